Context: an optimization exercise on an open-source flow, tuned for small area, a short achievable clock period and few clock cycles per item. The choices shown serve that exercise and are no tape-out recipe.
Where RTL was checked, it was by simulation tests only, not by an equivalence proof against the original.
The runs stand in the order in which they began. Some may have run side by side, so a run need not build on the results above it, and the first need not be the original design.
Some runs may be left out. An edit can pass the tests and still lose a function that they never use.
The RTL of runs 1, 7, 10, 11, 15, 23 and 24 was laid out without a check of its function.

--- flow/constraint.sdc ---
create_clock -name core_clock -period 12.0 [get_ports {GCLK}]
set_input_delay 2.4000 -clock core_clock [delete_from_list [all_inputs] [get_ports {GCLK}]]
set_output_delay 2.4000 -clock core_clock [all_outputs]
set_load 0.01 [all_outputs]
--- flow/design.v ---
`default_nettype none
package tomasulo_pkg;
  localparam int DATA_W   = 32;   
  localparam int NUM_REGS = 16;
  localparam int NUM_RS   = 4;    
  localparam logic [3:0] OP_ADD = 4'h0;
  localparam logic [3:0] OP_SUB = 4'h1;
  localparam logic [3:0] OP_MUL = 4'h2;
  localparam logic [3:0] OP_HLT = 4'hf;
  localparam logic FU_ADD = 1'b0;   
  localparam logic FU_MUL = 1'b1;
endpackage
`default_nettype wire
`default_nettype none
module exec_unit (
  input  logic        is_mul,
  input  logic        is_sub,
  input  logic [31:0] a,
  input  logic [31:0] b,
  output logic [31:0] y
);
  logic [32:0] bx;
  assign bx = {b, 1'b0};
  logic [15:0] one, two, neg;
  assign one[0] = is_mul ? bx[1] ^ bx[0] : 1'b1;
  assign two[0] = is_mul & ((bx[2] & ~bx[1] & ~bx[0]) | (~bx[2] & bx[1] & bx[0]));
  assign neg[0] = is_mul & bx[2];
  genvar gi;
  generate for (gi = 1; gi < 16; gi++) begin : g_booth
    assign one[gi] = is_mul & (bx[2*gi+1] ^ bx[2*gi]);
    assign two[gi] = is_mul & ((bx[2*gi+2] & ~bx[2*gi+1] & ~bx[2*gi]) | (~bx[2*gi+2] & bx[2*gi+1] & bx[2*gi]));
    assign neg[gi] = is_mul & bx[2*gi+2];
  end endgenerate
  wire pp0_0 = neg[0] ^ (one[0] & a[0]);
  wire pp0_1 = neg[0] ^ ((one[0] & a[1]) | (two[0] & a[0]));
  wire pp0_2 = neg[0] ^ ((one[0] & a[2]) | (two[0] & a[1]));
  wire pp0_3 = neg[0] ^ ((one[0] & a[3]) | (two[0] & a[2]));
  wire pp0_4 = neg[0] ^ ((one[0] & a[4]) | (two[0] & a[3]));
  wire pp0_5 = neg[0] ^ ((one[0] & a[5]) | (two[0] & a[4]));
  wire pp0_6 = neg[0] ^ ((one[0] & a[6]) | (two[0] & a[5]));
  wire pp0_7 = neg[0] ^ ((one[0] & a[7]) | (two[0] & a[6]));
  wire pp0_8 = neg[0] ^ ((one[0] & a[8]) | (two[0] & a[7]));
  wire pp0_9 = neg[0] ^ ((one[0] & a[9]) | (two[0] & a[8]));
  wire pp0_10 = neg[0] ^ ((one[0] & a[10]) | (two[0] & a[9]));
  wire pp0_11 = neg[0] ^ ((one[0] & a[11]) | (two[0] & a[10]));
  wire pp0_12 = neg[0] ^ ((one[0] & a[12]) | (two[0] & a[11]));
  wire pp0_13 = neg[0] ^ ((one[0] & a[13]) | (two[0] & a[12]));
  wire pp0_14 = neg[0] ^ ((one[0] & a[14]) | (two[0] & a[13]));
  wire pp0_15 = neg[0] ^ ((one[0] & a[15]) | (two[0] & a[14]));
  wire pp0_16 = neg[0] ^ ((one[0] & a[16]) | (two[0] & a[15]));
  wire pp0_17 = neg[0] ^ ((one[0] & a[17]) | (two[0] & a[16]));
  wire pp0_18 = neg[0] ^ ((one[0] & a[18]) | (two[0] & a[17]));
  wire pp0_19 = neg[0] ^ ((one[0] & a[19]) | (two[0] & a[18]));
  wire pp0_20 = neg[0] ^ ((one[0] & a[20]) | (two[0] & a[19]));
  wire pp0_21 = neg[0] ^ ((one[0] & a[21]) | (two[0] & a[20]));
  wire pp0_22 = neg[0] ^ ((one[0] & a[22]) | (two[0] & a[21]));
  wire pp0_23 = neg[0] ^ ((one[0] & a[23]) | (two[0] & a[22]));
  wire pp0_24 = neg[0] ^ ((one[0] & a[24]) | (two[0] & a[23]));
  wire pp0_25 = neg[0] ^ ((one[0] & a[25]) | (two[0] & a[24]));
  wire pp0_26 = neg[0] ^ ((one[0] & a[26]) | (two[0] & a[25]));
  wire pp0_27 = neg[0] ^ ((one[0] & a[27]) | (two[0] & a[26]));
  wire pp0_28 = neg[0] ^ ((one[0] & a[28]) | (two[0] & a[27]));
  wire pp0_29 = neg[0] ^ ((one[0] & a[29]) | (two[0] & a[28]));
  wire pp0_30 = neg[0] ^ ((one[0] & a[30]) | (two[0] & a[29]));
  wire pp0_31 = neg[0] ^ ((one[0] & a[31]) | (two[0] & a[30]));
  wire pp1_0 = neg[1] ^ (one[1] & a[0]);
  wire pp1_1 = neg[1] ^ ((one[1] & a[1]) | (two[1] & a[0]));
  wire pp1_2 = neg[1] ^ ((one[1] & a[2]) | (two[1] & a[1]));
  wire pp1_3 = neg[1] ^ ((one[1] & a[3]) | (two[1] & a[2]));
  wire pp1_4 = neg[1] ^ ((one[1] & a[4]) | (two[1] & a[3]));
  wire pp1_5 = neg[1] ^ ((one[1] & a[5]) | (two[1] & a[4]));
  wire pp1_6 = neg[1] ^ ((one[1] & a[6]) | (two[1] & a[5]));
  wire pp1_7 = neg[1] ^ ((one[1] & a[7]) | (two[1] & a[6]));
  wire pp1_8 = neg[1] ^ ((one[1] & a[8]) | (two[1] & a[7]));
  wire pp1_9 = neg[1] ^ ((one[1] & a[9]) | (two[1] & a[8]));
  wire pp1_10 = neg[1] ^ ((one[1] & a[10]) | (two[1] & a[9]));
  wire pp1_11 = neg[1] ^ ((one[1] & a[11]) | (two[1] & a[10]));
  wire pp1_12 = neg[1] ^ ((one[1] & a[12]) | (two[1] & a[11]));
  wire pp1_13 = neg[1] ^ ((one[1] & a[13]) | (two[1] & a[12]));
  wire pp1_14 = neg[1] ^ ((one[1] & a[14]) | (two[1] & a[13]));
  wire pp1_15 = neg[1] ^ ((one[1] & a[15]) | (two[1] & a[14]));
  wire pp1_16 = neg[1] ^ ((one[1] & a[16]) | (two[1] & a[15]));
  wire pp1_17 = neg[1] ^ ((one[1] & a[17]) | (two[1] & a[16]));
  wire pp1_18 = neg[1] ^ ((one[1] & a[18]) | (two[1] & a[17]));
  wire pp1_19 = neg[1] ^ ((one[1] & a[19]) | (two[1] & a[18]));
  wire pp1_20 = neg[1] ^ ((one[1] & a[20]) | (two[1] & a[19]));
  wire pp1_21 = neg[1] ^ ((one[1] & a[21]) | (two[1] & a[20]));
  wire pp1_22 = neg[1] ^ ((one[1] & a[22]) | (two[1] & a[21]));
  wire pp1_23 = neg[1] ^ ((one[1] & a[23]) | (two[1] & a[22]));
  wire pp1_24 = neg[1] ^ ((one[1] & a[24]) | (two[1] & a[23]));
  wire pp1_25 = neg[1] ^ ((one[1] & a[25]) | (two[1] & a[24]));
  wire pp1_26 = neg[1] ^ ((one[1] & a[26]) | (two[1] & a[25]));
  wire pp1_27 = neg[1] ^ ((one[1] & a[27]) | (two[1] & a[26]));
  wire pp1_28 = neg[1] ^ ((one[1] & a[28]) | (two[1] & a[27]));
  wire pp1_29 = neg[1] ^ ((one[1] & a[29]) | (two[1] & a[28]));
  wire pp2_0 = neg[2] ^ (one[2] & a[0]);
  wire pp2_1 = neg[2] ^ ((one[2] & a[1]) | (two[2] & a[0]));
  wire pp2_2 = neg[2] ^ ((one[2] & a[2]) | (two[2] & a[1]));
  wire pp2_3 = neg[2] ^ ((one[2] & a[3]) | (two[2] & a[2]));
  wire pp2_4 = neg[2] ^ ((one[2] & a[4]) | (two[2] & a[3]));
  wire pp2_5 = neg[2] ^ ((one[2] & a[5]) | (two[2] & a[4]));
  wire pp2_6 = neg[2] ^ ((one[2] & a[6]) | (two[2] & a[5]));
  wire pp2_7 = neg[2] ^ ((one[2] & a[7]) | (two[2] & a[6]));
  wire pp2_8 = neg[2] ^ ((one[2] & a[8]) | (two[2] & a[7]));
  wire pp2_9 = neg[2] ^ ((one[2] & a[9]) | (two[2] & a[8]));
  wire pp2_10 = neg[2] ^ ((one[2] & a[10]) | (two[2] & a[9]));
  wire pp2_11 = neg[2] ^ ((one[2] & a[11]) | (two[2] & a[10]));
  wire pp2_12 = neg[2] ^ ((one[2] & a[12]) | (two[2] & a[11]));
  wire pp2_13 = neg[2] ^ ((one[2] & a[13]) | (two[2] & a[12]));
  wire pp2_14 = neg[2] ^ ((one[2] & a[14]) | (two[2] & a[13]));
  wire pp2_15 = neg[2] ^ ((one[2] & a[15]) | (two[2] & a[14]));
  wire pp2_16 = neg[2] ^ ((one[2] & a[16]) | (two[2] & a[15]));
  wire pp2_17 = neg[2] ^ ((one[2] & a[17]) | (two[2] & a[16]));
  wire pp2_18 = neg[2] ^ ((one[2] & a[18]) | (two[2] & a[17]));
  wire pp2_19 = neg[2] ^ ((one[2] & a[19]) | (two[2] & a[18]));
  wire pp2_20 = neg[2] ^ ((one[2] & a[20]) | (two[2] & a[19]));
  wire pp2_21 = neg[2] ^ ((one[2] & a[21]) | (two[2] & a[20]));
  wire pp2_22 = neg[2] ^ ((one[2] & a[22]) | (two[2] & a[21]));
  wire pp2_23 = neg[2] ^ ((one[2] & a[23]) | (two[2] & a[22]));
  wire pp2_24 = neg[2] ^ ((one[2] & a[24]) | (two[2] & a[23]));
  wire pp2_25 = neg[2] ^ ((one[2] & a[25]) | (two[2] & a[24]));
  wire pp2_26 = neg[2] ^ ((one[2] & a[26]) | (two[2] & a[25]));
  wire pp2_27 = neg[2] ^ ((one[2] & a[27]) | (two[2] & a[26]));
  wire pp3_0 = neg[3] ^ (one[3] & a[0]);
  wire pp3_1 = neg[3] ^ ((one[3] & a[1]) | (two[3] & a[0]));
  wire pp3_2 = neg[3] ^ ((one[3] & a[2]) | (two[3] & a[1]));
  wire pp3_3 = neg[3] ^ ((one[3] & a[3]) | (two[3] & a[2]));
  wire pp3_4 = neg[3] ^ ((one[3] & a[4]) | (two[3] & a[3]));
  wire pp3_5 = neg[3] ^ ((one[3] & a[5]) | (two[3] & a[4]));
  wire pp3_6 = neg[3] ^ ((one[3] & a[6]) | (two[3] & a[5]));
  wire pp3_7 = neg[3] ^ ((one[3] & a[7]) | (two[3] & a[6]));
  wire pp3_8 = neg[3] ^ ((one[3] & a[8]) | (two[3] & a[7]));
  wire pp3_9 = neg[3] ^ ((one[3] & a[9]) | (two[3] & a[8]));
  wire pp3_10 = neg[3] ^ ((one[3] & a[10]) | (two[3] & a[9]));
  wire pp3_11 = neg[3] ^ ((one[3] & a[11]) | (two[3] & a[10]));
  wire pp3_12 = neg[3] ^ ((one[3] & a[12]) | (two[3] & a[11]));
  wire pp3_13 = neg[3] ^ ((one[3] & a[13]) | (two[3] & a[12]));
  wire pp3_14 = neg[3] ^ ((one[3] & a[14]) | (two[3] & a[13]));
  wire pp3_15 = neg[3] ^ ((one[3] & a[15]) | (two[3] & a[14]));
  wire pp3_16 = neg[3] ^ ((one[3] & a[16]) | (two[3] & a[15]));
  wire pp3_17 = neg[3] ^ ((one[3] & a[17]) | (two[3] & a[16]));
  wire pp3_18 = neg[3] ^ ((one[3] & a[18]) | (two[3] & a[17]));
  wire pp3_19 = neg[3] ^ ((one[3] & a[19]) | (two[3] & a[18]));
  wire pp3_20 = neg[3] ^ ((one[3] & a[20]) | (two[3] & a[19]));
  wire pp3_21 = neg[3] ^ ((one[3] & a[21]) | (two[3] & a[20]));
  wire pp3_22 = neg[3] ^ ((one[3] & a[22]) | (two[3] & a[21]));
  wire pp3_23 = neg[3] ^ ((one[3] & a[23]) | (two[3] & a[22]));
  wire pp3_24 = neg[3] ^ ((one[3] & a[24]) | (two[3] & a[23]));
  wire pp3_25 = neg[3] ^ ((one[3] & a[25]) | (two[3] & a[24]));
  wire pp4_0 = neg[4] ^ (one[4] & a[0]);
  wire pp4_1 = neg[4] ^ ((one[4] & a[1]) | (two[4] & a[0]));
  wire pp4_2 = neg[4] ^ ((one[4] & a[2]) | (two[4] & a[1]));
  wire pp4_3 = neg[4] ^ ((one[4] & a[3]) | (two[4] & a[2]));
  wire pp4_4 = neg[4] ^ ((one[4] & a[4]) | (two[4] & a[3]));
  wire pp4_5 = neg[4] ^ ((one[4] & a[5]) | (two[4] & a[4]));
  wire pp4_6 = neg[4] ^ ((one[4] & a[6]) | (two[4] & a[5]));
  wire pp4_7 = neg[4] ^ ((one[4] & a[7]) | (two[4] & a[6]));
  wire pp4_8 = neg[4] ^ ((one[4] & a[8]) | (two[4] & a[7]));
  wire pp4_9 = neg[4] ^ ((one[4] & a[9]) | (two[4] & a[8]));
  wire pp4_10 = neg[4] ^ ((one[4] & a[10]) | (two[4] & a[9]));
  wire pp4_11 = neg[4] ^ ((one[4] & a[11]) | (two[4] & a[10]));
  wire pp4_12 = neg[4] ^ ((one[4] & a[12]) | (two[4] & a[11]));
  wire pp4_13 = neg[4] ^ ((one[4] & a[13]) | (two[4] & a[12]));
  wire pp4_14 = neg[4] ^ ((one[4] & a[14]) | (two[4] & a[13]));
  wire pp4_15 = neg[4] ^ ((one[4] & a[15]) | (two[4] & a[14]));
  wire pp4_16 = neg[4] ^ ((one[4] & a[16]) | (two[4] & a[15]));
  wire pp4_17 = neg[4] ^ ((one[4] & a[17]) | (two[4] & a[16]));
  wire pp4_18 = neg[4] ^ ((one[4] & a[18]) | (two[4] & a[17]));
  wire pp4_19 = neg[4] ^ ((one[4] & a[19]) | (two[4] & a[18]));
  wire pp4_20 = neg[4] ^ ((one[4] & a[20]) | (two[4] & a[19]));
  wire pp4_21 = neg[4] ^ ((one[4] & a[21]) | (two[4] & a[20]));
  wire pp4_22 = neg[4] ^ ((one[4] & a[22]) | (two[4] & a[21]));
  wire pp4_23 = neg[4] ^ ((one[4] & a[23]) | (two[4] & a[22]));
  wire pp5_0 = neg[5] ^ (one[5] & a[0]);
  wire pp5_1 = neg[5] ^ ((one[5] & a[1]) | (two[5] & a[0]));
  wire pp5_2 = neg[5] ^ ((one[5] & a[2]) | (two[5] & a[1]));
  wire pp5_3 = neg[5] ^ ((one[5] & a[3]) | (two[5] & a[2]));
  wire pp5_4 = neg[5] ^ ((one[5] & a[4]) | (two[5] & a[3]));
  wire pp5_5 = neg[5] ^ ((one[5] & a[5]) | (two[5] & a[4]));
  wire pp5_6 = neg[5] ^ ((one[5] & a[6]) | (two[5] & a[5]));
  wire pp5_7 = neg[5] ^ ((one[5] & a[7]) | (two[5] & a[6]));
  wire pp5_8 = neg[5] ^ ((one[5] & a[8]) | (two[5] & a[7]));
  wire pp5_9 = neg[5] ^ ((one[5] & a[9]) | (two[5] & a[8]));
  wire pp5_10 = neg[5] ^ ((one[5] & a[10]) | (two[5] & a[9]));
  wire pp5_11 = neg[5] ^ ((one[5] & a[11]) | (two[5] & a[10]));
  wire pp5_12 = neg[5] ^ ((one[5] & a[12]) | (two[5] & a[11]));
  wire pp5_13 = neg[5] ^ ((one[5] & a[13]) | (two[5] & a[12]));
  wire pp5_14 = neg[5] ^ ((one[5] & a[14]) | (two[5] & a[13]));
  wire pp5_15 = neg[5] ^ ((one[5] & a[15]) | (two[5] & a[14]));
  wire pp5_16 = neg[5] ^ ((one[5] & a[16]) | (two[5] & a[15]));
  wire pp5_17 = neg[5] ^ ((one[5] & a[17]) | (two[5] & a[16]));
  wire pp5_18 = neg[5] ^ ((one[5] & a[18]) | (two[5] & a[17]));
  wire pp5_19 = neg[5] ^ ((one[5] & a[19]) | (two[5] & a[18]));
  wire pp5_20 = neg[5] ^ ((one[5] & a[20]) | (two[5] & a[19]));
  wire pp5_21 = neg[5] ^ ((one[5] & a[21]) | (two[5] & a[20]));
  wire pp6_0 = neg[6] ^ (one[6] & a[0]);
  wire pp6_1 = neg[6] ^ ((one[6] & a[1]) | (two[6] & a[0]));
  wire pp6_2 = neg[6] ^ ((one[6] & a[2]) | (two[6] & a[1]));
  wire pp6_3 = neg[6] ^ ((one[6] & a[3]) | (two[6] & a[2]));
  wire pp6_4 = neg[6] ^ ((one[6] & a[4]) | (two[6] & a[3]));
  wire pp6_5 = neg[6] ^ ((one[6] & a[5]) | (two[6] & a[4]));
  wire pp6_6 = neg[6] ^ ((one[6] & a[6]) | (two[6] & a[5]));
  wire pp6_7 = neg[6] ^ ((one[6] & a[7]) | (two[6] & a[6]));
  wire pp6_8 = neg[6] ^ ((one[6] & a[8]) | (two[6] & a[7]));
  wire pp6_9 = neg[6] ^ ((one[6] & a[9]) | (two[6] & a[8]));
  wire pp6_10 = neg[6] ^ ((one[6] & a[10]) | (two[6] & a[9]));
  wire pp6_11 = neg[6] ^ ((one[6] & a[11]) | (two[6] & a[10]));
  wire pp6_12 = neg[6] ^ ((one[6] & a[12]) | (two[6] & a[11]));
  wire pp6_13 = neg[6] ^ ((one[6] & a[13]) | (two[6] & a[12]));
  wire pp6_14 = neg[6] ^ ((one[6] & a[14]) | (two[6] & a[13]));
  wire pp6_15 = neg[6] ^ ((one[6] & a[15]) | (two[6] & a[14]));
  wire pp6_16 = neg[6] ^ ((one[6] & a[16]) | (two[6] & a[15]));
  wire pp6_17 = neg[6] ^ ((one[6] & a[17]) | (two[6] & a[16]));
  wire pp6_18 = neg[6] ^ ((one[6] & a[18]) | (two[6] & a[17]));
  wire pp6_19 = neg[6] ^ ((one[6] & a[19]) | (two[6] & a[18]));
  wire pp7_0 = neg[7] ^ (one[7] & a[0]);
  wire pp7_1 = neg[7] ^ ((one[7] & a[1]) | (two[7] & a[0]));
  wire pp7_2 = neg[7] ^ ((one[7] & a[2]) | (two[7] & a[1]));
  wire pp7_3 = neg[7] ^ ((one[7] & a[3]) | (two[7] & a[2]));
  wire pp7_4 = neg[7] ^ ((one[7] & a[4]) | (two[7] & a[3]));
  wire pp7_5 = neg[7] ^ ((one[7] & a[5]) | (two[7] & a[4]));
  wire pp7_6 = neg[7] ^ ((one[7] & a[6]) | (two[7] & a[5]));
  wire pp7_7 = neg[7] ^ ((one[7] & a[7]) | (two[7] & a[6]));
  wire pp7_8 = neg[7] ^ ((one[7] & a[8]) | (two[7] & a[7]));
  wire pp7_9 = neg[7] ^ ((one[7] & a[9]) | (two[7] & a[8]));
  wire pp7_10 = neg[7] ^ ((one[7] & a[10]) | (two[7] & a[9]));
  wire pp7_11 = neg[7] ^ ((one[7] & a[11]) | (two[7] & a[10]));
  wire pp7_12 = neg[7] ^ ((one[7] & a[12]) | (two[7] & a[11]));
  wire pp7_13 = neg[7] ^ ((one[7] & a[13]) | (two[7] & a[12]));
  wire pp7_14 = neg[7] ^ ((one[7] & a[14]) | (two[7] & a[13]));
  wire pp7_15 = neg[7] ^ ((one[7] & a[15]) | (two[7] & a[14]));
  wire pp7_16 = neg[7] ^ ((one[7] & a[16]) | (two[7] & a[15]));
  wire pp7_17 = neg[7] ^ ((one[7] & a[17]) | (two[7] & a[16]));
  wire pp8_0 = neg[8] ^ (one[8] & a[0]);
  wire pp8_1 = neg[8] ^ ((one[8] & a[1]) | (two[8] & a[0]));
  wire pp8_2 = neg[8] ^ ((one[8] & a[2]) | (two[8] & a[1]));
  wire pp8_3 = neg[8] ^ ((one[8] & a[3]) | (two[8] & a[2]));
  wire pp8_4 = neg[8] ^ ((one[8] & a[4]) | (two[8] & a[3]));
  wire pp8_5 = neg[8] ^ ((one[8] & a[5]) | (two[8] & a[4]));
  wire pp8_6 = neg[8] ^ ((one[8] & a[6]) | (two[8] & a[5]));
  wire pp8_7 = neg[8] ^ ((one[8] & a[7]) | (two[8] & a[6]));
  wire pp8_8 = neg[8] ^ ((one[8] & a[8]) | (two[8] & a[7]));
  wire pp8_9 = neg[8] ^ ((one[8] & a[9]) | (two[8] & a[8]));
  wire pp8_10 = neg[8] ^ ((one[8] & a[10]) | (two[8] & a[9]));
  wire pp8_11 = neg[8] ^ ((one[8] & a[11]) | (two[8] & a[10]));
  wire pp8_12 = neg[8] ^ ((one[8] & a[12]) | (two[8] & a[11]));
  wire pp8_13 = neg[8] ^ ((one[8] & a[13]) | (two[8] & a[12]));
  wire pp8_14 = neg[8] ^ ((one[8] & a[14]) | (two[8] & a[13]));
  wire pp8_15 = neg[8] ^ ((one[8] & a[15]) | (two[8] & a[14]));
  wire pp9_0 = neg[9] ^ (one[9] & a[0]);
  wire pp9_1 = neg[9] ^ ((one[9] & a[1]) | (two[9] & a[0]));
  wire pp9_2 = neg[9] ^ ((one[9] & a[2]) | (two[9] & a[1]));
  wire pp9_3 = neg[9] ^ ((one[9] & a[3]) | (two[9] & a[2]));
  wire pp9_4 = neg[9] ^ ((one[9] & a[4]) | (two[9] & a[3]));
  wire pp9_5 = neg[9] ^ ((one[9] & a[5]) | (two[9] & a[4]));
  wire pp9_6 = neg[9] ^ ((one[9] & a[6]) | (two[9] & a[5]));
  wire pp9_7 = neg[9] ^ ((one[9] & a[7]) | (two[9] & a[6]));
  wire pp9_8 = neg[9] ^ ((one[9] & a[8]) | (two[9] & a[7]));
  wire pp9_9 = neg[9] ^ ((one[9] & a[9]) | (two[9] & a[8]));
  wire pp9_10 = neg[9] ^ ((one[9] & a[10]) | (two[9] & a[9]));
  wire pp9_11 = neg[9] ^ ((one[9] & a[11]) | (two[9] & a[10]));
  wire pp9_12 = neg[9] ^ ((one[9] & a[12]) | (two[9] & a[11]));
  wire pp9_13 = neg[9] ^ ((one[9] & a[13]) | (two[9] & a[12]));
  wire pp10_0 = neg[10] ^ (one[10] & a[0]);
  wire pp10_1 = neg[10] ^ ((one[10] & a[1]) | (two[10] & a[0]));
  wire pp10_2 = neg[10] ^ ((one[10] & a[2]) | (two[10] & a[1]));
  wire pp10_3 = neg[10] ^ ((one[10] & a[3]) | (two[10] & a[2]));
  wire pp10_4 = neg[10] ^ ((one[10] & a[4]) | (two[10] & a[3]));
  wire pp10_5 = neg[10] ^ ((one[10] & a[5]) | (two[10] & a[4]));
  wire pp10_6 = neg[10] ^ ((one[10] & a[6]) | (two[10] & a[5]));
  wire pp10_7 = neg[10] ^ ((one[10] & a[7]) | (two[10] & a[6]));
  wire pp10_8 = neg[10] ^ ((one[10] & a[8]) | (two[10] & a[7]));
  wire pp10_9 = neg[10] ^ ((one[10] & a[9]) | (two[10] & a[8]));
  wire pp10_10 = neg[10] ^ ((one[10] & a[10]) | (two[10] & a[9]));
  wire pp10_11 = neg[10] ^ ((one[10] & a[11]) | (two[10] & a[10]));
  wire pp11_0 = neg[11] ^ (one[11] & a[0]);
  wire pp11_1 = neg[11] ^ ((one[11] & a[1]) | (two[11] & a[0]));
  wire pp11_2 = neg[11] ^ ((one[11] & a[2]) | (two[11] & a[1]));
  wire pp11_3 = neg[11] ^ ((one[11] & a[3]) | (two[11] & a[2]));
  wire pp11_4 = neg[11] ^ ((one[11] & a[4]) | (two[11] & a[3]));
  wire pp11_5 = neg[11] ^ ((one[11] & a[5]) | (two[11] & a[4]));
  wire pp11_6 = neg[11] ^ ((one[11] & a[6]) | (two[11] & a[5]));
  wire pp11_7 = neg[11] ^ ((one[11] & a[7]) | (two[11] & a[6]));
  wire pp11_8 = neg[11] ^ ((one[11] & a[8]) | (two[11] & a[7]));
  wire pp11_9 = neg[11] ^ ((one[11] & a[9]) | (two[11] & a[8]));
  wire pp12_0 = neg[12] ^ (one[12] & a[0]);
  wire pp12_1 = neg[12] ^ ((one[12] & a[1]) | (two[12] & a[0]));
  wire pp12_2 = neg[12] ^ ((one[12] & a[2]) | (two[12] & a[1]));
  wire pp12_3 = neg[12] ^ ((one[12] & a[3]) | (two[12] & a[2]));
  wire pp12_4 = neg[12] ^ ((one[12] & a[4]) | (two[12] & a[3]));
  wire pp12_5 = neg[12] ^ ((one[12] & a[5]) | (two[12] & a[4]));
  wire pp12_6 = neg[12] ^ ((one[12] & a[6]) | (two[12] & a[5]));
  wire pp12_7 = neg[12] ^ ((one[12] & a[7]) | (two[12] & a[6]));
  wire pp13_0 = neg[13] ^ (one[13] & a[0]);
  wire pp13_1 = neg[13] ^ ((one[13] & a[1]) | (two[13] & a[0]));
  wire pp13_2 = neg[13] ^ ((one[13] & a[2]) | (two[13] & a[1]));
  wire pp13_3 = neg[13] ^ ((one[13] & a[3]) | (two[13] & a[2]));
  wire pp13_4 = neg[13] ^ ((one[13] & a[4]) | (two[13] & a[3]));
  wire pp13_5 = neg[13] ^ ((one[13] & a[5]) | (two[13] & a[4]));
  wire pp14_0 = neg[14] ^ (one[14] & a[0]);
  wire pp14_1 = neg[14] ^ ((one[14] & a[1]) | (two[14] & a[0]));
  wire pp14_2 = neg[14] ^ ((one[14] & a[2]) | (two[14] & a[1]));
  wire pp14_3 = neg[14] ^ ((one[14] & a[3]) | (two[14] & a[2]));
  wire pp15_0 = neg[15] ^ (one[15] & a[0]);
  wire pp15_1 = neg[15] ^ ((one[15] & a[1]) | (two[15] & a[0]));
  wire e_0 = ~is_mul & (b[0] ^ is_sub);
  wire e_1 = ~is_mul & (b[1] ^ is_sub);
  wire e_2 = ~is_mul & (b[2] ^ is_sub);
  wire e_3 = ~is_mul & (b[3] ^ is_sub);
  wire e_4 = ~is_mul & (b[4] ^ is_sub);
  wire e_5 = ~is_mul & (b[5] ^ is_sub);
  wire e_6 = ~is_mul & (b[6] ^ is_sub);
  wire e_7 = ~is_mul & (b[7] ^ is_sub);
  wire e_8 = ~is_mul & (b[8] ^ is_sub);
  wire e_9 = ~is_mul & (b[9] ^ is_sub);
  wire e_10 = ~is_mul & (b[10] ^ is_sub);
  wire e_11 = ~is_mul & (b[11] ^ is_sub);
  wire e_12 = ~is_mul & (b[12] ^ is_sub);
  wire e_13 = ~is_mul & (b[13] ^ is_sub);
  wire e_14 = ~is_mul & (b[14] ^ is_sub);
  wire e_15 = ~is_mul & (b[15] ^ is_sub);
  wire e_16 = ~is_mul & (b[16] ^ is_sub);
  wire e_17 = ~is_mul & (b[17] ^ is_sub);
  wire e_18 = ~is_mul & (b[18] ^ is_sub);
  wire e_19 = ~is_mul & (b[19] ^ is_sub);
  wire e_20 = ~is_mul & (b[20] ^ is_sub);
  wire e_21 = ~is_mul & (b[21] ^ is_sub);
  wire e_22 = ~is_mul & (b[22] ^ is_sub);
  wire e_23 = ~is_mul & (b[23] ^ is_sub);
  wire e_24 = ~is_mul & (b[24] ^ is_sub);
  wire e_25 = ~is_mul & (b[25] ^ is_sub);
  wire e_26 = ~is_mul & (b[26] ^ is_sub);
  wire e_27 = ~is_mul & (b[27] ^ is_sub);
  wire e_28 = ~is_mul & (b[28] ^ is_sub);
  wire e_29 = ~is_mul & (b[29] ^ is_sub);
  wire e_30 = ~is_mul & (b[30] ^ is_sub);
  wire e_31 = ~is_mul & (b[31] ^ is_sub);
  wire s1 = is_sub ^ e_0 ^ neg[0];
  wire c2 = (is_sub & e_0) | (is_sub & neg[0]) | (e_0 & neg[0]);
  wire s3 = e_1 ^ pp0_1;
  wire c4 = e_1 & pp0_1;
  wire s5 = e_2 ^ neg[1] ^ pp0_2;
  wire c6 = (e_2 & neg[1]) | (e_2 & pp0_2) | (neg[1] & pp0_2);
  wire s7 = pp1_0 ^ c4;
  wire c8 = pp1_0 & c4;
  wire s9 = e_3 ^ pp0_3 ^ pp1_1;
  wire c10 = (e_3 & pp0_3) | (e_3 & pp1_1) | (pp0_3 & pp1_1);
  wire s11 = c6 ^ c8;
  wire c12 = c6 & c8;
  wire s13 = e_4 ^ neg[2] ^ pp0_4;
  wire c14 = (e_4 & neg[2]) | (e_4 & pp0_4) | (neg[2] & pp0_4);
  wire s15 = pp1_2 ^ pp2_0 ^ c10;
  wire c16 = (pp1_2 & pp2_0) | (pp1_2 & c10) | (pp2_0 & c10);
  wire s17 = s13 ^ c12;
  wire c18 = s13 & c12;
  wire s19 = e_5 ^ pp0_5 ^ pp1_3;
  wire c20 = (e_5 & pp0_5) | (e_5 & pp1_3) | (pp0_5 & pp1_3);
  wire s21 = pp2_1 ^ c14 ^ s19;
  wire c22 = (pp2_1 & c14) | (pp2_1 & s19) | (c14 & s19);
  wire s23 = c16 ^ c18;
  wire c24 = c16 & c18;
  wire s25 = e_6 ^ neg[3] ^ pp0_6;
  wire c26 = (e_6 & neg[3]) | (e_6 & pp0_6) | (neg[3] & pp0_6);
  wire s27 = pp1_4 ^ pp2_2 ^ pp3_0;
  wire c28 = (pp1_4 & pp2_2) | (pp1_4 & pp3_0) | (pp2_2 & pp3_0);
  wire s29 = c20 ^ s25 ^ s27;
  wire c30 = (c20 & s25) | (c20 & s27) | (s25 & s27);
  wire s31 = c22 ^ c24;
  wire c32 = c22 & c24;
  wire s33 = e_7 ^ pp0_7 ^ pp1_5;
  wire c34 = (e_7 & pp0_7) | (e_7 & pp1_5) | (pp0_7 & pp1_5);
  wire s35 = pp2_3 ^ pp3_1 ^ c26;
  wire c36 = (pp2_3 & pp3_1) | (pp2_3 & c26) | (pp3_1 & c26);
  wire s37 = c28 ^ s33 ^ c30;
  wire c38 = (c28 & s33) | (c28 & c30) | (s33 & c30);
  wire s39 = s35 ^ c32;
  wire c40 = s35 & c32;
  wire s41 = e_8 ^ neg[4] ^ pp0_8;
  wire c42 = (e_8 & neg[4]) | (e_8 & pp0_8) | (neg[4] & pp0_8);
  wire s43 = pp1_6 ^ pp2_4 ^ pp3_2;
  wire c44 = (pp1_6 & pp2_4) | (pp1_6 & pp3_2) | (pp2_4 & pp3_2);
  wire s45 = pp4_0 ^ c34 ^ s41;
  wire c46 = (pp4_0 & c34) | (pp4_0 & s41) | (c34 & s41);
  wire s47 = s43 ^ c36 ^ s45;
  wire c48 = (s43 & c36) | (s43 & s45) | (c36 & s45);
  wire s49 = c38 ^ c40;
  wire c50 = c38 & c40;
  wire s51 = e_9 ^ pp0_9 ^ pp1_7;
  wire c52 = (e_9 & pp0_9) | (e_9 & pp1_7) | (pp0_9 & pp1_7);
  wire s53 = pp2_5 ^ pp3_3 ^ pp4_1;
  wire c54 = (pp2_5 & pp3_3) | (pp2_5 & pp4_1) | (pp3_3 & pp4_1);
  wire s55 = c42 ^ c44 ^ s51;
  wire c56 = (c42 & c44) | (c42 & s51) | (c44 & s51);
  wire s57 = s53 ^ c46 ^ s55;
  wire c58 = (s53 & c46) | (s53 & s55) | (c46 & s55);
  wire s59 = c48 ^ s57;
  wire c60 = c48 & s57;
  wire s61 = e_10 ^ neg[5] ^ pp0_10;
  wire c62 = (e_10 & neg[5]) | (e_10 & pp0_10) | (neg[5] & pp0_10);
  wire s63 = pp1_8 ^ pp2_6 ^ pp3_4;
  wire c64 = (pp1_8 & pp2_6) | (pp1_8 & pp3_4) | (pp2_6 & pp3_4);
  wire s65 = pp4_2 ^ pp5_0 ^ c52;
  wire c66 = (pp4_2 & pp5_0) | (pp4_2 & c52) | (pp5_0 & c52);
  wire s67 = c54 ^ s61 ^ s63;
  wire c68 = (c54 & s61) | (c54 & s63) | (s61 & s63);
  wire s69 = c56 ^ s65 ^ s67;
  wire c70 = (c56 & s65) | (c56 & s67) | (s65 & s67);
  wire s71 = c58 ^ s69;
  wire c72 = c58 & s69;
  wire s73 = e_11 ^ pp0_11 ^ pp1_9;
  wire c74 = (e_11 & pp0_11) | (e_11 & pp1_9) | (pp0_11 & pp1_9);
  wire s75 = pp2_7 ^ pp3_5 ^ pp4_3;
  wire c76 = (pp2_7 & pp3_5) | (pp2_7 & pp4_3) | (pp3_5 & pp4_3);
  wire s77 = pp5_1 ^ c62 ^ c64;
  wire c78 = (pp5_1 & c62) | (pp5_1 & c64) | (c62 & c64);
  wire s79 = s73 ^ s75 ^ c66;
  wire c80 = (s73 & s75) | (s73 & c66) | (s75 & c66);
  wire s81 = c68 ^ s77 ^ s79;
  wire c82 = (c68 & s77) | (c68 & s79) | (s77 & s79);
  wire s83 = c70 ^ c72;
  wire c84 = c70 & c72;
  wire s85 = e_12 ^ neg[6] ^ pp0_12;
  wire c86 = (e_12 & neg[6]) | (e_12 & pp0_12) | (neg[6] & pp0_12);
  wire s87 = pp1_10 ^ pp2_8 ^ pp3_6;
  wire c88 = (pp1_10 & pp2_8) | (pp1_10 & pp3_6) | (pp2_8 & pp3_6);
  wire s89 = pp4_4 ^ pp5_2 ^ pp6_0;
  wire c90 = (pp4_4 & pp5_2) | (pp4_4 & pp6_0) | (pp5_2 & pp6_0);
  wire s91 = c74 ^ c76 ^ s85;
  wire c92 = (c74 & c76) | (c74 & s85) | (c76 & s85);
  wire s93 = s87 ^ s89 ^ c78;
  wire c94 = (s87 & s89) | (s87 & c78) | (s89 & c78);
  wire s95 = s91 ^ c80 ^ s93;
  wire c96 = (s91 & c80) | (s91 & s93) | (c80 & s93);
  wire s97 = c82 ^ s95;
  wire c98 = c82 & s95;
  wire s99 = e_13 ^ pp0_13 ^ pp1_11;
  wire c100 = (e_13 & pp0_13) | (e_13 & pp1_11) | (pp0_13 & pp1_11);
  wire s101 = pp2_9 ^ pp3_7 ^ pp4_5;
  wire c102 = (pp2_9 & pp3_7) | (pp2_9 & pp4_5) | (pp3_7 & pp4_5);
  wire s103 = pp5_3 ^ pp6_1 ^ c86;
  wire c104 = (pp5_3 & pp6_1) | (pp5_3 & c86) | (pp6_1 & c86);
  wire s105 = c88 ^ c90 ^ s101;
  wire c106 = (c88 & c90) | (c88 & s101) | (c90 & s101);
  wire s107 = s99 ^ c92 ^ s103;
  wire c108 = (s99 & c92) | (s99 & s103) | (c92 & s103);
  wire s109 = s105 ^ c94 ^ s107;
  wire c110 = (s105 & c94) | (s105 & s107) | (c94 & s107);
  wire s111 = c96 ^ s109;
  wire c112 = c96 & s109;
  wire s113 = e_14 ^ neg[7] ^ pp0_14;
  wire c114 = (e_14 & neg[7]) | (e_14 & pp0_14) | (neg[7] & pp0_14);
  wire s115 = pp1_12 ^ pp2_10 ^ pp3_8;
  wire c116 = (pp1_12 & pp2_10) | (pp1_12 & pp3_8) | (pp2_10 & pp3_8);
  wire s117 = pp4_6 ^ pp5_4 ^ pp6_2;
  wire c118 = (pp4_6 & pp5_4) | (pp4_6 & pp6_2) | (pp5_4 & pp6_2);
  wire s119 = pp7_0 ^ c100 ^ c102;
  wire c120 = (pp7_0 & c100) | (pp7_0 & c102) | (c100 & c102);
  wire s121 = s113 ^ s115 ^ s117;
  wire c122 = (s113 & s115) | (s113 & s117) | (s115 & s117);
  wire s123 = c104 ^ c106 ^ s119;
  wire c124 = (c104 & c106) | (c104 & s119) | (c106 & s119);
  wire s125 = s121 ^ c108 ^ s123;
  wire c126 = (s121 & c108) | (s121 & s123) | (c108 & s123);
  wire s127 = c110 ^ s125;
  wire c128 = c110 & s125;
  wire s129 = e_15 ^ pp0_15 ^ pp1_13;
  wire c130 = (e_15 & pp0_15) | (e_15 & pp1_13) | (pp0_15 & pp1_13);
  wire s131 = pp2_11 ^ pp3_9 ^ pp4_7;
  wire c132 = (pp2_11 & pp3_9) | (pp2_11 & pp4_7) | (pp3_9 & pp4_7);
  wire s133 = pp5_5 ^ pp6_3 ^ pp7_1;
  wire c134 = (pp5_5 & pp6_3) | (pp5_5 & pp7_1) | (pp6_3 & pp7_1);
  wire s135 = c114 ^ c116 ^ c118;
  wire c136 = (c114 & c116) | (c114 & c118) | (c116 & c118);
  wire s137 = s129 ^ s131 ^ s133;
  wire c138 = (s129 & s131) | (s129 & s133) | (s131 & s133);
  wire s139 = c120 ^ c122 ^ s135;
  wire c140 = (c120 & c122) | (c120 & s135) | (c122 & s135);
  wire s141 = s137 ^ c124 ^ s139;
  wire c142 = (s137 & c124) | (s137 & s139) | (c124 & s139);
  wire s143 = c126 ^ s141;
  wire c144 = c126 & s141;
  wire s145 = e_16 ^ neg[8] ^ pp0_16;
  wire c146 = (e_16 & neg[8]) | (e_16 & pp0_16) | (neg[8] & pp0_16);
  wire s147 = pp1_14 ^ pp2_12 ^ pp3_10;
  wire c148 = (pp1_14 & pp2_12) | (pp1_14 & pp3_10) | (pp2_12 & pp3_10);
  wire s149 = pp4_8 ^ pp5_6 ^ pp6_4;
  wire c150 = (pp4_8 & pp5_6) | (pp4_8 & pp6_4) | (pp5_6 & pp6_4);
  wire s151 = pp7_2 ^ pp8_0 ^ c130;
  wire c152 = (pp7_2 & pp8_0) | (pp7_2 & c130) | (pp8_0 & c130);
  wire s153 = c132 ^ c134 ^ s145;
  wire c154 = (c132 & c134) | (c132 & s145) | (c134 & s145);
  wire s155 = s147 ^ s149 ^ c136;
  wire c156 = (s147 & s149) | (s147 & c136) | (s149 & c136);
  wire s157 = c138 ^ s151 ^ s153;
  wire c158 = (c138 & s151) | (c138 & s153) | (s151 & s153);
  wire s159 = c140 ^ s155 ^ s157;
  wire c160 = (c140 & s155) | (c140 & s157) | (s155 & s157);
  wire s161 = c142 ^ s159;
  wire c162 = c142 & s159;
  wire s163 = e_17 ^ pp0_17 ^ pp1_15;
  wire c164 = (e_17 & pp0_17) | (e_17 & pp1_15) | (pp0_17 & pp1_15);
  wire s165 = pp2_13 ^ pp3_11 ^ pp4_9;
  wire c166 = (pp2_13 & pp3_11) | (pp2_13 & pp4_9) | (pp3_11 & pp4_9);
  wire s167 = pp5_7 ^ pp6_5 ^ pp7_3;
  wire c168 = (pp5_7 & pp6_5) | (pp5_7 & pp7_3) | (pp6_5 & pp7_3);
  wire s169 = pp8_1 ^ c146 ^ c148;
  wire c170 = (pp8_1 & c146) | (pp8_1 & c148) | (c146 & c148);
  wire s171 = c150 ^ s163 ^ s165;
  wire c172 = (c150 & s163) | (c150 & s165) | (s163 & s165);
  wire s173 = s167 ^ c152 ^ c154;
  wire c174 = (s167 & c152) | (s167 & c154) | (c152 & c154);
  wire s175 = s169 ^ s171 ^ c156;
  wire c176 = (s169 & s171) | (s169 & c156) | (s171 & c156);
  wire s177 = c158 ^ s173 ^ s175;
  wire c178 = (c158 & s173) | (c158 & s175) | (s173 & s175);
  wire s179 = c160 ^ s177;
  wire c180 = c160 & s177;
  wire s181 = e_18 ^ neg[9] ^ pp0_18;
  wire c182 = (e_18 & neg[9]) | (e_18 & pp0_18) | (neg[9] & pp0_18);
  wire s183 = pp1_16 ^ pp2_14 ^ pp3_12;
  wire c184 = (pp1_16 & pp2_14) | (pp1_16 & pp3_12) | (pp2_14 & pp3_12);
  wire s185 = pp4_10 ^ pp5_8 ^ pp6_6;
  wire c186 = (pp4_10 & pp5_8) | (pp4_10 & pp6_6) | (pp5_8 & pp6_6);
  wire s187 = pp7_4 ^ pp8_2 ^ pp9_0;
  wire c188 = (pp7_4 & pp8_2) | (pp7_4 & pp9_0) | (pp8_2 & pp9_0);
  wire s189 = c164 ^ c166 ^ c168;
  wire c190 = (c164 & c166) | (c164 & c168) | (c166 & c168);
  wire s191 = s181 ^ s183 ^ s185;
  wire c192 = (s181 & s183) | (s181 & s185) | (s183 & s185);
  wire s193 = s187 ^ c170 ^ c172;
  wire c194 = (s187 & c170) | (s187 & c172) | (c170 & c172);
  wire s195 = s189 ^ s191 ^ c174;
  wire c196 = (s189 & s191) | (s189 & c174) | (s191 & c174);
  wire s197 = s193 ^ c176 ^ s195;
  wire c198 = (s193 & c176) | (s193 & s195) | (c176 & s195);
  wire s199 = c178 ^ s197;
  wire c200 = c178 & s197;
  wire s201 = e_19 ^ pp0_19 ^ pp1_17;
  wire c202 = (e_19 & pp0_19) | (e_19 & pp1_17) | (pp0_19 & pp1_17);
  wire s203 = pp2_15 ^ pp3_13 ^ pp4_11;
  wire c204 = (pp2_15 & pp3_13) | (pp2_15 & pp4_11) | (pp3_13 & pp4_11);
  wire s205 = pp5_9 ^ pp6_7 ^ pp7_5;
  wire c206 = (pp5_9 & pp6_7) | (pp5_9 & pp7_5) | (pp6_7 & pp7_5);
  wire s207 = pp8_3 ^ pp9_1 ^ c182;
  wire c208 = (pp8_3 & pp9_1) | (pp8_3 & c182) | (pp9_1 & c182);
  wire s209 = c184 ^ c186 ^ c188;
  wire c210 = (c184 & c186) | (c184 & c188) | (c186 & c188);
  wire s211 = s201 ^ s203 ^ s205;
  wire c212 = (s201 & s203) | (s201 & s205) | (s203 & s205);
  wire s213 = c190 ^ c192 ^ s207;
  wire c214 = (c190 & c192) | (c190 & s207) | (c192 & s207);
  wire s215 = s209 ^ s211 ^ c194;
  wire c216 = (s209 & s211) | (s209 & c194) | (s211 & c194);
  wire s217 = s213 ^ c196 ^ s215;
  wire c218 = (s213 & c196) | (s213 & s215) | (c196 & s215);
  wire s219 = c198 ^ s217;
  wire c220 = c198 & s217;
  wire s221 = e_20 ^ neg[10] ^ pp0_20;
  wire c222 = (e_20 & neg[10]) | (e_20 & pp0_20) | (neg[10] & pp0_20);
  wire s223 = pp10_0 ^ pp1_18 ^ pp2_16;
  wire c224 = (pp10_0 & pp1_18) | (pp10_0 & pp2_16) | (pp1_18 & pp2_16);
  wire s225 = pp3_14 ^ pp4_12 ^ pp5_10;
  wire c226 = (pp3_14 & pp4_12) | (pp3_14 & pp5_10) | (pp4_12 & pp5_10);
  wire s227 = pp6_8 ^ pp7_6 ^ pp8_4;
  wire c228 = (pp6_8 & pp7_6) | (pp6_8 & pp8_4) | (pp7_6 & pp8_4);
  wire s229 = pp9_2 ^ c202 ^ c204;
  wire c230 = (pp9_2 & c202) | (pp9_2 & c204) | (c202 & c204);
  wire s231 = c206 ^ s221 ^ s223;
  wire c232 = (c206 & s221) | (c206 & s223) | (s221 & s223);
  wire s233 = s225 ^ s227 ^ c208;
  wire c234 = (s225 & s227) | (s225 & c208) | (s227 & c208);
  wire s235 = c210 ^ c212 ^ s229;
  wire c236 = (c210 & c212) | (c210 & s229) | (c212 & s229);
  wire s237 = s231 ^ c214 ^ s233;
  wire c238 = (s231 & c214) | (s231 & s233) | (c214 & s233);
  wire s239 = s235 ^ c216 ^ s237;
  wire c240 = (s235 & c216) | (s235 & s237) | (c216 & s237);
  wire s241 = c218 ^ s239;
  wire c242 = c218 & s239;
  wire s243 = e_21 ^ pp0_21 ^ pp10_1;
  wire c244 = (e_21 & pp0_21) | (e_21 & pp10_1) | (pp0_21 & pp10_1);
  wire s245 = pp1_19 ^ pp2_17 ^ pp3_15;
  wire c246 = (pp1_19 & pp2_17) | (pp1_19 & pp3_15) | (pp2_17 & pp3_15);
  wire s247 = pp4_13 ^ pp5_11 ^ pp6_9;
  wire c248 = (pp4_13 & pp5_11) | (pp4_13 & pp6_9) | (pp5_11 & pp6_9);
  wire s249 = pp7_7 ^ pp8_5 ^ pp9_3;
  wire c250 = (pp7_7 & pp8_5) | (pp7_7 & pp9_3) | (pp8_5 & pp9_3);
  wire s251 = c222 ^ c224 ^ c226;
  wire c252 = (c222 & c224) | (c222 & c226) | (c224 & c226);
  wire s253 = c228 ^ s243 ^ s245;
  wire c254 = (c228 & s243) | (c228 & s245) | (s243 & s245);
  wire s255 = s247 ^ s249 ^ c230;
  wire c256 = (s247 & s249) | (s247 & c230) | (s249 & c230);
  wire s257 = c232 ^ s251 ^ s253;
  wire c258 = (c232 & s251) | (c232 & s253) | (s251 & s253);
  wire s259 = c234 ^ c236 ^ s255;
  wire c260 = (c234 & c236) | (c234 & s255) | (c236 & s255);
  wire s261 = s257 ^ c238 ^ s259;
  wire c262 = (s257 & c238) | (s257 & s259) | (c238 & s259);
  wire s263 = c240 ^ s261;
  wire c264 = c240 & s261;
  wire s265 = e_22 ^ neg[11] ^ pp0_22;
  wire c266 = (e_22 & neg[11]) | (e_22 & pp0_22) | (neg[11] & pp0_22);
  wire s267 = pp10_2 ^ pp11_0 ^ pp1_20;
  wire c268 = (pp10_2 & pp11_0) | (pp10_2 & pp1_20) | (pp11_0 & pp1_20);
  wire s269 = pp2_18 ^ pp3_16 ^ pp4_14;
  wire c270 = (pp2_18 & pp3_16) | (pp2_18 & pp4_14) | (pp3_16 & pp4_14);
  wire s271 = pp5_12 ^ pp6_10 ^ pp7_8;
  wire c272 = (pp5_12 & pp6_10) | (pp5_12 & pp7_8) | (pp6_10 & pp7_8);
  wire s273 = pp8_6 ^ pp9_4 ^ c244;
  wire c274 = (pp8_6 & pp9_4) | (pp8_6 & c244) | (pp9_4 & c244);
  wire s275 = c246 ^ c248 ^ c250;
  wire c276 = (c246 & c248) | (c246 & c250) | (c248 & c250);
  wire s277 = s265 ^ s267 ^ s269;
  wire c278 = (s265 & s267) | (s265 & s269) | (s267 & s269);
  wire s279 = s271 ^ c252 ^ c254;
  wire c280 = (s271 & c252) | (s271 & c254) | (c252 & c254);
  wire s281 = s273 ^ s275 ^ s277;
  wire c282 = (s273 & s275) | (s273 & s277) | (s275 & s277);
  wire s283 = c256 ^ c258 ^ s279;
  wire c284 = (c256 & c258) | (c256 & s279) | (c258 & s279);
  wire s285 = s281 ^ c260 ^ s283;
  wire c286 = (s281 & c260) | (s281 & s283) | (c260 & s283);
  wire s287 = c262 ^ s285;
  wire c288 = c262 & s285;
  wire s289 = e_23 ^ pp0_23 ^ pp10_3;
  wire c290 = (e_23 & pp0_23) | (e_23 & pp10_3) | (pp0_23 & pp10_3);
  wire s291 = pp11_1 ^ pp1_21 ^ pp2_19;
  wire c292 = (pp11_1 & pp1_21) | (pp11_1 & pp2_19) | (pp1_21 & pp2_19);
  wire s293 = pp3_17 ^ pp4_15 ^ pp5_13;
  wire c294 = (pp3_17 & pp4_15) | (pp3_17 & pp5_13) | (pp4_15 & pp5_13);
  wire s295 = pp6_11 ^ pp7_9 ^ pp8_7;
  wire c296 = (pp6_11 & pp7_9) | (pp6_11 & pp8_7) | (pp7_9 & pp8_7);
  wire s297 = pp9_5 ^ c266 ^ c268;
  wire c298 = (pp9_5 & c266) | (pp9_5 & c268) | (c266 & c268);
  wire s299 = c270 ^ c272 ^ s289;
  wire c300 = (c270 & c272) | (c270 & s289) | (c272 & s289);
  wire s301 = s291 ^ s293 ^ s295;
  wire c302 = (s291 & s293) | (s291 & s295) | (s293 & s295);
  wire s303 = c274 ^ c276 ^ c278;
  wire c304 = (c274 & c276) | (c274 & c278) | (c276 & c278);
  wire s305 = s297 ^ s299 ^ s301;
  wire c306 = (s297 & s299) | (s297 & s301) | (s299 & s301);
  wire s307 = c280 ^ c282 ^ s303;
  wire c308 = (c280 & c282) | (c280 & s303) | (c282 & s303);
  wire s309 = s305 ^ c284 ^ s307;
  wire c310 = (s305 & c284) | (s305 & s307) | (c284 & s307);
  wire s311 = c286 ^ s309;
  wire c312 = c286 & s309;
  wire s313 = e_24 ^ neg[12] ^ pp0_24;
  wire c314 = (e_24 & neg[12]) | (e_24 & pp0_24) | (neg[12] & pp0_24);
  wire s315 = pp10_4 ^ pp11_2 ^ pp12_0;
  wire c316 = (pp10_4 & pp11_2) | (pp10_4 & pp12_0) | (pp11_2 & pp12_0);
  wire s317 = pp1_22 ^ pp2_20 ^ pp3_18;
  wire c318 = (pp1_22 & pp2_20) | (pp1_22 & pp3_18) | (pp2_20 & pp3_18);
  wire s319 = pp4_16 ^ pp5_14 ^ pp6_12;
  wire c320 = (pp4_16 & pp5_14) | (pp4_16 & pp6_12) | (pp5_14 & pp6_12);
  wire s321 = pp7_10 ^ pp8_8 ^ pp9_6;
  wire c322 = (pp7_10 & pp8_8) | (pp7_10 & pp9_6) | (pp8_8 & pp9_6);
  wire s323 = c290 ^ c292 ^ c294;
  wire c324 = (c290 & c292) | (c290 & c294) | (c292 & c294);
  wire s325 = c296 ^ s313 ^ s315;
  wire c326 = (c296 & s313) | (c296 & s315) | (s313 & s315);
  wire s327 = s317 ^ s319 ^ s321;
  wire c328 = (s317 & s319) | (s317 & s321) | (s319 & s321);
  wire s329 = c298 ^ c300 ^ c302;
  wire c330 = (c298 & c300) | (c298 & c302) | (c300 & c302);
  wire s331 = s323 ^ s325 ^ s327;
  wire c332 = (s323 & s325) | (s323 & s327) | (s325 & s327);
  wire s333 = c304 ^ c306 ^ s329;
  wire c334 = (c304 & c306) | (c304 & s329) | (c306 & s329);
  wire s335 = s331 ^ c308 ^ s333;
  wire c336 = (s331 & c308) | (s331 & s333) | (c308 & s333);
  wire s337 = c310 ^ s335;
  wire c338 = c310 & s335;
  wire s339 = e_25 ^ pp0_25 ^ pp10_5;
  wire c340 = (e_25 & pp0_25) | (e_25 & pp10_5) | (pp0_25 & pp10_5);
  wire s341 = pp11_3 ^ pp12_1 ^ pp1_23;
  wire c342 = (pp11_3 & pp12_1) | (pp11_3 & pp1_23) | (pp12_1 & pp1_23);
  wire s343 = pp2_21 ^ pp3_19 ^ pp4_17;
  wire c344 = (pp2_21 & pp3_19) | (pp2_21 & pp4_17) | (pp3_19 & pp4_17);
  wire s345 = pp5_15 ^ pp6_13 ^ pp7_11;
  wire c346 = (pp5_15 & pp6_13) | (pp5_15 & pp7_11) | (pp6_13 & pp7_11);
  wire s347 = pp8_9 ^ pp9_7 ^ c314;
  wire c348 = (pp8_9 & pp9_7) | (pp8_9 & c314) | (pp9_7 & c314);
  wire s349 = c316 ^ c318 ^ c320;
  wire c350 = (c316 & c318) | (c316 & c320) | (c318 & c320);
  wire s351 = c322 ^ s339 ^ s341;
  wire c352 = (c322 & s339) | (c322 & s341) | (s339 & s341);
  wire s353 = s343 ^ s345 ^ c324;
  wire c354 = (s343 & s345) | (s343 & c324) | (s345 & c324);
  wire s355 = c326 ^ c328 ^ s347;
  wire c356 = (c326 & c328) | (c326 & s347) | (c328 & s347);
  wire s357 = s349 ^ s351 ^ c330;
  wire c358 = (s349 & s351) | (s349 & c330) | (s351 & c330);
  wire s359 = s353 ^ c332 ^ s355;
  wire c360 = (s353 & c332) | (s353 & s355) | (c332 & s355);
  wire s361 = c334 ^ s357 ^ s359;
  wire c362 = (c334 & s357) | (c334 & s359) | (s357 & s359);
  wire s363 = c336 ^ s361;
  wire c364 = c336 & s361;
  wire s365 = e_26 ^ neg[13] ^ pp0_26;
  wire c366 = (e_26 & neg[13]) | (e_26 & pp0_26) | (neg[13] & pp0_26);
  wire s367 = pp10_6 ^ pp11_4 ^ pp12_2;
  wire c368 = (pp10_6 & pp11_4) | (pp10_6 & pp12_2) | (pp11_4 & pp12_2);
  wire s369 = pp13_0 ^ pp1_24 ^ pp2_22;
  wire c370 = (pp13_0 & pp1_24) | (pp13_0 & pp2_22) | (pp1_24 & pp2_22);
  wire s371 = pp3_20 ^ pp4_18 ^ pp5_16;
  wire c372 = (pp3_20 & pp4_18) | (pp3_20 & pp5_16) | (pp4_18 & pp5_16);
  wire s373 = pp6_14 ^ pp7_12 ^ pp8_10;
  wire c374 = (pp6_14 & pp7_12) | (pp6_14 & pp8_10) | (pp7_12 & pp8_10);
  wire s375 = pp9_8 ^ c340 ^ c342;
  wire c376 = (pp9_8 & c340) | (pp9_8 & c342) | (c340 & c342);
  wire s377 = c344 ^ c346 ^ s365;
  wire c378 = (c344 & c346) | (c344 & s365) | (c346 & s365);
  wire s379 = s367 ^ s369 ^ s371;
  wire c380 = (s367 & s369) | (s367 & s371) | (s369 & s371);
  wire s381 = s373 ^ c348 ^ c350;
  wire c382 = (s373 & c348) | (s373 & c350) | (c348 & c350);
  wire s383 = c352 ^ s375 ^ s377;
  wire c384 = (c352 & s375) | (c352 & s377) | (s375 & s377);
  wire s385 = s379 ^ c354 ^ c356;
  wire c386 = (s379 & c354) | (s379 & c356) | (c354 & c356);
  wire s387 = s381 ^ s383 ^ c358;
  wire c388 = (s381 & s383) | (s381 & c358) | (s383 & c358);
  wire s389 = c360 ^ s385 ^ s387;
  wire c390 = (c360 & s385) | (c360 & s387) | (s385 & s387);
  wire s391 = c362 ^ c364;
  wire c392 = c362 & c364;
  wire s393 = e_27 ^ pp0_27 ^ pp10_7;
  wire c394 = (e_27 & pp0_27) | (e_27 & pp10_7) | (pp0_27 & pp10_7);
  wire s395 = pp11_5 ^ pp12_3 ^ pp13_1;
  wire c396 = (pp11_5 & pp12_3) | (pp11_5 & pp13_1) | (pp12_3 & pp13_1);
  wire s397 = pp1_25 ^ pp2_23 ^ pp3_21;
  wire c398 = (pp1_25 & pp2_23) | (pp1_25 & pp3_21) | (pp2_23 & pp3_21);
  wire s399 = pp4_19 ^ pp5_17 ^ pp6_15;
  wire c400 = (pp4_19 & pp5_17) | (pp4_19 & pp6_15) | (pp5_17 & pp6_15);
  wire s401 = pp7_13 ^ pp8_11 ^ pp9_9;
  wire c402 = (pp7_13 & pp8_11) | (pp7_13 & pp9_9) | (pp8_11 & pp9_9);
  wire s403 = c366 ^ c368 ^ c370;
  wire c404 = (c366 & c368) | (c366 & c370) | (c368 & c370);
  wire s405 = c372 ^ c374 ^ s393;
  wire c406 = (c372 & c374) | (c372 & s393) | (c374 & s393);
  wire s407 = s395 ^ s397 ^ s399;
  wire c408 = (s395 & s397) | (s395 & s399) | (s397 & s399);
  wire s409 = s401 ^ c376 ^ c378;
  wire c410 = (s401 & c376) | (s401 & c378) | (c376 & c378);
  wire s411 = c380 ^ s403 ^ s405;
  wire c412 = (c380 & s403) | (c380 & s405) | (s403 & s405);
  wire s413 = s407 ^ c382 ^ c384;
  wire c414 = (s407 & c382) | (s407 & c384) | (c382 & c384);
  wire s415 = s409 ^ s411 ^ c386;
  wire c416 = (s409 & s411) | (s409 & c386) | (s411 & c386);
  wire s417 = s413 ^ c388 ^ s415;
  wire c418 = (s413 & c388) | (s413 & s415) | (c388 & s415);
  wire s419 = c390 ^ s417;
  wire c420 = c390 & s417;
  wire s421 = e_28 ^ neg[14] ^ pp0_28;
  wire c422 = (e_28 & neg[14]) | (e_28 & pp0_28) | (neg[14] & pp0_28);
  wire s423 = pp10_8 ^ pp11_6 ^ pp12_4;
  wire c424 = (pp10_8 & pp11_6) | (pp10_8 & pp12_4) | (pp11_6 & pp12_4);
  wire s425 = pp13_2 ^ pp14_0 ^ pp1_26;
  wire c426 = (pp13_2 & pp14_0) | (pp13_2 & pp1_26) | (pp14_0 & pp1_26);
  wire s427 = pp2_24 ^ pp3_22 ^ pp4_20;
  wire c428 = (pp2_24 & pp3_22) | (pp2_24 & pp4_20) | (pp3_22 & pp4_20);
  wire s429 = pp5_18 ^ pp6_16 ^ pp7_14;
  wire c430 = (pp5_18 & pp6_16) | (pp5_18 & pp7_14) | (pp6_16 & pp7_14);
  wire s431 = pp8_12 ^ pp9_10 ^ c394;
  wire c432 = (pp8_12 & pp9_10) | (pp8_12 & c394) | (pp9_10 & c394);
  wire s433 = c396 ^ c398 ^ c400;
  wire c434 = (c396 & c398) | (c396 & c400) | (c398 & c400);
  wire s435 = c402 ^ s421 ^ s423;
  wire c436 = (c402 & s421) | (c402 & s423) | (s421 & s423);
  wire s437 = s425 ^ s427 ^ s429;
  wire c438 = (s425 & s427) | (s425 & s429) | (s427 & s429);
  wire s439 = c404 ^ c406 ^ c408;
  wire c440 = (c404 & c406) | (c404 & c408) | (c406 & c408);
  wire s441 = s431 ^ s433 ^ s435;
  wire c442 = (s431 & s433) | (s431 & s435) | (s433 & s435);
  wire s443 = s437 ^ c410 ^ c412;
  wire c444 = (s437 & c410) | (s437 & c412) | (c410 & c412);
  wire s445 = s439 ^ s441 ^ c414;
  wire c446 = (s439 & s441) | (s439 & c414) | (s441 & c414);
  wire s447 = s443 ^ c416 ^ s445;
  wire c448 = (s443 & c416) | (s443 & s445) | (c416 & s445);
  wire s449 = c418 ^ s447;
  wire c450 = c418 & s447;
  wire s451 = e_29 ^ pp0_29 ^ pp10_9;
  wire c452 = (e_29 & pp0_29) | (e_29 & pp10_9) | (pp0_29 & pp10_9);
  wire s453 = pp11_7 ^ pp12_5 ^ pp13_3;
  wire c454 = (pp11_7 & pp12_5) | (pp11_7 & pp13_3) | (pp12_5 & pp13_3);
  wire s455 = pp14_1 ^ pp1_27 ^ pp2_25;
  wire c456 = (pp14_1 & pp1_27) | (pp14_1 & pp2_25) | (pp1_27 & pp2_25);
  wire s457 = pp3_23 ^ pp4_21 ^ pp5_19;
  wire c458 = (pp3_23 & pp4_21) | (pp3_23 & pp5_19) | (pp4_21 & pp5_19);
  wire s459 = pp6_17 ^ pp7_15 ^ pp8_13;
  wire c460 = (pp6_17 & pp7_15) | (pp6_17 & pp8_13) | (pp7_15 & pp8_13);
  wire s461 = pp9_11 ^ c422 ^ c424;
  wire c462 = (pp9_11 & c422) | (pp9_11 & c424) | (c422 & c424);
  wire s463 = c426 ^ c428 ^ c430;
  wire c464 = (c426 & c428) | (c426 & c430) | (c428 & c430);
  wire s465 = s451 ^ s453 ^ s455;
  wire c466 = (s451 & s453) | (s451 & s455) | (s453 & s455);
  wire s467 = s457 ^ s459 ^ c432;
  wire c468 = (s457 & s459) | (s457 & c432) | (s459 & c432);
  wire s469 = c434 ^ c436 ^ c438;
  wire c470 = (c434 & c436) | (c434 & c438) | (c436 & c438);
  wire s471 = s461 ^ s463 ^ s465;
  wire c472 = (s461 & s463) | (s461 & s465) | (s463 & s465);
  wire s473 = c440 ^ s467 ^ c442;
  wire c474 = (c440 & s467) | (c440 & c442) | (s467 & c442);
  wire s475 = s469 ^ s471 ^ c444;
  wire c476 = (s469 & s471) | (s469 & c444) | (s471 & c444);
  wire s477 = s473 ^ c446 ^ s475;
  wire c478 = (s473 & c446) | (s473 & s475) | (c446 & s475);
  wire s479 = c448 ^ s477;
  wire c480 = c448 & s477;
  wire s481 = e_30 ^ neg[15] ^ pp0_30;
  wire c482 = (e_30 & neg[15]) | (e_30 & pp0_30) | (neg[15] & pp0_30);
  wire s483 = pp10_10 ^ pp11_8 ^ pp12_6;
  wire c484 = (pp10_10 & pp11_8) | (pp10_10 & pp12_6) | (pp11_8 & pp12_6);
  wire s485 = pp13_4 ^ pp14_2 ^ pp15_0;
  wire c486 = (pp13_4 & pp14_2) | (pp13_4 & pp15_0) | (pp14_2 & pp15_0);
  wire s487 = pp1_28 ^ pp2_26 ^ pp3_24;
  wire c488 = (pp1_28 & pp2_26) | (pp1_28 & pp3_24) | (pp2_26 & pp3_24);
  wire s489 = pp4_22 ^ pp5_20 ^ pp6_18;
  wire c490 = (pp4_22 & pp5_20) | (pp4_22 & pp6_18) | (pp5_20 & pp6_18);
  wire s491 = pp7_16 ^ pp8_14 ^ pp9_12;
  wire c492 = (pp7_16 & pp8_14) | (pp7_16 & pp9_12) | (pp8_14 & pp9_12);
  wire s493 = c452 ^ c454 ^ c456;
  wire c494 = (c452 & c454) | (c452 & c456) | (c454 & c456);
  wire s495 = c458 ^ c460 ^ s481;
  wire c496 = (c458 & c460) | (c458 & s481) | (c460 & s481);
  wire s497 = s483 ^ s485 ^ s487;
  wire c498 = (s483 & s485) | (s483 & s487) | (s485 & s487);
  wire s499 = s489 ^ s491 ^ c462;
  wire c500 = (s489 & s491) | (s489 & c462) | (s491 & c462);
  wire s501 = c464 ^ c466 ^ s493;
  wire c502 = (c464 & c466) | (c464 & s493) | (c466 & s493);
  wire s503 = s495 ^ s497 ^ c468;
  wire c504 = (s495 & s497) | (s495 & c468) | (s497 & c468);
  wire s505 = c470 ^ s499 ^ c472;
  wire c506 = (c470 & s499) | (c470 & c472) | (s499 & c472);
  wire s507 = s501 ^ s503 ^ c474;
  wire c508 = (s501 & s503) | (s501 & c474) | (s503 & c474);
  wire s509 = s505 ^ c476 ^ s507;
  wire c510 = (s505 & c476) | (s505 & s507) | (c476 & s507);
  wire s511 = c478 ^ s509;
  wire c512 = c478 & s509;
  wire s513 = e_31 ^ pp0_31 ^ pp10_11;
  wire s514 = pp11_9 ^ pp12_7 ^ pp13_5;
  wire s515 = pp14_3 ^ pp15_1 ^ pp1_29;
  wire s516 = pp2_27 ^ pp3_25 ^ pp4_23;
  wire s517 = pp5_21 ^ pp6_19 ^ pp7_17;
  wire s518 = pp8_15 ^ pp9_13 ^ c482;
  wire s519 = c484 ^ c486 ^ c488;
  wire s520 = c490 ^ c492 ^ s513;
  wire s521 = s514 ^ s515 ^ s516;
  wire s522 = s517 ^ c494 ^ c496;
  wire s523 = c498 ^ s518 ^ s519;
  wire s524 = s520 ^ s521 ^ c500;
  wire s525 = c502 ^ s522 ^ s523;
  wire s526 = c504 ^ s524 ^ c506;
  wire s527 = s525 ^ c508 ^ s526;
  wire s528 = c510 ^ s527;
  logic [31:0] r0, r1;
  assign r0[0] = pp0_0;
  assign r1[0] = s1;
  assign r0[1] = c2;
  assign r1[1] = s3;
  assign r0[2] = s5;
  assign r1[2] = s7;
  assign r0[3] = s9;
  assign r1[3] = s11;
  assign r0[4] = s15;
  assign r1[4] = s17;
  assign r0[5] = s21;
  assign r1[5] = s23;
  assign r0[6] = s29;
  assign r1[6] = s31;
  assign r0[7] = s37;
  assign r1[7] = s39;
  assign r0[8] = s47;
  assign r1[8] = s49;
  assign r0[9] = c50;
  assign r1[9] = s59;
  assign r0[10] = c60;
  assign r1[10] = s71;
  assign r0[11] = s81;
  assign r1[11] = s83;
  assign r0[12] = c84;
  assign r1[12] = s97;
  assign r0[13] = c98;
  assign r1[13] = s111;
  assign r0[14] = c112;
  assign r1[14] = s127;
  assign r0[15] = c128;
  assign r1[15] = s143;
  assign r0[16] = c144;
  assign r1[16] = s161;
  assign r0[17] = c162;
  assign r1[17] = s179;
  assign r0[18] = c180;
  assign r1[18] = s199;
  assign r0[19] = c200;
  assign r1[19] = s219;
  assign r0[20] = c220;
  assign r1[20] = s241;
  assign r0[21] = c242;
  assign r1[21] = s263;
  assign r0[22] = c264;
  assign r1[22] = s287;
  assign r0[23] = c288;
  assign r1[23] = s311;
  assign r0[24] = c312;
  assign r1[24] = s337;
  assign r0[25] = c338;
  assign r1[25] = s363;
  assign r0[26] = s389;
  assign r1[26] = s391;
  assign r0[27] = c392;
  assign r1[27] = s419;
  assign r0[28] = c420;
  assign r1[28] = s449;
  assign r0[29] = c450;
  assign r1[29] = s479;
  assign r0[30] = c480;
  assign r1[30] = s511;
  assign r0[31] = c512;
  assign r1[31] = s528;
  assign y = r0 + r1;
endmodule
`default_nettype wire
`default_nettype none
module tomasulo_core #(
  parameter logic [31:0] REG_INIT = 32'd5
) (
  input  logic        GCLK,
  input  logic        rst,
  input  logic [31:0] inst,          
  input  logic        inst_valid,
  output logic        fetch_en,
  output logic        wb_valid,      
  output logic [31:0] wb_value,
  input  logic [3:0]  dbg_addr,
  output logic [31:0] dbg_data,
  output logic        dbg_pending,
  output logic        idle           
);
  logic [31:0] rf   [16];
  logic [15:0] wr_q;                 
  logic        halted;
  logic        take, issue;
  logic [3:0]  opc, dst, src1, src2;
  logic        e_valid;
  logic        e_mul, e_sub;
  logic [3:0]  e_dst;
  logic [31:0] e_a, e_b;
  logic        e_fa, e_fb;           
  logic [31:0] x_a, x_b, x_y;
  logic        w_valid;
  logic [3:0]  w_dst;
  logic [31:0] w_val;
  logic [31:0] rd_a, rd_b;
  assign opc  = inst[31:28];
  assign dst  = inst[27:24];
  assign src1 = inst[23:20];
  assign src2 = inst[19:16];
  assign fetch_en = !halted;
  assign take     = inst_valid && !halted;
  assign issue    = take && (opc != tomasulo_pkg::OP_HLT);
  function automatic logic [31:0] rf_read(input logic [3:0] r);
    rf_read = wr_q[r] ? rf[r] : REG_INIT;
  endfunction
  assign rd_a = (w_valid && w_dst == src1) ? w_val : rf_read(src1);
  assign rd_b = (w_valid && w_dst == src2) ? w_val : rf_read(src2);
  always_ff @(posedge GCLK) begin
    if (rst) begin
      halted  <= 1'b0;
      e_valid <= 1'b0;
      w_valid <= 1'b0;
      wr_q    <= '0;
    end else begin
      if (take && opc == tomasulo_pkg::OP_HLT) halted <= 1'b1;
      e_valid <= issue;
      w_valid <= e_valid;
      if (w_valid) wr_q[w_dst] <= 1'b1;
    end
  end
  always_ff @(posedge GCLK) begin
    e_mul <= (opc == tomasulo_pkg::OP_MUL);
    e_sub <= (opc == tomasulo_pkg::OP_SUB);
    e_dst <= dst;
    e_a   <= rd_a;
    e_b   <= rd_b;
    e_fa  <= e_valid && e_dst == src1;
    e_fb  <= e_valid && e_dst == src2;
    w_dst <= e_dst;
    w_val <= x_y;
    if (w_valid) rf[w_dst] <= w_val;
  end
  assign x_a = e_fa ? w_val : e_a;
  assign x_b = e_fb ? w_val : e_b;
  exec_unit u_exec (.is_mul(e_mul), .is_sub(e_sub), .a(x_a), .b(x_b), .y(x_y));
  assign wb_valid    = w_valid;
  assign wb_value    = w_val;
  assign idle        = !e_valid && !w_valid;
  assign dbg_data    = rf_read(dbg_addr);
  assign dbg_pending = (e_valid && e_dst == dbg_addr) || (w_valid && w_dst == dbg_addr);
endmodule
`default_nettype wire
--- flow/config.mk ---
export PLATFORM = sky130hd
export DESIGN_NAME = tomasulo_core
export DESIGN_NICKNAME = tomasulo_core
export VERILOG_FILES = /design/flow/design.v
export SDC_FILE = /design/flow/constraint.sdc
export NUM_CORES = 4
export LEC_CHECK = 0
export CAP_MARGIN = 20
export CORE_MARGIN = 2
export CORE_UTILIZATION = 40
export SETUP_SLACK_MARGIN = 5
export SLEW_MARGIN = 20
--- flow/run.sh ---
#!/bin/bash
# synth_recipe.tcl (not shown) runs the flow's synth.tcl, then flattens the netlist and writes it again
# the make line also repeats each setting of config.mk as NAME=value (left out here)
make -C /OpenROAD-flow-scripts/flow DESIGN_CONFIG=/design/flow/config.mk WORK_HOME=/design/flow/orfs CLKGATE_MAP_FILE= SYNTH_SCRIPT=/design/flow/synth_recipe.tcl finish
==> results.yml, run 1 <==
critical_path:
  critical_path_required_ns: 9.60
  launching_element_type_of_the_critical_path: "input pin"
  critical_path_arrival_ns: 4.58
  timing.critical_path.fanout_max: 9
  path_class: "in -> out"
  capturing_element_type_of_the_critical_path: "primary output"
sta:
  final_min_period_over_clock_period_pct: 58.19
  maxClockFrequency_mhz: 143.2
  timing_worst_slew_pin_value_ns: 1.021
  post_route_setup_tns_ns: 0
  rsz0062_at_grt: "true"
  holdWs_ns: 0.4264
  slew_headroom_pct: 31.31
  setup_viol: 0
  finalClockSkew_ns: 0.04590
  min_period_ns: 6.983
  timing.final.max_slew_violations: 0
  hold_viol_final: 0
yosys:
  synth-warning-count: 1
  postSynth.asyncResetShare_pct: 0
  register_area_share_after_synthesis_pct: 38.93
  syn_inst: 3345
  synth_nets: 3675
  synth_flop_cell: "edfxtp_1"
  avgSynthCellArea_um2: 13.76
  synthesis.area_mm2: 0.04603
  synthDistinctLibCells: 82
  number_of_enable_type_register_cells_in_the_synthesized_netlist: 512
  number_of_storage_elements_in_the_synthesis_netlist: 639
floorplan:
  io_pins: 107
  floorplan.initialDensity_pct: 40.31
  floorplan.die.width_um: 343.2
  die_area_mm2: 0.1178
  die_extent_in_y_um: 343.2
  design.core.area_mm2: 0.1142
  row_count: 124
route:
  ant_nets: 0
  detailroute.via_count: 31540
  final_wirelength_um: 150200
  drcViolationCount: 0
  post_drt_wl_per_cell_um: 29.80
  drt-initial-drc-count: 3855
  detail_route.vias_per_cell: 6.255
  first_pass_iters: 6
global_route:
  grt_first_pass_wirelength_um: 217800
  grt.overflow.total: 0
  number_of_global_route_vias_before_repair: 31760
  initial_antenna_violation_count: 1
  grtUsageTotal_pct: 25.29
  maximum_number_of_pins_on_one_net_before_global_route_repair: 94
final_layout:
  layoutNonFillerInstCount: 5042
  mostFrequentLayoutCell: "edfxtp_1"
  mostFrequentLayoutCells: "edfxtp_1 (512), mux4_2 (492), xnor2_1 (255), inv_1 (245), fa_1 (207)"
  insertedDiodeCount: 0
  design.final.nets: 3805
  fillCellCount: 9991
  syn_to_final_growth_pct: 17.47
  drive_above_1_share_pct: 31.50
  finished_cell_area_mm2: 0.05407
place:
  post-place-cells: 4795
  dpl-instance-area_mm2: 0.04890
  gpl.final_weighted_congestion: 0.8983
  hpwlAfterDp_um: 91540
  port_buffers: 90
job:
  max_cap_violations: 0
clock_tree:
  worstSkewPairLatency_ns: 0.64
  clock_pin_slew_worst_setup_and_hold_paths_ns: 0.06
  tritoncts: "built"
  cts_hold_buffers: 0
  htree_num_levels: 3
  clock_sink_count: 639
  cts_inserted_buffers: 67
  maximum_buffer_depth_of_the_clock_tree: 3
  cts_root_buf: "clkbuf_16"
run_status:
  status: "complete, no violations"
worst_hold_path:
  min-delay-path-class: "reg -> reg"
==> cell usage after synthesis (4+ instances only) <==
| cell type | n | area [um2] |
|---|---|---|
| nand3_1 | 8 | 40.04 |
| mux2_2 | 21 | 236.5 |
| buf_6 | 4 | 45.04 |
| mux2i_2 | 11 | 151.4 |
| o22a_1 | 9 | 78.83 |
| and2_1 | 5 | 31.28 |
| nor4_1 | 4 | 25.02 |
| mux2i_1 | 71 | 710.7 |
| nand2_1 | 121 | 454.2 |
| a21oi_1 | 74 | 370.4 |
| nand2b_1 | 85 | 531.8 |
| buf_1 | 54 | 202.7 |
| ha_1 | 66 | 825.8 |
| a221oi_1 | 5 | 43.79 |
| a21o_1 | 15 | 112.6 |
| nor3_1 | 25 | 125.1 |
| maj3_1 | 4 | 40.04 |
| fa_1 | 225 | 4504 |
| xnor2_1 | 273 | 2391 |
| and3_1 | 7 | 43.79 |
| clkbuf_1 | 183 | 686.9 |
| o21a_1 | 5 | 37.54 |
| or3_1 | 5 | 31.28 |
| dfxtp_1 | 127 | 2542 |
| buf_2 | 30 | 150.1 |
| edfxtp_1 | 512 | 15370 |
| or2_2 | 5 | 31.28 |
| a31oi_1 | 6 | 37.54 |
| inv_2 | 4 | 15.01 |
| a22oi_1 | 27 | 202.7 |
| o21bai_1 | 7 | 52.55 |
| xor2_1 | 86 | 753.2 |
| o21ai_2 | 4 | 35.03 |
| nor2_1 | 107 | 401.6 |
| nand4_1 | 8 | 50.05 |
| mux2_4 | 4 | 60.06 |
| o21ai_0 | 93 | 465.5 |
| a211oi_1 | 4 | 30.03 |
| inv_1 | 247 | 927.1 |
| mux4_2 | 492 | 11080 |
| nor2b_1 | 36 | 225.2 |
| o22ai_1 | 208 | 1301 |
==> worst paths after layout <==
path	slack [ns]	from	endpoint	cells past startpoint
hold / removal	0.43	e_dst[1]$_DFF_P_	w_dst[1]$_DFF_P_	0
setup reg to reg	5.04	e_fb$_DFF_P_	w_val[28]$_DFF_P_	23
setup / recovery	5.02	dbg_addr[0]	dbg_data[26]	8
hold reg to reg	0.43	e_dst[1]$_DFF_P_	w_dst[1]$_DFF_P_	0
==> stage by stage <==
step / utilization [%] / setup WS (ns)
2_1_floorplan: - / 5.007
5_1_grt: 47.35 / 4.826
3_3_place_gp: 42.83 / 2.645
6_report: 47.35 / 5.017
3_5_place_dp: 42.83 / 2.636
4_1_cts: 46.43 / 4.949
==> registers in the layout, indices dropped and copies added (netlist names) <==
signal and count:
w_valid 1, e_sub 1, e_valid 1, e_a 32, wr_q 16, e_fb 1, e_dst 4, halted 1
e_b 32, e_fa 1, e_mul 1, w_dst 4, rf 512, w_val 32
==> cells by family after synthesis <==
group | Yosys count | share of synthesized area [%]
AO/OA/AOI/OAI | 487 | 6.614
AND/OR/NAND/NOR | 433 | 4.632
buffers and inverters | 527 | 4.485
flip-flops | 639 | 38.93
adder cells (fa/ha/maj) | 295 | 11.67
XOR/XNOR | 361 | 6.915
multiplexers | 603 | 26.76
==> layer usage <==
layer / track usage, % / vias up / wire length (um)
li1: - / 12980 / -
met1: 34.97 / 16360 / 58890
met2: 41.10 / 1911 / 71810
met3: 4.283 / 292 / 14800
met4: 7.606 / 0 / 4737
met5: 0 / - / 0
==> final cells by class <==
cell class	instances	area, um2	area share, %
repair buffers	335	3598	6.655
inverters	253	958.4	1.773
clock inverters	36	384.1	0.7104
clock buffers	88	1881	3.478
well taps	1512	1892	3.499
multi-input cells	2179	27420	50.70
flip-flops and latches	639	17940	33.18
==> timing repair <==
item,in CTS,in global routing
setup buffers,64,43
endpoints found under the setup margin,44,29
resized for setup,182,120
gates cloned,12,4
pin swaps,30,66
==> critical path: stages <==
cell and delay, ns:
buf_16 0.17, mux4_2 0.51, mux2_2 0.31, o21ai_4 0.23, buf_4 0.20, clkbuf_16 0.18, nor2b_1 0.06, clkdlybuf4s50_1 0.48
Power of run 1 is not shown: the default activity estimate is doubtful for this run.
==> inputs of run 2 (changes only) <==
--- a/flow/design.v
+++ b/flow/design.v
@@ -956,8 +956,7 @@
   logic        e_mul, e_sub;
   logic [3:0]  e_dst;
   logic [31:0] e_a, e_b;
-  logic        e_fa, e_fb;           
-  logic [31:0] x_a, x_b, x_y;
+  logic [31:0] x_y;
   logic        w_valid;
   logic [3:0]  w_dst;
   logic [31:0] w_val;
@@ -970,7 +969,13 @@
   assign take     = inst_valid && !halted;
   assign issue    = take && (opc != tomasulo_pkg::OP_HLT);
   function automatic logic [31:0] rf_read(input logic [3:0] r);
-    rf_read = wr_q[r] ? rf[r] : REG_INIT;
+    logic [15:0] hit;
+    rf_read = '0;
+    for (int j = 0; j < 16; j++) begin
+      hit[j] = (r == j[3:0]);
+      rf_read = rf_read | ({32{hit[j] & wr_q[j]}} & rf[j]);
+    end
+    if (|(hit & ~wr_q)) rf_read = rf_read | REG_INIT;
   endfunction
   assign rd_a = (w_valid && w_dst == src1) ? w_val : rf_read(src1);
   assign rd_b = (w_valid && w_dst == src2) ? w_val : rf_read(src2);
@@ -991,17 +996,13 @@
     e_mul <= (opc == tomasulo_pkg::OP_MUL);
     e_sub <= (opc == tomasulo_pkg::OP_SUB);
     e_dst <= dst;
-    e_a   <= rd_a;
-    e_b   <= rd_b;
-    e_fa  <= e_valid && e_dst == src1;
-    e_fb  <= e_valid && e_dst == src2;
+    e_a   <= (e_valid && e_dst == src1) ? x_y : rd_a;
+    e_b   <= (e_valid && e_dst == src2) ? x_y : rd_b;
     w_dst <= e_dst;
     w_val <= x_y;
     if (w_valid) rf[w_dst] <= w_val;
   end
-  assign x_a = e_fa ? w_val : e_a;
-  assign x_b = e_fb ? w_val : e_b;
-  exec_unit u_exec (.is_mul(e_mul), .is_sub(e_sub), .a(x_a), .b(x_b), .y(x_y));
+  exec_unit u_exec (.is_mul(e_mul), .is_sub(e_sub), .a(e_a), .b(e_b), .y(x_y));
   assign wb_valid    = w_valid;
   assign wb_value    = w_val;
   assign idle        = !e_valid && !w_valid;
==> flow/flow/run.sh (new file) <==
#!/bin/bash
set -euo pipefail
export SETUP_SLACK_MARGIN=6.5
bash standard.sh > standard.log 2>&1
==> flow/standard.sh (new file) <==
#!/bin/bash
# synth_recipe.tcl (not shown) runs the flow's synth.tcl, then flattens the netlist and writes it again
# the make line also repeats each setting of config.mk as NAME=value (left out here)
make -C /OpenROAD-flow-scripts/flow DESIGN_CONFIG=/design/flow/config.mk WORK_HOME=/design/flow/orfs CLKGATE_MAP_FILE= SYNTH_SCRIPT=/design/flow/synth_recipe.tcl "${@:-finish}"
--- a/flow/config.mk
+++ b/flow/config.mk
@@ -8,5 +8,4 @@
 export CAP_MARGIN = 20
 export CORE_MARGIN = 2
 export CORE_UTILIZATION = 40
-export SETUP_SLACK_MARGIN = 5
 export SLEW_MARGIN = 20
removed: flow/run.sh
==> results.yml, run 2 <==
global_route:
  grt_first_pass_wirelength_um: 313100
  grtUsageMet2_pct: 52.78
  use_met1_pct: 45.48
  number_of_global_route_vias_before_repair: 42320
  maximum_number_of_pins_on_one_net_before_global_route_repair: 65
  grt.overflow.total: 0
  global_route.peak_usage_layer: "met2"
  met3_usage_pct: 15.18
  initial_antenna_violation_count: 13
  grtUsageTotal_pct: 37.26
yosys:
  synth-warning-count: 1
  register_area_share_after_synthesis_pct: 39.24
  synthesis.area_mm2: 0.04556
  number_of_enable_type_register_cells_in_the_synthesized_netlist: 512
  postSynth.asyncResetShare_pct: 0
  synth_largest_type_area_fraction_pct: 33.74
  synth_compound_area_share_pct: 26.49
  syn_inst: 4621
  synthDistinctLibCells: 73
  synth.largest_area_cell: "edfxtp_1"
  synth_top_cells_by_area: "edfxtp_1 (34%), fa_1 (9.8%), a22oi_1 (6.4%), a22o_1 (6.3%), a221oi_1 (5.7%)"
  synth_flop_cell: "edfxtp_1"
  top_post_synthesis_cells_by_count: "edfxtp_1 (512), clkbuf_1 (412), a22oi_1 (389)"
  synth.area.mux_share_pct: 0.8458
  largest_family_of_logic_cells_by_synthesized_area: "compound AO/OA/AOI/OAI gates"
  synth_simple_gate_area_share_pct: 9.707
  yosys.area_share.adder_pct: 12.62
  yosys.area_share.xor_xnor_pct: 4.635
  avgSynthCellArea_um2: 9.860
  number_of_storage_elements_in_the_synthesis_netlist: 637
  yosysMostFrequentCell: "edfxtp_1"
  synth_nets: 4950
floorplan:
  design.core.area_mm2: 0.1128
  io_pins: 107
  row_count: 123
  die_area_mm2: 0.1166
  floorplan.initialDensity_pct: 40.39
  floorplan.die.width_um: 341.5
  die_extent_in_y_um: 341.5
route:
  drt-initial-drc-count: 9559
  final_wirelength_um: 228600
  post_drt_wl_per_cell_um: 36.04
  first_pass_iters: 9
  ant_nets: 0
  detailroute.via_count: 45480
  drcViolationCount: 0
  detail_route.vias_per_cell: 7.171
place:
  place_ws_ns: 3.822
  hpwlAfterDp_um: 110000
  gpl.final_weighted_congestion: 0.9401
  port_buffers: 90
  post-place-cells: 5847
final_layout:
  mostFrequentLayoutCell: "edfxtp_1"
  syn_to_final_growth_pct: 27.26
  max_reg_flops: 512
  drive_above_1_share_pct: 24.89
  fillCellCount: 9727
  layoutNonFillerInstCount: 6342
  design.final.nets: 5114
  mostFrequentLayoutCells: "edfxtp_1 (512), a22oi_1 (374), nor2_1 (342), a22o_1 (326), buf_4 (270)"
  multi_input_comb_area_mm2: 0.02766
  area.sequential_mm2: 0.01799
  largest_register: "rf"
clock_tree:
  htree_num_levels: 3
  clock_sink_count: 637
  clock_pin_slew_worst_setup_and_hold_paths_ns: 0.06
  cts_hold_buffers: 0
  cts_inserted_buffers: 67
  cts_root_buf: "clkbuf_16"
  maximum_buffer_depth_of_the_clock_tree: 3
  tritoncts: "built"
  worstSkewPairLatency_ns: 0.64
critical_path:
  timing.critical_path.fanout_max: 7
  launching_element_type_of_the_critical_path: "input pin"
  critical_path_required_ns: 9.60
  capturing_element_type_of_the_critical_path: "primary output"
  critical_path_arrival_ns: 4.28
  path_class: "in -> out"
sta:
  maxClockFrequency_mhz: 149.6
  min_period_ns: 6.682
  slew_headroom_pct: 29.34
  hold_viol_final: 0
  final_min_period_over_clock_period_pct: 55.69
  setup_viol: 0
  finalClockSkew_ns: 0.02814
  holdWs_ns: 0.4372
  timing_worst_slew_pin_value_ns: 1.060
  timing.final.max_slew_violations: 0
  pnr_worst_setup_slack_ns: 5.318
  post_route_setup_tns_ns: 0
  rsz0062_at_grt: "true"
job:
  max_cap_violations: 0
worst_hold_path:
  min-delay-path-class: "reg -> reg"
run_status:
  status: "complete, no violations"
==> run 2: cell types whose count changed after synthesis, sizes merged, moves of 96 or more <==
cell and delta:
a21oi +181, a221oi +292, a22o +326, a22oi +363, clkbuf +230, mux4 -491, nand2 +96, nor2 +270
o21ai +127, o22ai -195, xnor2 -127
==> run 2: stage by stage <==
step           area, um2  util, %
2_1_floorplan      47070        -
3_3_place_gp       48570    43.05
3_5_place_dp       48570    43.05
4_1_cts            56210    49.83
5_1_grt            57980    51.39
6_report           57980    51.40
==> run 2: worst paths after layout <==
| check | endpoint | from | cells after the start | slack (ns) |
|---|---|---|---|---|
| max | dbg_data[6] | dbg_addr[0] | 9 | 5.32 |
| min | e_valid$_SDFF_PP0_ | halted$_SDFFE_PP0P_ | 1 | 0.44 |
| max reg2reg | e_b[26]$_DFF_P_ | e_b[5]$_DFF_P_ | 26 | 5.73 |
| min reg2reg | e_valid$_SDFF_PP0_ | halted$_SDFFE_PP0P_ | 1 | 0.44 |
==> run 2: routing by layer <==
layer | vias to the layer above | wire [um]
li1 | 17750 | -
met4 | 20 | 22250
met2 | 4668 | 91710
met3 | 1527 | 37540
met5 | - | 247
met1 | 21520 | 76830
==> run 2: kinds of logic (layout without fill, tap and decap cells) <==
family                   Yosys count  in the layout
flip-flops                       637            637
XOR/XNOR                         238            238
buffers and inverters            770            982
multiplexers                      37             37
AO/OA/AOI/OAI                   1649           1650
adder cells (fa/ha/maj)          334            334
other                              0              4
AND/OR/NAND/NOR                  956            960
==> run 2: worst max-delay path, stage by stage <==
cell      delay (ns)
buf_12          0.11
and2_4          0.17
and3_4          0.23
buf_16          0.14
buf_12          0.14
a22o_1          0.20
a221oi_2        0.18
nand4_1         0.40
buf_2           0.30
==> run 2: area by class of cell <==
cell class / count / share of cell area, %
timing repair buffer: 577 / 12.06
inverter: 282 / 1.968
clock buffer: 86 / 3.178
antenna: 4 / 0.01726
tap: 1500 / 3.237
sequential: 637 / 31.03
multi-input combinational: 3219 / 47.69
timing repair inverter: 1 / 0.02805
clock inverter: 36 / 0.7876
==> run 2: what timing repair did <==
item                                    4_1_cts  5_1_grt
setup buffers                               204      104
endpoints found under the setup margin      104       98
cloned                                       54        7
resized for setup                           703      182
pin swaps                                   192      166
Testbench counts for the RTL of run 2, summed over its fixed seeds: cycles 8,282, items 7,706.
Power of run 2 is not shown: the default activity estimate is doubtful for this run.
==> inputs of run 3 (changes only) <==
==> flow/run.sh (new file) <==
#!/bin/bash
# synth_recipe.tcl (not shown) runs the flow's synth.tcl, then flattens the netlist and writes it again
# the make line also repeats each setting of config.mk as NAME=value (left out here)
make -C /OpenROAD-flow-scripts/flow DESIGN_CONFIG=/design/flow/config.mk WORK_HOME=/design/flow/orfs CLKGATE_MAP_FILE= SYNTH_SCRIPT=/design/flow/synth_recipe.tcl finish
--- a/flow/config.mk
+++ b/flow/config.mk
@@ -5,7 +5,9 @@
 export SDC_FILE = /design/flow/constraint.sdc
 export NUM_CORES = 4
 export LEC_CHECK = 0
+export ABC_AREA = 1
 export CAP_MARGIN = 20
 export CORE_MARGIN = 2
 export CORE_UTILIZATION = 40
+export SETUP_SLACK_MARGIN = 5
 export SLEW_MARGIN = 20
removed: flow/flow/run.sh
removed: flow/standard.sh
==> results.yml, run 3 <==
global_route:
  grtUsageTotal_pct: 37.06
  grtUsageMet2_pct: 53.02
  number_of_global_route_vias_before_repair: 39690
  met3_usage_pct: 15.63
  initial_antenna_violation_count: 14
  global_route.peak_usage_layer: "met2"
  grt_first_pass_wirelength_um: 293600
  maximum_number_of_pins_on_one_net_before_global_route_repair: 40
  grt.overflow.total: 0
  use_met1_pct: 44.01
route:
  detailroute.via_count: 42640
  post_drt_wl_per_cell_um: 33.08
  drt-initial-drc-count: 8168
  detail_route.vias_per_cell: 6.634
  ant_nets: 0
  final_wirelength_um: 212600
  first_pass_iters: 9
  drcViolationCount: 0
critical_path:
  critical_path_arrival_ns: 4.71
  timing.critical_path.fanout_max: 6
  critical_path_required_ns: 9.60
  launching_element_type_of_the_critical_path: "input pin"
  path_class: "in -> out"
  slowest_delay_ns: 0.32
  path_common_cell: "buf_12"
  path_cells: "clkbuf_4, inv_4, nor2_4, inv_2, nor2_1, nand2_1, buf_12, clkinvlp_4, buf_12, clkbuf_16, a221oi_1, nand4_1, buf_2"
  capturing_element_type_of_the_critical_path: "primary output"
  crit_path_top_delay_cell: "nand4_1"
  critical_path.top_delay_family: "buffers and inverters"
  critical_path.n_buffers_inverters: 8
  timing.reg2reg.worst_path_depth: 29
  timing.reg2reg.setup_slack_ns: 5.17
  critical_path_cell_count: 13
final_layout:
  design.final.nets: 5282
  drive_above_1_share_pct: 12.07
  fillCellCount: 10120
  max_reg_flops: 512
  largest_register: "rf"
  mostFrequentLayoutCells: "inv_1 (725), nand2_1 (689), o22ai_1 (537), edfxtp_1 (512), xor2_1 (266)"
  mostFrequentLayoutCell: "inv_1"
  syn_to_final_growth_pct: 18.08
sta:
  timing_worst_slew_pin_value_ns: 1.290
  maxClockFrequency_mhz: 140.6
  post_route_setup_tns_ns: 0
  timing.final.max_slew_violations: 0
  finalClockSkew_ns: 0.03266
  holdWs_ns: 0.4220
  setup_viol: 0
  hold_viol_final: 0
  min_period_ns: 7.111
  slew_headroom_pct: 13.17
  rsz0062_at_grt: "true"
  final_min_period_over_clock_period_pct: 59.26
clock_tree:
  htree_num_levels: 3
  cts_root_buf: "clkbuf_16"
  worstSkewPairLatency_ns: 0.66
  clock_pin_slew_worst_setup_and_hold_paths_ns: 0.06
  clock_sink_count: 637
  cts_hold_buffers: 0
  tritoncts: "built"
  maximum_buffer_depth_of_the_clock_tree: 3
  cts_inserted_buffers: 71
yosys:
  avgSynthCellArea_um2: 9.087
  postSynth.asyncResetShare_pct: 0
  synth-warning-count: 1
  synthesis.area_mm2: 0.04335
  yosysMostFrequentCell: "inv_1"
  number_of_storage_elements_in_the_synthesis_netlist: 637
  synth_top_cells_by_area: "edfxtp_1 (35%), fa_1 (10%), o22ai_1 (7.8%), inv_1 (6.6%), nand2_1 (6.1%)"
  synth_nets: 5099
  synth_flop_cell: "edfxtp_1"
  synth_largest_type_area_fraction_pct: 35.47
  register_area_share_after_synthesis_pct: 41.24
  syn_inst: 4770
  synthDistinctLibCells: 57
  number_of_enable_type_register_cells_in_the_synthesized_netlist: 512
  synth.largest_area_cell: "edfxtp_1"
  top_post_synthesis_cells_by_count: "inv_1 (759), nand2_1 (700), o22ai_1 (543)"
floorplan:
  floorplan.die.width_um: 333.2
  floorplan.initialDensity_pct: 40.43
  die_area_mm2: 0.1110
  io_pins: 107
  design.core.area_mm2: 0.1072
  die_extent_in_y_um: 333.2
  row_count: 120
worst_hold_path:
  hold_depth: 0
  min-delay-path-class: "reg -> reg"
run_status:
  status: "complete, no violations"
place:
  gpl.final_weighted_congestion: 1.001
  hpwlAfterDp_um: 128100
  port_buffers: 90
job:
  max_cap_violations: 0
## run 3: cell types whose count changed after synthesis, moves of 119 or more
cell      previous run  this run
xnor2_1            147        28
xor2_1              89       273
nor2_1             378       181
clkbuf_1           412       184
a22oi_1            389        12
a22o_1             326         6
o22ai_1             13       543
nand2_1            221       700
inv_1              277       759
a221oi_1           297       143
## run 3: per-layer routing
metal	routed length (um)	part of all wire, %	vias up
met5	8	0.0038	-
met4	21180	10	2
met3	33900	16	1250
met2	86270	41	4094
met1	71260	34	20060
li1	-	-	17230
## run 3: cell families (layout without fill, tap and decap cells)
kind of cell               count (synthesis)  count (layout)  synth area share (%)
and+or+nand+nor                         1173            1173                 11.38
DFF                                      637             637                 41.24
other                                      0              13                     0
buffers and inverters                   1059            1300                 9.355
adders and majority gates                290             290                 12.25
AOI/OAI and AO/OA                       1310            1310                 19.69
xor gates and xnor gates                 301             301                 6.082
## run 3: worst paths after layout
kind / from / to
max: dbg_addr[0] / dbg_data[21]
min: e_dst[2]$_DFF_P_ / w_dst[2]$_DFF_P_
max reg2reg: e_mul$_DFF_P_ / e_a[27]$_DFF_P_
min reg2reg: e_dst[2]$_DFF_P_ / w_dst[2]$_DFF_P_
## run 3: layout make-up
class / instances / area [um2] / share of cell area (%)
diodes: 13 / 32.53 / 0.06356
clock buffers: 95 / 1972 / 3.853
clock inverters: 36 / 395.4 / 0.7725
inverters: 808 / 3217 / 6.285
multi-input cells: 3074 / 22440 / 43.84
flip-flops and latches: 637 / 17880 / 34.94
well taps: 1403 / 1755 / 3.430
repair buffers: 359 / 3476 / 6.791
repair inverters: 2 / 12.51 / 0.02445
## run 3: per-stage QoR
step	setup slack, ns	cell area, um2	util, %	std cells
after floorplan	5.598	43350	-	4770
after global placement	2.698	46280	43.17	6161
after detailed placement	2.701	46280	43.17	6161
after CTS	4.924	50240	46.87	6369
after global routing	4.862	51150	47.72	6415
final	4.889	51180	47.74	6427
## run 3: what timing repair did
item	CTS	global route
cloned	8	3
pin swaps	30	29
setup buffers	69	42
resized for setup	269	119
endpoints found under the setup margin	85	57
Power of run 3 is not shown: the default activity estimate is doubtful for this run.
==> inputs of run 4 (changes only) <==
--- a/flow/config.mk
+++ b/flow/config.mk
@@ -8,6 +8,6 @@
 export ABC_AREA = 1
 export CAP_MARGIN = 20
 export CORE_MARGIN = 2
-export CORE_UTILIZATION = 40
+export CORE_UTILIZATION = 60
 export SETUP_SLACK_MARGIN = 5
 export SLEW_MARGIN = 20
==> results.yml, run 4 <==
global_route:
  number_of_global_route_vias_before_repair: 41010
  grt.overflow.total: 0
  grtUsageTotal_pct: 56.17
  maximum_number_of_pins_on_one_net_before_global_route_repair: 47
  grt_first_pass_wirelength_um: 293500
  initial_antenna_violation_count: 14
job:
  max_cap_violations: 0
run_status:
  status: "complete, no violations"
critical_path:
  path_class: "in -> out"
  critical_path.n_buffers_inverters: 7
  rr_startpoint: "e_b[19]$_DFF_P_"
  crit_path_start: "dbg_addr[0]"
  critical_path.top_delay_family: "buffers and inverters"
  path_cells: "buf_2, inv_2, nor2_2, inv_2, nor2_1, inv_1, nor2_4, buf_4, bufbuf_16, a221oi_1, nand4_1, clkdlybuf4s50_1"
  capturing_element_type_of_the_critical_path: "primary output"
  timing.critical_path.fanout_max: 13
  critical_path_required_ns: 9.60
  launching_element_type_of_the_critical_path: "input pin"
  slowest_delay_ns: 0.55
  critical_path_arrival_ns: 4.75
  path_common_cell: "inv_2"
  timing.reg2reg.setup_slack_ns: 5.17
  crit_path_top_delay_cell: "clkdlybuf4s50_1"
sta:
  timing.final.max_slew_violations: 0
  maxClockFrequency_mhz: 139.9
  final_min_period_over_clock_period_pct: 59.58
  rsz0062_at_grt: "true"
  finalClockSkew_ns: 0.03472
  timing_worst_slew_pin_value_ns: 1.243
  slew_headroom_pct: 16.25
  post_route_setup_tns_ns: 0
  hold_viol_final: 0
  setup_viol: 0
  min_period_ns: 7.149
worst_hold_path:
  min-delay-path-class: "reg -> reg"
  min_from: "e_dst[2]$_DFF_P_"
place:
  hpwlAfterDp_um: 126000
  gpl.final_weighted_congestion: 1.064
  port_buffers: 90
route:
  drcViolationCount: 0
  ant_nets: 0
  detailroute.via_count: 44070
  detail_route.vias_per_cell: 7.415
  final_wirelength_um: 213900
  post_drt_wl_per_cell_um: 36.00
  first_pass_iters: 15
  drt-initial-drc-count: 9369
clock_tree:
  htree_num_levels: 3
  clock_pin_slew_worst_setup_and_hold_paths_ns: 0.06
  cts_inserted_buffers: 67
  tritoncts: "built"
  cts_root_buf: "clkbuf_16"
  worstSkewPairLatency_ns: 0.66
  maximum_buffer_depth_of_the_clock_tree: 3
  clock_sink_count: 637
floorplan:
  floorplan.initialDensity_pct: 60.64
  design.core.area_mm2: 0.07149
  floorplan.die.width_um: 272.8
  die_area_mm2: 0.07441
  row_count: 98
  die_extent_in_y_um: 272.8
  io_pins: 107
final_layout:
  mostFrequentLayoutCell: "inv_1"
  mostFrequentLayoutCells: "inv_1 (727), nand2_1 (688), o22ai_1 (539), edfxtp_1 (512), xor2_1 (267)"
  largest_register: "rf"
  max_reg_flops: 512
  drive_above_1_share_pct: 11.32
  syn_to_final_growth_pct: 15.64
  design.final.nets: 5257
yosys:
  synth.largest_area_cell: "edfxtp_1"
  synth_flop_cell: "edfxtp_1"
  synth_largest_type_area_fraction_pct: 35.47
  avgSynthCellArea_um2: 9.087
  postSynth.asyncResetShare_pct: 0
  synth_nets: 5099
  synth-warning-count: 1
  number_of_enable_type_register_cells_in_the_synthesized_netlist: 512
  number_of_storage_elements_in_the_synthesis_netlist: 637
  synthesis.area_mm2: 0.04335
  synthDistinctLibCells: 57
  register_area_share_after_synthesis_pct: 41.24
  top_post_synthesis_cells_by_count: "inv_1 (759), nand2_1 (700), o22ai_1 (543)"
  synth_top_cells_by_area: "edfxtp_1 (35%), fa_1 (10%), o22ai_1 (7.8%), inv_1 (6.6%), nand2_1 (6.1%)"
  syn_inst: 4770
  yosysMostFrequentCell: "inv_1"
run 4: cell count changes in the layout (fill, tap and decap cells not counted), moves of 7 or more:
cell | before | now
clkbuf_1 | 18 | 11
dlymetal6s2s_1 | 3 | 10
clkinvlp_4 | 16 | 25
clkbuf_16 | 77 | 69
buf_4 | 219 | 198
run 4: logic make-up after synthesis:
logic type	share of synthesized area, %
flops	41.24
buf+inv	9.355
xor+xnor	6.082
compound gates	19.69
simple gates	11.38
fa+ha+maj	12.25
run 4: final cells by class:
| cell class | count | area (um2) |
|---|---|---|
| flip-flops and latches | 637 | 17890 |
| repair inverters | 8 | 61.31 |
| fillers | 5554 | 21360 |
| clock buffers | 82 | 1784 |
| multi-input cells | 3074 | 22220 |
| inverters | 808 | 3246 |
| well taps | 950 | 1189 |
| repair buffers | 332 | 3251 |
| clock inverters | 41 | 460.4 |
| diodes | 11 | 27.53 |
run 4: metal layers:
layer  up-vias  share of wire, %  track usage (%)
met3      1730                18            28.33
met5         -              0.11           0.5135
met1     20240                30            63.54
li1      17200                 -                -
met4        16                12            48.99
met2      4888                39            78.09
run 4: per-stage QoR:
stage	cell area [um2]	hold WS (ns)	worst slack, ns	util, %	instances
after floorplan	43350	0.3884	5.598	-	4770
after global placement	45620	0.4161	2.974	63.81	5695
after detailed placement	45620	0.4180	2.982	63.82	5695
after CTS	49340	0.4260	4.978	69.02	5899
after global routing	50100	0.4357	4.851	70.08	5933
final	50120	0.4302	4.851	70.12	5943
run 4: repair_timing:
item                       CTS  global route
setup endpoints to repair   79            68
setup buffers               69            29
hold buffers                 0             0
gates cloned                12             4
pin swaps                   19            32
resized for setup          228           115
run 4: final timing paths:
kind	to	depth (start not counted)
max	dbg_data[5]	12
min	w_dst[2]$_DFF_P_	0
max reg2reg	w_val[31]$_DFF_P_	26
min reg2reg	w_dst[2]$_DFF_P_	0
Power of run 4 is not shown: the default activity estimate is doubtful for this run.
==> inputs of run 5 (changes only) <==
==> flow/config.mk (replaced) <==
export PLATFORM = sky130hd
export DESIGN_NAME = tomasulo_core
export DESIGN_NICKNAME = tomasulo_core
export VERILOG_FILES = /design/flow/design.v
export SDC_FILE = /design/flow/constraint.sdc
export NUM_CORES = 4
export LEC_CHECK = 0
export CAP_MARGIN = 20
export CORE_MARGIN = 2
export CORE_UTILIZATION = 40
export SETUP_SLACK_MARGIN = 4
export SLEW_MARGIN = 20
==> results.yml, run 5 <==
sta:
  final_min_period_over_clock_period_pct: 66.38
  timing.final.max_slew_violations: 0
  rsz0062_at_grt: "false"
  post_route_setup_tns_ns: 0
  slew_headroom_pct: 25.27
  timing_worst_slew_pin_value_ns: 1.113
  setup_viol: 0
  hold_viol_final: 0
  pnr_worst_setup_slack_ns: 4.034
  maxClockFrequency_mhz: 125.5
  finalClockSkew_ns: 0.03434
  min_period_ns: 7.966
critical_path:
  path_cells: "dlygate4sd2_1, and2_1, and3_2, buf_4, a22o_1, a221oi_1, nand4_1, clkdlybuf4s50_1"
  rr_startpoint: "e_b[0]$_DFF_P_"
  crit_path_top_delay_cell: "clkdlybuf4s50_1"
  slowest_delay_ns: 0.67
  capturing_element_type_of_the_critical_path: "primary output"
  timing.reg2reg.setup_slack_ns: 4.27
  critical_path.top_delay_family: "buffers and inverters"
  path_class: "in -> out"
  worstReg2RegEnd: "e_a[31]$_DFF_P_"
  critical_path_cell_count: 8
  launching_element_type_of_the_critical_path: "input pin"
  critical_path_required_ns: 9.60
  critical_path_arrival_ns: 5.57
  timing.critical_path.fanout_max: 32
  critical_path.n_buffers_inverters: 3
  timing.reg2reg.worst_path_depth: 25
place:
  post-place-cells: 5849
  place_ws_ns: 3.767
  hpwlAfterDp_um: 109300
  gpl.final_weighted_congestion: 0.9289
  port_buffers: 90
final_layout:
  max_reg_flops: 512
  syn_to_final_growth_pct: 9.477
  mostFrequentLayoutCells: "edfxtp_1 (512), a22oi_1 (389), nor2_1 (362), a22o_1 (326), a221oi_1 (297)"
  fillCellCount: 10610
  drive_above_1_share_pct: 7.584
  area.sequential_mm2: 0.01790
  multi_input_comb_area_mm2: 0.02499
  finish.utilization_pct: 44.22
  layoutNonFillerInstCount: 5972
  mostFrequentLayoutCell: "edfxtp_1"
  largest_register: "rf"
  design.final.nets: 4748
job:
  max_cap_violations: 0
global_route:
  grtUsageTotal_pct: 32.61
  number_of_global_route_vias_before_repair: 39670
  grt.overflow.total: 0
  grt_first_pass_wirelength_um: 279700
  grtUsageMet2_pct: 48.25
  initial_antenna_violation_count: 6
  met3_usage_pct: 10.57
  maximum_number_of_pins_on_one_net_before_global_route_repair: 81
  use_met1_pct: 42.14
  global_route.peak_usage_layer: "met2"
route:
  post_drt_wl_per_cell_um: 32.88
  final_wirelength_um: 196300
  detailroute.via_count: 41810
  drcViolationCount: 0
  detail_route.vias_per_cell: 7.001
  drt-initial-drc-count: 8078
  first_pass_iters: 13
  ant_nets: 0
floorplan:
  die_extent_in_y_um: 341.5
  io_pins: 107
  design.core.area_mm2: 0.1128
  floorplan.die.width_um: 341.5
  floorplan.initialDensity_pct: 40.39
  row_count: 123
  die_area_mm2: 0.1166
clock_tree:
  cts_inserted_buffers: 66
  clock_pin_slew_worst_setup_and_hold_paths_ns: 0.06
  cts_root_buf: "clkbuf_16"
  maximum_buffer_depth_of_the_clock_tree: 3
  cts_hold_buffers: 0
  clock_sink_count: 637
  htree_num_levels: 3
  tritoncts: "built"
  worstSkewPairLatency_ns: 0.62
yosys:
  synth_largest_type_area_fraction_pct: 33.74
  syn_inst: 4621
  synthesis.area_mm2: 0.04556
  number_of_storage_elements_in_the_synthesis_netlist: 637
  avgSynthCellArea_um2: 9.860
  synth.largest_area_cell: "edfxtp_1"
  synth_top_cells_by_area: "edfxtp_1 (34%), fa_1 (9.8%), a22oi_1 (6.4%), a22o_1 (6.3%), a221oi_1 (5.7%)"
  postSynth.asyncResetShare_pct: 0
  synth_flop_cell: "edfxtp_1"
  synth-warning-count: 1
  register_area_share_after_synthesis_pct: 39.24
  top_post_synthesis_cells_by_count: "edfxtp_1 (512), clkbuf_1 (412), a22oi_1 (389)"
  synth_nets: 4950
  synthDistinctLibCells: 73
  yosysMostFrequentCell: "edfxtp_1"
  number_of_enable_type_register_cells_in_the_synthesized_netlist: 512
worst_hold_path:
  min-delay-path-class: "reg -> reg"
  min_from: "halted$_SDFFE_PP0P_"
  hold_depth: 1
  timing.hold.worst_endpoint: "e_valid$_SDFF_PP0_"
run_status:
  status: "complete, no violations"
==> run 5: cell count changes after synthesis, moves of 68 or more <==
cell,previous run,this run
a21oi_1,185,253
clkbuf_1,184,412
a22oi_1,12,389
xor2_1,273,89
nand2_1,700,221
a221oi_1,143,297
o22ai_1,543,13
and3_1,0,85
inv_1,759,277
nor2_1,181,378
a22o_1,6,326
nand3_1,147,63
xnor2_1,28,147
==> run 5: cell type report <==
cell class                      instances  share of cell area [%]
Clock inverter                         27                  0.4716
Tap cell                             1500                   3.763
Timing Repair Buffer                  218                   3.883
Sequential cell                       637                   35.88
Multi-Input combinational cell       3214                   50.10
Inverter                              282                   2.125
Antenna cell                            2                 0.01003
Clock buffer                           92                   3.765
==> run 5: per-stage QoR <==
| stage | hold slack (ns) | instance area [um2] |
|---|---|---|
| after detailed placement | 0.4273 | 47640 |
| after floorplan | 0.3950 | 45560 |
| after CTS | 0.4391 | 49800 |
| after global routing | 0.4526 | 49880 |
| final | 0.4338 | 49880 |
| after global placement | 0.4188 | 47640 |
==> run 5: worst max-delay path by stage <==
| stage | startpoint | endpoint | slack (ns) |
|---|---|---|---|
| 2_1_floorplan | e_mul$_DFF_P_ | e_a[31]$_DFF_P_ | 5.52 |
| 3_3_place_gp | dbg_addr[3] | dbg_data[2] | 3.81 |
| 3_5_place_dp | dbg_addr[3] | dbg_data[2] | 3.77 |
| 4_1_cts | dbg_addr[2] | dbg_data[2] | 4.02 |
| 5_1_grt | dbg_addr[3] | dbg_data[2] | 4.03 |
| 6_report | dbg_addr[3] | dbg_data[4] | 4.03 |
==> run 5: worst register-to-register path: stages (launching register included) <==
cell and delay (ns):
dfxtp_2 0.61, buf_4 0.46, inv_1 0.09, o21ai_1 0.67
buf_4 0.33, a22oi_1 0.16, fa_1 0.54, fa_1 0.46
fa_1 0.54, inv_1 0.06, fa_1 0.53, inv_1 0.06
fa_1 0.62, inv_1 0.07, ha_1 0.29, ha_1 0.37
a21o_1 0.21, a21o_1 0.17, a21o_1 0.19, nand2_1 0.06
nand3_1 0.07, a31oi_1 0.25, nand3b_1 0.19, o21ai_0 0.12
xnor2_1 0.32, mux2i_1 0.14
==> run 5: what timing repair did <==
action	4_1_cts	5_1_grt
gates resized for setup	14	14
setup buffers	0	1
endpoints found under the setup margin	5	24
==> run 5: per-layer routing <==
| layer | up-vias | routed length [um] |
|---|---|---|
| met5 | - | 51 |
| met4 | 8 | 13420 |
| met3 | 1036 | 29210 |
| met2 | 3769 | 82440 |
| met1 | 20040 | 71220 |
| li1 | 16950 | - |
==> run 5: logic make-up (layout without fill, tap and decap cells) <==
kind of cell | Yosys count | count (layout) | synth area share [%]
AO/OA/AOI/OAI | 1649 | 1649 | 26.49
multiplexers | 37 | 37 | 0.8458
buffers and inverters | 770 | 619 | 6.470
flip-flops | 637 | 637 | 39.24
AND/OR/NAND/NOR | 956 | 956 | 9.707
other | 0 | 2 | 0
XOR/XNOR | 238 | 238 | 4.635
adder cells (fa/ha/maj) | 334 | 334 | 12.62
Power of run 5 is not shown: the default activity estimate is doubtful for this run.
==> inputs of run 6 (changes only) <==
==> flow/flow/run.sh (new file) <==
#!/bin/bash
set -euo pipefail
export SETUP_SLACK_MARGIN=5.5
bash standard.sh > standard.log 2>&1
==> flow/standard.sh (new file) <==
#!/bin/bash
# synth_recipe.tcl (not shown) runs the flow's synth.tcl, then flattens the netlist and writes it again
# the make line also repeats each setting of config.mk as NAME=value (left out here)
make -C /OpenROAD-flow-scripts/flow DESIGN_CONFIG=/design/flow/config.mk WORK_HOME=/design/flow/orfs CLKGATE_MAP_FILE= SYNTH_SCRIPT=/design/flow/synth_recipe.tcl "${@:-finish}"
--- a/flow/config.mk
+++ b/flow/config.mk
@@ -8,5 +8,4 @@
 export CAP_MARGIN = 20
 export CORE_MARGIN = 2
 export CORE_UTILIZATION = 40
-export SETUP_SLACK_MARGIN = 4
 export SLEW_MARGIN = 20
removed: flow/run.sh
==> results.yml, run 6 <==
yosys:
  synth_nets: 4950
  synthesis.area_mm2: 0.04556
  postSynth.asyncResetShare_pct: 0
  number_of_storage_elements_in_the_synthesis_netlist: 637
  yosysMostFrequentCell: "edfxtp_1"
  synth_flop_cell: "edfxtp_1"
  avgSynthCellArea_um2: 9.860
  number_of_enable_type_register_cells_in_the_synthesized_netlist: 512
  synth_largest_type_area_fraction_pct: 33.74
  synth.largest_area_cell: "edfxtp_1"
  synth_top_cells_by_area: "edfxtp_1 (34%), fa_1 (9.8%), a22oi_1 (6.4%), a22o_1 (6.3%), a221oi_1 (5.7%)"
  syn_inst: 4621
  register_area_share_after_synthesis_pct: 39.24
  top_post_synthesis_cells_by_count: "edfxtp_1 (512), clkbuf_1 (412), a22oi_1 (389)"
  synth-warning-count: 1
  synthDistinctLibCells: 73
sta:
  slew_headroom_pct: 33.87
  final_min_period_over_clock_period_pct: 56.41
  min_period_ns: 6.769
  post_route_setup_tns_ns: 0
  rsz0062_at_grt: "true"
  maxClockFrequency_mhz: 147.7
  finalClockSkew_ns: 0.03199
  timing.final.max_slew_violations: 0
  timing_worst_slew_pin_value_ns: 0.9920
  holdWs_ns: 0.4377
  hold_viol_final: 0
  setup_viol: 0
global_route:
  grt_first_pass_wirelength_um: 292700
  grt.overflow.total: 0
  number_of_global_route_vias_before_repair: 40690
  grtUsageTotal_pct: 34.40
  initial_antenna_violation_count: 8
  maximum_number_of_pins_on_one_net_before_global_route_repair: 81
critical_path:
  path_common_cell: "buf_12"
  rr_startpoint: "e_mul$_DFF_P_"
  timing.reg2reg.setup_slack_ns: 5.55
  timing.critical_path.fanout_max: 5
  capturing_element_type_of_the_critical_path: "primary output"
  critical_path_arrival_ns: 4.37
  path_class: "in -> out"
  launching_element_type_of_the_critical_path: "input pin"
  crit_path_top_delay_cell: "nand4_1"
  slowest_delay_ns: 0.31
  timing.reg2reg.worst_path_depth: 23
  worstReg2RegEnd: "w_val[22]$_DFF_P_"
  critical_path_required_ns: 9.60
  path_cells: "buf_12, and2_4, and3_4, buf_12, buf_4, buf_12, a22o_1, a221oi_2, nand4_1, buf_2"
clock_tree:
  maximum_buffer_depth_of_the_clock_tree: 3
  cts_root_buf: "clkbuf_16"
  tritoncts: "built"
  htree_num_levels: 3
  clock_pin_slew_worst_setup_and_hold_paths_ns: 0.06
  clock_sink_count: 637
  cts_inserted_buffers: 66
  cts_hold_buffers: 0
  worstSkewPairLatency_ns: 0.63
floorplan:
  die_area_mm2: 0.1166
  floorplan.initialDensity_pct: 40.39
  design.core.area_mm2: 0.1128
  io_pins: 107
  floorplan.die.width_um: 341.5
  die_extent_in_y_um: 341.5
  row_count: 123
final_layout:
  largest_register: "rf"
  finished_cell_area_mm2: 0.05326
  drive_above_1_share_pct: 15.68
  syn_to_final_growth_pct: 16.88
  mostFrequentLayoutCells: "edfxtp_1 (512), a22oi_1 (388), nor2_1 (349), a22o_1 (326), inv_1 (267)"
  max_reg_flops: 512
  mostFrequentLayoutCell: "edfxtp_1"
  design.final.nets: 4882
place:
  hpwlAfterDp_um: 109300
  port_buffers: 90
  gpl.final_weighted_congestion: 0.9289
  dpl-instance-area_mm2: 0.04764
route:
  detailroute.via_count: 43240
  detail_route.vias_per_cell: 7.080
  wl_met3_um: 33740
  met2_wirelength_um: 86580
  met1Wirelength_um: 73090
  highest_layer: "met5"
  drt-initial-drc-count: 9012
  ant_nets: 0
  post_drt_wl_per_cell_um: 34.34
  first_pass_iters: 10
  final_wirelength_um: 209800
  drcViolationCount: 0
worst_hold_path:
  hold_depth: 1
  min-delay-path-class: "reg -> reg"
  min_from: "halted$_SDFFE_PP0P_"
  timing.hold.worst_endpoint: "e_valid$_SDFF_PP0_"
run_status:
  status: "complete, no violations"
job:
  max_cap_violations: 0
## run 6: cell counts after synthesis
No cell type changed its count.
## run 6: how the worst max path moves through the flow
stage,end,slack [ns],depth (start not counted),start
4_1_cts,dbg_data[2],5.34,9,dbg_addr[0]
6_report,dbg_data[31],5.23,10,dbg_addr[0]
3_3_place_gp,dbg_data[2],3.81,9,dbg_addr[3]
2_1_floorplan,e_a[31]$_DFF_P_,5.52,27,e_mul$_DFF_P_
5_1_grt,dbg_data[2],5.18,9,dbg_addr[0]
3_5_place_dp,dbg_data[2],3.77,9,dbg_addr[3]
## run 6: timing repair
| action | 4_1_cts | 5_1_grt |
|---|---|---|
| setup buffers | 57 | 49 |
| cloned | 20 | 10 |
| pin swaps | 53 | 109 |
| gates resized for setup | 392 | 199 |
| setup endpoints to repair | 94 | 69 |
## run 6: metal layers
layer	GRT usage, %	vias up
met2	49.89	4214
met1	43.11	20640
li1	-	17240
met5	0	-
met4	20.86	12
met3	13.38	1144
## run 6: logic make-up after synthesis
family / Yosys count / synth area share (%)
DFF: 637 / 39.24
xor gates and xnor gates: 238 / 4.635
buffers and inverters: 770 / 6.470
adders and majority gates: 334 / 12.62
muxes: 37 / 0.8458
and+or+nand+nor: 956 / 9.707
AOI/OAI and AO/OA: 1649 / 26.49
## run 6: cell type report
| cell class | count | area, um2 |
|---|---|---|
| fill | 10300 | 59550 |
| multi-input combinational | 3214 | 26170 |
| sequential | 637 | 17950 |
| timing repair buffer | 352 | 4035 |
| clock buffer | 92 | 1878 |
| tap | 1500 | 1877 |
| inverter | 282 | 1109 |
| clock inverter | 27 | 235.2 |
| antenna | 4 | 10.01 |
## run 6: stage by stage
step | cells | worst slack [ns] | util, %
floorplan | 4621 | 5.517 | -
global placement | 5849 | 3.810 | 42.23
detailed placement | 5849 | 3.767 | 42.23
CTS | 6045 | 5.344 | 45.93
global route | 6104 | 5.179 | 47.20
finish | 6108 | 5.231 | 47.21
## run 6: worst max-delay path: cells and delay by family
family                 cells  cell delay [ns]
buffers and inverters      5             0.81
and+or+nand+nor            3             0.73
AOI/OAI and AO/OA          2             0.40
Power of run 6 is not shown: the default activity estimate is doubtful for this run.
==> inputs of run 7 (changes only) <==
--- a/flow/design.v
+++ b/flow/design.v
@@ -958,7 +958,6 @@
   logic [31:0] e_a, e_b;
   logic [31:0] x_y;
   logic        w_valid;
-  logic [3:0]  w_dst;
   logic [31:0] w_val;
   logic [31:0] rd_a, rd_b;
   assign opc  = inst[31:28];
@@ -977,8 +976,8 @@
     end
     if (|(hit & ~wr_q)) rf_read = rf_read | REG_INIT;
   endfunction
-  assign rd_a = (w_valid && w_dst == src1) ? w_val : rf_read(src1);
-  assign rd_b = (w_valid && w_dst == src2) ? w_val : rf_read(src2);
+  assign rd_a = rf_read(src1);
+  assign rd_b = rf_read(src2);
   always_ff @(posedge GCLK) begin
     if (rst) begin
       halted  <= 1'b0;
@@ -989,7 +988,7 @@
       if (take && opc == tomasulo_pkg::OP_HLT) halted <= 1'b1;
       e_valid <= issue;
       w_valid <= e_valid;
-      if (w_valid) wr_q[w_dst] <= 1'b1;
+      if (e_valid) wr_q[e_dst] <= 1'b1;
     end
   end
   always_ff @(posedge GCLK) begin
@@ -998,15 +997,14 @@
     e_dst <= dst;
     e_a   <= (e_valid && e_dst == src1) ? x_y : rd_a;
     e_b   <= (e_valid && e_dst == src2) ? x_y : rd_b;
-    w_dst <= e_dst;
     w_val <= x_y;
-    if (w_valid) rf[w_dst] <= w_val;
+    if (e_valid) rf[e_dst] <= x_y;
   end
   exec_unit u_exec (.is_mul(e_mul), .is_sub(e_sub), .a(e_a), .b(e_b), .y(x_y));
   assign wb_valid    = w_valid;
   assign wb_value    = w_val;
   assign idle        = !e_valid && !w_valid;
   assign dbg_data    = rf_read(dbg_addr);
-  assign dbg_pending = (e_valid && e_dst == dbg_addr) || (w_valid && w_dst == dbg_addr);
+  assign dbg_pending = e_valid && e_dst == dbg_addr;
 endmodule
 `default_nettype wire
==> flow/run.sh (new file) <==
#!/bin/bash
# synth_recipe.tcl (not shown) runs the flow's synth.tcl, then flattens the netlist and writes it again
# the make line also repeats each setting of config.mk as NAME=value (left out here)
make -C /OpenROAD-flow-scripts/flow DESIGN_CONFIG=/design/flow/config.mk WORK_HOME=/design/flow/orfs CLKGATE_MAP_FILE= SYNTH_SCRIPT=/design/flow/synth_recipe.tcl finish
--- a/flow/config.mk
+++ b/flow/config.mk
@@ -8,4 +8,5 @@
 export CAP_MARGIN = 20
 export CORE_MARGIN = 2
 export CORE_UTILIZATION = 40
+export SETUP_SLACK_MARGIN = 5
 export SLEW_MARGIN = 20
removed: flow/flow/run.sh
removed: flow/standard.sh
==> results.yml, run 7 <==
run_status:
  status: "complete, no violations"
floorplan:
  io_pins: 107
  floorplan.initialDensity_pct: 40.40
  row_count: 122
  design.core.area_mm2: 0.1108
  floorplan.die.width_um: 338.6
  die_extent_in_y_um: 338.6
  die_area_mm2: 0.1146
job:
  max_cap_violations: 0
yosys:
  yosys.area_share.adder_pct: 12.84
  postSynth.asyncResetShare_pct: 0
  syn_inst: 4501
  synth_largest_type_area_fraction_pct: 34.34
  synthesis.area_mm2: 0.04477
  number_of_enable_type_register_cells_in_the_synthesized_netlist: 512
  largest_family_of_logic_cells_by_synthesized_area: "compound AO/OA/AOI/OAI gates"
  synth.largest_area_cell: "edfxtp_1"
  number_of_storage_elements_in_the_synthesis_netlist: 633
  yosysMostFrequentCell: "edfxtp_1"
  synth_simple_gate_area_share_pct: 9.388
  synth_compound_area_share_pct: 26.18
  synth-warning-count: 1
  synthDistinctLibCells: 73
  synth_nets: 4830
  register_area_share_after_synthesis_pct: 39.75
  avgSynthCellArea_um2: 9.946
  top_post_synthesis_cells_by_count: "edfxtp_1 (512), a22oi_1 (446), clkbuf_1 (414)"
  synth_flop_cell: "edfxtp_1"
  synth.area.mux_share_pct: 0.8971
  yosys.area_share.xor_xnor_pct: 4.486
  synth_top_cells_by_area: "edfxtp_1 (34%), fa_1 (10%), a22oi_1 (7.5%), a22o_1 (6.0%), a221oi_1 (5.4%)"
final_layout:
  max_reg_flops: 512
  mostFrequentLayoutCells: "edfxtp_1 (512), a22oi_1 (446), a22o_1 (306), nor2_1 (275), a221oi_1 (266)"
  syn_to_final_growth_pct: 14.35
  largest_register: "rf"
  design.final.nets: 4715
  finish.utilization_pct: 46.20
  mostFrequentLayoutCell: "edfxtp_1"
  drive_above_1_share_pct: 12.64
  fillCellCount: 10300
route:
  ant_nets: 0
  first_pass_iters: 10
  detail_route.vias_per_cell: 7.076
  detailroute.via_count: 41950
  final_wirelength_um: 201200
  drcViolationCount: 0
  drt-initial-drc-count: 8557
  post_drt_wl_per_cell_um: 33.93
critical_path:
  timing.critical_path.fanout_max: 32
  path_cells: "clkbuf_4, nor2b_2, and3_2, buf_12, a22o_1, a221oi_1, nand4_1, dlygate4sd2_1"
  critical_path.top_delay_family: "simple AND/OR/NAND/NOR gates"
  critical_path_required_ns: 9.60
  slowest_delay_ns: 0.41
  critical_path_arrival_ns: 4.67
  critical_path_cell_count: 8
  launching_element_type_of_the_critical_path: "input pin"
  path_class: "in -> out"
  critical_path.n_buffers_inverters: 3
  capturing_element_type_of_the_critical_path: "primary output"
  crit_path_top_delay_cell: "dlygate4sd2_1"
  timing.reg2reg.worst_path_depth: 25
clock_tree:
  worstSkewPairLatency_ns: 0.64
  htree_num_levels: 3
  cts_root_buf: "clkbuf_16"
  cts_inserted_buffers: 66
  maximum_buffer_depth_of_the_clock_tree: 3
  tritoncts: "built"
  clock_pin_slew_worst_setup_and_hold_paths_ns: 0.06
  clock_sink_count: 633
sta:
  finalClockSkew_ns: 0.03555
  holdWs_ns: 0.4357
  final_min_period_over_clock_period_pct: 58.95
  post_route_setup_tns_ns: 0
  timing_worst_slew_pin_value_ns: 1.173
  timing.final.max_slew_violations: 0
  slew_headroom_pct: 21.67
  hold_viol_final: 0
  setup_viol: 0
  rsz0062_at_grt: "false"
  min_period_ns: 7.073
  maxClockFrequency_mhz: 141.4
global_route:
  grtUsageTotal_pct: 33.32
  number_of_global_route_vias_before_repair: 38960
  grt_first_pass_wirelength_um: 281300
  grt.overflow.total: 0
  maximum_number_of_pins_on_one_net_before_global_route_repair: 72
  initial_antenna_violation_count: 7
worst_hold_path:
  min-delay-path-class: "reg -> reg"
  hold_depth: 1
place:
  hpwlAfterDp_um: 110600
  port_buffers: 90
  gpl.final_weighted_congestion: 0.9723
run 7: cell types whose count changed in the layout (fill, tap and decap cells not counted), moves of 20 or more:
cell,previous run,this run
nor3_1,13,45
buf_2,26,4
buf_4,169,133
nor2_1,349,275
a22oi_1,388,446
a221oi_2,56,11
a21oi_1,244,211
a22o_1,326,306
a221oi_1,241,266
nand3_1,60,104
run 7: worst paths after layout:
kind	start	to	slack (ns)
worst max register to register	e_b[7]$_DFF_P_	e_b[22]$_DFF_P_	5.08
worst min-delay path	halted$_SDFFE_PP0P_	e_valid$_SDFF_PP0_	0.44
worst max-delay path	dbg_addr[3]	dbg_data[11]	4.93
worst min register to register	halted$_SDFFE_PP0P_	e_valid$_SDFF_PP0_	0.44
run 7: per-layer routing:
layer | track usage [%] | up-vias | wire [um]
met3 | 12.57 | 1083 | 32870
met5 | 0.5000 | - | 47
li1 | - | 16720 | -
met2 | 48.42 | 4096 | 83590
met1 | 42.61 | 20050 | 69990
met4 | 18.34 | 6 | 14680
run 7: what timing repair did:
action	CTS	global route
pin swaps	30	41
endpoints found under the setup margin	405	268
resized for setup	186	195
hold buffers	0	0
cloned	4	9
setup buffers	29	26
run 7: cell families (layout without fill, tap and decap cells):
family,Yosys count,count (layout)
and+or+nand+nor,911,914
other,0,3
adders and majority gates,334,334
xor gates and xnor gates,223,223
muxes,38,38
DFF,633,633
AOI/OAI and AO/OA,1605,1605
buffers and inverters,757,691
run 7: layout make-up:
class	instances	area, um2	area share [%]
clock buffers	84	1873	3.659
flip-flops and latches	633	17870	34.90
clock inverters	36	304.0	0.5939
multi-input cells	3114	25070	48.97
well taps	1488	1862	3.637
repair buffers	294	3128	6.110
diodes	3	7.507	0.01466
inverters	277	1084	2.117
run 7: metrics by stage:
step	worst slack (ns)	cells	instance area (um2)
detailed placement	3.398	5738	46950
floorplan	5.086	4501	44770
finish	4.927	5929	51190
global route	4.984	5926	51190
CTS	4.951	5891	50070
global placement	3.487	5738	46950
Power of run 7 is not shown: the default activity estimate is doubtful for this run.
==> inputs of run 8 (changes only) <==
--- a/flow/design.v
+++ b/flow/design.v
@@ -958,6 +958,7 @@
   logic [31:0] e_a, e_b;
   logic [31:0] x_y;
   logic        w_valid;
+  logic [3:0]  w_dst;
   logic [31:0] w_val;
   logic [31:0] rd_a, rd_b;
   assign opc  = inst[31:28];
@@ -976,8 +977,8 @@
     end
     if (|(hit & ~wr_q)) rf_read = rf_read | REG_INIT;
   endfunction
-  assign rd_a = rf_read(src1);
-  assign rd_b = rf_read(src2);
+  assign rd_a = (w_valid && w_dst == src1) ? w_val : rf_read(src1);
+  assign rd_b = (w_valid && w_dst == src2) ? w_val : rf_read(src2);
   always_ff @(posedge GCLK) begin
     if (rst) begin
       halted  <= 1'b0;
@@ -988,7 +989,7 @@
       if (take && opc == tomasulo_pkg::OP_HLT) halted <= 1'b1;
       e_valid <= issue;
       w_valid <= e_valid;
-      if (e_valid) wr_q[e_dst] <= 1'b1;
+      if (w_valid) wr_q[w_dst] <= 1'b1;
     end
   end
   always_ff @(posedge GCLK) begin
@@ -997,14 +998,15 @@
     e_dst <= dst;
     e_a   <= (e_valid && e_dst == src1) ? x_y : rd_a;
     e_b   <= (e_valid && e_dst == src2) ? x_y : rd_b;
+    w_dst <= e_dst;
     w_val <= x_y;
-    if (e_valid) rf[e_dst] <= x_y;
+    if (w_valid) rf[w_dst] <= w_val;
   end
   exec_unit u_exec (.is_mul(e_mul), .is_sub(e_sub), .a(e_a), .b(e_b), .y(x_y));
   assign wb_valid    = w_valid;
   assign wb_value    = w_val;
   assign idle        = !e_valid && !w_valid;
   assign dbg_data    = rf_read(dbg_addr);
-  assign dbg_pending = e_valid && e_dst == dbg_addr;
+  assign dbg_pending = (e_valid && e_dst == dbg_addr) || (w_valid && w_dst == dbg_addr);
 endmodule
 `default_nettype wire
--- a/flow/config.mk
+++ b/flow/config.mk
@@ -8,5 +8,6 @@
 export CAP_MARGIN = 20
 export CORE_MARGIN = 2
 export CORE_UTILIZATION = 40
+export CTS_BUF_LIST = sky130_fd_sc_hd__clkbuf_4 sky130_fd_sc_hd__clkbuf_8
 export SETUP_SLACK_MARGIN = 5
 export SLEW_MARGIN = 20
==> results.yml, run 8 <==
yosys:
  synth_nets: 4950
  synth_top_cells_by_area: "edfxtp_1 (34%), fa_1 (9.8%), a22oi_1 (6.4%), a22o_1 (6.3%), a221oi_1 (5.7%)"
  synth_flop_cell: "edfxtp_1"
  synth_compound_area_share_pct: 26.49
  synth_largest_type_area_fraction_pct: 33.74
  synth.area.mux_share_pct: 0.8458
  largest_family_of_logic_cells_by_synthesized_area: "compound AO/OA/AOI/OAI gates"
  synth-warning-count: 1
  synthesis.area_mm2: 0.04556
  postSynth.asyncResetShare_pct: 0
  yosys.area_share.adder_pct: 12.62
  syn_inst: 4621
  register_area_share_after_synthesis_pct: 39.24
  number_of_enable_type_register_cells_in_the_synthesized_netlist: 512
  yosysMostFrequentCell: "edfxtp_1"
  yosys.area_share.xor_xnor_pct: 4.635
  synth_simple_gate_area_share_pct: 9.707
  synth.largest_area_cell: "edfxtp_1"
  avgSynthCellArea_um2: 9.860
  top_post_synthesis_cells_by_count: "edfxtp_1 (512), clkbuf_1 (412), a22oi_1 (389)"
  synthDistinctLibCells: 73
  number_of_storage_elements_in_the_synthesis_netlist: 637
global_route:
  initial_antenna_violation_count: 7
  maximum_number_of_pins_on_one_net_before_global_route_repair: 81
  grt.overflow.total: 0
  grt_first_pass_wirelength_um: 281700
  grtUsageTotal_pct: 32.81
  number_of_global_route_vias_before_repair: 40380
final_layout:
  design.final.nets: 4809
  largest_register: "rf"
  syn_to_final_growth_pct: 11.27
  mostFrequentLayoutCell: "edfxtp_1"
  finish.utilization_pct: 44.94
  max_reg_flops: 512
  drive_above_1_share_pct: 11.01
  mostFrequentLayoutCells: "edfxtp_1 (512), a22oi_1 (389), nor2_1 (355), a22o_1 (326), a221oi_1 (293)"
place:
  port_buffers: 90
  gpl.final_weighted_congestion: 0.9289
  hpwlAfterDp_um: 109300
run_status:
  status: "complete, no violations"
job:
  max_cap_violations: 0
worst_hold_path:
  hold_depth: 1
  min_from: "halted$_SDFFE_PP0P_"
  timing.hold.worst_endpoint: "e_valid$_SDFF_PP0_"
  min-delay-path-class: "reg -> reg"
clock_tree:
  tritoncts: "built"
  cts_hold_buffers: 0
  cts_root_buf: "clkbuf_8"
  clock_pin_slew_worst_setup_and_hold_paths_ns: 0.06
  worstSkewPairLatency_ns: 0.77
  clock_sink_count: 637
  maximum_buffer_depth_of_the_clock_tree: 3
  htree_num_levels: 3
  cts_inserted_buffers: 96
critical_path:
  slowest_delay_ns: 0.38
  path_cells: "clkbuf_4, and2_2, and3_2, buf_8, a22o_1, a221oi_1, nand4_1, buf_2"
  timing.reg2reg.worst_path_depth: 23
  critical_path.top_delay_family: "simple AND/OR/NAND/NOR gates"
  capturing_element_type_of_the_critical_path: "primary output"
  critical_path_required_ns: 9.60
  launching_element_type_of_the_critical_path: "input pin"
  worstReg2RegEnd: "e_a[31]$_DFF_P_"
  critical_path.n_buffers_inverters: 3
  crit_path_start: "dbg_addr[1]"
  critical_path_arrival_ns: 4.57
  crit_path_top_delay_cell: "nand4_1"
  rr_startpoint: "e_mul$_DFF_P_"
  timing.critical_path.fanout_max: 32
  path_class: "in -> out"
  timing.reg2reg.setup_slack_ns: 5.18
route:
  detail_route.vias_per_cell: 6.970
  final_wirelength_um: 199700
  drt-initial-drc-count: 7576
  first_pass_iters: 10
  post_drt_wl_per_cell_um: 32.94
  detailroute.via_count: 42270
  ant_nets: 0
  drcViolationCount: 0
floorplan:
  die_extent_in_y_um: 341.5
  floorplan.die.width_um: 341.5
  row_count: 123
  io_pins: 107
  floorplan.initialDensity_pct: 40.39
  die_area_mm2: 0.1166
  design.core.area_mm2: 0.1128
sta:
  holdWs_ns: 0.4367
  setup_viol: 0
  rsz0062_at_grt: "false"
  final_min_period_over_clock_period_pct: 58.12
  finalClockSkew_ns: 0.04636
  timing.final.max_slew_violations: 0
  hold_viol_final: 0
  post_route_setup_tns_ns: 0
  slew_headroom_pct: 28.07
  maxClockFrequency_mhz: 143.4
  timing_worst_slew_pin_value_ns: 1.077
  min_period_ns: 6.974
-- run 8: area by class of cell --
type                       instances  area (um2)
clock inverter                    38       345.3
multi-input combinational       3214       25230
fill                           10600       62110
sequential                       637       17920
inverter                         282        1081
tap                             1500        1877
antenna                            5       12.51
timing repair buffer             249        2504
clock buffer                     139        1732
-- run 8: logic make-up after synthesis --
| family | Yosys count |
|---|---|
| buffers and inverters | 770 |
| AND/OR/NAND/NOR | 956 |
| flip-flops | 637 |
| adder cells (fa/ha/maj) | 334 |
| XOR/XNOR | 238 |
| AO/OA/AOI/OAI | 1649 |
| multiplexers | 37 |
-- run 8: per-layer routing --
layer / wire, um / global-route usage, % / vias up
li1: - / - / 17090
met1: 71850 / 42.15 / 20220
met2: 83640 / 48.28 / 3929
met3: 30350 / 10.85 / 1020
met4: 13710 / 18.77 / 10
met5: 179 / 0.7761 / -
-- run 8: timing repair --
| item | in CTS | in global routing |
|---|---|---|
| gates cloned | 0 | 5 |
| resized for setup | 137 | 122 |
| setup buffers | 9 | 18 |
| pin swaps | 14 | 17 |
| endpoints found under the setup margin | 76 | 58 |
-- run 8: how the worst max path moves through the flow --
stage	end	slack (ns)	cells past startpoint
2_1_floorplan	e_a[31]$_DFF_P_	5.52	27
5_1_grt	e_a[25]$_DFF_P_	5.00	26
3_5_place_dp	dbg_data[2]	3.77	9
3_3_place_gp	dbg_data[2]	3.81	9
6_report	dbg_data[30]	5.03	8
4_1_cts	dbg_data[2]	4.94	9
-- run 8: metrics by stage --
step	setup WS, ns	cell area [um2]	cells
finish	5.026	50700	6064
global route	4.997	50690	6060
CTS	4.935	50050	6035
detailed placement	3.767	47640	5849
global placement	3.810	47640	5849
floorplan	5.517	45560	4621
Testbench counts for the RTL of run 8, summed over its fixed seeds: cycles 8,282, items 7,706.
Power of run 8 is not shown: the default activity estimate is doubtful for this run.
==> inputs of run 9 (changes only) <==
--- a/flow/config.mk
+++ b/flow/config.mk
@@ -8,6 +8,6 @@
 export CAP_MARGIN = 20
 export CORE_MARGIN = 2
 export CORE_UTILIZATION = 40
-export CTS_BUF_LIST = sky130_fd_sc_hd__clkbuf_4 sky130_fd_sc_hd__clkbuf_8
 export SETUP_SLACK_MARGIN = 5
 export SLEW_MARGIN = 20
+export TNS_END_PERCENT = 10
==> results.yml, run 9 <==
critical_path:
  path_cells: "clkdlybuf4s15_2, nor2b_2, and3_2, clkbuf_8, a22o_1, a221oi_1, nand4_1, clkdlybuf4s50_1"
  slowest_delay_ns: 0.55
  rr_startpoint: "e_mul$_DFF_P_"
  critical_path_required_ns: 9.60
  timing.reg2reg.worst_path_depth: 23
  critical_path.n_buffers_inverters: 3
  launching_element_type_of_the_critical_path: "input pin"
  worstReg2RegEnd: "w_val[22]$_DFF_P_"
  timing.critical_path.fanout_max: 32
  path_class: "in -> out"
  capturing_element_type_of_the_critical_path: "primary output"
  crit_path_top_delay_cell: "clkdlybuf4s50_1"
  critical_path.top_delay_family: "buffers and inverters"
  critical_path_arrival_ns: 4.94
  crit_path_start: "dbg_addr[0]"
  timing.reg2reg.setup_slack_ns: 5.10
global_route:
  maximum_number_of_pins_on_one_net_before_global_route_repair: 81
  grtUsageTotal_pct: 32.68
  number_of_global_route_vias_before_repair: 39890
  initial_antenna_violation_count: 6
  grt.overflow.total: 0
  grt_first_pass_wirelength_um: 280300
yosys:
  synth_flop_cell: "edfxtp_1"
  synth-warning-count: 1
  synth_largest_type_area_fraction_pct: 33.74
  postSynth.asyncResetShare_pct: 0
  synth.largest_area_cell: "edfxtp_1"
  top_post_synthesis_cells_by_count: "edfxtp_1 (512), clkbuf_1 (412), a22oi_1 (389)"
  syn_inst: 4621
  synthDistinctLibCells: 73
  register_area_share_after_synthesis_pct: 39.24
  synth_top_cells_by_area: "edfxtp_1 (34%), fa_1 (9.8%), a22oi_1 (6.4%), a22o_1 (6.3%), a221oi_1 (5.7%)"
  yosysMostFrequentCell: "edfxtp_1"
  avgSynthCellArea_um2: 9.860
  synthesis.area_mm2: 0.04556
  synth_nets: 4950
  number_of_enable_type_register_cells_in_the_synthesized_netlist: 512
  number_of_storage_elements_in_the_synthesis_netlist: 637
place:
  port_buffers: 90
  place_ws_ns: 3.767
  gpl.final_weighted_congestion: 0.9289
  post-place-cells: 5849
  hpwlAfterDp_um: 109300
route:
  detail_route.vias_per_cell: 6.975
  drt-initial-drc-count: 7906
  wl_met3_um: 29440
  final_wirelength_um: 197300
  detailroute.via_count: 41840
  drcViolationCount: 0
  met2_wirelength_um: 82940
  post_drt_wl_per_cell_um: 32.89
  met1Wirelength_um: 71410
  first_pass_iters: 11
  highest_layer: "met5"
  ant_nets: 0
sta:
  min_period_ns: 7.337
  slew_headroom_pct: 29.69
  rsz0062_at_grt: "true"
  maxClockFrequency_mhz: 136.3
  finalClockSkew_ns: 0.03652
  timing.final.max_slew_violations: 0
  pnr_worst_setup_slack_ns: 4.663
  setup_viol: 0
  hold_viol_final: 0
  post_route_setup_tns_ns: 0
  timing_worst_slew_pin_value_ns: 1.053
  final_min_period_over_clock_period_pct: 61.14
clock_tree:
  worstSkewPairLatency_ns: 0.63
  cts_root_buf: "clkbuf_16"
  htree_num_levels: 3
  tritoncts: "built"
  maximum_buffer_depth_of_the_clock_tree: 3
  clock_sink_count: 637
  clock_pin_slew_worst_setup_and_hold_paths_ns: 0.06
  cts_inserted_buffers: 66
  cts_hold_buffers: 0
floorplan:
  io_pins: 107
  die_extent_in_y_um: 341.5
  design.core.area_mm2: 0.1128
  floorplan.die.width_um: 341.5
  floorplan.initialDensity_pct: 40.39
  die_area_mm2: 0.1166
  row_count: 123
final_layout:
  drive_above_1_share_pct: 9.404
  layoutNonFillerInstCount: 5999
  syn_to_final_growth_pct: 11.05
  max_reg_flops: 512
  mostFrequentLayoutCells: "edfxtp_1 (512), a22oi_1 (389), nor2_1 (355), a22o_1 (326), a221oi_1 (297)"
  largest_register: "rf"
  fillCellCount: 10530
  mostFrequentLayoutCell: "edfxtp_1"
  design.final.nets: 4776
worst_hold_path:
  timing.hold.worst_endpoint: "e_valid$_SDFF_PP0_"
  hold_depth: 1
  min-delay-path-class: "reg -> reg"
  min_from: "halted$_SDFFE_PP0P_"
job:
  max_cap_violations: 0
run_status:
  status: "complete, no violations"
==> run 9: cell count changes in the layout (fill, tap and decap cells not counted), moves of 4 or more <==
| cell | change |
|---|---|
| clkbuf_8 | -107 |
| clkbuf_16 | +69 |
| clkbuf_4 | -27 |
| clkdlybuf4s50_1 | +17 |
| dlygate4sd2_1 | -15 |
| clkbuf_1 | +14 |
| buf_12 | -8 |
| clkinv_1 | -7 |
| buf_8 | +5 |
| a221oi_1 | +4 |
| a221oi_2 | -4 |
| clkinv_2 | -4 |
| diode_2 | -4 |
==> run 9: final cells by class <==
cell class	count	area [um2]	share of cell area, %
inverter	282	1081	2.136
clock inverter	27	235.2	0.4649
tap	1500	1877	3.709
multi-input combinational	3214	25170	49.75
clock buffer	92	1878	3.712
timing repair buffer	246	2435	4.812
antenna	1	2.502	0.004945
sequential	637	17920	35.41
==> run 9: how the worst max path moves through the flow <==
stage | to | slack, ns | cells after the start
5_1_grt | dbg_data[2] | 4.70 | 8
3_5_place_dp | dbg_data[2] | 3.77 | 9
4_1_cts | e_a[31]$_DFF_P_ | 4.80 | 24
2_1_floorplan | e_a[31]$_DFF_P_ | 5.52 | 27
3_3_place_gp | dbg_data[2] | 3.81 | 9
6_report | dbg_data[8] | 4.66 | 8
==> run 9: routing by layer <==
metal / vias up / GRT usage, %
li1: 17010 / -
met1: 20100 / 42.08
met2: 3724 / 48.34
met3: 1001 / 10.73
met4: 6 / 18.18
met5: - / 0
==> run 9: logic make-up (layout without fill, tap and decap cells) <==
family,Yosys count,count (layout),synth area share [%]
AOI/OAI and AO/OA,1649,1649,26.49
xor gates and xnor gates,238,238,4.635
adders and majority gates,334,334,12.62
buffers and inverters,770,647,6.470
DFF,637,637,39.24
muxes,37,37,0.8458
other,0,1,0
and+or+nand+nor,956,956,9.707
==> run 9: per-stage QoR <==
stage               cell area [um2]  util [%]  hold slack, ns
floorplan                     45560         -          0.3950
global placement              47640     42.23          0.4188
detailed placement            47640     42.23          0.4273
CTS                           50000     44.33          0.4391
global route                  50600     44.85          0.4526
finish                        50600     44.86          0.4344
==> run 9: worst reg2reg max path, delay by kind of cell (launching register included) <==
kind,cells,cell delay (ns)
AO/OA/AOI/OAI,7,1.58
XOR/XNOR,1,0.44
adder cells (fa/ha/maj),6,2.75
buffers and inverters,6,1.02
flip-flops,1,0.44
AND/OR/NAND/NOR,3,0.52
==> run 9: timing repair <==
item                                    in CTS  in global routing
resized for setup                           93                110
pin swaps                                    9                 11
setup buffers                                9                 17
endpoints found under the setup margin      76                 70
gates cloned                                 0                  4
Power of run 9 is not shown: the default activity estimate is doubtful for this run.
==> inputs of run 10 (changes only) <==
--- a/flow/design.v
+++ b/flow/design.v
@@ -961,12 +961,16 @@
   logic [3:0]  w_dst;
   logic [31:0] w_val;
   logic [31:0] rd_a, rd_b;
+  logic [31:0] port_a, port_b;
+  logic [3:0]  addr_a, addr_b;
+  logic        r_pend;
+  logic [3:0]  r_src1, r_src2;
   assign opc  = inst[31:28];
   assign dst  = inst[27:24];
   assign src1 = inst[23:20];
   assign src2 = inst[19:16];
-  assign fetch_en = !halted;
-  assign take     = inst_valid && !halted;
+  assign fetch_en = !halted && !r_pend;
+  assign take     = inst_valid && fetch_en;
   assign issue    = take && (opc != tomasulo_pkg::OP_HLT);
   function automatic logic [31:0] rf_read(input logic [3:0] r);
     logic [15:0] hit;
@@ -977,25 +981,35 @@
     end
     if (|(hit & ~wr_q)) rf_read = rf_read | REG_INIT;
   endfunction
-  assign rd_a = (w_valid && w_dst == src1) ? w_val : rf_read(src1);
-  assign rd_b = (w_valid && w_dst == src2) ? w_val : rf_read(src2);
+  assign addr_a = idle ? dbg_addr : r_pend ? r_src1 : src1;
+  assign addr_b = r_pend ? r_src2 : src2;
+  assign port_a = rf_read(addr_a);
+  assign port_b = rf_read(addr_b);
+  assign rd_a = (w_valid && w_dst == src1) ? w_val : port_a;
+  assign rd_b = (w_valid && w_dst == src2) ? w_val : port_b;
   always_ff @(posedge GCLK) begin
     if (rst) begin
       halted  <= 1'b0;
+      r_pend  <= 1'b0;
       e_valid <= 1'b0;
       w_valid <= 1'b0;
       wr_q    <= '0;
     end else begin
       if (take && opc == tomasulo_pkg::OP_HLT) halted <= 1'b1;
-      e_valid <= issue;
+      r_pend  <= issue && idle;
+      e_valid <= (issue && !idle) || r_pend;
       w_valid <= e_valid;
       if (w_valid) wr_q[w_dst] <= 1'b1;
     end
   end
   always_ff @(posedge GCLK) begin
-    e_mul <= (opc == tomasulo_pkg::OP_MUL);
-    e_sub <= (opc == tomasulo_pkg::OP_SUB);
-    e_dst <= dst;
+    if (!r_pend) begin
+      e_mul  <= (opc == tomasulo_pkg::OP_MUL);
+      e_sub  <= (opc == tomasulo_pkg::OP_SUB);
+      e_dst  <= dst;
+      r_src1 <= src1;
+      r_src2 <= src2;
+    end
     e_a   <= (e_valid && e_dst == src1) ? x_y : rd_a;
     e_b   <= (e_valid && e_dst == src2) ? x_y : rd_b;
     w_dst <= e_dst;
@@ -1005,8 +1019,8 @@
   exec_unit u_exec (.is_mul(e_mul), .is_sub(e_sub), .a(e_a), .b(e_b), .y(x_y));
   assign wb_valid    = w_valid;
   assign wb_value    = w_val;
-  assign idle        = !e_valid && !w_valid;
-  assign dbg_data    = rf_read(dbg_addr);
+  assign idle        = !e_valid && !w_valid && !r_pend;
+  assign dbg_data    = port_a;   
   assign dbg_pending = (e_valid && e_dst == dbg_addr) || (w_valid && w_dst == dbg_addr);
 endmodule
 `default_nettype wire
--- a/flow/config.mk
+++ b/flow/config.mk
@@ -10,4 +10,3 @@
 export CORE_UTILIZATION = 40
 export SETUP_SLACK_MARGIN = 5
 export SLEW_MARGIN = 20
-export TNS_END_PERCENT = 10
==> results.yml, run 10 <==
yosys:
  avgSynthCellArea_um2: 10.17
  synth.largest_area_cell: "edfxtp_1"
  postSynth.asyncResetShare_pct: 0
  synth-warning-count: 1
  number_of_storage_elements_in_the_synthesis_netlist: 646
  synthesis.area_mm2: 0.04321
  yosysMostFrequentCell: "edfxtp_1"
  synth_flop_cell: "edfxtp_1"
  register_area_share_after_synthesis_pct: 41.93
  synthDistinctLibCells: 75
  syn_inst: 4248
  synth_nets: 4577
  synth_largest_type_area_fraction_pct: 36.00
  synth_top_cells_by_area: "edfxtp_1 (36%), fa_1 (10%), a22oi_1 (8.3%), dfxtp_1 (5.9%), a22o_1 (3.0%)"
  number_of_enable_type_register_cells_in_the_synthesized_netlist: 518
  top_post_synthesis_cells_by_count: "edfxtp_1 (518), a22oi_1 (476), nor2_1 (324)"
place:
  port_buffers: 90
  post-place-cells: 5470
  gpl.final_weighted_congestion: 0.9157
  hpwlAfterDp_um: 100900
critical_path:
  crit_path_start: "dbg_addr[0]"
  slowest_delay_ns: 0.40
  critical_path_arrival_ns: 7.97
  timing.critical_path.fanout_max: 5
  crit_path_top_delay_cell: "or3b_4"
  critical_path.top_delay_family: "buffers and inverters"
  rr_startpoint: "e_b[7]$_DFF_P_"
  critical_path.n_buffers_inverters: 29
  path_common_cell: "buf_4"
  capturing_element_type_of_the_critical_path: "register"
  path_class: "in -> reg"
  critical_path_required_ns: 12.53
  launching_element_type_of_the_critical_path: "input pin"
floorplan:
  die_extent_in_y_um: 332.7
  design.core.area_mm2: 0.1071
  row_count: 120
  floorplan.initialDensity_pct: 40.36
  io_pins: 107
  die_area_mm2: 0.1107
  floorplan.die.width_um: 332.7
final_layout:
  drive_above_1_share_pct: 19.06
  largest_register: "rf"
  design.final.nets: 4822
  max_reg_flops: 512
  mostFrequentLayoutCells: "edfxtp_1 (518), a22oi_1 (450), nor2_1 (302), buf_4 (298), nand2_1 (285)"
  syn_to_final_growth_pct: 22.91
  mostFrequentLayoutCell: "edfxtp_1"
  layoutNonFillerInstCount: 5951
clock_tree:
  tritoncts: "built"
  worstSkewPairLatency_ns: 0.69
  cts_hold_buffers: 0
  clock_sink_count: 646
  clock_pin_slew_worst_setup_and_hold_paths_ns: 0.06
  maximum_buffer_depth_of_the_clock_tree: 3
  cts_inserted_buffers: 61
  htree_num_levels: 2
  cts_root_buf: "clkbuf_16"
route:
  ant_nets: 0
  first_pass_iters: 7
  drcViolationCount: 0
  final_wirelength_um: 191400
  detailroute.via_count: 39490
  drt-initial-drc-count: 7022
  post_drt_wl_per_cell_um: 32.16
  detail_route.vias_per_cell: 6.635
global_route:
  grt_first_pass_wirelength_um: 259700
  met3_usage_pct: 8.454
  global_route.peak_usage_layer: "met2"
  maximum_number_of_pins_on_one_net_before_global_route_repair: 54
  grt.overflow.total: 0
  use_met1_pct: 40.96
  initial_antenna_violation_count: 5
  number_of_global_route_vias_before_repair: 36770
  grtUsageMet2_pct: 48.74
  grtUsageTotal_pct: 31.83
sta:
  maxClockFrequency_mhz: 134.5
  setup_viol: 0
  min_period_ns: 7.434
  hold_viol_final: 0
  timing_worst_slew_pin_value_ns: 1.297
  rsz0062_at_grt: "true"
  finalClockSkew_ns: 0.04257
  post_route_setup_tns_ns: 0
  final_min_period_over_clock_period_pct: 61.95
  timing.final.max_slew_violations: 0
  slew_headroom_pct: 13.55
worst_hold_path:
  min_from: "r_src1[3]$_DFF_P_"
  min-delay-path-class: "reg -> reg"
job:
  max_cap_violations: 0
run_status:
  status: "complete, no violations"
-- run 10: cell types whose count changed after synthesis, sizes merged, moves of 15 or more --
| cell | previous run | this run |
|---|---|---|
| a221oi | 297 | 118 |
| a22o | 326 | 150 |
| clkbuf | 413 | 299 |
| a22oi | 390 | 476 |
| nand2 | 221 | 294 |
| nor2 | 378 | 324 |
| mux2i | 34 | 84 |
| a21oi | 255 | 212 |
| and3 | 85 | 50 |
| nand3 | 63 | 33 |
| buf | 75 | 96 |
| nor3 | 17 | 34 |
| nor2b | 47 | 32 |
-- run 10: cells by family after synthesis --
kind of cell,after synthesis,share of synthesized area (%)
AOI/OAI and AO/OA,1349,22.00
and+or+nand+nor,912,9.649
buffers and inverters,680,6.131
DFF,646,41.93
adders and majority gates,334,13.31
xor gates and xnor gates,239,4.926
muxes,88,2.050
-- run 10: stage by stage --
step | util [%] | hold slack (ns) | setup WS, ns | cell area, um2
after global routing | 49.59 | 0.4933 | 4.561 | 53090
after detailed placement | 42.50 | 0.4478 | 3.094 | 45490
final | 49.61 | 0.4597 | 4.566 | 53100
after floorplan | - | 0.4289 | 5.340 | 43210
after global placement | 42.50 | 0.4434 | 3.127 | 45490
after CTS | 47.34 | 0.4641 | 4.814 | 50680
-- run 10: worst min-delay path, delay by kind of cell, from the launching register on --
family	cells	cell delay [ns]
and+or+nand+nor	1	0.05
DFF	1	0.33
AOI/OAI and AO/OA	1	0.05
-- run 10: what timing repair did --
item / 4_1_cts / 5_1_grt
pin swaps: 73 / 74
endpoints found under the setup margin: 83 / 64
setup buffers: 217 / 110
gates cloned: 19 / 17
resized for setup: 372 / 241
-- run 10: final cells by class --
class | instances | area [um2]
tap | 1403 | 1755
clock buffer | 80 | 1638
multi-input combinational | 2922 | 23700
fill | 9393 | 53950
antenna | 5 | 12.51
timing repair buffer | 577 | 6389
inverter | 285 | 1082
clock inverter | 33 | 367.9
sequential | 646 | 18160
-- run 10: path summary, 6_finish.rpt --
check	endpoint	slack, ns	cells after the start
worst min-delay path	r_src1[3]$_DFF_P_	0.46	2
worst max register to register	w_val[31]$_DFF_P_	5.08	27
worst max-delay path	e_a[2]$_DFF_P_	4.57	38
worst min register to register	r_src1[3]$_DFF_P_	0.46	2
-- run 10: layer usage --
layer / vias up / part of all wire (%)
met5: - / 0.014
met4: 4 / 7.7
met3: 872 / 14
met2: 3472 / 43
met1: 19000 / 35
li1: 16140 / -
Power of run 10 is not shown: the default activity estimate is doubtful for this run.
==> inputs of run 11 (changes only) <==
--- a/flow/design.v
+++ b/flow/design.v
@@ -985,7 +985,7 @@
   assign addr_b = r_pend ? r_src2 : src2;
   assign port_a = rf_read(addr_a);
   assign port_b = rf_read(addr_b);
-  assign rd_a = (w_valid && w_dst == src1) ? w_val : port_a;
+  assign rd_a = idle ? REG_INIT : (w_valid && w_dst == src1) ? w_val : port_a;
   assign rd_b = (w_valid && w_dst == src2) ? w_val : port_b;
   always_ff @(posedge GCLK) begin
     if (rst) begin
@@ -996,8 +996,8 @@
       wr_q    <= '0;
     end else begin
       if (take && opc == tomasulo_pkg::OP_HLT) halted <= 1'b1;
-      r_pend  <= issue && idle;
-      e_valid <= (issue && !idle) || r_pend;
+      r_pend  <= issue && idle && wr_q[src1];
+      e_valid <= (issue && !(idle && wr_q[src1])) || r_pend;
       w_valid <= e_valid;
       if (w_valid) wr_q[w_dst] <= 1'b1;
     end
==> results.yml, run 11 <==
sta:
  hold_viol_final: 0
  finalClockSkew_ns: 0.04314
  min_period_ns: 7.495
  setup_viol: 0
  timing_worst_slew_pin_value_ns: 1.319
  slew_headroom_pct: 11.41
  rsz0062_at_grt: "true"
  final_min_period_over_clock_period_pct: 62.46
  post_route_setup_tns_ns: 0
  timing.final.max_slew_violations: 0
  maxClockFrequency_mhz: 133.4
route:
  ant_nets: 0
  final_wirelength_um: 189300
  detail_route.vias_per_cell: 6.767
  detailroute.via_count: 39190
  drt-initial-drc-count: 6940
  first_pass_iters: 9
  drcViolationCount: 0
  post_drt_wl_per_cell_um: 32.68
critical_path:
  launching_element_type_of_the_critical_path: "input pin"
  timing.reg2reg.worst_path_depth: 24
  rr_startpoint: "e_b[7]$_DFF_P_"
  capturing_element_type_of_the_critical_path: "primary output"
  critical_path_required_ns: 9.60
  path_class: "in -> out"
  critical_path_arrival_ns: 5.09
  timing.critical_path.fanout_max: 5
  timing.reg2reg.setup_slack_ns: 5.17
  worstReg2RegEnd: "e_b[21]$_DFF_P_"
final_layout:
  largest_register: "rf"
  drive_above_1_share_pct: 18.91
  fillCellCount: 9520
  mostFrequentLayoutCells: "edfxtp_1 (518), a22oi_1 (346), inv_1 (266), buf_4 (246), nor2_1 (236)"
  finish.utilization_pct: 48.96
  design.final.nets: 4661
  syn_to_final_growth_pct: 20.97
  mostFrequentLayoutCell: "edfxtp_1"
  max_reg_flops: 512
floorplan:
  design.core.area_mm2: 0.1075
  row_count: 120
  floorplan.die.width_um: 333.8
  die_area_mm2: 0.1114
  die_extent_in_y_um: 333.8
  floorplan.initialDensity_pct: 40.47
  io_pins: 107
worst_hold_path:
  timing.hold.worst_endpoint: "r_src1[1]$_DFF_P_"
  min-delay-path-class: "reg -> reg"
  hold_depth: 1
  min_from: "r_src1[1]$_DFF_P_"
place:
  hpwlAfterDp_um: 103800
  gpl.final_weighted_congestion: 0.9161
  port_buffers: 90
yosys:
  synth-warning-count: 1
  postSynth.asyncResetShare_pct: 0
  yosysMostFrequentCell: "edfxtp_1"
  avgSynthCellArea_um2: 10.46
  synth_largest_type_area_fraction_pct: 35.75
  synthesis.area_mm2: 0.04351
  synth_top_cells_by_area: "edfxtp_1 (36%), fa_1 (10%), a22oi_1 (6.3%), dfxtp_1 (5.9%), a22o_1 (3.8%)"
  number_of_enable_type_register_cells_in_the_synthesized_netlist: 518
  synth.largest_area_cell: "edfxtp_1"
  top_post_synthesis_cells_by_count: "edfxtp_1 (518), a22oi_1 (365), clkbuf_1 (286)"
  number_of_storage_elements_in_the_synthesis_netlist: 646
  synth_flop_cell: "edfxtp_1"
  synth_nets: 4490
  register_area_share_after_synthesis_pct: 41.64
  syn_inst: 4161
  synthDistinctLibCells: 89
clock_tree:
  worstSkewPairLatency_ns: 0.64
  htree_num_levels: 3
  maximum_buffer_depth_of_the_clock_tree: 3
  cts_root_buf: "clkbuf_16"
  cts_inserted_buffers: 67
  clock_sink_count: 646
  cts_hold_buffers: 0
  clock_pin_slew_worst_setup_and_hold_paths_ns: 0.06
  tritoncts: "built"
job:
  max_cap_violations: 0
global_route:
  grt_first_pass_wirelength_um: 264900
  initial_antenna_violation_count: 11
  grt.overflow.total: 0
  maximum_number_of_pins_on_one_net_before_global_route_repair: 70
  number_of_global_route_vias_before_repair: 36710
  grtUsageTotal_pct: 32.53
run_status:
  status: "complete, no violations"
[run 11: worst max-delay path by stage]
stage	from	to	slack, ns	cells past startpoint
finish	dbg_addr[3]	dbg_data[12]	4.51	13
global route	dbg_addr[3]	dbg_data[12]	4.52	13
CTS	dbg_addr[3]	dbg_data[12]	4.64	13
detailed placement	dbg_addr[3]	dbg_data[31]	2.59	10
global placement	dbg_addr[3]	dbg_data[31]	2.62	10
floorplan	inst[21]	dbg_data[27]	5.07	13
[run 11: critical path, stage by stage]
cell     delay (ns)
buf_8          0.08
or3b_4         0.39
a31oi_4        0.22
buf_6          0.14
buf_6          0.09
nor4_4         0.03
buf_6          0.14
and2_4         0.20
buf_6          0.12
a22o_1         0.20
a221o_1        0.25
or4_4          0.63
buf_6          0.16
[run 11: metal layers]
metal / routed length, um / global-route usage [%] / part of all wire (%) / vias to the layer above
met2: 79420 / 47.72 / 42 / 3383
met5: 80 / 0 / 0.042 / -
met4: 13950 / 18.76 / 7.4 / 10
li1: - / - / - / 15950
met3: 28830 / 10.70 / 15 / 880
met1: 66990 / 42.00 / 35 / 18970
[run 11: area by class of cell]
cell class | count | area [um2] | area share, %
Antenna cell | 3 | 7.507 | 0.01426
Clock buffer | 95 | 1959 | 3.723
Clock inverter | 27 | 272.8 | 0.5182
Inverter | 271 | 1026 | 1.949
Multi-Input combinational cell | 2844 | 23930 | 45.46
Sequential cell | 646 | 18150 | 34.49
Tap cell | 1403 | 1755 | 3.335
Timing Repair Buffer | 502 | 5530 | 10.51
[run 11: stage by stage]
step | setup slack (ns) | instance area, um2 | hold WS, ns | std cells
2_1_floorplan | 5.068 | 43510 | 0.4448 | 4161
3_3_place_gp | 2.615 | 45710 | 0.4568 | 5380
3_5_place_dp | 2.586 | 45710 | 0.4648 | 5380
4_1_cts | 4.640 | 51500 | 0.4787 | 5732
5_1_grt | 4.516 | 52630 | 0.4981 | 5789
6_report | 4.505 | 52630 | 0.4804 | 5791
[run 11: what timing repair did]
action,in CTS,in global routing
resized for setup,460,147
setup endpoints to repair,83,64
pin swaps,78,53
endpoints found under the hold margin,0,0
cloned,21,5
setup buffers,209,50
[run 11: kinds of logic (layout without fill, tap and decap cells)]
| group | count (synthesis) | count (layout) | synth area share [%] |
|---|---|---|---|
| AOI/OAI and AO/OA | 1369 | 1370 | 22.81 |
| buffers and inverters | 674 | 895 | 6.223 |
| other | 0 | 3 | 0 |
| DFF | 646 | 646 | 41.64 |
| xor gates and xnor gates | 231 | 231 | 4.777 |
| and+or+nand+nor | 848 | 850 | 9.769 |
| adders and majority gates | 327 | 327 | 13.06 |
| muxes | 66 | 66 | 1.725 |
Power of run 11 is not shown: the default activity estimate is doubtful for this run.
==> inputs of run 12 (changes only) <==
==> flow/design.v: back to that of run 2 <==
--- a/flow/config.mk
+++ b/flow/config.mk
@@ -5,8 +5,8 @@
 export SDC_FILE = /design/flow/constraint.sdc
 export NUM_CORES = 4
 export LEC_CHECK = 0
-export CAP_MARGIN = 20
+export CAP_MARGIN = 0
 export CORE_MARGIN = 2
 export CORE_UTILIZATION = 40
 export SETUP_SLACK_MARGIN = 5
-export SLEW_MARGIN = 20
+export SLEW_MARGIN = 0
==> results.yml, run 12 <==
sta:
  final_min_period_over_clock_period_pct: 58.25
  timing_worst_slew_pin_value_ns: 1.088
  hold_viol_final: 0
  min_period_ns: 6.990
  finalClockSkew_ns: 0.03456
  setup_viol: 0
  pnr_worst_setup_slack_ns: 5.010
  holdWs_ns: 0.4364
  post_route_setup_tns_ns: 0
  rsz0062_at_grt: "true"
  maxClockFrequency_mhz: 143.1
  timing.final.max_slew_violations: 0
  slew_headroom_pct: 27.37
yosys:
  synthDistinctLibCells: 73
  syn_inst: 4621
  yosysMostFrequentCell: "edfxtp_1"
  avgSynthCellArea_um2: 9.860
  synth_nets: 4950
  postSynth.asyncResetShare_pct: 0
  synth.area.mux_share_pct: 0.8458
  synth_largest_type_area_fraction_pct: 33.74
  synth-warning-count: 1
  synth_flop_cell: "edfxtp_1"
  synth_simple_gate_area_share_pct: 9.707
  number_of_storage_elements_in_the_synthesis_netlist: 637
  yosys.area_share.adder_pct: 12.62
  largest_family_of_logic_cells_by_synthesized_area: "compound AO/OA/AOI/OAI gates"
  synth.largest_area_cell: "edfxtp_1"
  synthesis.area_mm2: 0.04556
  synth_compound_area_share_pct: 26.49
  top_post_synthesis_cells_by_count: "edfxtp_1 (512), clkbuf_1 (412), a22oi_1 (389)"
  number_of_enable_type_register_cells_in_the_synthesized_netlist: 512
  synth_top_cells_by_area: "edfxtp_1 (34%), fa_1 (9.8%), a22oi_1 (6.4%), a22o_1 (6.3%), a221oi_1 (5.7%)"
  yosys.area_share.xor_xnor_pct: 4.635
  register_area_share_after_synthesis_pct: 39.24
final_layout:
  drive_above_1_share_pct: 9.584
  finish.utilization_pct: 44.96
  syn_to_final_growth_pct: 11.32
  max_reg_flops: 512
  design.final.nets: 4775
  mostFrequentLayoutCells: "edfxtp_1 (512), a22oi_1 (389), nor2_1 (355), a22o_1 (326), a221oi_1 (293)"
  largest_register: "rf"
  mostFrequentLayoutCell: "edfxtp_1"
critical_path:
  timing.critical_path.fanout_max: 32
  slowest_delay_ns: 0.41
  timing.reg2reg.setup_slack_ns: 5.16
  critical_path_required_ns: 9.60
  crit_path_top_delay_cell: "dlygate4sd2_1"
  capturing_element_type_of_the_critical_path: "primary output"
  worstReg2RegEnd: "e_a[31]$_DFF_P_"
  path_class: "in -> out"
  launching_element_type_of_the_critical_path: "input pin"
  rr_startpoint: "e_b[7]$_DFF_P_"
  critical_path.top_delay_family: "simple AND/OR/NAND/NOR gates"
  path_cells: "buf_4, and2_1, and3_2, buf_8, a22o_1, a221oi_1, nand4_1, dlygate4sd2_1"
  critical_path.n_buffers_inverters: 3
  timing.reg2reg.worst_path_depth: 25
  critical_path_arrival_ns: 4.59
worst_hold_path:
  min_from: "halted$_SDFFE_PP0P_"
  min-delay-path-class: "reg -> reg"
  timing.hold.worst_endpoint: "e_valid$_SDFF_PP0_"
  hold_depth: 1
route:
  detailroute.via_count: 42040
  final_wirelength_um: 199300
  detail_route.vias_per_cell: 7.007
  drcViolationCount: 0
  first_pass_iters: 10
  ant_nets: 0
  drt-initial-drc-count: 7959
  post_drt_wl_per_cell_um: 33.21
global_route:
  initial_antenna_violation_count: 6
  grt_first_pass_wirelength_um: 280900
  maximum_number_of_pins_on_one_net_before_global_route_repair: 81
  grt.overflow.total: 0
  grtUsageTotal_pct: 32.75
  number_of_global_route_vias_before_repair: 39860
clock_tree:
  maximum_buffer_depth_of_the_clock_tree: 3
  cts_inserted_buffers: 66
  worstSkewPairLatency_ns: 0.63
  clock_pin_slew_worst_setup_and_hold_paths_ns: 0.06
  cts_root_buf: "clkbuf_16"
  clock_sink_count: 637
  cts_hold_buffers: 0
  tritoncts: "built"
  htree_num_levels: 3
floorplan:
  floorplan.initialDensity_pct: 40.39
  io_pins: 107
  row_count: 123
  die_area_mm2: 0.1166
  floorplan.die.width_um: 341.5
  design.core.area_mm2: 0.1128
  die_extent_in_y_um: 341.5
place:
  place_ws_ns: 3.767
  port_buffers: 90
  hpwlAfterDp_um: 109300
  gpl.final_weighted_congestion: 0.9289
run_status:
  status: "complete, no violations"
job:
  max_cap_violations: 0
==> run 12: area by class of cell <==
cell class | count | area [um2]
antenna | 2 | 5.005
inverter | 282 | 1081
sequential | 637 | 17920
multi-input combinational | 3214 | 25240
clock inverter | 27 | 235.2
tap | 1500 | 1877
fill | 10520 | 62080
clock buffer | 92 | 1878
timing repair buffer | 245 | 2489
==> run 12: logic make-up after synthesis <==
| logic type | count (synthesis) |
|---|---|
| XOR/XNOR | 238 |
| flip-flops | 637 |
| AND/OR/NAND/NOR | 956 |
| buffers and inverters | 770 |
| multiplexers | 37 |
| AO/OA/AOI/OAI | 1649 |
| adder cells (fa/ha/maj) | 334 |
==> run 12: timing repair <==
action	4_1_cts	5_1_grt
endpoints found under the setup margin	76	51
setup buffers	10	13
gates cloned	0	6
pin swaps	16	11
gates resized for setup	140	117
==> run 12: how the worst max path moves through the flow <==
| stage | from | endpoint | slack, ns | cells past startpoint |
|---|---|---|---|---|
| 2_1_floorplan | e_mul$_DFF_P_ | e_a[31]$_DFF_P_ | 5.52 | 27 |
| 3_5_place_dp | dbg_addr[3] | dbg_data[2] | 3.77 | 9 |
| 4_1_cts | dbg_addr[2] | dbg_data[2] | 4.94 | 9 |
| 5_1_grt | e_b[7]$_DFF_P_ | e_a[30]$_DFF_P_ | 4.96 | 25 |
| 3_3_place_gp | dbg_addr[3] | dbg_data[2] | 3.81 | 9 |
| 6_report | dbg_addr[1] | dbg_data[18] | 5.01 | 8 |
==> run 12: metal layers <==
layer	track usage [%]	vias to the layer above	routed length (um)
met5	0.1634	-	87
met2	48.50	3824	83520
met3	10.63	996	30160
met1	42.38	20210	72240
li1	-	17000	-
met4	17.69	12	13250
==> run 12: stage by stage <==
step / area (um2) / std cells
finish: 50720 / 5999
global route: 50720 / 5997
global placement: 47640 / 5849
floorplan: 45560 / 4621
CTS: 50110 / 5978
detailed placement: 47640 / 5849
==> run 12: worst reg2reg max path: cells and delay by family (launching register included) <==
kind	cells	cell delay, ns
buf+inv	4	0.47
flops	1	0.39
simple gates	6	1.15
fa+ha+maj	8	3.41
mux	1	0.14
xor+xnor	2	0.51
compound gates	4	0.63
Testbench counts for the RTL of run 12, summed over its fixed seeds: cycles 8,282, items 7,706.
Power of run 12 is not shown: the default activity estimate is doubtful for this run.
==> inputs of run 13 (changes only) <==
--- a/flow/config.mk
+++ b/flow/config.mk
@@ -5,8 +5,8 @@
 export SDC_FILE = /design/flow/constraint.sdc
 export NUM_CORES = 4
 export LEC_CHECK = 0
-export CAP_MARGIN = 0
+export CAP_MARGIN = 20
 export CORE_MARGIN = 2
-export CORE_UTILIZATION = 40
+export CORE_UTILIZATION = 50
 export SETUP_SLACK_MARGIN = 5
-export SLEW_MARGIN = 0
+export SLEW_MARGIN = 20
==> results.yml, run 13 <==
critical_path:
  critical_path.n_buffers_inverters: 3
  crit_path_top_delay_cell: "nand4_1"
  capturing_element_type_of_the_critical_path: "primary output"
  path_class: "in -> out"
  critical_path_sink: "dbg_data[30]"
  timing.reg2reg.worst_path_depth: 25
  launching_element_type_of_the_critical_path: "input pin"
  crit_path_start: "dbg_addr[3]"
  critical_path_cell_count: 8
  critical_path_required_ns: 9.60
  slowest_delay_ns: 0.41
  critical_path_arrival_ns: 4.62
  worstReg2RegEnd: "e_b[27]$_DFF_P_"
  path_cells: "clkbuf_4, and2_1, and3_4, buf_4, a22o_1, a221oi_1, nand4_1, buf_2"
  timing.reg2reg.setup_slack_ns: 5.24
  timing.critical_path.fanout_max: 16
  critical_path.top_delay_family: "simple AND/OR/NAND/NOR gates"
  rr_startpoint: "e_b[9]$_DFF_P_"
place:
  gpl.final_weighted_congestion: 0.9622
  hpwlAfterDp_um: 114100
  port_buffers: 90
yosys:
  number_of_storage_elements_in_the_synthesis_netlist: 637
  synthDistinctLibCells: 73
  register_area_share_after_synthesis_pct: 39.24
  synth_flop_cell: "edfxtp_1"
  number_of_enable_type_register_cells_in_the_synthesized_netlist: 512
  yosysMostFrequentCell: "edfxtp_1"
  synth.largest_area_cell: "edfxtp_1"
  synth_top_cells_by_area: "edfxtp_1 (34%), fa_1 (9.8%), a22oi_1 (6.4%), a22o_1 (6.3%), a221oi_1 (5.7%)"
  synth_largest_type_area_fraction_pct: 33.74
  syn_inst: 4621
  synth_nets: 4950
  top_post_synthesis_cells_by_count: "edfxtp_1 (512), clkbuf_1 (412), a22oi_1 (389)"
  avgSynthCellArea_um2: 9.860
  postSynth.asyncResetShare_pct: 0
  synth-warning-count: 1
  synthesis.area_mm2: 0.04556
global_route:
  grt.overflow.total: 0
  maximum_number_of_pins_on_one_net_before_global_route_repair: 76
  initial_antenna_violation_count: 4
  grt_first_pass_wirelength_um: 283900
  grtUsageTotal_pct: 41.47
  number_of_global_route_vias_before_repair: 39750
route:
  ant_nets: 0
  drcViolationCount: 0
  detail_route.vias_per_cell: 7.384
  highest_layer: "met5"
  met2_wirelength_um: 84000
  wl_met3_um: 29740
  first_pass_iters: 15
  detailroute.via_count: 41850
  post_drt_wl_per_cell_um: 35.11
  met1Wirelength_um: 70240
  drt-initial-drc-count: 8204
  final_wirelength_um: 199000
sta:
  setup_viol: 0
  final_min_period_over_clock_period_pct: 58.49
  post_route_setup_tns_ns: 0
  rsz0062_at_grt: "true"
  timing_worst_slew_pin_value_ns: 1.227
  finalClockSkew_ns: 0.04732
  min_period_ns: 7.019
  maxClockFrequency_mhz: 142.5
  hold_viol_final: 0
  timing.final.max_slew_violations: 0
  slew_headroom_pct: 17.90
final_layout:
  design.final.nets: 4770
  fillCellCount: 8020
  mostFrequentLayoutCells: "edfxtp_1 (512), a22oi_1 (389), nor2_1 (360), a22o_1 (326), a221oi_1 (296)"
  max_reg_flops: 512
  mostFrequentLayoutCell: "edfxtp_1"
  largest_register: "rf"
  syn_to_final_growth_pct: 9.902
  drive_above_1_share_pct: 8.907
clock_tree:
  clock_pin_slew_worst_setup_and_hold_paths_ns: 0.06
  cts_hold_buffers: 0
  worstSkewPairLatency_ns: 0.68
  maximum_buffer_depth_of_the_clock_tree: 3
  cts_root_buf: "clkbuf_16"
  htree_num_levels: 2
  tritoncts: "built"
  clock_sink_count: 637
  cts_inserted_buffers: 59
run_status:
  status: "complete, no violations"
job:
  max_cap_violations: 0
floorplan:
  die_area_mm2: 0.09356
  design.core.area_mm2: 0.09015
  row_count: 110
  io_pins: 107
  floorplan.die.width_um: 305.9
  floorplan.initialDensity_pct: 50.54
  die_extent_in_y_um: 305.9
worst_hold_path:
  min-delay-path-class: "reg -> reg"
[run 13: cell counts after synthesis]
No cell type changed its count.
[run 13: per-stage QoR]
step	setup WS [ns]	util, %	hold WS (ns)	cells	area (um2)
4_1_cts	4.952	55.14	0.4419	5658	49710
6_report	4.981	55.55	0.4344	5668	50080
3_3_place_gp	3.664	52.46	0.4197	5533	47290
3_5_place_dp	3.624	52.46	0.4158	5533	47290
5_1_grt	4.941	55.54	0.4594	5667	50070
2_1_floorplan	5.517	-	0.3950	4621	45560
[run 13: per-layer routing]
metal	vias up	global-route usage (%)
met5	-	0.4651
met4	6	23.52
met3	1054	13.98
met2	3847	61.59
met1	19970	52.97
li1	16980	-
[run 13: area by class of cell]
| class | count | area [um2] | area share [%] |
|---|---|---|---|
| Multi-Input combinational cell | 3214 | 25160 | 50.24 |
| Sequential cell | 637 | 17900 | 35.75 |
| Timing Repair Buffer | 247 | 2440 | 4.872 |
| Clock buffer | 74 | 1575 | 3.146 |
| Tap cell | 1176 | 1471 | 2.938 |
| Inverter | 282 | 1072 | 2.141 |
| Clock inverter | 37 | 457.9 | 0.9145 |
| Antenna cell | 1 | 2.502 | 0.004997 |
[run 13: cell families after synthesis]
group,share of synthesized area [%]
buf+inv,6.470
xor+xnor,4.635
compound gates,26.49
simple gates,9.707
mux,0.8458
flops,39.24
fa+ha+maj,12.62
[run 13: worst min path at each step]
stage	from	endpoint	slack (ns)	depth (start not counted)
finish	halted$_SDFFE_PP0P_	e_valid$_SDFF_PP0_	0.43	1
detailed placement	halted$_SDFFE_PP0P_	e_valid$_SDFF_PP0_	0.42	1
global placement	halted$_SDFFE_PP0P_	e_valid$_SDFF_PP0_	0.42	1
floorplan	e_dst[2]$_DFF_P_	w_dst[2]$_DFF_P_	0.39	0
global route	e_dst[0]$_DFF_P_	w_dst[0]$_DFF_P_	0.46	0
CTS	halted$_SDFFE_PP0P_	e_valid$_SDFF_PP0_	0.44	1
[run 13: what timing repair did]
| item | in CTS | in global routing |
|---|---|---|
| pin swaps | 16 | 3 |
| setup endpoints to repair | 66 | 49 |
| cloned | 0 | 1 |
| resized for setup | 115 | 77 |
| setup buffers | 14 | 8 |
[run 13: worst register-to-register path, stage by stage (launching register included)]
cell and delay, ns:
dfxtp_2 0.33, buf_8 0.31, xor2_2 0.34, nor2b_2 0.37, buf_4 0.23, a22oi_1 0.08, a21oi_1 0.28, fa_1 0.46
inv_1 0.09, fa_1 0.17, inv_1 0.06, fa_1 0.53, inv_1 0.06, fa_1 0.53, inv_1 0.05, fa_1 0.48
ha_1 0.21, ha_1 0.29, ha_2 0.39, and2_1 0.17, and3_1 0.20, nand2_1 0.06, nand3_1 0.09, a31oi_2 0.06
xnor2_1 0.62, a21oi_1 0.15
Power of run 13 is not shown: the default activity estimate is doubtful for this run.
==> inputs of run 14 (changes only) <==
--- a/flow/config.mk
+++ b/flow/config.mk
@@ -7,6 +7,6 @@
 export LEC_CHECK = 0
 export CAP_MARGIN = 20
 export CORE_MARGIN = 2
-export CORE_UTILIZATION = 50
+export CORE_UTILIZATION = 40
 export SETUP_SLACK_MARGIN = 5
 export SLEW_MARGIN = 20
==> results.yml, run 14 <==
global_route:
  maximum_number_of_pins_on_one_net_before_global_route_repair: 81
  initial_antenna_violation_count: 6
  grt_first_pass_wirelength_um: 280900
  grt.overflow.total: 0
  number_of_global_route_vias_before_repair: 39860
  grtUsageTotal_pct: 32.75
final_layout:
  layoutNonFillerInstCount: 6001
  drive_above_1_share_pct: 9.582
  design.final.nets: 4776
  syn_to_final_growth_pct: 11.34
  mostFrequentLayoutCells: "edfxtp_1 (512), a22oi_1 (389), nor2_1 (356), a22o_1 (326), a221oi_1 (293)"
  fillCellCount: 10520
  max_reg_flops: 512
  finish.utilization_pct: 44.97
  largest_register: "rf"
  mostFrequentLayoutCell: "edfxtp_1"
critical_path:
  launching_element_type_of_the_critical_path: "input pin"
  slowest_delay_ns: 0.40
  path_class: "in -> out"
  crit_path_top_delay_cell: "dlygate4sd2_1"
  critical_path_arrival_ns: 4.57
  timing.critical_path.fanout_max: 32
  critical_path_required_ns: 9.60
  capturing_element_type_of_the_critical_path: "primary output"
  path_cells: "buf_4, and2_1, and3_2, buf_8, a22o_1, a221oi_1, nand4_1, dlygate4sd2_1"
yosys:
  synth.area.mux_share_pct: 0.8458
  syn_inst: 4621
  yosysMostFrequentCell: "edfxtp_1"
  top_post_synthesis_cells_by_count: "edfxtp_1 (512), clkbuf_1 (412), a22oi_1 (389)"
  synth-warning-count: 1
  yosys.area_share.adder_pct: 12.62
  synth_largest_type_area_fraction_pct: 33.74
  synth_top_cells_by_area: "edfxtp_1 (34%), fa_1 (9.8%), a22oi_1 (6.4%), a22o_1 (6.3%), a221oi_1 (5.7%)"
  synth.largest_area_cell: "edfxtp_1"
  avgSynthCellArea_um2: 9.860
  synthDistinctLibCells: 73
  synth_compound_area_share_pct: 26.49
  postSynth.asyncResetShare_pct: 0
  synthesis.area_mm2: 0.04556
  synth_nets: 4950
  number_of_enable_type_register_cells_in_the_synthesized_netlist: 512
  synth_simple_gate_area_share_pct: 9.707
  largest_family_of_logic_cells_by_synthesized_area: "compound AO/OA/AOI/OAI gates"
  register_area_share_after_synthesis_pct: 39.24
  synth_flop_cell: "edfxtp_1"
  yosys.area_share.xor_xnor_pct: 4.635
  number_of_storage_elements_in_the_synthesis_netlist: 637
sta:
  slew_headroom_pct: 29.11
  holdWs_ns: 0.4360
  maxClockFrequency_mhz: 143.4
  min_period_ns: 6.973
  final_min_period_over_clock_period_pct: 58.10
  finalClockSkew_ns: 0.03494
  setup_viol: 0
  timing.final.max_slew_violations: 0
  timing_worst_slew_pin_value_ns: 1.062
  post_route_setup_tns_ns: 0
  rsz0062_at_grt: "true"
  hold_viol_final: 0
clock_tree:
  tritoncts: "built"
  clock_pin_slew_worst_setup_and_hold_paths_ns: 0.06
  worstSkewPairLatency_ns: 0.63
  cts_hold_buffers: 0
  maximum_buffer_depth_of_the_clock_tree: 3
  clock_sink_count: 637
  cts_root_buf: "clkbuf_16"
  cts_inserted_buffers: 66
  htree_num_levels: 3
floorplan:
  floorplan.die.width_um: 341.5
  row_count: 123
  design.core.area_mm2: 0.1128
  io_pins: 107
  floorplan.initialDensity_pct: 40.39
  die_extent_in_y_um: 341.5
  die_area_mm2: 0.1166
route:
  post_drt_wl_per_cell_um: 33.22
  drt-initial-drc-count: 8114
  final_wirelength_um: 199400
  detail_route.vias_per_cell: 7.016
  first_pass_iters: 14
  ant_nets: 0
  detailroute.via_count: 42100
  drcViolationCount: 0
place:
  post-place-cells: 5849
  hpwlAfterDp_um: 109300
  port_buffers: 90
  gpl.final_weighted_congestion: 0.9289
run_status:
  status: "complete, no violations"
job:
  max_cap_violations: 0
worst_hold_path:
  min-delay-path-class: "reg -> reg"
run 14: cell types whose count changed in the layout (fill, tap and decap cells not counted), moves of 4 or more:
cell            before  now
nor2_1             360  356
and3_4               7    2
dlygate4sd2_1       13   19
clkbuf_16           61   76
dfxtp_1            109  103
dlymetal6s2s_1       5    0
and3_2              41   46
bufinv_16            9    3
buf_12              15   21
buf_6               16    8
dfxtp_4              1    6
clkinv_2            14   10
run 14: path summary, 6_finish.rpt:
check / startpoint / endpoint / slack [ns] / cells after the start
min: halted$_SDFFE_PP0P_ / e_valid$_SDFF_PP0_ / 0.44 / 1
max: dbg_addr[1] / dbg_data[18] / 5.03 / 8
min reg2reg: halted$_SDFFE_PP0P_ / e_valid$_SDFF_PP0_ / 0.44 / 1
max reg2reg: e_a[12]$_DFF_P_ / e_a[31]$_DFF_P_ / 5.15 / 24
run 14: per-layer routing:
layer	global-route usage (%)	share of wire (%)
met5	0.1634	0.046
met4	17.69	6.7
met3	10.63	15
met2	48.50	42
met1	42.38	36
run 14: worst max-delay path: cells and delay by family:
| family | cells | cell delay (ns) |
|---|---|---|
| buffers and inverters | 3 | 0.77 |
| AO/OA/AOI/OAI | 2 | 0.49 |
| AND/OR/NAND/NOR | 3 | 0.80 |
run 14: through the flow:
stage | worst slack [ns] | area, um2
CTS | 4.935 | 50110
floorplan | 5.517 | 45560
detailed placement | 3.767 | 47640
finish | 5.028 | 50730
global route | 4.955 | 50720
global placement | 3.810 | 47640
run 14: cell families after synthesis:
logic type               after synthesis
AND/OR/NAND/NOR                      956
XOR/XNOR                             238
AO/OA/AOI/OAI                       1649
buffers and inverters                770
adder cells (fa/ha/maj)              334
multiplexers                          37
flip-flops                           637
run 14: final cells by class:
| type | count | area (um2) | area share [%] |
|---|---|---|---|
| tap | 1500 | 1877 | 3.700 |
| multi-input combinational | 3214 | 25240 | 49.74 |
| sequential | 637 | 17920 | 35.32 |
| antenna | 3 | 7.507 | 0.01480 |
| timing repair buffer | 246 | 2496 | 4.920 |
| inverter | 282 | 1081 | 2.131 |
| clock inverter | 27 | 235.2 | 0.4637 |
| clock buffer | 92 | 1878 | 3.702 |
run 14: what timing repair did:
item | in CTS | in global routing
setup buffers | 10 | 13
endpoints found under the hold margin | 0 | 0
gates cloned | 0 | 6
setup endpoints to repair | 76 | 51
resized for setup | 140 | 116
pin swaps | 16 | 11
Power of run 14 is not shown: the default activity estimate is doubtful for this run.
==> inputs of run 15 (changes only) <==
--- a/flow/design.v
+++ b/flow/design.v
@@ -948,7 +948,8 @@
   output logic        idle           
 );
   logic [31:0] rf   [16];
-  logic [15:0] wr_q;                 
+  logic [15:0] rf_we;                
+  logic [31:0] rf_wd;                
   logic        halted;
   logic        take, issue;
   logic [3:0]  opc, dst, src1, src2;
@@ -969,13 +970,10 @@
   assign take     = inst_valid && !halted;
   assign issue    = take && (opc != tomasulo_pkg::OP_HLT);
   function automatic logic [31:0] rf_read(input logic [3:0] r);
-    logic [15:0] hit;
     rf_read = '0;
     for (int j = 0; j < 16; j++) begin
-      hit[j] = (r == j[3:0]);
-      rf_read = rf_read | ({32{hit[j] & wr_q[j]}} & rf[j]);
+      rf_read = rf_read | ({32{r == j[3:0]}} & rf[j]);
     end
-    if (|(hit & ~wr_q)) rf_read = rf_read | REG_INIT;
   endfunction
   assign rd_a = (w_valid && w_dst == src1) ? w_val : rf_read(src1);
   assign rd_b = (w_valid && w_dst == src2) ? w_val : rf_read(src2);
@@ -984,12 +982,10 @@
       halted  <= 1'b0;
       e_valid <= 1'b0;
       w_valid <= 1'b0;
-      wr_q    <= '0;
     end else begin
       if (take && opc == tomasulo_pkg::OP_HLT) halted <= 1'b1;
       e_valid <= issue;
       w_valid <= e_valid;
-      if (w_valid) wr_q[w_dst] <= 1'b1;
     end
   end
   always_ff @(posedge GCLK) begin
@@ -1000,7 +996,15 @@
     e_b   <= (e_valid && e_dst == src2) ? x_y : rd_b;
     w_dst <= e_dst;
     w_val <= x_y;
-    if (w_valid) rf[w_dst] <= w_val;
+    for (int j = 0; j < 16; j++) begin
+      if (rf_we[j]) rf[j] <= rf_wd;
+    end
+  end
+  always_comb begin
+    for (int j = 0; j < 16; j++) begin
+      rf_we[j] = rst || (w_valid && w_dst == j[3:0]);
+    end
+    rf_wd = rst ? REG_INIT : w_val;
   end
   exec_unit u_exec (.is_mul(e_mul), .is_sub(e_sub), .a(e_a), .b(e_b), .y(x_y));
   assign wb_valid    = w_valid;
==> results.yml, run 15 <==
floorplan:
  die_extent_in_y_um: 343.2
  row_count: 124
  floorplan.die.width_um: 343.2
  floorplan.initialDensity_pct: 40.31
  die_area_mm2: 0.1178
  design.core.area_mm2: 0.1142
  io_pins: 107
sta:
  post_route_setup_tns_ns: 0
  timing.final.max_slew_violations: 0
  holdWs_ns: 0.4309
  setup_viol: 0
  final_min_period_over_clock_period_pct: 58.55
  slew_headroom_pct: 23.74
  finalClockSkew_ns: 0.01953
  min_period_ns: 7.026
  rsz0062_at_grt: "true"
  timing_worst_slew_pin_value_ns: 1.142
  hold_viol_final: 0
  maxClockFrequency_mhz: 142.3
route:
  detail_route.vias_per_cell: 7.003
  first_pass_iters: 12
  post_drt_wl_per_cell_um: 33.18
  drcViolationCount: 0
  detailroute.via_count: 43160
  final_wirelength_um: 204500
  ant_nets: 0
  drt-initial-drc-count: 8072
yosys:
  synthDistinctLibCells: 68
  synth_top_cells_by_area: "edfxtp_1 (33%), fa_1 (9.7%), a22oi_1 (7.9%), a22o_1 (5.7%), a221oi_1 (4.8%)"
  syn_inst: 4723
  synth_nets: 5047
  avgSynthCellArea_um2: 9.747
  postSynth.asyncResetShare_pct: 0
  synth-warning-count: 2
  top_post_synthesis_cells_by_count: "edfxtp_1 (512), a22oi_1 (485), clkbuf_1 (383)"
  synthesis.area_mm2: 0.04603
  synth.largest_area_cell: "edfxtp_1"
  synth_largest_type_area_fraction_pct: 33.40
  register_area_share_after_synthesis_pct: 38.14
  number_of_storage_elements_in_the_synthesis_netlist: 621
  number_of_enable_type_register_cells_in_the_synthesized_netlist: 512
  synth_flop_cell: "edfxtp_1"
  yosysMostFrequentCell: "edfxtp_1"
place:
  post-place-cells: 5982
  hpwlAfterDp_um: 114500
  port_buffers: 90
  dpl-instance-area_mm2: 0.04853
  gpl.final_weighted_congestion: 0.9401
worst_hold_path:
  min-delay-path-class: "reg -> reg"
  min_from: "e_dst[2]$_DFF_P_"
  hold_depth: 0
  timing.hold.worst_endpoint: "w_dst[2]$_DFF_P_"
job:
  max_cap_violations: 0
final_layout:
  mostFrequentLayoutCell: "edfxtp_1"
  syn_to_final_growth_pct: 13.21
  largest_register: "rf"
  finished_cell_area_mm2: 0.05211
  drive_above_1_share_pct: 9.940
  layoutNonFillerInstCount: 6163
  fillCellCount: 10690
  max_reg_flops: 512
  mostFrequentLayoutCells: "edfxtp_1 (512), a22oi_1 (485), nor2_1 (308), a22o_1 (299), a21oi_1 (266)"
  design.final.nets: 4919
critical_path:
  launching_element_type_of_the_critical_path: "input pin"
  rr_startpoint: "e_b[17]$_DFF_P_"
  critical_path_arrival_ns: 4.63
  worstReg2RegEnd: "e_a[31]$_DFF_P_"
  critical_path_required_ns: 9.60
  timing.reg2reg.setup_slack_ns: 5.22
  path_class: "in -> out"
  crit_path_start: "dbg_addr[0]"
  timing.reg2reg.worst_path_depth: 19
  timing.critical_path.fanout_max: 32
  capturing_element_type_of_the_critical_path: "primary output"
global_route:
  grt.overflow.total: 0
  initial_antenna_violation_count: 11
  grtUsageTotal_pct: 33.61
  maximum_number_of_pins_on_one_net_before_global_route_repair: 79
  grt_first_pass_wirelength_um: 289600
  number_of_global_route_vias_before_repair: 40470
run_status:
  status: "complete, no violations"
clock_tree:
  tritoncts: "built"
  cts_inserted_buffers: 67
  clock_pin_slew_worst_setup_and_hold_paths_ns: 0.07
  clock_sink_count: 621
  maximum_buffer_depth_of_the_clock_tree: 3
  worstSkewPairLatency_ns: 0.63
  htree_num_levels: 3
  cts_root_buf: "clkbuf_16"
[run 15: final cells by class]
class	count	area, um2	share of cell area [%]
diodes	3	7.507	0.01441
clock buffers	76	1730	3.320
clock inverters	46	545.5	1.047
inverters	278	1085	2.082
multi-input cells	3351	26440	50.73
flip-flops and latches	621	17610	33.79
well taps	1512	1892	3.630
repair buffers	275	2800	5.373
repair inverters	1	5.005	0.009604
[run 15: critical path, cell delays in order]
cell,delay (ns)
buf_4,0.20
nand2b_4,0.24
nor2_4,0.06
buf_6,0.29
a22o_1,0.31
a221oi_1,0.33
nand4_1,0.37
dlygate4sd2_1,0.40
[run 15: how the worst max path moves through the flow]
| stage | endpoint | slack [ns] | cells past startpoint |
|---|---|---|---|
| final | dbg_data[17] | 4.97 | 8 |
| after global routing | e_b[31]$_DFF_P_ | 4.96 | 22 |
| after CTS | e_b[28]$_DFF_P_ | 5.00 | 23 |
| after detailed placement | dbg_data[21] | 3.77 | 8 |
| after global placement | dbg_data[21] | 3.78 | 8 |
| after floorplan | e_b[30]$_DFF_P_ | 5.30 | 25 |
[run 15: routing by layer]
| metal | wire (um) | GRT usage [%] | vias to the layer above |
|---|---|---|---|
| li1 | - | - | 17490 |
| met1 | 73970 | 43.85 | 20670 |
| met2 | 85020 | 49.20 | 3963 |
| met3 | 32070 | 12.04 | 1024 |
| met4 | 13340 | 16.68 | 16 |
| met5 | 108 | 0.4808 | - |
[run 15: logic make-up after synthesis]
| logic type | share of synthesized area [%] |
|---|---|
| AO/OA/AOI/OAI | 25.94 |
| flip-flops | 38.14 |
| buffers and inverters | 6.194 |
| AND/OR/NAND/NOR | 10.69 |
| adder cells (fa/ha/maj) | 13.38 |
| multiplexers | 1.074 |
| XOR/XNOR | 4.585 |
[run 15: stage by stage]
step / utilization, % / setup slack (ns)
3_3_place_gp: 42.50 / 3.778
5_1_grt: 45.63 / 4.955
2_1_floorplan: - / 5.301
4_1_cts: 44.99 / 5.003
3_5_place_dp: 42.50 / 3.772
6_report: 45.64 / 4.974
[run 15: what timing repair did]
action | in CTS | in global routing
endpoints found under the setup margin | 65 | 41
hold buffers | 0 | 0
cloned | 1 | 2
setup buffers | 21 | 32
pin swaps | 11 | 19
resized for setup | 122 | 117
Power of run 15 is not shown: the default activity estimate is doubtful for this run.
==> inputs of run 16 (changes only) <==
--- a/flow/design.v
+++ b/flow/design.v
@@ -948,8 +948,7 @@
   output logic        idle           
 );
   logic [31:0] rf   [16];
-  logic [15:0] rf_we;                
-  logic [31:0] rf_wd;                
+  logic [15:0] wr_q;                 
   logic        halted;
   logic        take, issue;
   logic [3:0]  opc, dst, src1, src2;
@@ -970,10 +969,13 @@
   assign take     = inst_valid && !halted;
   assign issue    = take && (opc != tomasulo_pkg::OP_HLT);
   function automatic logic [31:0] rf_read(input logic [3:0] r);
+    logic [15:0] hit;
     rf_read = '0;
     for (int j = 0; j < 16; j++) begin
-      rf_read = rf_read | ({32{r == j[3:0]}} & rf[j]);
+      hit[j] = (r == j[3:0]);
+      rf_read = rf_read | ({32{hit[j] & wr_q[j]}} & rf[j]);
     end
+    if (|(hit & ~wr_q)) rf_read = rf_read | REG_INIT;
   endfunction
   assign rd_a = (w_valid && w_dst == src1) ? w_val : rf_read(src1);
   assign rd_b = (w_valid && w_dst == src2) ? w_val : rf_read(src2);
@@ -982,10 +984,12 @@
       halted  <= 1'b0;
       e_valid <= 1'b0;
       w_valid <= 1'b0;
+      wr_q    <= '0;
     end else begin
       if (take && opc == tomasulo_pkg::OP_HLT) halted <= 1'b1;
       e_valid <= issue;
       w_valid <= e_valid;
+      if (w_valid) wr_q[w_dst] <= 1'b1;
     end
   end
   always_ff @(posedge GCLK) begin
@@ -996,15 +1000,7 @@
     e_b   <= (e_valid && e_dst == src2) ? x_y : rd_b;
     w_dst <= e_dst;
     w_val <= x_y;
-    for (int j = 0; j < 16; j++) begin
-      if (rf_we[j]) rf[j] <= rf_wd;
-    end
-  end
-  always_comb begin
-    for (int j = 0; j < 16; j++) begin
-      rf_we[j] = rst || (w_valid && w_dst == j[3:0]);
-    end
-    rf_wd = rst ? REG_INIT : w_val;
+    if (w_valid) rf[w_dst] <= w_val;
   end
   exec_unit u_exec (.is_mul(e_mul), .is_sub(e_sub), .a(e_a), .b(e_b), .y(x_y));
   assign wb_valid    = w_valid;
--- a/flow/config.mk
+++ b/flow/config.mk
@@ -8,5 +8,7 @@
 export CAP_MARGIN = 20
 export CORE_MARGIN = 2
 export CORE_UTILIZATION = 40
+export CTS_CLUSTER_DIAMETER = 120
+export CTS_CLUSTER_SIZE = 30
 export SETUP_SLACK_MARGIN = 5
 export SLEW_MARGIN = 20
==> results.yml, run 16 <==
route:
  detail_route.vias_per_cell: 7.036
  final_wirelength_um: 197800
  post_drt_wl_per_cell_um: 33.38
  first_pass_iters: 9
  ant_nets: 0
  detailroute.via_count: 41710
  drcViolationCount: 0
  drt-initial-drc-count: 7893
final_layout:
  mostFrequentLayoutCells: "edfxtp_1 (512), a22oi_1 (389), nor2_1 (356), a22o_1 (326), a221oi_1 (293)"
  layoutNonFillerInstCount: 5927
  design.final.nets: 4735
  drive_above_1_share_pct: 8.115
  syn_to_final_growth_pct: 8.309
  max_reg_flops: 512
  largest_register: "rf"
  mostFrequentLayoutCell: "edfxtp_1"
critical_path:
  slowest_delay_ns: 0.44
  launching_element_type_of_the_critical_path: "input pin"
  path_cells: "buf_4, and2_2, and3_2, buf_8, a22o_1, a221oi_1, nand4_1, buf_2"
  crit_path_start: "dbg_addr[1]"
  crit_path_top_delay_cell: "nand4_1"
  critical_path_arrival_ns: 4.55
  rr_startpoint: "e_b[3]$_DFF_P_"
  timing.critical_path.fanout_max: 32
  path_class: "in -> out"
  critical_path_required_ns: 9.60
  capturing_element_type_of_the_critical_path: "primary output"
sta:
  setup_viol: 0
  post_route_setup_tns_ns: 0
  slew_headroom_pct: 28.40
  maxClockFrequency_mhz: 143.9
  hold_viol_final: 0
  timing_worst_slew_pin_value_ns: 1.072
  final_min_period_over_clock_period_pct: 57.93
  min_period_ns: 6.951
  rsz0062_at_grt: "false"
  finalClockSkew_ns: 0.03064
  timing.final.max_slew_violations: 0
global_route:
  grt_first_pass_wirelength_um: 279100
  initial_antenna_violation_count: 4
  maximum_number_of_pins_on_one_net_before_global_route_repair: 81
  grtUsageTotal_pct: 32.40
  grt.overflow.total: 0
  number_of_global_route_vias_before_repair: 39390
yosys:
  top_post_synthesis_cells_by_count: "edfxtp_1 (512), clkbuf_1 (412), a22oi_1 (389)"
  synthesis.area_mm2: 0.04556
  synth_largest_type_area_fraction_pct: 33.74
  synth_nets: 4950
  number_of_enable_type_register_cells_in_the_synthesized_netlist: 512
  register_area_share_after_synthesis_pct: 39.24
  synth.largest_area_cell: "edfxtp_1"
  synth.area.mux_share_pct: 0.8458
  yosys.area_share.adder_pct: 12.62
  synth_simple_gate_area_share_pct: 9.707
  synth_flop_cell: "edfxtp_1"
  postSynth.asyncResetShare_pct: 0
  synth_top_cells_by_area: "edfxtp_1 (34%), fa_1 (9.8%), a22oi_1 (6.4%), a22o_1 (6.3%), a221oi_1 (5.7%)"
  synth_compound_area_share_pct: 26.49
  syn_inst: 4621
  yosys.area_share.xor_xnor_pct: 4.635
  number_of_storage_elements_in_the_synthesis_netlist: 637
  largest_family_of_logic_cells_by_synthesized_area: "compound AO/OA/AOI/OAI gates"
  synth-warning-count: 1
  avgSynthCellArea_um2: 9.860
  yosysMostFrequentCell: "edfxtp_1"
  synthDistinctLibCells: 73
floorplan:
  io_pins: 107
  floorplan.initialDensity_pct: 40.39
  die_area_mm2: 0.1166
  die_extent_in_y_um: 341.5
  row_count: 123
  design.core.area_mm2: 0.1128
  floorplan.die.width_um: 341.5
place:
  port_buffers: 90
  post-place-cells: 5849
  hpwlAfterDp_um: 109300
  gpl.final_weighted_congestion: 0.9289
worst_hold_path:
  min-delay-path-class: "reg -> reg"
  min_from: "halted$_SDFFE_PP0P_"
clock_tree:
  cts_root_buf: "clkbuf_16"
  maximum_buffer_depth_of_the_clock_tree: 3
  cts_inserted_buffers: 25
  clock_pin_slew_worst_setup_and_hold_paths_ns: 0.11
  clock_sink_count: 637
  tritoncts: "built"
  worstSkewPairLatency_ns: 0.64
  htree_num_levels: 1
  cts_hold_buffers: 0
job:
  max_cap_violations: 0
run_status:
  status: "complete, no violations"
[run 16: cell types whose count changed after synthesis, sizes merged, moves of 26 or more]
cell    change
and3       +78
a41oi      +26
a22o       +27
nand4      -27
nor3       -26
nand3      -36
maj3       -47
a221oi     +45
a22oi      -95
nor2       +39
nor2b      -42
nand2      -37
clkbuf     +30
[run 16: critical path, delay by kind of cell]
kind / cells / cell delay, ns
and+or+nand+nor: 3 / 0.89
buffers and inverters: 3 / 0.68
AOI/OAI and AO/OA: 2 / 0.49
[run 16: metrics by stage]
stage	setup WS [ns]	utilization, %	instance area (um2)	hold WS (ns)
floorplan	5.517	-	45560	0.3950
global placement	3.810	42.23	47640	0.4188
detailed placement	3.767	42.23	47640	0.4273
CTS	4.882	43.22	48760	0.4480
global route	4.969	43.74	49340	0.4712
finish	5.049	43.75	49350	0.4432
[run 16: layout make-up]
type	instances	area, um2
multi-input cells	3214	25220
inverters	282	1081
fillers	10630	63460
well taps	1500	1877
repair buffers	246	2516
clock buffers	42	689.4
diodes	3	7.507
clock inverters	3	32.53
flip-flops and latches	637	17920
[run 16: what timing repair did]
| action | 4_1_cts | 5_1_grt |
|---|---|---|
| gates cloned | 0 | 7 |
| resized for setup | 145 | 111 |
| pin swaps | 14 | 11 |
| setup buffers | 13 | 9 |
| endpoints found under the setup margin | 76 | 56 |
[run 16: final timing paths]
check                            end  slack, ns  cells after the start
hold reg to reg   e_valid$_SDFF_PP0_       0.44                      1
setup / recovery        dbg_data[30]       5.05                      8
hold / removal    e_valid$_SDFF_PP0_       0.44                      1
setup reg to reg     e_a[31]$_DFF_P_       5.16                     24
[run 16: routing by layer]
layer	vias up	GRT usage, %	wire length, um
li1	16890	-	-
met1	20090	42.66	71840
met2	3761	48.09	82790
met3	961	9.589	29310
met4	6	17.01	13810
met5	-	0.08170	88
[run 16: logic make-up after synthesis]
logic type	Yosys count
AOI/OAI and AO/OA	1649
xor gates and xnor gates	238
adders and majority gates	334
buffers and inverters	770
DFF	637
muxes	37
and+or+nand+nor	956
Testbench counts for the RTL of run 16, summed over its fixed seeds: cycles 8,282, items 7,706.
Power of run 16 is not shown: the default activity estimate is doubtful for this run.
==> inputs of run 17 (changes only) <==
--- a/flow/config.mk
+++ b/flow/config.mk
@@ -8,7 +8,6 @@
 export CAP_MARGIN = 20
 export CORE_MARGIN = 2
 export CORE_UTILIZATION = 40
-export CTS_CLUSTER_DIAMETER = 120
-export CTS_CLUSTER_SIZE = 30
+export PLACE_DENSITY = 0.75
 export SETUP_SLACK_MARGIN = 5
 export SLEW_MARGIN = 20
==> results.yml, run 17 <==
run_status:
  status: "complete, no violations"
floorplan:
  die_area_mm2: 0.1166
  io_pins: 107
  floorplan.initialDensity_pct: 40.39
  floorplan.die.width_um: 341.5
  design.core.area_mm2: 0.1128
  row_count: 123
  die_extent_in_y_um: 341.5
final_layout:
  mostFrequentLayoutCell: "edfxtp_1"
  syn_to_final_growth_pct: 10.29
  drive_above_1_share_pct: 8.667
  max_reg_flops: 512
  finished_cell_area_mm2: 0.05025
  multi_input_comb_area_mm2: 0.02516
  mostFrequentLayoutCells: "edfxtp_1 (512), a22oi_1 (389), nor2_1 (356), a22o_1 (326), a221oi_1 (289)"
  finish.utilization_pct: 44.55
  largest_register: "rf"
  area.sequential_mm2: 0.01790
  fillCellCount: 10310
  design.final.nets: 4744
sta:
  hold_viol_final: 0
  min_period_ns: 7.004
  timing_worst_slew_pin_value_ns: 1.047
  slew_headroom_pct: 30.12
  rsz0062_at_grt: "true"
  setup_viol: 0
  finalClockSkew_ns: 0.04238
  post_route_setup_tns_ns: 0
  holdWs_ns: 0.4246
  timing.final.max_slew_violations: 0
  maxClockFrequency_mhz: 142.8
  final_min_period_over_clock_period_pct: 58.36
critical_path:
  timing.critical_path.fanout_max: 32
  slowest_delay_ns: 0.33
  path_class: "in -> out"
  launching_element_type_of_the_critical_path: "input pin"
  critical_path_arrival_ns: 4.60
  path_cells: "buf_2, nor2b_2, and3_2, buf_12, a22o_1, a221oi_2, and3_1, nand4_1, buf_2"
  crit_path_top_delay_cell: "nand4_1"
  timing.reg2reg.setup_slack_ns: 5.09
  path_common_cell: "buf_2"
  critical_path_required_ns: 9.60
  capturing_element_type_of_the_critical_path: "primary output"
place:
  gpl.final_weighted_congestion: 0.9550
  port_buffers: 90
  hpwlAfterDp_um: 103400
  dpl-instance-area_mm2: 0.04758
global_route:
  maximum_number_of_pins_on_one_net_before_global_route_repair: 65
  grt.overflow.total: 0
  initial_antenna_violation_count: 2
  grt_first_pass_wirelength_um: 270900
  number_of_global_route_vias_before_repair: 40580
  grtUsageTotal_pct: 30.94
clock_tree:
  clock_pin_slew_worst_setup_and_hold_paths_ns: 0.07
  clock_sink_count: 637
  cts_root_buf: "clkbuf_16"
  worstSkewPairLatency_ns: 0.68
  tritoncts: "built"
  cts_inserted_buffers: 58
  htree_num_levels: 2
  maximum_buffer_depth_of_the_clock_tree: 3
  cts_hold_buffers: 0
yosys:
  synth_flop_cell: "edfxtp_1"
  number_of_enable_type_register_cells_in_the_synthesized_netlist: 512
  top_post_synthesis_cells_by_count: "edfxtp_1 (512), clkbuf_1 (412), a22oi_1 (389)"
  synth-warning-count: 1
  syn_inst: 4621
  synthesis.area_mm2: 0.04556
  postSynth.asyncResetShare_pct: 0
  synthDistinctLibCells: 73
  synth_nets: 4950
  register_area_share_after_synthesis_pct: 39.24
  yosysMostFrequentCell: "edfxtp_1"
  synth_top_cells_by_area: "edfxtp_1 (34%), fa_1 (9.8%), a22oi_1 (6.4%), a22o_1 (6.3%), a221oi_1 (5.7%)"
  avgSynthCellArea_um2: 9.860
  synth_largest_type_area_fraction_pct: 33.74
  number_of_storage_elements_in_the_synthesis_netlist: 637
  synth.largest_area_cell: "edfxtp_1"
route:
  post_drt_wl_per_cell_um: 31.36
  final_wirelength_um: 187100
  first_pass_iters: 12
  drcViolationCount: 0
  ant_nets: 0
  detailroute.via_count: 42540
  drt-initial-drc-count: 8914
  detail_route.vias_per_cell: 7.130
worst_hold_path:
  min-delay-path-class: "reg -> reg"
job:
  max_cap_violations: 0
[run 17: layout make-up]
type                            instances  area share, %
Tap cell                             1500          3.735
Clock inverter                         36         0.9486
Timing Repair Buffer                  222          4.330
Antenna cell                            2       0.009959
Multi-Input combinational cell       3214          50.07
Inverter                              282          2.146
Clock buffer                           74          3.147
Sequential cell                       637          35.62
[run 17: worst paths after layout]
check / from / endpoint / cells after the start
max: dbg_addr[0] / dbg_data[2] / 9
min: halted$_SDFFE_PP0P_ / e_valid$_SDFF_PP0_ / 1
max reg2reg: e_a[8]$_DFF_P_ / e_a[31]$_DFF_P_ / 25
min reg2reg: halted$_SDFFE_PP0P_ / e_valid$_SDFF_PP0_ / 1
[run 17: timing repair]
item	CTS	global route
setup endpoints to repair	74	58
resized for setup	122	92
pin swaps	14	6
setup buffers	2	8
cloned	0	1
[run 17: cell families (layout without fill, tap and decap cells)]
kind of cell	count (synthesis)	after routing	share of synthesized area, %
AOI/OAI and AO/OA	1649	1649	26.49
and+or+nand+nor	956	956	9.707
DFF	637	637	39.24
xor gates and xnor gates	238	238	4.635
muxes	37	37	0.8458
buffers and inverters	770	614	6.470
adders and majority gates	334	334	12.62
other	0	2	0
[run 17: layer usage]
layer | track usage (%) | wire, um
met5 | 0.1634 | 46
met4 | 21.10 | 16670
met3 | 13.47 | 33790
met2 | 43.59 | 75640
met1 | 38.04 | 60990
[run 17: critical path, delay by kind of cell]
family                 cells  cell delay (ns)
and+or+nand+nor            4             0.99
buffers and inverters      3             0.67
AOI/OAI and AO/OA          2             0.49
[run 17: metrics by stage]
step | std cells | setup slack [ns]
after floorplan | 4621 | 5.517
after global placement | 5844 | 3.936
after detailed placement | 5844 | 3.885
after CTS | 5956 | 4.903
after global routing | 5965 | 4.911
final | 5967 | 4.996
Power of run 17 is not shown: the default activity estimate is doubtful for this run.
==> inputs of run 18 (changes only) <==
--- a/flow/config.mk
+++ b/flow/config.mk
@@ -8,6 +8,7 @@
 export CAP_MARGIN = 20
 export CORE_MARGIN = 2
 export CORE_UTILIZATION = 40
-export PLACE_DENSITY = 0.75
+export CTS_CLUSTER_DIAMETER = 100
+export CTS_CLUSTER_SIZE = 20
 export SETUP_SLACK_MARGIN = 5
 export SLEW_MARGIN = 20
==> results.yml, run 18 <==
final_layout:
  mostFrequentLayoutCells: "edfxtp_1 (512), a22oi_1 (389), nor2_1 (356), a22o_1 (326), a221oi_1 (292)"
  largest_register: "rf"
  max_reg_flops: 512
  mostFrequentLayoutCell: "edfxtp_1"
  design.final.nets: 4749
  finished_cell_area_mm2: 0.04976
  drive_above_1_share_pct: 8.496
  fillCellCount: 10590
  syn_to_final_growth_pct: 9.213
yosys:
  postSynth.asyncResetShare_pct: 0
  largest_family_of_logic_cells_by_synthesized_area: "compound AO/OA/AOI/OAI gates"
  yosys.area_share.xor_xnor_pct: 4.635
  number_of_enable_type_register_cells_in_the_synthesized_netlist: 512
  avgSynthCellArea_um2: 9.860
  synth_nets: 4950
  synth_largest_type_area_fraction_pct: 33.74
  synth.largest_area_cell: "edfxtp_1"
  synthesis.area_mm2: 0.04556
  yosys.area_share.adder_pct: 12.62
  synth.area.mux_share_pct: 0.8458
  register_area_share_after_synthesis_pct: 39.24
  synth_flop_cell: "edfxtp_1"
  synthDistinctLibCells: 73
  synth-warning-count: 1
  yosysMostFrequentCell: "edfxtp_1"
  syn_inst: 4621
  top_post_synthesis_cells_by_count: "edfxtp_1 (512), clkbuf_1 (412), a22oi_1 (389)"
  number_of_storage_elements_in_the_synthesis_netlist: 637
  synth_top_cells_by_area: "edfxtp_1 (34%), fa_1 (9.8%), a22oi_1 (6.4%), a22o_1 (6.3%), a221oi_1 (5.7%)"
  synth_compound_area_share_pct: 26.49
  synth_simple_gate_area_share_pct: 9.707
clock_tree:
  clock_pin_slew_worst_setup_and_hold_paths_ns: 0.09
  worstSkewPairLatency_ns: 0.61
  clock_sink_count: 637
  htree_num_levels: 2
  maximum_buffer_depth_of_the_clock_tree: 3
  cts_inserted_buffers: 37
  tritoncts: "built"
  cts_root_buf: "clkbuf_16"
worst_hold_path:
  min-delay-path-class: "reg -> reg"
sta:
  finalClockSkew_ns: 0.02628
  min_period_ns: 7.051
  timing.final.max_slew_violations: 0
  rsz0062_at_grt: "false"
  holdWs_ns: 0.4390
  post_route_setup_tns_ns: 0
  hold_viol_final: 0
  setup_viol: 0
  maxClockFrequency_mhz: 141.8
  final_min_period_over_clock_period_pct: 58.76
  timing_worst_slew_pin_value_ns: 1.062
  slew_headroom_pct: 29.09
critical_path:
  critical_path_required_ns: 9.60
  timing.critical_path.fanout_max: 32
  launching_element_type_of_the_critical_path: "input pin"
  slowest_delay_ns: 0.40
  path_cells: "buf_4, and2_2, and3_2, buf_12, a22o_1, a221oi_1, nand4_1, dlygate4sd2_1"
  path_class: "in -> out"
  crit_path_top_delay_cell: "dlygate4sd2_1"
  capturing_element_type_of_the_critical_path: "primary output"
  critical_path_arrival_ns: 4.65
job:
  max_cap_violations: 0
global_route:
  maximum_number_of_pins_on_one_net_before_global_route_repair: 81
  grt_first_pass_wirelength_um: 279300
  number_of_global_route_vias_before_repair: 39660
  initial_antenna_violation_count: 7
  grtUsageTotal_pct: 32.49
  grt.overflow.total: 0
route:
  drcViolationCount: 0
  drt-initial-drc-count: 8111
  final_wirelength_um: 198600
  post_drt_wl_per_cell_um: 33.37
  detail_route.vias_per_cell: 7.028
  ant_nets: 0
  detailroute.via_count: 41820
  first_pass_iters: 12
place:
  port_buffers: 90
  hpwlAfterDp_um: 109300
  dpl-instance-area_mm2: 0.04764
  gpl.final_weighted_congestion: 0.9289
floorplan:
  floorplan.die.width_um: 341.5
  die_area_mm2: 0.1166
  design.core.area_mm2: 0.1128
  floorplan.initialDensity_pct: 40.39
  row_count: 123
  die_extent_in_y_um: 341.5
  io_pins: 107
run_status:
  status: "complete, no violations"
-- run 18: cells by family (layout without fill, tap and decap cells) --
| group | after synthesis | count (layout) |
|---|---|---|
| AO/OA/AOI/OAI | 1649 | 1649 |
| XOR/XNOR | 238 | 238 |
| adder cells (fa/ha/maj) | 334 | 334 |
| buffers and inverters | 770 | 598 |
| flip-flops | 637 | 637 |
| multiplexers | 37 | 37 |
| other | 0 | 2 |
| AND/OR/NAND/NOR | 956 | 956 |
-- run 18: routing by layer --
layer / routed length, um / vias up / GRT usage, % / part of all wire, %
met4: 13580 / 8 / 17.99 / 6.8
met1: 71730 / 20150 / 42.30 / 36
met3: 29740 / 986 / 9.950 / 15
met2: 83490 / 3760 / 48.09 / 42
met5: 62 / - / 0.1634 / 0.031
li1: - / 16920 / - / -
-- run 18: metrics by stage --
stage / instances / util [%] / setup WS [ns]
global placement: 5849 / 42.23 / 3.810
floorplan: 4621 / - / 5.517
CTS: 5926 / 43.53 / 4.882
detailed placement: 5849 / 42.23 / 3.767
global route: 5949 / 44.11 / 4.988
finish: 5951 / 44.11 / 4.949
-- run 18: critical path: cells and delay by family --
family                 cells  cell delay (ns)
AOI/OAI and AO/OA          2             0.55
buffers and inverters      3             0.75
and+or+nand+nor            3             0.84
-- run 18: what timing repair did --
item | in CTS | in global routing
gates cloned | 0 | 7
gates resized for setup | 144 | 116
hold buffers | 0 | 0
setup buffers | 9 | 15
pin swaps | 14 | 16
endpoints found under the setup margin | 76 | 57
-- run 18: path summary, 6_finish.rpt --
path / startpoint / end / slack [ns] / cells past startpoint
min reg2reg: halted$_SDFFE_PP0P_ / e_valid$_SDFF_PP0_ / 0.44 / 1
max reg2reg: e_b[1]$_DFF_P_ / e_a[31]$_DFF_P_ / 5.18 / 23
min: halted$_SDFFE_PP0P_ / e_valid$_SDFF_PP0_ / 0.44 / 1
max: dbg_addr[3] / dbg_data[6] / 4.95 / 8
-- run 18: layout make-up --
cell class	count	area (um2)	share of cell area, %
diodes	2	5.005	0.01006
clock buffers	65	1052	2.115
clock inverters	3	42.54	0.08549
inverters	282	1081	2.172
multi-input cells	3214	25240	50.73
flip-flops and latches	637	17920	36.02
well taps	1500	1877	3.772
repair buffers	248	2537	5.099
Power of run 18 is not shown: the default activity estimate is doubtful for this run.
==> inputs of run 19 (changes only) <==
--- a/flow/config.mk
+++ b/flow/config.mk
@@ -9,6 +9,6 @@
 export CORE_MARGIN = 2
 export CORE_UTILIZATION = 40
 export CTS_CLUSTER_DIAMETER = 100
-export CTS_CLUSTER_SIZE = 20
+export CTS_CLUSTER_SIZE = 24
 export SETUP_SLACK_MARGIN = 5
 export SLEW_MARGIN = 20
==> results.yml, run 19 <==
critical_path:
  path_class: "in -> out"
  slowest_delay_ns: 0.31
  crit_path_start: "dbg_addr[3]"
  timing.reg2reg.setup_slack_ns: 5.18
  timing.critical_path.fanout_max: 32
  worstReg2RegEnd: "e_a[31]$_DFF_P_"
  critical_path.n_buffers_inverters: 3
  critical_path.top_delay_family: "simple AND/OR/NAND/NOR gates"
  path_cells: "buf_4, and2_2, and3_2, buf_8, a22o_1, a221oi_1, and3_1, nand4_1, clkdlybuf4s15_1"
  critical_path_arrival_ns: 4.62
  rr_startpoint: "e_a[2]$_DFF_P_"
  launching_element_type_of_the_critical_path: "input pin"
  timing.reg2reg.worst_path_depth: 25
  critical_path_required_ns: 9.60
  capturing_element_type_of_the_critical_path: "primary output"
  critical_path_cell_count: 9
  crit_path_top_delay_cell: "clkdlybuf4s15_1"
  critical_path_sink: "dbg_data[0]"
sta:
  hold_viol_final: 0
  setup_viol: 0
  final_min_period_over_clock_period_pct: 58.53
  maxClockFrequency_mhz: 142.4
  finalClockSkew_ns: 0.02822
  slew_headroom_pct: 28.86
  min_period_ns: 7.024
  post_route_setup_tns_ns: 0
  timing.final.max_slew_violations: 0
  timing_worst_slew_pin_value_ns: 1.066
  rsz0062_at_grt: "false"
route:
  drcViolationCount: 0
  final_wirelength_um: 198500
  first_pass_iters: 14
  ant_nets: 0
  post_drt_wl_per_cell_um: 33.40
  drt-initial-drc-count: 7952
  detailroute.via_count: 41870
  detail_route.vias_per_cell: 7.048
yosys:
  top_post_synthesis_cells_by_count: "edfxtp_1 (512), clkbuf_1 (412), a22oi_1 (389)"
  number_of_enable_type_register_cells_in_the_synthesized_netlist: 512
  syn_inst: 4621
  synth_top_cells_by_area: "edfxtp_1 (34%), fa_1 (9.8%), a22oi_1 (6.4%), a22o_1 (6.3%), a221oi_1 (5.7%)"
  synth.largest_area_cell: "edfxtp_1"
  synthDistinctLibCells: 73
  postSynth.asyncResetShare_pct: 0
  yosysMostFrequentCell: "edfxtp_1"
  register_area_share_after_synthesis_pct: 39.24
  number_of_storage_elements_in_the_synthesis_netlist: 637
  synth_flop_cell: "edfxtp_1"
  synth_largest_type_area_fraction_pct: 33.74
  synthesis.area_mm2: 0.04556
  synth-warning-count: 1
  synth_nets: 4950
  avgSynthCellArea_um2: 9.860
global_route:
  number_of_global_route_vias_before_repair: 39660
  grt_first_pass_wirelength_um: 279400
  initial_antenna_violation_count: 2
  maximum_number_of_pins_on_one_net_before_global_route_repair: 81
  grtUsageTotal_pct: 32.43
  grt.overflow.total: 0
  grtUsageMet2_pct: 48.25
  met3_usage_pct: 9.756
  use_met1_pct: 42.24
  global_route.peak_usage_layer: "met2"
final_layout:
  syn_to_final_growth_pct: 8.675
  mostFrequentLayoutCell: "edfxtp_1"
  largest_register: "rf"
  drive_above_1_share_pct: 8.315
  mostFrequentLayoutCells: "edfxtp_1 (512), a22oi_1 (389), nor2_1 (355), a22o_1 (326), a221oi_1 (292)"
  max_reg_flops: 512
  design.final.nets: 4743
worst_hold_path:
  min-delay-path-class: "reg -> reg"
run_status:
  status: "complete, no violations"
clock_tree:
  clock_pin_slew_worst_setup_and_hold_paths_ns: 0.09
  worstSkewPairLatency_ns: 0.67
  tritoncts: "built"
  htree_num_levels: 1
  cts_root_buf: "clkbuf_16"
  clock_sink_count: 637
  maximum_buffer_depth_of_the_clock_tree: 3
  cts_inserted_buffers: 30
floorplan:
  die_extent_in_y_um: 341.5
  design.core.area_mm2: 0.1128
  io_pins: 107
  floorplan.die.width_um: 341.5
  row_count: 123
  die_area_mm2: 0.1166
  floorplan.initialDensity_pct: 40.39
place:
  hpwlAfterDp_um: 109300
  port_buffers: 90
  gpl.final_weighted_congestion: 0.9289
job:
  max_cap_violations: 0
## run 19: cell types whose count changed in the layout (fill, tap and decap cells not counted), moves of 2 or more
cell             change
buf_12               -4
buf_6                +2
buf_8                +3
clkbuf_1             -4
clkbuf_16            -7
clkdlybuf4s15_1      +2
## run 19: worst min-delay path by stage
stage | startpoint | end | slack [ns] | cells after the start
after floorplan | e_dst[2]$_DFF_P_ | w_dst[2]$_DFF_P_ | 0.39 | 0
after global placement | halted$_SDFFE_PP0P_ | e_valid$_SDFF_PP0_ | 0.42 | 1
after detailed placement | halted$_SDFFE_PP0P_ | e_valid$_SDFF_PP0_ | 0.43 | 1
after CTS | halted$_SDFFE_PP0P_ | e_valid$_SDFF_PP0_ | 0.45 | 1
after global routing | e_dst[0]$_DFF_P_ | w_dst[0]$_DFF_P_ | 0.46 | 0
final | halted$_SDFFE_PP0P_ | e_valid$_SDFF_PP0_ | 0.44 | 1
## run 19: area by class of cell
type,count,area [um2]
antenna,3,7.507
clock buffer,54,862.1
clock inverter,2,15.01
fill,10620,63290
inverter,282,1084
multi-input combinational,3214,25220
sequential,637,17920
tap,1500,1877
timing repair buffer,249,2526
## run 19: kinds of logic after synthesis
logic type	synth area share [%]
buffers and inverters	6.470
muxes	0.8458
xor gates and xnor gates	4.635
AOI/OAI and AO/OA	26.49
and+or+nand+nor	9.707
adders and majority gates	12.62
DFF	39.24
## run 19: timing repair
item                       4_1_cts  5_1_grt
hold buffers                     0        0
gates cloned                     0        7
gates resized for setup        146      106
pin swaps                       15        9
setup buffers                   12       13
setup endpoints to repair       76       56
## run 19: worst register-to-register path: stages (launching register included)
cell and delay [ns]:
dfxtp_4 0.43, buf_12 0.18, inv_1 0.08, buf_6 0.22, maj3_1 0.39, a22oi_1 0.18, o21ai_0 0.12, nand2_1 0.11
fa_1 0.48, fa_1 0.54, fa_1 0.43, fa_1 0.49, fa_1 0.63, inv_1 0.07, ha_1 0.21, ha_1 0.29
ha_2 0.31, and2_1 0.20, and3_1 0.20, nand2_1 0.07, nand3_1 0.09, a31oi_2 0.20, nand3b_1 0.17, o21ai_0 0.12
xnor2_1 0.30, mux2i_1 0.14
## run 19: per-stage QoR
step	hold slack (ns)	setup slack, ns	instances	cell area (um2)	utilization (%)
after global routing	0.4590	4.976	5938	49510	43.89
after floorplan	0.3950	5.517	4621	45560	-
final	0.4416	4.976	5941	49520	43.89
after CTS	0.4451	4.882	5917	48900	43.35
after detailed placement	0.4273	3.767	5849	47640	42.23
after global placement	0.4188	3.810	5849	47640	42.23
## run 19: per-layer routing
layer / vias to the layer above / wire, um
met5: - / 132
met2: 3856 / 83840
met3: 969 / 29170
met1: 20140 / 72260
met4: 4 / 13060
li1: 16910 / -
Power of run 19 is not shown: the default activity estimate is doubtful for this run.
==> inputs of run 20 (changes only) <==
--- a/flow/config.mk
+++ b/flow/config.mk
@@ -7,8 +7,8 @@
 export LEC_CHECK = 0
 export CAP_MARGIN = 20
 export CORE_MARGIN = 2
-export CORE_UTILIZATION = 40
+export CORE_UTILIZATION = 50
 export CTS_CLUSTER_DIAMETER = 100
-export CTS_CLUSTER_SIZE = 24
+export CTS_CLUSTER_SIZE = 30
 export SETUP_SLACK_MARGIN = 5
 export SLEW_MARGIN = 20
==> results.yml, run 20 <==
final_layout:
  fillCellCount: 8118
  largest_register: "rf"
  max_reg_flops: 512
  mostFrequentLayoutCells: "edfxtp_1 (512), a22oi_1 (389), nor2_1 (359), a22o_1 (326), a221oi_1 (296)"
  area.sequential_mm2: 0.01790
  syn_to_final_growth_pct: 7.217
  drive_above_1_share_pct: 7.680
  multi_input_comb_area_mm2: 0.02517
  finished_cell_area_mm2: 0.04885
  mostFrequentLayoutCell: "edfxtp_1"
  design.final.nets: 4736
clock_tree:
  worstSkewPairLatency_ns: 0.66
  tritoncts: "built"
  cts_inserted_buffers: 26
  clock_sink_count: 637
  clock_pin_slew_worst_setup_and_hold_paths_ns: 0.11
  maximum_buffer_depth_of_the_clock_tree: 3
  htree_num_levels: 1
  cts_hold_buffers: 0
  cts_root_buf: "clkbuf_16"
place:
  dpl-instance-area_mm2: 0.04729
  hpwlAfterDp_um: 114100
  gpl.final_weighted_congestion: 0.9622
  place_ws_ns: 3.624
  port_buffers: 90
yosys:
  postSynth.asyncResetShare_pct: 0
  syn_inst: 4621
  synth_largest_type_area_fraction_pct: 33.74
  synth_nets: 4950
  synth_compound_area_share_pct: 26.49
  synth_top_cells_by_area: "edfxtp_1 (34%), fa_1 (9.8%), a22oi_1 (6.4%), a22o_1 (6.3%), a221oi_1 (5.7%)"
  number_of_storage_elements_in_the_synthesis_netlist: 637
  synthDistinctLibCells: 73
  synthesis.area_mm2: 0.04556
  yosys.area_share.adder_pct: 12.62
  register_area_share_after_synthesis_pct: 39.24
  synth_flop_cell: "edfxtp_1"
  synth-warning-count: 1
  synth.area.mux_share_pct: 0.8458
  number_of_enable_type_register_cells_in_the_synthesized_netlist: 512
  top_post_synthesis_cells_by_count: "edfxtp_1 (512), clkbuf_1 (412), a22oi_1 (389)"
  largest_family_of_logic_cells_by_synthesized_area: "compound AO/OA/AOI/OAI gates"
  synth.largest_area_cell: "edfxtp_1"
  yosys.area_share.xor_xnor_pct: 4.635
  avgSynthCellArea_um2: 9.860
  yosysMostFrequentCell: "edfxtp_1"
  synth_simple_gate_area_share_pct: 9.707
floorplan:
  die_area_mm2: 0.09356
  design.core.area_mm2: 0.09015
  floorplan.initialDensity_pct: 50.54
  io_pins: 107
  row_count: 110
  die_extent_in_y_um: 305.9
  floorplan.die.width_um: 305.9
worst_hold_path:
  min_from: "halted$_SDFFE_PP0P_"
  hold_depth: 1
  min-delay-path-class: "reg -> reg"
  timing.hold.worst_endpoint: "e_valid$_SDFF_PP0_"
sta:
  pnr_worst_setup_slack_ns: 4.983
  setup_viol: 0
  rsz0062_at_grt: "true"
  slew_headroom_pct: 31.17
  final_min_period_over_clock_period_pct: 58.47
  hold_viol_final: 0
  finalClockSkew_ns: 0.03391
  min_period_ns: 7.017
  maxClockFrequency_mhz: 142.5
  timing.final.max_slew_violations: 0
  timing_worst_slew_pin_value_ns: 1.031
  post_route_setup_tns_ns: 0
critical_path:
  timing.critical_path.fanout_max: 32
  worstReg2RegEnd: "e_b[27]$_DFF_P_"
  path_class: "in -> out"
  critical_path_required_ns: 9.60
  timing.reg2reg.setup_slack_ns: 5.17
  rr_startpoint: "e_b[12]$_DFF_P_"
  capturing_element_type_of_the_critical_path: "primary output"
  launching_element_type_of_the_critical_path: "input pin"
  timing.reg2reg.worst_path_depth: 22
  critical_path_arrival_ns: 4.62
run_status:
  status: "complete, no violations"
global_route:
  maximum_number_of_pins_on_one_net_before_global_route_repair: 76
  number_of_global_route_vias_before_repair: 39390
  initial_antenna_violation_count: 3
  grt_first_pass_wirelength_um: 281800
  grt.overflow.total: 0
  grtUsageTotal_pct: 41.07
route:
  final_wirelength_um: 197400
  drcViolationCount: 0
  detailroute.via_count: 41650
  detail_route.vias_per_cell: 7.430
  drt-initial-drc-count: 8132
  post_drt_wl_per_cell_um: 35.22
  ant_nets: 0
  first_pass_iters: 9
job:
  max_cap_violations: 0
## run 20: metrics by stage
stage               util (%)  instances  hold slack [ns]
CTS                    53.77       5595           0.4433
global route           54.18       5603           0.4527
finish                 54.19       5605           0.4487
floorplan                  -       4621           0.3950
detailed placement     52.46       5533           0.4158
global placement       52.46       5533           0.4197
## run 20: cells by family after synthesis
logic type,after synthesis
DFF,637
AOI/OAI and AO/OA,1649
muxes,37
buffers and inverters,770
xor gates and xnor gates,238
and+or+nand+nor,956
adders and majority gates,334
## run 20: final cells by class
class	instances	share of cell area (%)
clock inverters	5	0.1690
repair buffers	246	4.976
multi-input cells	3214	51.53
diodes	2	0.01024
flip-flops and latches	637	36.65
clock buffers	43	1.462
inverters	282	2.195
well taps	1176	3.012
## run 20: worst max-delay path, cell delays in order
cell and delay [ns]:
buf_2 0.25, nor2_1 0.16, and3_2 0.25, buf_8 0.23, a22o_1 0.29, a221oi_1 0.32
nand4_1 0.18, clkdlybuf4s50_1 0.51
## run 20: how the worst max path moves through the flow
stage | from | to
floorplan | e_mul$_DFF_P_ | e_a[31]$_DFF_P_
global route | e_b[7]$_DFF_P_ | e_a[25]$_DFF_P_
CTS | dbg_addr[3] | dbg_data[2]
detailed placement | dbg_addr[3] | dbg_data[2]
finish | dbg_addr[1] | dbg_data[12]
global placement | dbg_addr[0] | dbg_data[2]
## run 20: what timing repair did
action	in CTS	in global routing
pin swaps	15	3
gates cloned	0	1
gates resized for setup	115	82
setup endpoints to repair	68	50
setup buffers	14	7
## run 20: layer usage
layer	wire length [um]	GRT usage (%)	part of all wire (%)	up-vias
met3	29680	12.82	15	1055
li1	-	-	-	16870
met1	69340	53.00	35	19840
met5	121	0.2067	0.061	-
met2	83230	61.05	42	3883
met4	15020	23.61	7.6	4
Power of run 20 is not shown: the default activity estimate is doubtful for this run.
==> inputs of run 21 (changes only) <==
--- a/flow/config.mk
+++ b/flow/config.mk
@@ -9,6 +9,7 @@
 export CORE_MARGIN = 2
 export CORE_UTILIZATION = 50
 export CTS_CLUSTER_DIAMETER = 100
-export CTS_CLUSTER_SIZE = 30
+export CTS_CLUSTER_SIZE = 24
+export PLACE_DENSITY = 0.75
 export SETUP_SLACK_MARGIN = 5
 export SLEW_MARGIN = 20
==> results.yml, run 21 <==
run_status:
  status: "complete, no violations"
route:
  drt-initial-drc-count: 9348
  detailroute.via_count: 42560
  first_pass_iters: 11
  ant_nets: 0
  post_drt_wl_per_cell_um: 33.49
  final_wirelength_um: 187900
  drcViolationCount: 0
  detail_route.vias_per_cell: 7.588
final_layout:
  insertedDiodeCount: 0
  design.final.nets: 4738
  max_reg_flops: 512
  fillCellCount: 7714
  mostFrequentLayoutCells: "edfxtp_1 (512), a22oi_1 (389), nor2_1 (358), a22o_1 (326), a221oi_1 (295)"
  mostFrequentLayoutCell: "edfxtp_1"
  largest_register: "rf"
  drive_above_1_share_pct: 7.783
  syn_to_final_growth_pct: 7.716
worst_hold_path:
  min-delay-path-class: "reg -> reg"
  hold_depth: 0
yosys:
  postSynth.asyncResetShare_pct: 0
  yosysMostFrequentCell: "edfxtp_1"
  number_of_enable_type_register_cells_in_the_synthesized_netlist: 512
  synth_largest_type_area_fraction_pct: 33.74
  top_post_synthesis_cells_by_count: "edfxtp_1 (512), clkbuf_1 (412), a22oi_1 (389)"
  syn_inst: 4621
  synth_flop_cell: "edfxtp_1"
  synth_top_cells_by_area: "edfxtp_1 (34%), fa_1 (9.8%), a22oi_1 (6.4%), a22o_1 (6.3%), a221oi_1 (5.7%)"
  register_area_share_after_synthesis_pct: 39.24
  synth.largest_area_cell: "edfxtp_1"
  synth-warning-count: 1
  synthDistinctLibCells: 73
  number_of_storage_elements_in_the_synthesis_netlist: 637
  synth_nets: 4950
  synthesis.area_mm2: 0.04556
  avgSynthCellArea_um2: 9.860
critical_path:
  capturing_element_type_of_the_critical_path: "primary output"
  path_cells: "clkbuf_4, and2_2, and3_2, buf_12, a22o_1, a221oi_1, nand4_1, buf_2"
  launching_element_type_of_the_critical_path: "input pin"
  crit_path_top_delay_cell: "nand4_1"
  critical_path_arrival_ns: 4.68
  slowest_delay_ns: 0.52
  path_class: "in -> out"
  timing.reg2reg.worst_path_depth: 25
  timing.critical_path.fanout_max: 32
  critical_path_required_ns: 9.60
global_route:
  number_of_global_route_vias_before_repair: 40170
  maximum_number_of_pins_on_one_net_before_global_route_repair: 69
  met3_usage_pct: 16.27
  grtUsageMet2_pct: 54.64
  grt_first_pass_wirelength_um: 267300
  use_met1_pct: 47.92
  grt.overflow.total: 0
  initial_antenna_violation_count: 3
  global_route.peak_usage_layer: "met2"
  grtUsageTotal_pct: 38.32
clock_tree:
  cts_root_buf: "clkbuf_16"
  htree_num_levels: 1
  cts_hold_buffers: 0
  clock_pin_slew_worst_setup_and_hold_paths_ns: 0.09
  worstSkewPairLatency_ns: 0.67
  maximum_buffer_depth_of_the_clock_tree: 3
  clock_sink_count: 637
  cts_inserted_buffers: 31
  tritoncts: "built"
sta:
  timing_worst_slew_pin_value_ns: 1.036
  min_period_ns: 7.083
  final_min_period_over_clock_period_pct: 59.03
  slew_headroom_pct: 30.92
  post_route_setup_tns_ns: 0
  hold_viol_final: 0
  timing.final.max_slew_violations: 0
  rsz0062_at_grt: "true"
  finalClockSkew_ns: 0.02486
  maxClockFrequency_mhz: 141.2
  setup_viol: 0
floorplan:
  die_extent_in_y_um: 305.9
  row_count: 110
  design.core.area_mm2: 0.09015
  die_area_mm2: 0.09356
  floorplan.initialDensity_pct: 50.54
  io_pins: 107
  floorplan.die.width_um: 305.9
place:
  gpl.final_weighted_congestion: 0.9879
  port_buffers: 90
  hpwlAfterDp_um: 104400
job:
  max_cap_violations: 0
==> run 21: cell count changes in the layout (fill, tap and decap cells not counted), sizes merged <==
cell           change
buf                -6
clkbuf            +12
clkdlybuf4s15      +1
clkinv             -5
diode              -2
dlygate4sd2        +6
dlymetal6s2s       -6
inv                +3
nor2               +1
==> run 21: cells by family after synthesis <==
logic type | after synthesis | share of synthesized area, %
xor+xnor | 238 | 4.635
compound gates | 1649 | 26.49
buf+inv | 770 | 6.470
fa+ha+maj | 334 | 12.62
mux | 37 | 0.8458
simple gates | 956 | 9.707
flops | 637 | 39.24
==> run 21: cell type report <==
cell class                 instances  area (um2)  area share (%)
multi-input combinational       3215       25170           51.28
timing repair buffer             242        2524           5.142
sequential                       637       17930           36.52
clock buffer                      54       872.1           1.777
inverter                         282        1079           2.198
tap                             1176        1471           2.998
clock inverter                     3       38.79         0.07903
==> run 21: path summary, 6_finish.rpt <==
kind / from / slack [ns] / to
setup reg to reg: e_b[0]$_DFF_P_ / 5.21 / e_b[26]$_DFF_P_
hold / removal: e_dst[3]$_DFF_P_ / 0.44 / w_dst[3]$_DFF_P_
hold reg to reg: e_dst[3]$_DFF_P_ / 0.44 / w_dst[3]$_DFF_P_
setup / recovery: dbg_addr[3] / 4.92 / dbg_data[3]
==> run 21: metal layers <==
layer	up-vias	share of wire (%)
met5	-	0.088
li1	16900	-
met4	10	8.6
met3	1326	18
met1	19880	33
met2	4437	40
==> run 21: critical path, delay by kind of cell <==
kind,cells,cell delay (ns)
compound gates,2,0.46
simple gates,3,1.02
buf+inv,3,0.72
==> run 21: what timing repair did <==
item,4_1_cts,5_1_grt
setup buffers,7,15
resized for setup,121,133
setup endpoints to repair,72,58
pin swaps,11,8
gates cloned,0,6
==> run 21: stage by stage <==
step	hold slack, ns	cell area [um2]	utilization [%]	setup slack, ns	cells
global route	0.4463	49080	54.44	4.986	5609
CTS	0.4399	48450	53.74	4.901	5588
finish	0.4363	49080	54.44	4.917	5609
global placement	0.4190	47210	52.36	3.972	5524
floorplan	0.3950	45560	-	5.517	4621
detailed placement	0.4115	47210	52.37	3.961	5524
Power of run 21 is not shown: the default activity estimate is doubtful for this run.
==> inputs of run 22 (changes only) <==
--- a/flow/config.mk
+++ b/flow/config.mk
@@ -10,6 +10,5 @@
 export CORE_UTILIZATION = 50
 export CTS_CLUSTER_DIAMETER = 100
 export CTS_CLUSTER_SIZE = 24
-export PLACE_DENSITY = 0.75
 export SETUP_SLACK_MARGIN = 5
 export SLEW_MARGIN = 20
==> results.yml, run 22 <==
run_status:
  status: "complete, no violations"
final_layout:
  area.sequential_mm2: 0.01790
  finish.utilization_pct: 54.31
  mostFrequentLayoutCell: "edfxtp_1"
  mostFrequentLayoutCells: "edfxtp_1 (512), a22oi_1 (389), nor2_1 (359), a22o_1 (326), a221oi_1 (296)"
  design.final.nets: 4739
  fillCellCount: 8105
  max_reg_flops: 512
  drive_above_1_share_pct: 7.736
  multi_input_comb_area_mm2: 0.02517
  largest_register: "rf"
  syn_to_final_growth_pct: 7.461
  finished_cell_area_mm2: 0.04896
sta:
  maxClockFrequency_mhz: 143.1
  min_period_ns: 6.989
  final_min_period_over_clock_period_pct: 58.24
  rsz0062_at_grt: "false"
  setup_viol: 0
  hold_viol_final: 0
  holdWs_ns: 0.4458
  finalClockSkew_ns: 0.03722
  timing_worst_slew_pin_value_ns: 1.050
  post_route_setup_tns_ns: 0
  slew_headroom_pct: 29.78
  timing.final.max_slew_violations: 0
global_route:
  maximum_number_of_pins_on_one_net_before_global_route_repair: 76
  grtUsageMet2_pct: 61.22
  met3_usage_pct: 13.27
  number_of_global_route_vias_before_repair: 39450
  global_route.peak_usage_layer: "met2"
  initial_antenna_violation_count: 4
  use_met1_pct: 52.87
  grt.overflow.total: 0
  grtUsageTotal_pct: 41.13
  grt_first_pass_wirelength_um: 282200
floorplan:
  floorplan.initialDensity_pct: 50.54
  design.core.area_mm2: 0.09015
  io_pins: 107
  die_extent_in_y_um: 305.9
  floorplan.die.width_um: 305.9
  row_count: 110
  die_area_mm2: 0.09356
clock_tree:
  maximum_buffer_depth_of_the_clock_tree: 3
  cts_inserted_buffers: 30
  cts_root_buf: "clkbuf_16"
  tritoncts: "built"
  htree_num_levels: 1
  worstSkewPairLatency_ns: 0.67
  clock_pin_slew_worst_setup_and_hold_paths_ns: 0.10
  clock_sink_count: 637
  cts_hold_buffers: 0
yosys:
  synthDistinctLibCells: 73
  synth_nets: 4950
  avgSynthCellArea_um2: 9.860
  synthesis.area_mm2: 0.04556
  number_of_enable_type_register_cells_in_the_synthesized_netlist: 512
  synth_flop_cell: "edfxtp_1"
  postSynth.asyncResetShare_pct: 0
  synth_top_cells_by_area: "edfxtp_1 (34%), fa_1 (9.8%), a22oi_1 (6.4%), a22o_1 (6.3%), a221oi_1 (5.7%)"
  synth_largest_type_area_fraction_pct: 33.74
  synth-warning-count: 1
  syn_inst: 4621
  synth.largest_area_cell: "edfxtp_1"
  top_post_synthesis_cells_by_count: "edfxtp_1 (512), clkbuf_1 (412), a22oi_1 (389)"
  register_area_share_after_synthesis_pct: 39.24
  yosysMostFrequentCell: "edfxtp_1"
  number_of_storage_elements_in_the_synthesis_netlist: 637
critical_path:
  timing.reg2reg.worst_path_depth: 22
  crit_path_top_delay_cell: "nand4_1"
  rr_startpoint: "e_a[12]$_DFF_P_"
  timing.critical_path.fanout_max: 15
  path_cells: "clkbuf_4, and2_1, a32o_1, a21oi_1, nand3_1, nor2_1, nand4_1, buf_2"
  critical_path_required_ns: 9.60
  critical_path_arrival_ns: 4.59
  worstReg2RegEnd: "e_b[27]$_DFF_P_"
  capturing_element_type_of_the_critical_path: "primary output"
  launching_element_type_of_the_critical_path: "input pin"
  path_class: "in -> out"
  timing.reg2reg.setup_slack_ns: 5.15
  slowest_delay_ns: 0.52
route:
  drcViolationCount: 0
  detailroute.via_count: 41770
  final_wirelength_um: 197900
  first_pass_iters: 10
  ant_nets: 0
  post_drt_wl_per_cell_um: 35.27
  drt-initial-drc-count: 8432
  detail_route.vias_per_cell: 7.445
worst_hold_path:
  hold_depth: 1
  timing.hold.worst_endpoint: "e_valid$_SDFF_PP0_"
  min-delay-path-class: "reg -> reg"
  min_from: "halted$_SDFFE_PP0P_"
place:
  gpl.final_weighted_congestion: 0.9622
  hpwlAfterDp_um: 114100
  port_buffers: 90
  dpl-instance-area_mm2: 0.04729
job:
  max_cap_violations: 0
==> run 22: cell types whose count changed in the layout (fill, tap and decap cells not counted), moves of 7 or more <==
| cell | delta |
|---|---|
| and3_2 | -7 |
| and3_4 | +7 |
| buf_12 | -13 |
| buf_6 | +9 |
| dfxtp_4 | -8 |
| dlygate4sd2_1 | -7 |
==> run 22: critical path: cells and delay by family <==
kind | cells | cell delay, ns
simple gates | 4 | 1.26
buf+inv | 2 | 0.51
compound gates | 2 | 0.41
==> run 22: how the worst max path moves through the flow <==
| stage | from | endpoint | slack, ns |
|---|---|---|---|
| 6_report | dbg_addr[3] | dbg_data[2] | 5.01 |
| 3_3_place_gp | dbg_addr[0] | dbg_data[2] | 3.66 |
| 4_1_cts | dbg_addr[3] | dbg_data[2] | 4.95 |
| 5_1_grt | e_b[7]$_DFF_P_ | e_a[25]$_DFF_P_ | 4.94 |
| 2_1_floorplan | e_mul$_DFF_P_ | e_a[31]$_DFF_P_ | 5.52 |
| 3_5_place_dp | dbg_addr[3] | dbg_data[2] | 3.62 |
==> run 22: metrics by stage <==
stage                     setup slack, ns  std cells
after floorplan                     5.517       4621
after global placement              3.664       5533
after detailed placement            3.624       5533
after CTS                           4.952       5603
after global routing                4.943       5610
final                               5.011       5611
==> run 22: cells by family after synthesis <==
kind of cell | after synthesis | synth area share (%)
multiplexers | 37 | 0.8458
AND/OR/NAND/NOR | 956 | 9.707
adder cells (fa/ha/maj) | 334 | 12.62
buffers and inverters | 770 | 6.470
flip-flops | 637 | 39.24
AO/OA/AOI/OAI | 1649 | 26.49
XOR/XNOR | 238 | 4.635
==> run 22: routing by layer <==
| metal | vias up | share of wire [%] |
|---|---|---|
| li1 | 16880 | - |
| met1 | 19770 | 35 |
| met2 | 4034 | 42 |
| met3 | 1086 | 15 |
| met4 | 4 | 7.7 |
| met5 | - | 0.013 |
==> run 22: repair_timing <==
action,CTS,global route
setup buffers,14,6
pin swaps,15,3
gates cloned,0,1
hold endpoints to repair,0,0
resized for setup,116,85
endpoints found under the setup margin,68,53
==> run 22: cell type report <==
cell class,count,share of cell area [%]
Inverter,282,2.190
Timing Repair Buffer,245,4.986
Tap cell,1176,3.005
Antenna cell,1,0.005111
Multi-Input combinational cell,3214,51.41
Clock buffer,53,1.753
Sequential cell,637,36.57
Clock inverter,3,0.08177
Power of run 22 is not shown: the default activity estimate is doubtful for this run.
==> inputs of run 23 (changes only) <==
==> flow/design.v: back to that of run 11 <==
==> results.yml, run 23 <==
yosys:
  synthDistinctLibCells: 89
  syn_inst: 4161
  register_area_share_after_synthesis_pct: 41.64
  top_post_synthesis_cells_by_count: "edfxtp_1 (518), a22oi_1 (365), clkbuf_1 (286)"
  synth_flop_cell: "edfxtp_1"
  synth.largest_area_cell: "edfxtp_1"
  number_of_enable_type_register_cells_in_the_synthesized_netlist: 518
  avgSynthCellArea_um2: 10.46
  number_of_storage_elements_in_the_synthesis_netlist: 646
  synth_nets: 4490
  yosysMostFrequentCell: "edfxtp_1"
  synth-warning-count: 1
  synth_largest_type_area_fraction_pct: 35.75
  postSynth.asyncResetShare_pct: 0
  synth_top_cells_by_area: "edfxtp_1 (36%), fa_1 (10%), a22oi_1 (6.3%), dfxtp_1 (5.9%), a22o_1 (3.8%)"
  synthesis.area_mm2: 0.04351
sta:
  min_period_ns: 7.418
  slew_headroom_pct: 24.46
  timing_worst_slew_pin_value_ns: 1.128
  timing.final.max_slew_violations: 0
  finalClockSkew_ns: 0.03874
  post_route_setup_tns_ns: 0
  hold_viol_final: 0
  rsz0062_at_grt: "true"
  maxClockFrequency_mhz: 134.8
  setup_viol: 0
  final_min_period_over_clock_period_pct: 61.82
final_layout:
  design.final.nets: 4573
  max_reg_flops: 512
  syn_to_final_growth_pct: 15.53
  largest_register: "rf"
  drive_above_1_share_pct: 16.35
  mostFrequentLayoutCell: "edfxtp_1"
  mostFrequentLayoutCells: "edfxtp_1 (518), a22oi_1 (346), inv_1 (266), nor2_1 (236), buf_4 (234)"
route:
  drcViolationCount: 0
  post_drt_wl_per_cell_um: 34.18
  detailroute.via_count: 38560
  final_wirelength_um: 185400
  drt-initial-drc-count: 6587
  detail_route.vias_per_cell: 7.108
  ant_nets: 0
  first_pass_iters: 10
clock_tree:
  maximum_buffer_depth_of_the_clock_tree: 3
  cts_inserted_buffers: 31
  clock_sink_count: 646
  clock_pin_slew_worst_setup_and_hold_paths_ns: 0.10
  tritoncts: "built"
  cts_hold_buffers: 0
  htree_num_levels: 1
  cts_root_buf: "clkbuf_16"
  worstSkewPairLatency_ns: 0.66
worst_hold_path:
  timing.hold.worst_endpoint: "r_src1[1]$_DFF_P_"
  hold_depth: 1
  min_from: "r_src1[1]$_DFF_P_"
  min-delay-path-class: "reg -> reg"
floorplan:
  floorplan.die.width_um: 299.0
  row_count: 108
  design.core.area_mm2: 0.08648
  io_pins: 107
  die_extent_in_y_um: 299.0
  die_area_mm2: 0.08939
  floorplan.initialDensity_pct: 50.31
critical_path:
  rr_startpoint: "e_a[2]$_DFF_P_"
  timing.reg2reg.worst_path_depth: 26
  launching_element_type_of_the_critical_path: "input pin"
  worstReg2RegEnd: "e_b[22]$_DFF_P_"
  critical_path_arrival_ns: 5.02
  path_class: "in -> out"
  critical_path_required_ns: 9.60
  capturing_element_type_of_the_critical_path: "primary output"
  timing.critical_path.fanout_max: 7
  timing.reg2reg.setup_slack_ns: 5.12
global_route:
  use_met1_pct: 50.12
  maximum_number_of_pins_on_one_net_before_global_route_repair: 65
  grtUsageMet2_pct: 61.71
  met3_usage_pct: 10.27
  grt_first_pass_wirelength_um: 259300
  initial_antenna_violation_count: 5
  grt.overflow.total: 0
  number_of_global_route_vias_before_repair: 36210
  global_route.peak_usage_layer: "met2"
  grtUsageTotal_pct: 39.79
place:
  hpwlAfterDp_um: 103400
  port_buffers: 90
  gpl.final_weighted_congestion: 0.9106
run_status:
  status: "complete, no violations"
job:
  max_cap_violations: 0
[run 23: changes by cell type in the layout (fill, tap and decap cells not counted), moves of 38 or more]
cell	delta
a21oi_1	-53
a221oi_1	-180
a222oi_1	+38
a22o_1	-138
a22oi_1	-43
buf_4	+128
buf_6	+49
nand3_1	-44
nor2_1	-123
[run 23: how the worst max path moves through the flow]
| stage | startpoint | to | cells past startpoint |
|---|---|---|---|
| floorplan | inst[21] | dbg_data[27] | 13 |
| CTS | dbg_addr[3] | dbg_data[12] | 13 |
| detailed placement | inst[20] | dbg_data[25] | 10 |
| global placement | inst[20] | dbg_data[12] | 11 |
| global route | dbg_addr[2] | dbg_data[6] | 14 |
| finish | dbg_addr[3] | dbg_data[22] | 13 |
[run 23: stage by stage]
step / util, % / cell area (um2) / hold slack (ns) / cells / setup WS (ns)
after global routing: 58.11 / 50260 / 0.5035 / 5423 / 4.579
after CTS: 56.74 / 49070 / 0.4875 / 5367 / 4.658
final: 58.12 / 50260 / 0.4870 / 5425 / 4.582
after global placement: 52.47 / 45380 / 0.4557 / 5132 / 2.676
after floorplan: - / 43510 / 0.4448 / 4161 / 5.068
after detailed placement: 52.47 / 45380 / 0.4639 / 5132 / 2.661
[run 23: timing repair]
item	in CTS	in global routing
gates cloned	19	9
pin swaps	64	60
setup buffers	159	47
gates resized for setup	428	148
endpoints found under the hold margin	0	0
setup endpoints to repair	68	67
[run 23: layer usage]
layer / vias to the layer above / part of all wire, %
met4: 2 / 7.9
met3: 829 / 13
met1: 18830 / 35
met5: - / 0.0070
met2: 3175 / 44
li1: 15730 / -
[run 23: area by class of cell]
type	count	area (um2)
tap	1155	1445
multi-input combinational	2843	23810
clock inverter	3	36.28
fill	7300	36220
clock buffer	54	862.1
inverter	271	1025
antenna	2	5.005
sequential	646	18160
timing repair buffer	451	4917
[run 23: worst max-delay path, cell delays in order]
cell and delay (ns):
buf_8 0.07, or3b_4 0.38, a31oi_4 0.24, buf_6 0.19, nor4_4 0.05, buf_4 0.15
and2_4 0.21, buf_12 0.15, buf_16 0.15, a22oi_2 0.19, nand2_1 0.09, or4_4 0.57
buf_6 0.16
[run 23: cells by family after synthesis]
logic type / synth area share (%)
AOI/OAI and AO/OA: 22.81
buffers and inverters: 6.223
DFF: 41.64
xor gates and xnor gates: 4.777
and+or+nand+nor: 9.769
adders and majority gates: 13.06
muxes: 1.725
Power of run 23 is not shown: the default activity estimate is doubtful for this run.
==> inputs of run 24 (changes only) <==
--- a/flow/design.v
+++ b/flow/design.v
@@ -956,21 +956,18 @@
   logic        e_mul, e_sub;
   logic [3:0]  e_dst;
   logic [31:0] e_a, e_b;
-  logic [31:0] x_y;
+  logic        e_fa, e_fb;           
+  logic [31:0] x_a, x_b, x_y;
   logic        w_valid;
   logic [3:0]  w_dst;
   logic [31:0] w_val;
   logic [31:0] rd_a, rd_b;
-  logic [31:0] port_a, port_b;
-  logic [3:0]  addr_a, addr_b;
-  logic        r_pend;
-  logic [3:0]  r_src1, r_src2;
   assign opc  = inst[31:28];
   assign dst  = inst[27:24];
   assign src1 = inst[23:20];
   assign src2 = inst[19:16];
-  assign fetch_en = !halted && !r_pend;
-  assign take     = inst_valid && fetch_en;
+  assign fetch_en = !halted;
+  assign take     = inst_valid && !halted;
   assign issue    = take && (opc != tomasulo_pkg::OP_HLT);
   function automatic logic [31:0] rf_read(input logic [3:0] r);
     logic [15:0] hit;
@@ -981,46 +978,40 @@
     end
     if (|(hit & ~wr_q)) rf_read = rf_read | REG_INIT;
   endfunction
-  assign addr_a = idle ? dbg_addr : r_pend ? r_src1 : src1;
-  assign addr_b = r_pend ? r_src2 : src2;
-  assign port_a = rf_read(addr_a);
-  assign port_b = rf_read(addr_b);
-  assign rd_a = idle ? REG_INIT : (w_valid && w_dst == src1) ? w_val : port_a;
-  assign rd_b = (w_valid && w_dst == src2) ? w_val : port_b;
+  assign rd_a = (w_valid && w_dst == src1) ? w_val : rf_read(src1);
+  assign rd_b = (w_valid && w_dst == src2) ? w_val : rf_read(src2);
   always_ff @(posedge GCLK) begin
     if (rst) begin
       halted  <= 1'b0;
-      r_pend  <= 1'b0;
       e_valid <= 1'b0;
       w_valid <= 1'b0;
       wr_q    <= '0;
     end else begin
       if (take && opc == tomasulo_pkg::OP_HLT) halted <= 1'b1;
-      r_pend  <= issue && idle && wr_q[src1];
-      e_valid <= (issue && !(idle && wr_q[src1])) || r_pend;
+      e_valid <= issue;
       w_valid <= e_valid;
       if (w_valid) wr_q[w_dst] <= 1'b1;
     end
   end
   always_ff @(posedge GCLK) begin
-    if (!r_pend) begin
-      e_mul  <= (opc == tomasulo_pkg::OP_MUL);
-      e_sub  <= (opc == tomasulo_pkg::OP_SUB);
-      e_dst  <= dst;
-      r_src1 <= src1;
-      r_src2 <= src2;
-    end
-    e_a   <= (e_valid && e_dst == src1) ? x_y : rd_a;
-    e_b   <= (e_valid && e_dst == src2) ? x_y : rd_b;
+    e_mul <= (opc == tomasulo_pkg::OP_MUL);
+    e_sub <= (opc == tomasulo_pkg::OP_SUB);
+    e_dst <= dst;
+    e_a   <= rd_a;
+    e_b   <= rd_b;
+    e_fa  <= e_valid && e_dst == src1;
+    e_fb  <= e_valid && e_dst == src2;
     w_dst <= e_dst;
     w_val <= x_y;
     if (w_valid) rf[w_dst] <= w_val;
   end
-  exec_unit u_exec (.is_mul(e_mul), .is_sub(e_sub), .a(e_a), .b(e_b), .y(x_y));
+  assign x_a = e_fa ? w_val : e_a;
+  assign x_b = e_fb ? w_val : e_b;
+  exec_unit u_exec (.is_mul(e_mul), .is_sub(e_sub), .a(x_a), .b(x_b), .y(x_y));
   assign wb_valid    = w_valid;
   assign wb_value    = w_val;
-  assign idle        = !e_valid && !w_valid && !r_pend;
-  assign dbg_data    = port_a;   
+  assign idle        = !e_valid && !w_valid;
+  assign dbg_data    = rf_read(dbg_addr);
   assign dbg_pending = (e_valid && e_dst == dbg_addr) || (w_valid && w_dst == dbg_addr);
 endmodule
 `default_nettype wire
==> results.yml, run 24 <==
run_status:
  status: "complete, no violations"
critical_path:
  timing.critical_path.fanout_max: 32
  critical_path_required_ns: 9.60
  rr_startpoint: "w_val[8]$_DFF_P_"
  capturing_element_type_of_the_critical_path: "primary output"
  launching_element_type_of_the_critical_path: "input pin"
  crit_path_start: "dbg_addr[2]"
  critical_path_arrival_ns: 4.60
  path_class: "in -> out"
final_layout:
  fillCellCount: 7246
  max_reg_flops: 512
  multi_input_comb_area_mm2: 0.02401
  design.final.nets: 4286
  drive_above_1_share_pct: 13.76
  mostFrequentLayoutCell: "edfxtp_1"
  largest_register: "rf"
  mostFrequentLayoutCells: "edfxtp_1 (512), a22oi_1 (408), xnor2_1 (273), a221oi_1 (254), a22o_1 (254)"
  area.sequential_mm2: 0.01794
  syn_to_final_growth_pct: 12.54
yosys:
  synth_top_cells_by_area: "edfxtp_1 (36%), fa_1 (10%), a22oi_1 (7.2%), dfxtp_1 (5.9%), xnor2_1 (5.7%)"
  postSynth.asyncResetShare_pct: 0
  number_of_storage_elements_in_the_synthesis_netlist: 639
  synthDistinctLibCells: 78
  synth_nets: 4302
  synthesis.area_mm2: 0.04304
  synth_flop_cell: "edfxtp_1"
  synth.largest_area_cell: "edfxtp_1"
  register_area_share_after_synthesis_pct: 41.63
  synth-warning-count: 1
  syn_inst: 3972
  synth_largest_type_area_fraction_pct: 35.72
  yosysMostFrequentCell: "edfxtp_1"
  avgSynthCellArea_um2: 10.84
  top_post_synthesis_cells_by_count: "edfxtp_1 (512), a22oi_1 (410), clkbuf_1 (284)"
  number_of_enable_type_register_cells_in_the_synthesized_netlist: 512
floorplan:
  die_extent_in_y_um: 297.4
  floorplan.initialDensity_pct: 50.47
  floorplan.die.width_um: 297.4
  design.core.area_mm2: 0.08528
  row_count: 107
  io_pins: 107
  die_area_mm2: 0.08844
place:
  hpwlAfterDp_um: 102100
  port_buffers: 90
  gpl.final_weighted_congestion: 0.9376
sta:
  rsz0062_at_grt: "true"
  min_period_ns: 6.996
  post_route_setup_tns_ns: 0
  final_min_period_over_clock_period_pct: 58.30
  slew_headroom_pct: 34.18
  finalClockSkew_ns: 0.04124
  setup_viol: 0
  maxClockFrequency_mhz: 142.9
  hold_viol_final: 0
  timing.final.max_slew_violations: 0
  timing_worst_slew_pin_value_ns: 0.9599
  holdWs_ns: 0.4276
clock_tree:
  htree_num_levels: 2
  tritoncts: "built"
  clock_sink_count: 639
  cts_root_buf: "clkbuf_16"
  cts_inserted_buffers: 36
  maximum_buffer_depth_of_the_clock_tree: 3
  worstSkewPairLatency_ns: 0.63
  clock_pin_slew_worst_setup_and_hold_paths_ns: 0.09
  cts_hold_buffers: 0
route:
  final_wirelength_um: 183900
  detailroute.via_count: 37550
  detail_route.vias_per_cell: 7.330
  post_drt_wl_per_cell_um: 35.91
  drcViolationCount: 0
  drt-initial-drc-count: 6756
  ant_nets: 0
  first_pass_iters: 12
global_route:
  grtUsageTotal_pct: 40.20
  grt.overflow.total: 0
  initial_antenna_violation_count: 1
  maximum_number_of_pins_on_one_net_before_global_route_repair: 65
  number_of_global_route_vias_before_repair: 36040
  grt_first_pass_wirelength_um: 258600
worst_hold_path:
  min_from: "e_dst[1]$_DFF_P_"
  min-delay-path-class: "reg -> reg"
job:
  max_cap_violations: 0
## run 24: cell count changes in the layout (fill, tap and decap cells not counted), sizes merged, moves of 32 or more
cell,previous run,this run
o21ai,220,49
a22oi,365,411
xnor2,144,279
mux2i,39,71
maj3,37,0
a22o,188,254
nand2,228,76
nand3,20,143
a222oi,61,0
a221oi,146,257
a21oi,206,145
buf,387,194
o22ai,23,109
## run 24: path summary, 6_finish.rpt
check | to | slack [ns] | cells after the start
worst min register to register | w_dst[1]$_DFF_P_ | 0.43 | 0
worst min-delay path | w_dst[1]$_DFF_P_ | 0.43 | 0
worst max-delay path | dbg_data[19] | 5.00 | 8
worst max register to register | w_val[31]$_DFF_P_ | 5.01 | 27
## run 24: per-layer routing
metal | wire (um) | vias to the layer above | global-route usage, %
met5 | 0 | - | 0
met4 | 12970 | 0 | 20.88
met3 | 27390 | 904 | 12.63
met2 | 78710 | 3514 | 60.21
met1 | 64880 | 18060 | 52.34
li1 | - | 15060 | -
## run 24: per-stage QoR
step           setup slack (ns)  instance area, um2  instances  utilization, %
6_report                  5.004               48440       5122           56.80
4_1_cts                   4.822               47320       5083           55.48
5_1_grt                   4.812               48430       5120           56.79
3_3_place_gp              3.443               45170       4987           52.97
3_5_place_dp              3.396               45180       4988           52.97
2_1_floorplan             5.086               43040       3972               -
## run 24: what timing repair did
| action | CTS | global route |
|---|---|---|
| cloned | 4 | 4 |
| pin swaps | 28 | 86 |
| setup endpoints to repair | 45 | 30 |
| resized for setup | 165 | 162 |
| setup buffers | 33 | 33 |
## run 24: layout make-up
| type | count | share of cell area, % |
|---|---|---|
| flip-flops and latches | 639 | 37.05 |
| repair buffers | 288 | 6.133 |
| inverters | 252 | 1.963 |
| clock inverters | 9 | 0.3255 |
| well taps | 1144 | 2.955 |
| clock buffers | 49 | 2.005 |
| diodes | 2 | 0.01033 |
| multi-input cells | 2739 | 49.56 |
## run 24: kinds of logic (layout without fill, tap and decap cells)
group | count (synthesis) | after routing | synth area share [%]
AO/OA/AOI/OAI | 1300 | 1301 | 22.87
AND/OR/NAND/NOR | 677 | 677 | 7.626
flip-flops | 639 | 639 | 41.63
buffers and inverters | 595 | 598 | 5.320
XOR/XNOR | 360 | 360 | 7.326
adder cells (fa/ha/maj) | 291 | 291 | 12.38
multiplexers | 110 | 110 | 2.840
other | 0 | 2 | 0
## run 24: critical path, stage by stage
cell and delay, ns:
buf_4 0.18, and2_1 0.22, and3_2 0.23, buf_8 0.26
a22o_1 0.29, a221oi_1 0.23, nand4_1 0.22, clkdlybuf4s50_1 0.54
Power of run 24 is not shown: the default activity estimate is doubtful for this run.

## re-timing with driven ports
The results above use ideal ports. As a check the final layouts listed here were re-extracted and re-timed, cells and wires unchanged. Step 1 sets driving cells, clkbuf_16 on the clock port and buf_2 on the other inputs (assumed; they add their load-dependent delay and slew). Step 2 adds t to the input delays and takes it off the output delays; t is the mean of the earliest and latest rising clock arrival at the registers after step 1. Input paths then give back, and output paths get back, about the clock's delay inside the block. Three values: no drivers, after step 1, after step 2; two values: the first two.
run | shift t [ns] | slack for setup (ns) | hold slack, ns | worst register clock-pin slew, ns | pins driven straight from the clock port
run 1 | 0.683 | 5.017 / 4.791 / 4.791 | 0.426 / 0.426 / 0.426 | 0.07 / 0.07 | 1
run 2 | 0.699 | 5.318 / 5.270 / 5.270 | 0.437 / 0.437 / 0.437 | 0.08 / 0.08 | 1
run 3 | 0.710 | 4.889 / 4.868 / 4.868 | 0.422 / 0.422 / 0.422 | 0.07 / 0.07 | 1
run 4 | 0.713 | 4.851 / 4.824 / 4.824 | 0.430 / 0.430 / 0.430 | 0.07 / 0.07 | 1
run 5 | 0.679 | 4.034 / 4.014 / 4.014 | 0.434 / 0.434 / 0.434 | 0.07 / 0.07 | 1
run 6 | 0.680 | 5.231 / 5.179 / 5.179 | 0.438 / 0.438 / 0.438 | 0.07 / 0.07 | 1
run 7 | 0.693 | 4.927 / 4.906 / 4.906 | 0.436 / 0.436 / 0.436 | 0.07 / 0.07 | 1
run 8 | 0.806 | 5.026 / 5.000 / 5.000 | 0.437 / 0.437 / 0.437 | 0.08 / 0.08 | 1
run 9 | 0.680 | 4.663 / 4.643 / 4.643 | 0.434 / 0.434 / 0.434 | 0.07 / 0.07 | 1
run 10 | 0.738 | 4.566 / 4.562 / 3.855 | 0.460 / 0.460 / 0.460 | 0.08 / 0.08 | 1
run 11 | 0.684 | 4.505 / 4.455 / 4.352 | 0.480 / 0.480 / 0.480 | 0.07 / 0.07 | 1
run 12 | 0.683 | 5.010 / 4.983 / 4.983 | 0.436 / 0.436 / 0.436 | 0.07 / 0.07 | 1
run 13 | 0.726 | 4.981 / 4.955 / 4.955 | 0.434 / 0.434 / 0.434 | 0.07 / 0.07 | 1
run 14 | 0.684 | 5.027 / 5.000 / 5.000 | 0.436 / 0.436 / 0.436 | 0.07 / 0.07 | 1
run 15 | 0.689 | 4.974 / 4.812 / 4.812 | 0.431 / 0.431 / 0.431 | 0.07 / 0.07 | 1
run 16 | 0.695 | 5.049 / 5.021 / 5.021 | 0.443 / 0.443 / 0.443 | 0.12 / 0.12 | 1
run 17 | 0.727 | 4.996 / 4.974 / 4.974 | 0.425 / 0.425 / 0.425 | 0.08 / 0.08 | 1
run 18 | 0.656 | 4.949 / 4.924 / 4.924 | 0.439 / 0.439 / 0.439 | 0.10 / 0.10 | 1
run 19 | 0.719 | 4.976 / 4.952 / 4.952 | 0.442 / 0.442 / 0.442 | 0.11 / 0.11 | 1
run 20 | 0.712 | 4.983 / 4.961 / 4.961 | 0.449 / 0.449 / 0.449 | 0.12 / 0.12 | 1
run 21 | 0.711 | 4.917 / 4.893 / 4.893 | 0.436 / 0.436 / 0.436 | 0.10 / 0.10 | 1
run 22 | 0.716 | 5.011 / 4.986 / 4.986 | 0.446 / 0.446 / 0.446 | 0.11 / 0.11 | 1
run 23 | 0.708 | 4.582 / 4.523 / 3.951 | 0.487 / 0.487 / 0.487 | 0.11 / 0.11 | 1
run 24 | 0.672 | 5.004 / 4.982 / 4.982 | 0.428 / 0.428 / 0.428 | 0.11 / 0.11 | 1
After both steps setup and hold are still met in every run listed. The setup slack of run 10, which loses most, moves by -0.004 ns with the drivers and by -0.711 ns with both steps.
